What follows belongs to an exercise in optimizing a design on an open flow for small area, a short achievable clock period and few clock cycles per item; a production flow would make more cautious choices. Only simulation tests tie the RTL to the original design; equivalence was not proved. Order is by start time. A run may have started before the one above it ended, and the first run may already hold edits. Not every run is shown, and edits may drop behaviour that the tests do not exercise.

==> design.v <==
`default_nettype none
package srpg_pkg;
	localparam int UPC_W = 5;
	localparam logic [UPC_W-1:0] UPC_FIN = 5'd21;
	localparam int F_W   = 98;    
	localparam int ACC_W = 128;
	typedef enum logic [2:0] {
		PH_START = 3'd0,
		PH_UP    = 3'd1,
		PH_CRUISE = 3'd2,
		PH_DOWN  = 3'd3,
		PH_END   = 3'd4
	} phase_t;
	typedef enum logic [3:0] {
		MS_NONE,
		MS_PP,
		MS_M0P0,
		MS_M0P1,
		MS_M1P0,
		MS_M1P1,
		MS_Q00,
		MS_Q01,
		MS_Q11,
		MS_PF0,
		MS_PF1
	} mul_sel_t;
	typedef enum logic [2:0] {
		AC_NONE,
		AC_LOAD0,
		AC_ADD32,
		AC_ADD33,
		AC_ADD64
	} acc_op_t;
	typedef enum logic [2:0] {
		MV_NONE,
		MV_P2,
		MV_Q,
		MV_F1,
		MV_F2,
		MV_F3,
		MV_R
	} mv_t;
	typedef enum logic [1:0] {
		SQ_NEXT,
		SQ_JMP_FIXED,
		SQ_FIN
	} seq_t;
	typedef struct packed {
		mul_sel_t mul_sel;
		acc_op_t  acc_op;
		mv_t      mv;
		seq_t     seq;
	} ucw_t;
	localparam ucw_t UCW_NOP = {MS_NONE, AC_NONE, MV_NONE, SQ_FIN};
	function automatic logic [11:0] ucode(logic [UPC_W-1:0] upc);
		case (upc)
			5'd0:  ucode = {MS_NONE, AC_NONE,  MV_NONE, SQ_JMP_FIXED};
			5'd1:  ucode = {MS_PP,   AC_NONE,  MV_NONE, SQ_NEXT};
			5'd2:  ucode = {MS_NONE, AC_LOAD0, MV_NONE, SQ_NEXT};
			5'd3:  ucode = {MS_NONE, AC_NONE,  MV_P2,   SQ_NEXT};
			5'd4:  ucode = {MS_M0P0, AC_NONE,  MV_NONE, SQ_NEXT};
			5'd5:  ucode = {MS_M0P1, AC_LOAD0, MV_NONE, SQ_NEXT};
			5'd6:  ucode = {MS_M1P0, AC_ADD32, MV_NONE, SQ_NEXT};
			5'd7:  ucode = {MS_M1P1, AC_ADD32, MV_NONE, SQ_NEXT};
			5'd8:  ucode = {MS_NONE, AC_ADD64, MV_NONE, SQ_NEXT};
			5'd9:  ucode = {MS_NONE, AC_NONE,  MV_Q,    SQ_NEXT};
			5'd10: ucode = {MS_Q00,  AC_NONE,  MV_NONE, SQ_NEXT};
			5'd11: ucode = {MS_Q01,  AC_LOAD0, MV_NONE, SQ_NEXT};
			5'd12: ucode = {MS_Q11,  AC_ADD33, MV_NONE, SQ_NEXT};
			5'd13: ucode = {MS_NONE, AC_ADD64, MV_NONE, SQ_NEXT};
			5'd14: ucode = {MS_NONE, AC_NONE,  MV_F1,   SQ_NEXT};
			5'd15: ucode = {MS_NONE, AC_NONE,  MV_F2,   SQ_NEXT};
			5'd16: ucode = {MS_NONE, AC_NONE,  MV_F3,   SQ_NEXT};
			5'd17: ucode = {MS_PF0,  AC_NONE,  MV_NONE, SQ_NEXT};
			5'd18: ucode = {MS_PF1,  AC_LOAD0, MV_NONE, SQ_NEXT};
			5'd19: ucode = {MS_NONE, AC_ADD32, MV_NONE, SQ_NEXT};
			5'd20: ucode = {MS_NONE, AC_NONE,  MV_R,    SQ_NEXT};
			5'd21: ucode = {MS_NONE, AC_NONE,  MV_NONE, SQ_FIN};
			default: ucode = UCW_NOP;
		endcase
	endfunction
endpackage
`default_nettype wire
`default_nettype none
import srpg_pkg::*;
module srpg_datapath (
	input  wire logic              clk,
	input  wire srpg_pkg::ucw_t    ctrl,
	input  wire logic              ramp_up,
	input  wire logic [31:0]       period,
	input  wire logic [55:0]       accel_m,
	output logic      [31:0]       ramp_val
);
	logic [31:0]      mul_a, mul_b;
	logic [63:0]      prod_q;
	logic [ACC_W-1:0] acc_q;
	logic [63:0]      p2_q;
	logic [63:0]      q_q;
	logic [F_W-1:0]   f_q;
	logic [31:0]      r_q;
	logic [31:0]      m1;
	logic [F_W:0]     f_diff;
	logic [31:0]      r_next;
	assign m1 = {8'b0, accel_m[55:32]};
	always_comb begin
		case (ctrl.mul_sel)
			MS_PP:   begin mul_a = period;         mul_b = period;       end
			MS_M0P0: begin mul_a = accel_m[31:0];  mul_b = p2_q[31:0];   end
			MS_M0P1: begin mul_a = accel_m[31:0];  mul_b = p2_q[63:32];  end
			MS_M1P0: begin mul_a = m1;             mul_b = p2_q[31:0];   end
			MS_M1P1: begin mul_a = m1;             mul_b = p2_q[63:32];  end
			MS_Q00:  begin mul_a = q_q[31:0];      mul_b = q_q[31:0];    end
			MS_Q01:  begin mul_a = q_q[31:0];      mul_b = q_q[63:32];   end
			MS_Q11:  begin mul_a = q_q[63:32];     mul_b = q_q[63:32];   end
			MS_PF0:  begin mul_a = period;         mul_b = f_q[31:0];    end
			MS_PF1:  begin mul_a = period;         mul_b = f_q[63:32];   end
			default: begin mul_a = '0;             mul_b = '0;           end
		endcase
	end
	assign f_diff = {1'b0, f_q} - {35'b0, q_q};
	always_comb begin
		if (period == '0) begin
			r_next = '0;
		end else if (f_q[F_W-1:64] != '0 || acc_q[95:64] != '0) begin
			r_next = '1;
		end else begin
			r_next = acc_q[63:32];
		end
	end
	always_ff @(posedge clk) begin
		if (ctrl.mul_sel != MS_NONE) begin
			prod_q <= mul_a * mul_b;
		end
		case (ctrl.acc_op)
			AC_LOAD0: acc_q <= {64'b0, prod_q};
			AC_ADD32: acc_q <= acc_q + {32'b0, prod_q, 32'b0};
			AC_ADD33: acc_q <= acc_q + {31'b0, prod_q, 33'b0};
			AC_ADD64: acc_q <= acc_q + {prod_q, 64'b0};
			default: ;
		endcase
		case (ctrl.mv)
			MV_P2: p2_q <= acc_q[63:0];
			MV_Q:  q_q  <= acc_q[119:56];
			MV_F1: f_q  <= {2'b0, acc_q[127:32]} + {3'b0, acc_q[127:33]};
			MV_F2: f_q  <= f_q + {{(F_W-33){1'b0}}, 1'b1, 32'b0};
			MV_F3: begin
				if (ramp_up) begin
					f_q <= f_diff[F_W] ? '0 : f_diff[F_W-1:0];
				end else begin
					f_q <= f_q + {34'b0, q_q};
				end
			end
			MV_R:  r_q  <= r_next;
			default: ;
		endcase
	end
	assign ramp_val = r_q;
endmodule
`default_nettype wire
`default_nettype none
import srpg_pkg::*;
module stepper_ramp_period_generator (
	input  wire logic        clk,
	input  wire logic        arst_n,
	input  wire logic        s_tvalid,
	output logic             s_tready,
	input  wire logic [31:0] s_tdata,    
	input  wire logic        s_tuser,    
	output logic             m_tvalid,
	input  wire logic        m_tready,
	output logic      [23:0] m_tdata,    
	output logic             m_tlast,    
	input  wire logic        cfg_we,
	input  wire logic [1:0]  cfg_index,
	input  wire logic [55:0] cfg_data
);
	localparam logic [1:0] REG_BASE   = 2'd0;
	localparam logic [1:0] REG_TARGET = 2'd1;
	localparam logic [1:0] REG_ACCEL  = 2'd2;
	localparam logic [1:0] REG_DIST   = 2'd3;
	logic [15:0]      base_q, target_q;
	logic [55:0]      accel_m_q;
	logic [31:0]      accel_dist_q;
	logic [31:0]      steps_done_q, total_q, period_q;
	logic             busy_q;
	logic [UPC_W-1:0] upc_q, upc_next;
	logic             begin_q;
	logic [31:0]      count_q;
	srpg_pkg::phase_t phase_q;
	srpg_pkg::phase_t phase_cls;
	logic             out_valid_q;
	logic [15:0]      out_period_q;
	srpg_pkg::phase_t out_phase_q;
	logic             out_last_q;
	srpg_pkg::ucw_t   ctrl;
	logic [31:0]      ramp_val;
	logic             accept, fixed_path, fin_go;
	logic [31:0]      lo_bound, hi_bound, np;
	logic [31:0]      steps_new;
	assign accept   = s_tvalid && s_tready;
	assign s_tready = !busy_q;
	assign ctrl     = busy_q ? srpg_pkg::ucode(upc_q) : UCW_NOP;
	always_comb begin
		if (steps_done_q == '0) begin
			phase_cls = PH_START;
		end else if (steps_done_q >= total_q) begin
			phase_cls = PH_END;
		end else if (steps_done_q <= accel_dist_q) begin
			phase_cls = PH_UP;
		end else if (total_q - steps_done_q <= accel_dist_q) begin
			phase_cls = PH_DOWN;
		end else begin
			phase_cls = PH_CRUISE;
		end
	end
	assign fixed_path = begin_q || !(phase_q == PH_UP || phase_q == PH_DOWN);
	assign fin_go     = busy_q && ctrl.seq == SQ_FIN && (!out_valid_q || m_tready);
	always_comb begin
		case (ctrl.seq)
			SQ_JMP_FIXED: upc_next = fixed_path ? UPC_FIN : upc_q + 1'b1;
			SQ_NEXT:      upc_next = upc_q + 1'b1;
			default:      upc_next = upc_q;
		endcase
	end
	assign lo_bound = {target_q, 16'b0};
	assign hi_bound = {base_q, 16'b0};
	always_comb begin
		case (phase_q)
			PH_CRUISE: np = lo_bound;
			PH_UP, PH_DOWN: begin
				if (ramp_val < lo_bound) begin
					np = lo_bound;
				end else if (ramp_val > hi_bound) begin
					np = hi_bound;
				end else begin
					np = ramp_val;
				end
			end
			default: np = hi_bound;
		endcase
	end
	assign steps_new = (steps_done_q < total_q) ? steps_done_q + 32'd1 : steps_done_q;
	srpg_datapath u_dp (
		.clk      (clk),
		.ctrl     (ctrl),
		.ramp_up  (phase_q == PH_UP),
		.period   (period_q),
		.accel_m  (accel_m_q),
		.ramp_val (ramp_val)
	);
	always_ff @(posedge clk or negedge arst_n) begin
		if (!arst_n) begin
			base_q       <= 16'hFFFF;
			target_q     <= 16'd1000;
			accel_m_q    <= '0;
			accel_dist_q <= '0;
		end else if (cfg_we) begin
			case (cfg_index)
				REG_BASE:   base_q       <= cfg_data[15:0];
				REG_TARGET: target_q     <= cfg_data[15:0];
				REG_ACCEL:  accel_m_q    <= cfg_data;
				REG_DIST:   accel_dist_q <= cfg_data[31:0];
				default: ;
			endcase
		end
	end
	always_ff @(posedge clk or negedge arst_n) begin
		if (!arst_n) begin
			busy_q       <= 1'b0;
			upc_q        <= '0;
			begin_q      <= 1'b0;
			phase_q      <= PH_START;
			steps_done_q <= '0;
			total_q      <= '0;
			period_q     <= '0;
			out_valid_q  <= 1'b0;
		end else begin
			if (fin_go) begin
				out_valid_q <= 1'b1;
			end else if (m_tready) begin
				out_valid_q <= 1'b0;
			end
			if (accept) begin
				busy_q  <= 1'b1;
				upc_q   <= '0;
				begin_q <= !s_tuser;
				phase_q <= s_tuser ? phase_cls : PH_START;
			end else if (fin_go) begin
				busy_q      <= 1'b0;
				if (begin_q) begin
					total_q      <= count_q;
					steps_done_q <= '0;
					period_q     <= '0;
				end else begin
					steps_done_q <= steps_new;
					period_q     <= np;
				end
			end else if (busy_q) begin
				upc_q <= upc_next;
			end
		end
	end
	always_ff @(posedge clk) begin
		if (accept) begin
			count_q <= s_tdata;
		end
		if (fin_go) begin
			out_period_q <= begin_q ? 16'd0 : np[31:16];
			out_phase_q  <= phase_q;
			out_last_q   <= begin_q ? (count_q == '0) : (steps_new >= total_q);
		end
	end
	assign m_tvalid = out_valid_q;
	assign m_tdata  = {5'b0, out_phase_q, out_period_q};
	assign m_tlast  = out_last_q;
endmodule
`default_nettype wire
==> run.sh <==
#!/bin/bash
# synth_recipe.tcl (not shown) runs the flow's synth.tcl, then flattens the netlist and writes it again
# the make line also repeats each setting of config.mk as NAME=value (left out here)
make -C /OpenROAD-flow-scripts/flow DESIGN_CONFIG=/design/flow/config.mk WORK_HOME=/design/flow/orfs CLKGATE_MAP_FILE= SYNTH_SCRIPT=/design/flow/synth_recipe.tcl finish
==> config.mk <==
export PLATFORM = sky130hd
export DESIGN_NAME = stepper_ramp_period_generator
export DESIGN_NICKNAME = stepper_ramp_period_generator
export VERILOG_FILES = /design/flow/design.v
export SDC_FILE = /design/flow/constraint.sdc
export NUM_CORES = 4
export LEC_CHECK = 0
export CAP_MARGIN = 20
export CORE_MARGIN = 2
export CORE_UTILIZATION = 40
export SLEW_MARGIN = 20
==> constraint.sdc <==
create_clock -name core_clock -period 12.0 [get_ports {clk}]
set_input_delay 2.4000 -clock core_clock [delete_from_list [all_inputs] [get_ports {clk}]]
set_output_delay 2.4000 -clock core_clock [all_outputs]
set_load 0.01 [all_outputs]
==> results of run 1 <==
==> metrics by stage <==
stage	setup slack (ns)	instances	util [%]	hold WS (ns)	instance area (µm²)
6_report	0.393	14600	43.8	0.389	106000
5_1_grt	0.0608	14600	43.8	0.413	106000
4_1_cts	0.418	14600	43.8	0.400	106000
3_5_place_dp	0.473	14400	42.5	0.405	103000
3_3_place_gp	0.379	14400	42.5	0.401	103000
2_1_floorplan	1.76	11400	-	0.400	97300
==> worst paths after layout <==
path	from	endpoint	slack (ns)	cells past startpoint
setup / recovery	upc_q[4]	u_dp.prod_q[60]	0.39	38
hold / removal	u_dp.acc_q[20]	u_dp.p2_q[20]	0.39	0
setup reg to reg	upc_q[4]	u_dp.prod_q[60]	0.39	38
hold reg to reg	u_dp.acc_q[20]	u_dp.p2_q[20]	0.39	0
max in group asynchronous	arst_n	upc_q[2]	8.76	2
min in group asynchronous	arst_n	accel_dist_q[13]	1.63	1
==> sequential cells by signal, summed over array words and instances, names as in the netlist <==
| signal | flops |
|---|---|
| period_q | 32 |
| count_q | 32 |
| phase_q | 3 |
| busy_q | 1 |
| accel_dist_q | 32 |
| base_q | 16 |
| out_phase_q | 3 |
| u_dp.r_q | 32 |
| u_dp.acc_q | 128 |
| out_valid_q | 1 |
| u_dp.prod_q | 64 |
| out_last_q | 1 |
| u_dp.p2_q | 64 |
| out_period_q | 16 |
| total_q | 32 |
| u_dp.f_q | 98 |
| accel_m_q | 56 |
| u_dp.q_q | 64 |
| begin_q | 1 |
| target_q | 16 |
| upc_q | 5 |
| steps_done_q | 32 |
==> repair_timing <==
action                     4_1_cts  5_1_grt
setup buffers                    0        3
setup endpoints to repair        0        5
resized for setup                0       12
==> cell type report <==
class	instances	area, µm²
Clock buffer	112	2460
Tap cell	3202	4010
Clock inverter	60	724
Fill cell	23900	136000
Timing Repair Buffer	433	3780
Antenna cell	14	35.0
Sequential cell	729	20800
Inverter	1399	5260
Multi-Input combinational cell	8663	69300
==> kinds of logic (layout without fill, tap and decap cells) <==
group / Yosys count / after routing / share of synthesized area (%)
and+or+nand+nor: 3466 / 3466 / 16.4
AOI/OAI and AO/OA: 2724 / 2724 / 18.0
buffers and inverters: 1996 / 2004 / 7.86
adders and majority gates: 1767 / 1767 / 29.7
DFF: 729 / 729 / 21.4
xor gates and xnor gates: 528 / 528 / 4.75
muxes: 173 / 173 / 1.96
other: 1 / 19 / 0.00385
==> layout by cell type (no fill, tap or decap), types with 27 or more instances in the layout <==
master,n
nand2b_1,111
a221oi_1,39
a22o_1,51
fa_1,903
o21bai_1,115
nor2b_1,81
o21ai_0,567
o211ai_1,66
edfxtp_1,502
and2_1,66
inv_1,1395
clkdlybuf4s50_1,116
nand4_1,211
o22ai_1,87
a21oi_1,787
nand2_1,1149
xnor2_1,334
and3_1,121
a31oi_1,69
nor4_1,96
xor2_1,193
and4_1,30
nor3_1,138
o21a_1,104
or2_2,43
buf_4,298
or3_1,33
a22oi_1,89
ha_1,864
o31ai_1,27
a221o_1,38
a21o_1,271
a211oi_1,75
dfrtp_1,204
nor2_1,1056
clkbuf_16,93
mux2i_1,32
mux2_2,141
o221ai_1,37
nand3_1,218
==> per-layer routing <==
metal	global-route usage (%)	vias up	share of wire, %
met3	7.68	946	10
met2	51.4	4909	42
met5	0	-	0.024
li1	-	39100	-
met4	16.3	16	5.7
met1	48.7	45600	42
==> critical path, delay by kind of cell (launching register included) <==
kind                       cells  cell delay [ns]
buffers and inverters          8             1.25
AOI/OAI and AO/OA             13             3.41
adders and majority gates      9             4.53
DFF                            1             0.49
xor gates and xnor gates       1             0.09
muxes                          1             0.26
and+or+nand+nor                6             1.29
==> flow_metrics.tcl, run 1 <==
set metrics [dict create \
    die_h_um 497 \
    num_rows 181 \
    critical_path.max_fanout 14 \
    ys_ff_latch 729 \
    synth-seq-area-share_pct 21.4 \
    drt-vias-per-instance 6.20 \
    synthCells 11400 \
    path_class "register to register" \
    finalSetupViolCount 0 \
    worst_slew_pin_slew_ns 1.23 \
    io_pins 123 \
    synth_edf_count 502 \
    min_period_over_period_pct 96.7 \
    hold_path.class "register to register" \
    slowest_delay_ns 0.57 \
    cp.arrival_ns 12.09 \
    grt_overflow_total 0 \
    nNetsFinal 13200 \
    htree_levels 3 \
    synth_largest_area_cell "fa_1" \
    io_buffers 117 \
    root_buffer "clkbuf_16" \
    wl_um 443000 \
    die_x_um 497 \
    hold_viol 0 \
    tns_ns 0 \
    finalCriticalPeriod_ns 11.61 \
    start_kind "register" \
    post-route-drc-count 0 \
    area_growth_pct 9.27 \
    synth_ff_type "edfxtp_1" \
    synthTopCellsByArea "fa_1 (19%), edfxtp_1 (15%), ha_1 (11%)" \
    outcome "no timing/DRC/antenna violations" \
    post-dp-hpwl_um 356000 \
    synth_most_common_cell "inv_1" \
    end_kind "register" \
    yosysTopAreaCellShare_pct 18.6 \
    holdBufCountCts 0 \
    cts_buffers 92 \
    cts_tree "done" \
    grt_pass1_vias 87900 \
    syn_area_per_cell_um2 8.55 \
    clk_latency_ns 0.79 \
    antenna_found_initial 37 \
    clk_pin_slew_ns 0.06 \
    clockBufferDepth 3 \
    synthesis.area_um2 97300 \
    clock_sinks 729 \
    vias 90600 \
    ys_warn_count 2 \
    drtIter0Drc 11000 \
    rsz0062_at_grt "no" \
    drtAntennaViolNets 0 \
    synthTopCellsByCount "inv_1 (1,395), nand2_1 (1,152), nor2_1 (1,064)" \
    max_cap_violations 0 \
    cp.required_ns 12.48 \
    fin_skew_ns 0.0840 \
    wl_per_cell_um 30.3 \
    drive_above_1_share_pct 6.91 \
    grt_max_degree 90 \
    slowest_stage "fa_1" \
    place_congestion 1.03 \
    core_um2 243000 \
    track_usage_pct 34.9 \
    dieArea_um2 247000 \
    maxSlewHeadroom_pct 17.7 \
    drt_pass1_iterations 8 \
    max_freq_mhz 86.2 \
    synth.distinct_cells 111 \
    path_common_cell "fa_1" \
    initial_core_util_pct 40.1 \
    async_reset_ff_share_pct 31.1 \
    maxSlewViolCount 0 \
    grt_first_pass_wirelength_um 632000 \
]
Testbench counts, summed over its fixed seeds: cycles 352,780, items 21,940.
Power of run 1 is left out: the tool's default activity adds up to more than one toggle a clock period on the data nets, which glitch-free logic cannot reach.
==> run 2: changes to the inputs <==
==> design.v (replaced) <==
`default_nettype none
package srpg_pkg;
	localparam logic [2:0] PH_START  = 3'd0;
	localparam logic [2:0] PH_UP     = 3'd1;
	localparam logic [2:0] PH_CRUISE = 3'd2;
	localparam logic [2:0] PH_DOWN   = 3'd3;
	localparam logic [2:0] PH_END    = 3'd4;
	localparam int ES_P2  = 0;    
	localparam int ES_A0  = 1;    
	localparam int ES_A1  = 2;    
	localparam int ES_A2  = 3;    
	localparam int ES_A3  = 4;    
	localparam int ES_Q0  = 5;    
	localparam int ES_Q1  = 6;    
	localparam int ES_Q2  = 7;    
	localparam int ES_F   = 8;    
	localparam int ES_R0  = 9;    
	localparam int ES_R1  = 10;   
	localparam int ES_RDY = 11;   
	localparam int ES_N   = 12;
endpackage
`default_nettype wire
`default_nettype none
import srpg_pkg::*;
module srpg_datapath (
	input  wire logic        clk,
	input  wire logic        arst_n,
	input  wire logic        restart,    
	input  wire logic        commit,     
	input  wire logic        spec_ok,    
	input  wire logic [31:0] spec_op,    
	input  wire logic        ramp_up,
	input  wire logic [31:0] period,
	input  wire logic [55:0] accel_m,
	output logic             ready,
	output logic [31:0]      r_fast,     
	output logic             r_fix,      
	output logic [31:0]      r_fixed     
);
	logic [ES_N-1:0] st;
	logic [65:0]     acc;
	logic [63:0]     x;
	logic            mhi, q1nz, fsat, big;
	logic [31:0]     m0, m1;
	logic [63:0]     q;
	logic [31:0]     q0, q1s;
	logic [31:0]     op_a, op_b;
	logic [65:0]     addend, mac;
	logic            m1nz, f1one, f1big;
	logic [63:0]     q2;
	logic [65:0]     fsum, fval;
	logic            fneg;
	assign m0   = accel_m[31:0];
	assign m1   = {8'b0, accel_m[55:32]};
	assign m1nz = accel_m[55:32] != '0;
	assign q   = mhi ? {acc[55:0], x[31:24]} : {22'b0, acc[65:24]};
	assign q0  = q[31:0];
	assign q1s = {x[47:32], 16'b0};
	assign f1one = x[63:32] == 32'd1;
	assign f1big = x[63:33] != '0;
	always_comb begin
		op_a   = '0;
		op_b   = '0;
		addend = '0;
		if (commit) begin
			op_a = spec_op;
			op_b = spec_op;
		end else begin
			case (1'b1)
				st[ES_P2]: begin op_a = period; op_b = period; end
				st[ES_A0]: begin op_a = m0; op_b = acc[31:0]; end
				st[ES_A1]: begin op_a = m0; op_b = x[63:32]; addend = {32'b0, acc[65:32]}; end
				st[ES_A2]: begin op_a = m1; op_b = x[31:0];  addend = acc; end
				st[ES_A3]: begin op_a = m1; op_b = x[63:32]; addend = {32'b0, acc[65:32]}; end
				st[ES_Q0]: begin op_a = q0; op_b = q0; end
				st[ES_Q1]: begin op_a = x[31:0]; op_b = {x[62:32], 1'b0}; addend = {32'b0, acc[65:32]}; end
				st[ES_Q2]: begin op_a = q1s; op_b = q1s; addend = acc; end
				st[ES_R0]: begin op_a = period; op_b = x[31:0]; addend = f1one ? {2'b0, period, 32'b0} : '0; end
				st[ES_R1]: begin op_a = period; op_b = x[63:32]; addend = {32'b0, acc[65:32]}; end
				default: ;
			endcase
		end
	end
	assign mac = addend + op_a * op_b;
	assign q2   = q1nz ? acc[63:0] : {32'b0, acc[63:32]};
	assign fsum = {2'b0, q2} + {3'b0, q2[63:1]} + {33'b0, 1'b1, 32'b0};
	assign fneg = ramp_up && (fsum < {2'b0, x});
	assign fval = ramp_up ? (fneg ? '0 : fsum - {2'b0, x}) : fsum + {2'b0, x};
	assign ready   = st[ES_RDY];
	assign r_fast  = acc[63:32];
	assign r_fix   = period == '0 || fsat || big || acc[65:64] != '0;
	always_comb begin
		if (period == '0) begin
			r_fixed = '0;
		end else if (fsat || (big ? acc[65:32] != '0 : acc[65:64] != '0)) begin
			r_fixed = '1;
		end else begin
			r_fixed = acc[31:0];
		end
	end
	always_ff @(posedge clk or negedge arst_n) begin
		if (!arst_n) begin
			st <= ES_N'(1) << ES_P2;
		end else if (restart) begin
			st <= ES_N'(1) << ES_P2;
		end else if (commit) begin
			st <= spec_ok ? ES_N'(1) << ES_A0 : ES_N'(1) << ES_P2;
		end else begin
			case (1'b1)
				st[ES_P2]: st <= ES_N'(1) << ES_A0;
				st[ES_A0]: st <= ES_N'(1) << ES_A1;
				st[ES_A1]: st <= m1nz ? ES_N'(1) << ES_A2 : ES_N'(1) << ES_Q0;
				st[ES_A2]: st <= ES_N'(1) << ES_A3;
				st[ES_A3]: st <= ES_N'(1) << ES_Q0;
				st[ES_Q0]: st <= (q[63:48] != '0) ? ES_N'(1) << ES_RDY :
				                 (q[63:32] != '0) ? ES_N'(1) << ES_Q1 : ES_N'(1) << ES_F;
				st[ES_Q1]: st <= ES_N'(1) << ES_Q2;
				st[ES_Q2]: st <= ES_N'(1) << ES_F;
				st[ES_F]:  st <= (fval[65:64] != '0) ? ES_N'(1) << ES_RDY : ES_N'(1) << ES_R0;
				st[ES_R0]: st <= f1big ? ES_N'(1) << ES_R1 : ES_N'(1) << ES_RDY;
				st[ES_R1]: st <= ES_N'(1) << ES_RDY;
				default:   st <= st;
			endcase
		end
	end
	always_ff @(posedge clk) begin
		if (commit || !(st[ES_RDY] || st[ES_F])) begin
			acc <= mac;
		end
		if (!commit && !restart) begin
			if (st[ES_A0]) x <= acc[63:0];
			if (st[ES_A3]) x[31:0] <= acc[31:0];
			if (st[ES_Q0]) x <= q;
			if (st[ES_F])  x <= fval[63:0];
			if (st[ES_A1]) mhi <= 1'b0;
			if (st[ES_A3]) mhi <= 1'b1;
			if (st[ES_Q0]) begin
				q1nz <= q[63:32] != '0;
				fsat <= q[63:48] != '0;
			end
			if (st[ES_F])  fsat <= fval[65:64] != '0;
			if (st[ES_R0]) big <= 1'b0;
			if (st[ES_R1]) big <= 1'b1;
		end
	end
endmodule
`default_nettype wire
`default_nettype none
import srpg_pkg::*;
module stepper_ramp_period_generator (
	input  wire logic        clk,
	input  wire logic        arst_n,
	input  wire logic        s_tvalid,
	output logic             s_tready,
	input  wire logic [31:0] s_tdata,    
	input  wire logic        s_tuser,    
	output logic             m_tvalid,
	input  wire logic        m_tready,
	output logic      [23:0] m_tdata,    
	output logic             m_tlast,    
	input  wire logic        cfg_we,
	input  wire logic [1:0]  cfg_index,
	input  wire logic [55:0] cfg_data
);
	logic [15:0] base_q, target_q;
	logic [55:0] accel_m_q;
	logic [31:0] accel_dist_q;
	logic [31:0] steps_done_q, total_q, period_q;
	logic [2:0]  phase_q;         
	logic        out_valid_q;
	logic [15:0] out_period_q;
	logic [2:0]  out_phase_q;
	logic        out_last_q;
	logic        accept, is_ramp, is_next;
	logic [31:0] lo_bound, hi_bound, np, r_val, spec_op;
	logic [31:0] steps_inc;
	logic        spec_ok, below, above;
	logic        eng_ready, r_fix;
	logic [31:0] r_fast, r_fixed;
	logic [31:0] steps_nx, total_nx, dist_nx;
	logic [2:0]  phase_nx;
	assign lo_bound = {target_q, 16'b0};
	assign hi_bound = {base_q, 16'b0};
	assign is_ramp  = phase_q == PH_UP || phase_q == PH_DOWN;
	assign s_tready = (!is_ramp || eng_ready) && (!out_valid_q || m_tready);
	assign accept   = s_tvalid && s_tready;
	assign is_next  = s_tuser;
	assign r_val = r_fix ? r_fixed : r_fast;
	assign below = r_val < lo_bound;
	assign above = r_val > hi_bound;
	always_comb begin
		if (phase_q == PH_CRUISE) begin
			np = lo_bound;
		end else if (is_ramp) begin
			np = below ? lo_bound : above ? hi_bound : r_val;
		end else begin
			np = hi_bound;
		end
	end
	assign spec_op = is_ramp ? r_fast : (phase_q == PH_CRUISE) ? lo_bound : hi_bound;
	assign spec_ok = !is_ramp || !(r_fix || below || above);
	assign steps_inc = (steps_done_q < total_q) ? steps_done_q + 32'd1 : steps_done_q;
	always_comb begin
		steps_nx = steps_done_q;
		total_nx = total_q;
		dist_nx  = accel_dist_q;
		if (accept) begin
			if (is_next) begin
				steps_nx = steps_inc;
			end else begin
				steps_nx = '0;
				total_nx = s_tdata;
			end
		end else if (cfg_we && cfg_index == 2'd3) begin
			dist_nx = cfg_data[31:0];
		end
		if (steps_nx == '0) begin
			phase_nx = PH_START;
		end else if (steps_nx >= total_nx) begin
			phase_nx = PH_END;
		end else if (steps_nx <= dist_nx) begin
			phase_nx = PH_UP;
		end else if (total_nx - steps_nx <= dist_nx) begin
			phase_nx = PH_DOWN;
		end else begin
			phase_nx = PH_CRUISE;
		end
	end
	srpg_datapath u_dp (
		.clk     (clk),
		.arst_n  (arst_n),
		.restart (cfg_we),
		.commit  (accept),
		.spec_ok (spec_ok && is_next),
		.spec_op (spec_op),
		.ramp_up (phase_q == PH_UP),
		.period  (period_q),
		.accel_m (accel_m_q),
		.ready   (eng_ready),
		.r_fast  (r_fast),
		.r_fix   (r_fix),
		.r_fixed (r_fixed)
	);
	always_ff @(posedge clk or negedge arst_n) begin
		if (!arst_n) begin
			base_q       <= 16'hFFFF;
			target_q     <= 16'd1000;
			accel_m_q    <= '0;
			accel_dist_q <= '0;
		end else if (cfg_we) begin
			case (cfg_index)
				2'd0: base_q       <= cfg_data[15:0];
				2'd1: target_q     <= cfg_data[15:0];
				2'd2: accel_m_q    <= cfg_data;
				2'd3: accel_dist_q <= cfg_data[31:0];
				default: ;
			endcase
		end
	end
	always_ff @(posedge clk or negedge arst_n) begin
		if (!arst_n) begin
			steps_done_q <= '0;
			total_q      <= '0;
			period_q     <= '0;
			phase_q      <= PH_START;
			out_valid_q  <= 1'b0;
		end else begin
			if (accept) begin
				out_valid_q <= 1'b1;
			end else if (m_tready) begin
				out_valid_q <= 1'b0;
			end
			if (accept || cfg_we) begin
				phase_q <= phase_nx;
			end
			if (accept) begin
				steps_done_q <= steps_nx;
				total_q      <= total_nx;
				period_q     <= is_next ? np : '0;
			end
		end
	end
	always_ff @(posedge clk) begin
		if (accept) begin
			out_period_q <= is_next ? np[31:16] : 16'd0;
			out_phase_q  <= is_next ? phase_q : PH_START;
			out_last_q   <= is_next ? (steps_inc >= total_q) : (s_tdata == '0);
		end
	end
	assign m_tvalid = out_valid_q;
	assign m_tdata  = {5'b0, out_phase_q, out_period_q};
	assign m_tlast  = out_last_q;
endmodule
`default_nettype wire
==> flow_metrics.tcl, run 2 <==
set metrics [dict create \
    outcome "complete, but fails checks" \
    check.faults "negative setup slack" \
    clock_sinks 386 \
    yosysTopAreaCellShare_pct 23.0 \
    die_h_um 447 \
    top_layer_used "met5" \
    met1_length_um 170000 \
    cts_tree "done" \
    hold_start "accel_m_q[31]" \
    start_kind "register" \
    vias 82200 \
    path_common_cell "fa_1" \
    syn_area_per_cell_um2 8.19 \
    cts_buffers 50 \
    grt_first_pass_wirelength_um 579000 \
    hold_path.class "register to register" \
    max_cap_violations 0 \
    end_kind "register" \
    min_period_over_period_pct 106 \
    r2r_slack_ns -0.73 \
    synthTopCellsByArea "fa_1 (23%), ha_1 (11%), dfrtp_1 (6.7%)" \
    wl_met3_um 48200 \
    dieArea_um2 199000 \
    initial_core_util_pct 40.2 \
    io_buffers 117 \
    slowest_delay_ns 0.79 \
    drtIter0Drc 10400 \
    post-dp-hpwl_um 338000 \
    worst-r2r-cell-count 48 \
    worst_slew_pin_slew_ns 1.23 \
    maxSlewViolCount 0 \
    clk_pin_slew_ns 0.07 \
    layout_common_cells "buf_4 (1,266), inv_1 (1,216), nand2_1 (993), nor2_1 (919), fa_1 (876)" \
    slowest_stage "a211oi_1" \
    rr_endpoint "u_dp.acc[64]" \
    hold_viol 0 \
    ys_warn_count 2 \
    rsz0062_at_grt "yes" \
    die_x_um 447 \
    grt_pass1_vias 79400 \
    nNetsFinal 12300 \
    track_usage_pct 40.4 \
    cp.required_ns 12.45 \
    core_um2 195000 \
    layout_commonest_cell "buf_4" \
    min_to "accel_m_q[31]" \
    root_buffer "clkbuf_16" \
    synthesis.area_um2 78400 \
    place_congestion 1.08 \
    drive_above_1_share_pct 20.6 \
    cp.arrival_ns 13.18 \
    reg.largest.list "u_dp.acc (66), u_dp.x (64), accel_m_q (56)" \
    synth-seq-area-share_pct 13.3 \
    antenna_found_initial 44 \
    async_reset_ff_share_pct 60.1 \
    htree_levels 2 \
    ys_ff_latch 386 \
    finalCriticalPeriod_ns 12.73 \
    min_path_cells 1 \
    max_freq_mhz 78.5 \
    drtAntennaViolNets 0 \
    wl_um 412000 \
    critical_path.max_fanout 19 \
    top_register "u_dp.acc" \
    fin_skew_ns 0.0593 \
    synthTopCellsByCount "inv_1 (1,233), nand2_1 (1,018), nor2_1 (989)" \
    io_pins 123 \
    wl_per_cell_um 31.0 \
    synth_ff_type "dfrtp_1" \
    synth.distinct_cells 112 \
    fin_ws_ns -0.733 \
    synth_most_common_cell "inv_1" \
    num_rows 162 \
    synth_edf_count 154 \
    largest_reg_flops 66 \
    wl_met2_um 169000 \
    tns_ns -7.44 \
    grt_max_degree 141 \
    finalSetupViolCount 23 \
    drt-vias-per-instance 6.19 \
    clockBufferDepth 3 \
    drt_pass1_iterations 12 \
    grt_overflow_total 0 \
    post-route-drc-count 0 \
    maxSlewHeadroom_pct 17.4 \
    area_growth_pct 23.3 \
    synth_largest_area_cell "fa_1" \
    path_class "register to register" \
    r2r-start "u_dp.mhi" \
    clk_latency_ns 0.72 \
    synthCells 9573 \
]
[run 2: cell count changes in the layout (fill, tap and decap cells not counted), sizes merged, moves of 78 or more]
cell,before,now
a21oi,793,532
buf,317,1419
edfxtp,502,154
ha,864,712
inv,1401,1241
nand2,1152,1018
nand3,221,132
nand4,212,121
nor2,1067,989
o21ai,597,444
xnor2,334,187
xor2,194,87
[run 2: through the flow]
stage | instance area (µm²) | setup WS, ns | instances | hold WS (ns) | util (%)
floorplan | 79600 | -0.493 | 9577 | 0.474 | -
global placement | 91900 | -1.98 | 13000 | 0.490 | 47.2
finish | 96600 | -0.733 | 13300 | 0.519 | 49.6
detailed placement | 91900 | -2.03 | 13000 | 0.502 | 47.2
CTS | 95600 | -0.599 | 13200 | 0.516 | 49.1
global route | 96500 | -0.986 | 13200 | 0.530 | 49.6
[run 2: worst max-delay path by stage]
stage	from	end	slack, ns
after detailed placement	m_tready	u_dp.acc[65]	-2.03
after global routing	m_tready	u_dp.acc[65]	-0.99
final	u_dp.mhi	u_dp.acc[64]	-0.73
after CTS	m_tready	u_dp.acc[65]	-0.60
after floorplan	m_tready	u_dp.acc[65]	-0.49
after global placement	m_tready	u_dp.acc[62]	-1.98
[run 2: logic make-up after synthesis]
family | synth area share (%)
flip-flops | 13.3
multiplexers | 3.65
buffers and inverters | 8.86
other | 0.00479
AO/OA/AOI/OAI | 20.1
AND/OR/NAND/NOR | 16.6
adder cells (fa/ha/maj) | 34.4
XOR/XNOR | 3.07
[run 2: timing repair]
item,4_1_cts,5_1_grt
cloned,4,0
setup buffers,90,40
gates resized for setup,252,146
pin swaps,137,106
hold endpoints to repair,0,0
hold buffers,0,0
setup endpoints to repair,41,34
[run 2: area by class of cell]
| class | instances | area, µm² |
|---|---|---|
| fill | 18800 | 98200 |
| multi-input combinational | 7365 | 63100 |
| timing repair buffer | 1535 | 13100 |
| sequential | 386 | 10500 |
| inverter | 1236 | 4660 |
| tap | 2624 | 3280 |
| clock buffer | 68 | 1490 |
| clock inverter | 25 | 429 |
| antenna | 44 | 110 |
| timing repair inverter | 1 | 16.3 |
[run 2: layer usage]
metal / vias up / global-route usage [%]
met2: 5136 / 58.0
met1: 41200 / 55.7
met4: 20 / 19.0
li1: 34800 / -
met5: - / 0.415
met3: 1040 / 11.5
[run 2: critical path, delay by kind of cell, from the launching register on]
family / cells / cell delay, ns
xor+xnor: 2 / 0.29
flops: 1 / 0.46
simple gates: 12 / 1.77
fa+ha+maj: 10 / 4.67
buf+inv: 8 / 1.15
mux: 1 / 0.43
compound gates: 15 / 3.65
Testbench counts for the RTL of run 2, summed over its fixed seeds: cycles 95,558, items 21,940.
Power of run 2 is left out for the same reason.
==> run 3: too many edits to list; what changed since run 2 <==
design.v: 294 -> 3997 lines; modules unchanged: 0
  srpg_datapath: edited, 122 -> 185 lines
  srpg_mac: new, 3627 lines, shown in part
  stepper_ramp_period_generator: edited, 144 -> 155 lines
  code outside the modules changed too, not shown
==> module srpg_datapath as of run 3 <==
module srpg_datapath (
	input  wire logic        clk,
	input  wire logic        arst_n,
	input  wire logic        restart,    
	input  wire logic        commit,     
	input  wire logic        park,       
	input  wire logic        spec_ok,    
	input  wire logic [31:0] spec_nx,    
	input  wire logic [31:0] p_nx,       
	input  wire logic        ramp_up,
	input  wire logic [31:0] period,
	input  wire logic [55:0] accel_m,
	output logic             ready,
	output logic [31:0]      r_fast,     
	output logic             r_fix,      
	output logic [31:0]      r_fixed     
);
	logic [ES_N-1:0] st, st_nx;
	logic [64:0]     acc, acc_nx;
	logic [63:0]     x, x_nx;
	logic [31:0]     op_a, op_b, op_a_nx, op_b_nx;
	logic            mhi, gen, fsat, big;
	logic            sv;    
	logic            mhi_nx;
	logic [31:0]     m0, m1;
	logic [63:0]     q;
	logic [64:0]     addend, mac, sq;
	logic            cin;
	logic            m1nz, pzero;
	logic            acc_en, go;
	assign m0    = accel_m[31:0];
	assign m1    = {8'b0, accel_m[55:32]};
	assign m1nz  = accel_m[55:32] != '0;
	assign pzero = period == '0;
	assign q  = mhi ? {acc[55:0], x[31:24]} : {23'b0, acc[64:24]};
	assign sq = ramp_up ? {~x, 1'b1} : {x, 1'b0};
	always_comb begin
		addend = '0;
		cin    = 1'b0;
		case (1'b1)
			st[ES_A1], st[ES_A3], st[ES_Q1], st[ES_R1]: addend = {32'b0, acc[64:32]};
			st[ES_A2], st[ES_Q2]: addend = acc;
			st[ES_F], st[ES_FA]: begin addend = sq; cin = ramp_up; end
			st[ES_FB]: addend = {{32{acc[64]}}, acc[64:32]};
			st[ES_R0]: addend = (gen || !acc[64]) ? {1'b0, period, 32'b0} : '0;
			default: ;
		endcase
	end
	srpg_mac u_mac (
		.a   (op_a),
		.b   (op_b),
		.c   (addend),
		.cin (cin),
		.y   (mac)
	);
	logic gsat, hnz;
	assign gsat = acc > 65'h1_FFFF_FFFD;
	assign hnz  = gen ? acc[64:1] != '0 : (!acc[64] && acc[63:33] != '0);
	assign go = restart || commit;
	always_comb begin
		st_nx = '0;
		if (go) begin
			if (park) begin
				st_nx[ES_RDY] = 1'b1;
			end else if (commit && st[ES_RDY] && sv && spec_ok) begin
				st_nx[ES_A0] = 1'b1;
			end else begin
				st_nx[ES_P2] = 1'b1;
			end
		end else begin
			case (1'b1)
				st[ES_RDY]: st_nx[ES_RDY] = 1'b1;
				st[ES_P2]: st_nx[ES_A0] = 1'b1;
				st[ES_A0]: st_nx[ES_A1] = 1'b1;
				st[ES_A1]: if (m1nz) st_nx[ES_A2] = 1'b1; else st_nx[ES_Q0] = 1'b1;
				st[ES_A2]: st_nx[ES_A3] = 1'b1;
				st[ES_A3]: st_nx[ES_Q0] = 1'b1;
				st[ES_Q0]: if (q[63:48] != '0) st_nx[ES_RDY] = 1'b1;
				           else if (q[63:32] != '0) st_nx[ES_Q1] = 1'b1;
				           else st_nx[ES_F] = 1'b1;
				st[ES_Q1]: st_nx[ES_Q2] = 1'b1;
				st[ES_Q2]: st_nx[ES_FA] = 1'b1;
				st[ES_F]:  st_nx[ES_R0] = 1'b1;
				st[ES_FA]: st_nx[ES_FB] = 1'b1;
				st[ES_FB]: st_nx[ES_R0] = 1'b1;
				st[ES_R0]: if (hnz && !(gen && gsat)) st_nx[ES_R1] = 1'b1; else st_nx[ES_RDY] = 1'b1;
				st[ES_R1]: st_nx[ES_RDY] = 1'b1;
				default:   st_nx[ES_RDY] = 1'b1;
			endcase
		end
	end
	assign acc_en = st[ES_RDY] ? commit : 1'b1;
	assign acc_nx = acc_en ? mac : acc;
	always_comb begin
		x_nx = x;
		if (!go) begin
			if (st[ES_A0] || st[ES_FA] || st[ES_R0]) x_nx = acc[63:0];
			if (st[ES_A3] || st[ES_FB]) x_nx[31:0] = acc[31:0];
			if (st[ES_Q0]) x_nx = q;
		end
	end
	assign mhi_nx = (st[ES_A1] || st[ES_A3]) ? st[ES_A3] : mhi;
	always_comb begin
		op_a_nx = op_a;
		op_b_nx = op_b;
		case (1'b1)
			st_nx[ES_RDY]: begin
				if (go) begin
					op_a_nx = spec_nx;
					op_b_nx = spec_nx;
				end else if (!st[ES_RDY]) begin
					op_a_nx = acc_nx[63:32];
					op_b_nx = acc_nx[63:32];
				end
			end
			st_nx[ES_P2]: begin op_a_nx = p_nx; op_b_nx = p_nx; end
			st_nx[ES_A0]: begin op_a_nx = acc_nx[31:0]; op_b_nx = m0; end
			st_nx[ES_A1]: begin op_a_nx = x_nx[63:32]; op_b_nx = m0; end
			st_nx[ES_A2]: begin op_a_nx = x_nx[31:0]; op_b_nx = m1; end
			st_nx[ES_A3]: begin op_a_nx = x_nx[63:32]; op_b_nx = m1; end
			st_nx[ES_Q0]: begin
				op_a_nx = mhi_nx ? {acc_nx[23:0], x_nx[31:24]} : acc_nx[55:24];
				op_b_nx = op_a_nx;
			end
			st_nx[ES_Q1]: begin op_a_nx = x_nx[31:0]; op_b_nx = {x_nx[62:32], 1'b0}; end
			st_nx[ES_Q2]: begin op_a_nx = {x_nx[47:32], 16'b0}; op_b_nx = op_a_nx; end
			st_nx[ES_F]:  begin op_a_nx = acc_nx[63:32]; op_b_nx = 32'd3; end
			st_nx[ES_FA]: begin op_a_nx = acc_nx[31:0]; op_b_nx = 32'd3; end
			st_nx[ES_FB]: begin op_a_nx = x_nx[63:32]; op_b_nx = 32'd3; end
			st_nx[ES_R0]: begin
				op_a_nx = st[ES_FB] ? {acc_nx[0], x_nx[31:1]} : acc_nx[32:1];
				op_b_nx = period;
			end
			st_nx[ES_R1]: begin
				op_a_nx = gen ? x_nx[32:1] : x_nx[63:33];
				op_b_nx = period;
			end
			default: ;
		endcase
	end
	assign ready  = st[ES_RDY];
	assign r_fast = acc[63:32];
	assign r_fix  = pzero || fsat || big || acc[64];
	always_comb begin
		if (pzero) begin
			r_fixed = '0;
		end else if (fsat || (big ? acc[64:32] != '0 : acc[64])) begin
			r_fixed = '1;
		end else begin
			r_fixed = acc[31:0];
		end
	end
	always_ff @(posedge clk or negedge arst_n) begin
		if (!arst_n) begin
			st <= ES_N'(1) << ES_RDY;
			sv <= 1'b0;
		end else begin
			st <= st_nx;
			if (go) begin
				sv <= park;
			end else if (st[ES_R0] || st[ES_R1]) begin
				sv <= 1'b1;
			end
		end
	end
	always_ff @(posedge clk) begin
		acc  <= acc_nx;
		x    <= x_nx;
		op_a <= op_a_nx;
		op_b <= op_b_nx;
		mhi  <= mhi_nx;
		if (!go) begin
			if (st[ES_Q0]) begin
				fsat <= q[63:48] != '0;
				gen  <= 1'b0;
			end
			if (st[ES_FA]) gen <= 1'b1;
			if (st[ES_R0]) begin
				big <= 1'b0;
				if (gen && gsat) fsat <= 1'b1;
			end
			if (st[ES_R1]) big <= 1'b1;
		end
	end
endmodule
==> module srpg_mac as of run 3, first 139 of 3627 lines <==
module srpg_mac (
	input  wire logic [31:0] a,
	input  wire logic [31:0] b,
	input  wire logic [64:0] c,
	input  wire logic        cin,
	output logic      [64:0] y
);
	wire one1;
	wire two2;
	wire neg3;
	wire pp4;
	wire pp5;
	wire pp6;
	wire pp7;
	wire pp8;
	wire pp9;
	wire pp10;
	wire pp11;
	wire pp12;
	wire pp13;
	wire pp14;
	wire pp15;
	wire pp16;
	wire pp17;
	wire pp18;
	wire pp19;
	wire pp20;
	wire pp21;
	wire pp22;
	wire pp23;
	wire pp24;
	wire pp25;
	wire pp26;
	wire pp27;
	wire pp28;
	wire pp29;
	wire pp30;
	wire pp31;
	wire pp32;
	wire pp33;
	wire pp34;
	wire pp35;
	wire pp36;
	wire ns37;
	wire one38;
	wire two39;
	wire neg40;
	wire pp41;
	wire pp42;
	wire pp43;
	wire pp44;
	wire pp45;
	wire pp46;
	wire pp47;
	wire pp48;
	wire pp49;
	wire pp50;
	wire pp51;
	wire pp52;
	wire pp53;
	wire pp54;
	wire pp55;
	wire pp56;
	wire pp57;
	wire pp58;
	wire pp59;
	wire pp60;
	wire pp61;
	wire pp62;
	wire pp63;
	wire pp64;
	wire pp65;
	wire pp66;
	wire pp67;
	wire pp68;
	wire pp69;
	wire pp70;
	wire pp71;
	wire pp72;
	wire pp73;
	wire ns74;
	wire one75;
	wire two76;
	wire neg77;
	wire pp78;
	wire pp79;
	wire pp80;
	wire pp81;
	wire pp82;
	wire pp83;
	wire pp84;
	wire pp85;
	wire pp86;
	wire pp87;
	wire pp88;
	wire pp89;
	wire pp90;
	wire pp91;
	wire pp92;
	wire pp93;
	wire pp94;
	wire pp95;
	wire pp96;
	wire pp97;
	wire pp98;
	wire pp99;
	wire pp100;
	wire pp101;
	wire pp102;
	wire pp103;
	wire pp104;
	wire pp105;
	wire pp106;
	wire pp107;
	wire pp108;
	wire pp109;
	wire pp110;
	wire ns111;
	wire one112;
	wire two113;
	wire neg114;
	wire pp115;
	wire pp116;
	wire pp117;
	wire pp118;
	wire pp119;
	wire pp120;
	wire pp121;
	wire pp122;
	wire pp123;
	wire pp124;
	wire pp125;
	wire pp126;
	wire pp127;
	wire pp128;
	wire pp129;
	wire pp130;
	wire pp131;
	wire pp132;
==> module stepper_ramp_period_generator as of run 3 <==
module stepper_ramp_period_generator (
	input  wire logic        clk,
	input  wire logic        arst_n,
	input  wire logic        s_tvalid,
	output logic             s_tready,
	input  wire logic [31:0] s_tdata,    
	input  wire logic        s_tuser,    
	output logic             m_tvalid,
	input  wire logic        m_tready,
	output logic      [23:0] m_tdata,    
	output logic             m_tlast,    
	input  wire logic        cfg_we,
	input  wire logic [1:0]  cfg_index,
	input  wire logic [55:0] cfg_data
);
	logic [15:0] base_q, target_q;
	logic [55:0] accel_m_q;
	logic [31:0] accel_dist_q;
	logic [31:0] steps_done_q, steps_left_q, period_q;
	logic [2:0]  phase_q;         
	logic        out_valid_q;
	logic [15:0] out_period_q;
	logic [2:0]  out_phase_q;
	logic        out_last_q;
	logic        accept, is_ramp, is_next, left_nz;
	logic [31:0] lo_bound, hi_bound, np, r_val, p_nx, spec_nx;
	logic        spec_ok, below, above;
	logic        eng_ready, r_fix;
	logic [31:0] r_fast, r_fixed;
	logic [31:0] done_nx, left_nx, dist_nx;
	logic [15:0] base_nx, target_nx;
	logic [2:0]  phase_nx;
	assign lo_bound = {target_q, 16'b0};
	assign hi_bound = {base_q, 16'b0};
	assign is_ramp  = phase_q == PH_UP || phase_q == PH_DOWN;
	assign left_nz  = steps_left_q != '0;
	assign s_tready = (!is_ramp || eng_ready) && (!out_valid_q || m_tready);
	assign accept   = s_tvalid && s_tready;
	assign is_next  = s_tuser;
	assign r_val = r_fix ? r_fixed : r_fast;
	assign below = r_val < lo_bound;
	assign above = r_val > hi_bound;
	always_comb begin
		if (phase_q == PH_CRUISE) begin
			np = lo_bound;
		end else if (is_ramp) begin
			np = below ? lo_bound : above ? hi_bound : r_val;
		end else begin
			np = hi_bound;
		end
	end
	assign spec_ok = !is_ramp || !(r_fix || below || above);
	always_comb begin
		done_nx   = steps_done_q;
		left_nx   = steps_left_q;
		dist_nx   = accel_dist_q;
		base_nx   = base_q;
		target_nx = target_q;
		if (accept) begin
			if (is_next) begin
				if (left_nz) begin
					done_nx = steps_done_q + 32'd1;
					left_nx = steps_left_q - 32'd1;
				end
			end else begin
				done_nx = '0;
				left_nx = s_tdata;
			end
		end else if (cfg_we) begin
			case (cfg_index)
				2'd0: base_nx   = cfg_data[15:0];
				2'd1: target_nx = cfg_data[15:0];
				2'd3: dist_nx   = cfg_data[31:0];
				default: ;
			endcase
		end
		if (done_nx == '0) begin
			phase_nx = PH_START;
		end else if (left_nx == '0) begin
			phase_nx = PH_END;
		end else if (done_nx <= dist_nx) begin
			phase_nx = PH_UP;
		end else if (left_nx <= dist_nx) begin
			phase_nx = PH_DOWN;
		end else begin
			phase_nx = PH_CRUISE;
		end
	end
	assign p_nx    = accept ? (is_next ? np : '0) : period_q;
	assign spec_nx = (phase_nx == PH_CRUISE) ? {target_nx, 16'b0} : {base_nx, 16'b0};
	srpg_datapath u_dp (
		.clk     (clk),
		.arst_n  (arst_n),
		.restart (cfg_we),
		.commit  (accept),
		.park    (!(phase_nx == PH_UP || phase_nx == PH_DOWN)),
		.spec_ok (spec_ok && is_next),
		.spec_nx (spec_nx),
		.p_nx    (p_nx),
		.ramp_up (phase_q == PH_UP),
		.period  (period_q),
		.accel_m (accel_m_q),
		.ready   (eng_ready),
		.r_fast  (r_fast),
		.r_fix   (r_fix),
		.r_fixed (r_fixed)
	);
	always_ff @(posedge clk or negedge arst_n) begin
		if (!arst_n) begin
			base_q       <= 16'hFFFF;
			target_q     <= 16'd1000;
			accel_m_q    <= '0;
			accel_dist_q <= '0;
		end else if (cfg_we) begin
			base_q       <= base_nx;
			target_q     <= target_nx;
			accel_dist_q <= dist_nx;
			if (cfg_index == 2'd2) begin
				accel_m_q <= cfg_data;
			end
		end
	end
	always_ff @(posedge clk or negedge arst_n) begin
		if (!arst_n) begin
			steps_done_q <= '0;
			steps_left_q <= '0;
			phase_q      <= PH_START;
			out_valid_q  <= 1'b0;
		end else begin
			if (accept) begin
				out_valid_q <= 1'b1;
			end else if (m_tready) begin
				out_valid_q <= 1'b0;
			end
			if (accept || cfg_we) begin
				phase_q <= phase_nx;
			end
			if (accept) begin
				steps_done_q <= done_nx;
				steps_left_q <= left_nx;
			end
		end
	end
	always_ff @(posedge clk) begin
		period_q <= p_nx;
		if (accept) begin
			out_period_q <= is_next ? np[31:16] : 16'd0;
			out_phase_q  <= is_next ? phase_q : PH_START;
			out_last_q   <= is_next ? (steps_left_q <= 32'd1) : (s_tdata == '0);
		end
	end
	assign m_tvalid = out_valid_q;
	assign m_tdata  = {5'b0, out_phase_q, out_period_q};
	assign m_tlast  = out_last_q;
endmodule
--- a/config.mk
+++ b/config.mk
@@ -6,4 +6,5 @@
 export NUM_CORES = 4
 export LEC_CHECK = 0
+export ABC_AREA = 1
 export CAP_MARGIN = 20
 export CORE_MARGIN = 2
==> flow_metrics.tcl, run 3 <==
set metrics [dict create \
    outcome "no timing/DRC/antenna violations" \
    grt_max_degree 96 \
    cp.arrival_ns 10.83 \
    slowest_stage "o211ai_1" \
    slowest_delay_ns 1.12 \
    drt_pass1_iterations 9 \
    drtIter0Drc 10500 \
    finalCriticalPeriod_ns 10.40 \
    io_buffers 117 \
    synth_most_common_cell "nand2_1" \
    synthesis.area_um2 64100 \
    syn_area_per_cell_um2 6.61 \
    synth_largest_area_cell "fa_1" \
    post-dp-hpwl_um 308000 \
    largest_reg_flops 65 \
    core_um2 159000 \
    hold_viol 0 \
    dieArea_um2 163000 \
    antenna_found_initial 13 \
    critical_path.max_fanout 7 \
    synthTopCellsByCount "nand2_1 (2,534), inv_1 (1,538), o21ai_0 (613)" \
    post-route-drc-count 0 \
    fin_skew_ns 0.0388 \
    synth_ff_type "dfrtp_1" \
    initial_core_util_pct 40.4 \
    cts_buffers 58 \
    ys_ff_latch 452 \
    grt_pass1_vias 69700 \
    finalSetupViolCount 0 \
    die_h_um 404 \
    end_kind "register" \
    maxSlewHeadroom_pct 6.73 \
    io_pins 123 \
    wl_per_cell_um 34.5 \
    synth.distinct_cells 59 \
    clk_latency_ns 0.72 \
    holdBufCountCts 0 \
    cts_tree "done" \
    rsz0062_at_grt "no" \
    layout_commonest_cell "nand2_1" \
    path_common_cell "nand2_1" \
    grt_first_pass_wirelength_um 553000 \
    cp.required_ns 12.42 \
    start_kind "register" \
    die_x_um 404 \
    synth_edf_count 88 \
    tns_ns 0 \
    hold_slack_ns 0.476 \
    wl_um 402000 \
    cts_resized 0 \
    hold_path.class "register to register" \
    htree_levels 2 \
    clk_pin_slew_ns 0.07 \
    area_growth_pct 8.89 \
    reg.largest.list "u_dp.acc (65), u_dp.x (64), accel_m_q (56)" \
    layout_common_cells "nand2_1 (2,529), inv_1 (1,518), o21ai_0 (609), nand3_1 (579), nor2_1 (551)" \
    num_rows 146 \
    max_cap_violations 0 \
    drt-vias-per-instance 6.21 \
    worst_slew_pin_slew_ns 1.39 \
    async_reset_ff_share_pct 44.9 \
    top_register "u_dp.acc" \
    cts_setup_buffers 0 \
    place_congestion 1.09 \
    root_buffer "clkbuf_16" \
    ys_warn_count 2 \
    fill_cells 16900 \
    synth-seq-area-share_pct 17.1 \
    track_usage_pct 48.1 \
    max_freq_mhz 96.1 \
    grt_overflow_total 0 \
    vias 72500 \
    drtAntennaViolNets 0 \
    synthCells 9691 \
    min_period_over_period_pct 86.7 \
    nNetsFinal 10400 \
    maxSlewViolCount 0 \
    synthTopCellsByArea "fa_1 (16%), nand2_1 (15%), inv_1 (9.0%)" \
    path_class "register to register" \
    yosysTopAreaCellShare_pct 16.1 \
    clockBufferDepth 3 \
    clock_sinks 452 \
    drive_above_1_share_pct 5.47 \
]
[run 3: cell count changes after synthesis, moves of 161 or more]
cell / change
a21o_1: -207
dfxtp_1: +161
fa_1: -387
ha_1: -489
inv_1: +305
nand2_1: +1516
nand3_1: +450
nor2_1: -432
o21ai_0: +194
o22ai_1: +451
xnor2_1: -164
xor2_1: +433
[run 3: logic make-up (layout without fill, tap and decap cells)]
| family | Yosys count | in the layout | synth area share, % |
|---|---|---|---|
| AO/OA/AOI/OAI | 1873 | 1873 | 16.7 |
| XOR/XNOR | 542 | 542 | 7.41 |
| adder cells (fa/ha/maj) | 739 | 739 | 20.4 |
| buffers and inverters | 2163 | 2061 | 13.0 |
| flip-flops | 452 | 452 | 17.1 |
| multiplexers | 15 | 15 | 0.258 |
| other | 1 | 11 | 0.00585 |
| AND/OR/NAND/NOR | 3906 | 3906 | 25.0 |
[run 3: cell type report]
class                      count  area, µm²  area share (%)
sequential                   452      11000            15.7
tap                         2072       2590            3.71
multi-input combinational   7080      45000            64.5
inverter                    1575       5920            8.48
clock buffer                  80       1710            2.45
antenna                        6       15.0          0.0215
timing repair buffer         377       3220            4.61
clock inverter                29        369           0.529
[run 3: metrics by stage]
stage	setup WS, ns	area (µm²)	cells	utilization, %
floorplan	5.01	64100	9695	-
global placement	1.94	67600	11600	42.6
detailed placement	2.02	67700	11600	42.6
CTS	2.00	69700	11700	43.9
global route	1.51	69800	11700	44.0
finish	1.60	69800	11700	44.0
[run 3: path summary, 6_finish.rpt]
| path | from | endpoint | slack (ns) | cells after the start |
|---|---|---|---|---|
| worst max-delay path | u_dp.op_b[7] | u_dp.op_b[5] | 1.60 | 39 |
| worst min-delay path | accel_dist_q[0] | accel_dist_q[0] | 0.48 | 2 |
| worst max register to register | u_dp.op_b[7] | u_dp.op_b[5] | 1.60 | 39 |
| worst min register to register | accel_dist_q[0] | accel_dist_q[0] | 0.48 | 2 |
| max in group asynchronous | arst_n | u_dp.st[6] | 8.00 | 3 |
| min in group asynchronous | arst_n | steps_left_q[31] | 1.73 | 1 |
[run 3: metal layers]
layer	up-vias	global-route usage (%)	wire, µm
li1	30800	-	-
met1	35000	59.4	151000
met2	5338	67.7	160000
met3	1387	18.2	53600
met4	16	35.7	37600
met5	-	0.416	158
[run 3: worst max-delay path, delay by kind of cell (launching register included)]
family	cells	cell delay [ns]
AOI/OAI and AO/OA	4	1.90
buffers and inverters	9	0.95
adders and majority gates	7	3.44
and+or+nand+nor	18	2.65
xor gates and xnor gates	1	0.15
DFF	1	0.97
Testbench counts for the RTL of run 3, summed over its fixed seeds: cycles 95,558, items 21,940.
Power of run 3 is left out for the same reason.
==> run 4: changes to the inputs <==
--- a/config.mk
+++ b/config.mk
@@ -10,3 +10,4 @@
 export CORE_MARGIN = 2
 export CORE_UTILIZATION = 40
+export SETUP_SLACK_MARGIN = 5
 export SLEW_MARGIN = 20
==> flow_metrics.tcl, run 4 <==
set metrics [dict create \
    slowest_delay_ns 0.59 \
    initial_core_util_pct 40.4 \
    largest_reg_flops 65 \
    tns_ns 0 \
    clk_latency_ns 0.73 \
    use_met1_pct 60.7 \
    rsz0062_at_grt "yes" \
    finalCriticalPeriod_ns 7.79 \
    finalSetupViolCount 0 \
    path_class "register to register" \
    die_x_um 404 \
    io_buffers 117 \
    synth_largest_area_cell "fa_1" \
    drtAntennaViolNets 0 \
    drt-vias-per-instance 6.31 \
    synth.area.mux_share_pct 0.258 \
    synth_xor_area_share_pct 7.41 \
    maxSlewHeadroom_pct 10.2 \
    cts_buffers 58 \
    synth-seq-area-share_pct 17.1 \
    cts_tree "done" \
    end_kind "register" \
    fill_cells 16100 \
    pre_cts_slack_ns 2.02 \
    synth_most_common_cell "nand2_1" \
    layout_common_cells "nand2_1 (2,281), inv_1 (1,422), o21ai_0 (548), xor2_1 (503), nand3_1 (489)" \
    drtIter0Drc 11100 \
    holdBufCountCts 0 \
    clock_sinks 452 \
    synth_comb_area_leader "simple AND/OR/NAND/NOR gates" \
    async_reset_ff_share_pct 44.9 \
    synth.distinct_cells 59 \
    fin_ws_ns 4.21 \
    synthTopCellsByArea "fa_1 (16%), nand2_1 (15%), inv_1 (9.0%)" \
    die_h_um 404 \
    synth_edf_count 88 \
    cp.arrival_ns 8.24 \
    path_common_cell "nand2_1" \
    clk_pin_slew_ns 0.06 \
    syn_area_per_cell_um2 6.61 \
    outcome "no timing/DRC/antenna violations" \
    critical_path.max_fanout 8 \
    stdcell_area_um2 79100 \
    synthesis.area_um2 64100 \
    io_pins 123 \
    synth-simple-area-share_pct 25.0 \
    layout_commonest_cell "nand2_1" \
    root_buffer "clkbuf_16" \
    wl_per_cell_um 35.0 \
    max_freq_mhz 128 \
    num_rows 146 \
    max_cap_violations 0 \
    track_usage_pct 50.1 \
    yosys.area_share.adder_pct 20.4 \
    min_period_over_period_pct 65.0 \
    multiInputGateArea_um2 49900 \
    antenna_found_initial 28 \
    top_register "u_dp.acc" \
    use_met2_pct 69.2 \
    dieArea_um2 163000 \
    dpl-instance-area_um2 67700 \
    nNetsFinal 10700 \
    drt_pass1_iterations 13 \
    vias 75800 \
    reg.largest.list "u_dp.acc (65), u_dp.x (64), accel_m_q (56)" \
    yosysTopAreaCellShare_pct 16.1 \
    synthCells 9691 \
    grt_overflow_total 0 \
    post-route-drc-count 0 \
    ys_ff_latch 452 \
    place_congestion 1.09 \
    wl_um 421000 \
    fin_skew_ns 0.0328 \
    synthTopCellsByCount "nand2_1 (2,534), inv_1 (1,538), o21ai_0 (613)" \
    core_um2 159000 \
    synth_ff_type "dfrtp_1" \
    grt.busiest_layer "met2" \
    hold_viol 0 \
    grt_first_pass_wirelength_um 575000 \
    cp.required_ns 12.44 \
    maxSlewViolCount 0 \
    worst_slew_pin_slew_ns 1.34 \
    drive_above_1_share_pct 17.4 \
    htree_levels 2 \
    hold_path.class "register to register" \
    regArea_um2 11000 \
    slowest_stage "fa_2" \
    grt_max_degree 96 \
    ys_warn_count 2 \
    area_growth_pct 23.4 \
    synth_compound_area_share_pct 16.7 \
    gr-usage-met3_pct 21.6 \
    clockBufferDepth 3 \
    start_kind "register" \
    grt_pass1_vias 72400 \
    post-dp-hpwl_um 308000 \
]
==> run 4: kinds of logic (layout without fill, tap and decap cells) <==
logic type / Yosys count / after routing
multiplexers: 15 / 15
flip-flops: 452 / 452
XOR/XNOR: 542 / 542
other: 1 / 21
AO/OA/AOI/OAI: 1873 / 1873
buffers and inverters: 2163 / 2384
adder cells (fa/ha/maj): 739 / 739
AND/OR/NAND/NOR: 3906 / 3909
==> run 4: layout make-up <==
class | instances | area share, %
multi-input combinational | 7083 | 63.0
tap | 2072 | 3.28
clock buffer | 80 | 2.16
timing repair inverter | 3 | 0.0253
timing repair buffer | 697 | 9.32
clock inverter | 29 | 0.466
inverter | 1575 | 7.80
sequential | 452 | 13.9
antenna | 16 | 0.0506
==> run 4: what timing repair did <==
| action | CTS | global route |
|---|---|---|
| endpoints found under the hold margin | 0 | 0 |
| endpoints found under the setup margin | 115 | 92 |
| resized for setup | 1184 | 355 |
| gates cloned | 17 | 6 |
| setup buffers | 247 | 57 |
| pin swaps | 265 | 165 |
==> run 4: per-layer routing <==
layer | vias up | wire, µm
li1 | 31400 | -
met2 | 6007 | 165000
met1 | 36600 | 152000
met5 | - | 320
met3 | 1753 | 60900
met4 | 18 | 43100
==> run 4: through the flow <==
stage / hold slack [ns] / utilization [%] / instances
after floorplan: 0.443 / - / 9695
after global placement: 0.458 / 42.6 / 11600
after detailed placement: 0.463 / 42.6 / 11600
after CTS: 0.478 / 48.6 / 11900
after global routing: 0.535 / 49.8 / 12000
final: 0.478 / 49.9 / 12000
==> run 4: path summary, 6_finish.rpt <==
check / from / to / slack (ns) / cells after the start
max in group asynchronous: arst_n / u_dp.st[5] / 8.02 / 3
min in group asynchronous: arst_n / steps_left_q[31] / 1.75 / 1
min reg2reg: accel_dist_q[0] / accel_dist_q[0] / 0.48 / 2
max: u_dp.op_b[14] / u_dp.op_b[15] / 4.21 / 41
max reg2reg: u_dp.op_b[14] / u_dp.op_b[15] / 4.21 / 41
min: accel_dist_q[0] / accel_dist_q[0] / 0.48 / 2
==> run 4: worst max-delay path, delay by kind of cell (launching register included) <==
| kind | cells | cell delay (ns) |
|---|---|---|
| fa+ha+maj | 7 | 3.46 |
| simple gates | 21 | 1.83 |
| compound gates | 5 | 0.62 |
| buf+inv | 7 | 0.85 |
| flops | 1 | 0.56 |
| xor+xnor | 1 | 0.17 |
Power of run 4 is left out for the same reason.
==> run 5: changes to the inputs <==
--- a/design.v
+++ b/design.v
@@ -34,5 +34,5 @@
 	input  wire logic [31:0] spec_nx,    
 	input  wire logic [31:0] p_nx,       
-	input  wire logic        ramp_up,
+	input  wire logic        ramp_up,    
 	input  wire logic [31:0] period,
 	input  wire logic [55:0] accel_m,
@@ -60,5 +60,5 @@
 	assign pzero = period == '0;
 	assign q  = mhi ? {acc[55:0], x[31:24]} : {23'b0, acc[64:24]};
-	assign sq = ramp_up ? {~x, 1'b1} : {x, 1'b0};
+	assign sq = {x, ramp_up};
 	always_comb begin
 		addend = '0;
@@ -123,5 +123,6 @@
 			if (st[ES_A0] || st[ES_FA] || st[ES_R0]) x_nx = acc[63:0];
 			if (st[ES_A3] || st[ES_FB]) x_nx[31:0] = acc[31:0];
-			if (st[ES_Q0]) x_nx = q;
+			if (st[ES_Q0]) x_nx = q ^ {64{ramp_up && q[63:32] == '0}};
+			if (st[ES_Q2]) x_nx = x ^ {64{ramp_up}};
 		end
 	end
@@ -3860,4 +3861,5 @@
 	logic [31:0] steps_done_q, steps_left_q, period_q;
 	logic [2:0]  phase_q;         
+	logic        up_q;            
 	logic        out_valid_q;
 	logic [15:0] out_period_q;
@@ -3939,5 +3941,5 @@
 		.spec_nx (spec_nx),
 		.p_nx    (p_nx),
-		.ramp_up (phase_q == PH_UP),
+		.ramp_up (up_q),
 		.period  (period_q),
 		.accel_m (accel_m_q),
@@ -3967,4 +3969,5 @@
 			steps_left_q <= '0;
 			phase_q      <= PH_START;
+			up_q         <= 1'b0;
 			out_valid_q  <= 1'b0;
 		end else begin
@@ -3976,4 +3979,5 @@
 			if (accept || cfg_we) begin
 				phase_q <= phase_nx;
+				up_q    <= phase_nx == PH_UP;
 			end
 			if (accept) begin
--- a/config.mk
+++ b/config.mk
@@ -9,5 +9,6 @@
 export CAP_MARGIN = 20
 export CORE_MARGIN = 2
-export CORE_UTILIZATION = 40
+export CORE_UTILIZATION = 60
+export PLACE_DENSITY = 0.75
 export SETUP_SLACK_MARGIN = 5
 export SLEW_MARGIN = 20
==> flow_metrics.tcl, run 5 <==
set metrics [dict create \
    synth_ff_type "dfrtp_1" \
    syn_area_per_cell_um2 6.73 \
    outcome "did not finish" \
    synthTopCellsByCount "nand2_1 (2,287), inv_1 (1,556), o21ai_0 (654)" \
    synth.distinct_cells 68 \
    synth_most_common_cell "nand2_1" \
    synthTopCellsByArea "fa_1 (16%), nand2_1 (14%), inv_1 (9.2%)" \
    die_h_um 329 \
    ys_warn_count 2 \
    synth_edf_count 88 \
    synthesis.area_um2 63500 \
    cts_buffers 57 \
    post-dp-hpwl_um 251000 \
    synthCells 9440 \
    grt_max_degree 81 \
    htree_levels 2 \
    tool.error "[ERROR GRT-0116] Global routing finished with congestion. Check the congestion regions in the DRC Viewer." \
    initial_core_util_pct 60.4 \
    dpl-instance-area_um2 65800 \
    io_buffers 117 \
    async_reset_ff_share_pct 45.0 \
    num_rows 119 \
    pre_cts_slack_ns 2.54 \
    clock_sinks 453 \
    synth_largest_area_cell "fa_1" \
    synth-seq-area-share_pct 17.3 \
    root_buffer "clkbuf_16" \
    lastStage "global routing" \
    holdBufCountCts 0 \
    io_pins 123 \
    place_congestion 1.33 \
    clockBufferDepth 3 \
    die_x_um 329 \
    yosysTopAreaCellShare_pct 16.2 \
    ys_ff_latch 453 \
]
## run 5: cell count changes after synthesis, sizes merged, moves of 20 or more
cell    before   now
o22ai      524   554
o211ai      93    69
nor2       572   514
a21oi      431   490
o21ai      659   704
inv       1562  1589
xor2       519   557
nand3b      34     8
nand2     2546  2298
nor3        34    61
mux2        12    32
nand3      585   417
## run 5: kinds of logic after synthesis
kind of cell	after synthesis	synth area share, %
simple gates	3467	22.5
buf+inv	2171	13.1
compound gates	1991	17.8
fa+ha+maj	739	20.6
xor+xnor	585	8.07
flops	453	17.3
mux	33	0.583
other cells	1	0.00591
## run 5: repair_timing
| item | CTS |
|---|---|
| setup buffers | 227 |
| pin swaps | 241 |
| endpoints found under the setup margin | 119 |
| hold endpoints to repair | 0 |
| gates cloned | 20 |
| resized for setup | 920 |
## run 5: through the flow
step           hold WS (ns)  std cells
2_1_floorplan         0.443       9444
3_3_place_gp          0.458      10600
3_5_place_dp          0.467      10600
4_1_cts               0.486      10900
## run 5: how the worst min path moves through the flow
stage,end,startpoint,slack [ns],cells after the start
after floorplan,accel_dist_q[0],accel_dist_q[0],0.44,2
after global placement,accel_dist_q[0],accel_dist_q[0],0.46,2
after detailed placement,accel_dist_q[0],accel_dist_q[0],0.47,2
after CTS,period_q[29],period_q[29],0.49,2
Testbench counts for the RTL of run 5, summed over its fixed seeds: cycles 95,558, items 21,940.
==> run 6: changes to the inputs <==
--- a/design.v
+++ b/design.v
@@ -20,5 +20,7 @@
 	localparam int ES_R0  = 12;   
 	localparam int ES_R1  = 13;   
-	localparam int ES_N   = 14;
+	localparam int ES_QL  = 14;   
+	localparam int ES_RL  = 15;   
+	localparam int ES_N   = 16;
 endpackage
 `default_nettype wire
@@ -101,5 +103,6 @@
 				st[ES_A1]: if (m1nz) st_nx[ES_A2] = 1'b1; else st_nx[ES_Q0] = 1'b1;
 				st[ES_A2]: st_nx[ES_A3] = 1'b1;
-				st[ES_A3]: st_nx[ES_Q0] = 1'b1;
+				st[ES_A3]: st_nx[ES_QL] = 1'b1;
+				st[ES_QL]: st_nx[ES_Q0] = 1'b1;
 				st[ES_Q0]: if (q[63:48] != '0) st_nx[ES_RDY] = 1'b1;
 				           else if (q[63:32] != '0) st_nx[ES_Q1] = 1'b1;
@@ -109,5 +112,6 @@
 				st[ES_F]:  st_nx[ES_R0] = 1'b1;
 				st[ES_FA]: st_nx[ES_FB] = 1'b1;
-				st[ES_FB]: st_nx[ES_R0] = 1'b1;
+				st[ES_FB]: st_nx[ES_RL] = 1'b1;
+				st[ES_RL]: st_nx[ES_R0] = 1'b1;
 				st[ES_R0]: if (hnz && !(gen && gsat)) st_nx[ES_R1] = 1'b1; else st_nx[ES_RDY] = 1'b1;
 				st[ES_R1]: st_nx[ES_RDY] = 1'b1;
@@ -116,5 +120,5 @@
 		end
 	end
-	assign acc_en = st[ES_RDY] ? commit : 1'b1;
+	assign acc_en = st[ES_RDY] ? commit : !(st[ES_QL] || st[ES_RL]);
 	assign acc_nx = acc_en ? mac : acc;
 	always_comb begin
@@ -128,42 +132,56 @@
 	end
 	assign mhi_nx = (st[ES_A1] || st[ES_A3]) ? st[ES_A3] : mhi;
+	logic [31:0] early_a, early_b;
+	logic        s_lo, s_q, s_hi, s_f0, s_early;
+	assign s_lo    = st_nx[ES_A0] || st_nx[ES_FA];
+	assign s_q     = st_nx[ES_Q0] && !st[ES_QL];
+	assign s_hi    = st_nx[ES_F] || (!go && st_nx[ES_RDY] && (st[ES_R0] || st[ES_R1]));
+	assign s_f0    = st_nx[ES_R0] && st[ES_F];
+	assign s_early = !(s_lo || s_q || s_hi || s_f0);
 	always_comb begin
-		op_a_nx = op_a;
-		op_b_nx = op_b;
-		case (1'b1)
-			st_nx[ES_RDY]: begin
-				if (go) begin
-					op_a_nx = spec_nx;
-					op_b_nx = spec_nx;
-				end else if (!st[ES_RDY]) begin
-					op_a_nx = acc_nx[63:32];
-					op_b_nx = acc_nx[63:32];
-				end
-			end
-			st_nx[ES_P2]: begin op_a_nx = p_nx; op_b_nx = p_nx; end
-			st_nx[ES_A0]: begin op_a_nx = acc_nx[31:0]; op_b_nx = m0; end
-			st_nx[ES_A1]: begin op_a_nx = x_nx[63:32]; op_b_nx = m0; end
-			st_nx[ES_A2]: begin op_a_nx = x_nx[31:0]; op_b_nx = m1; end
-			st_nx[ES_A3]: begin op_a_nx = x_nx[63:32]; op_b_nx = m1; end
-			st_nx[ES_Q0]: begin
-				op_a_nx = mhi_nx ? {acc_nx[23:0], x_nx[31:24]} : acc_nx[55:24];
-				op_b_nx = op_a_nx;
-			end
-			st_nx[ES_Q1]: begin op_a_nx = x_nx[31:0]; op_b_nx = {x_nx[62:32], 1'b0}; end
-			st_nx[ES_Q2]: begin op_a_nx = {x_nx[47:32], 16'b0}; op_b_nx = op_a_nx; end
-			st_nx[ES_F]:  begin op_a_nx = acc_nx[63:32]; op_b_nx = 32'd3; end
-			st_nx[ES_FA]: begin op_a_nx = acc_nx[31:0]; op_b_nx = 32'd3; end
-			st_nx[ES_FB]: begin op_a_nx = x_nx[63:32]; op_b_nx = 32'd3; end
-			st_nx[ES_R0]: begin
-				op_a_nx = st[ES_FB] ? {acc_nx[0], x_nx[31:1]} : acc_nx[32:1];
-				op_b_nx = period;
-			end
-			st_nx[ES_R1]: begin
-				op_a_nx = gen ? x_nx[32:1] : x_nx[63:33];
-				op_b_nx = period;
+		early_a = '0;
+		early_b = '0;
+		if (go) begin
+			if (st_nx[ES_RDY]) begin
+				early_a = spec_nx;
+				early_b = spec_nx;
+			end else if (st_nx[ES_P2]) begin
+				early_a = p_nx;
+				early_b = p_nx;
+			end else begin
+				early_b = m0;      
 			end
-			default: ;
-		endcase
+		end else begin
+			case (1'b1)
+				st[ES_RDY]: begin early_a = op_a; early_b = op_b; end
+				st[ES_P2]:  early_b = m0;
+				st[ES_A0]:  begin early_a = acc[63:32]; early_b = m0; end
+				st[ES_A1]:  begin
+					if (m1nz) begin early_a = x[31:0]; early_b = m1; end
+					else early_b = '0;    
+				end
+				st[ES_A2]:  begin early_a = x[63:32]; early_b = m1; end
+				st[ES_A3]:  ;             
+				st[ES_QL]:  begin early_a = q[31:0]; early_b = q[31:0]; end
+				st[ES_Q0]:  begin
+					if (q[63:48] != '0) ;               
+					else if (q[63:32] != '0) begin early_a = q[31:0]; early_b = {q[62:32], 1'b0}; end
+					else early_b = 32'd3;                
+				end
+				st[ES_Q1]:  begin early_a = {x[47:32], 16'b0}; early_b = {x[47:32], 16'b0}; end
+				st[ES_Q2]:  early_b = 32'd3;             
+				st[ES_FA]:  begin early_a = acc[63:32]; early_b = 32'd3; end
+				st[ES_FB]:  ;                            
+				st[ES_RL]:  begin early_a = {acc[0], x[31:1]}; early_b = period; end
+				st[ES_F]:   early_b = period;            
+				st[ES_R0]:  begin early_a = gen ? acc[32:1] : acc[63:33]; early_b = period; end
+				default: ;
+			endcase
+		end
 	end
+	assign op_a_nx = ({32{s_early}} & early_a) | ({32{s_lo}} & mac[31:0]) | ({32{s_q}} & mac[55:24])
+	               | ({32{s_hi}} & mac[63:32]) | ({32{s_f0}} & mac[32:1]);
+	assign op_b_nx = ({32{!(s_q || (s_hi && !st_nx[ES_F]))}} & early_b) | ({32{s_q}} & mac[55:24])
+	               | ({32{s_hi && !st_nx[ES_F]}} & mac[63:32]);
 	assign ready  = st[ES_RDY];
 	assign r_fast = acc[63:32];
--- a/config.mk
+++ b/config.mk
@@ -9,6 +9,5 @@
 export CAP_MARGIN = 20
 export CORE_MARGIN = 2
-export CORE_UTILIZATION = 60
-export PLACE_DENSITY = 0.75
+export CORE_UTILIZATION = 40
 export SETUP_SLACK_MARGIN = 5
 export SLEW_MARGIN = 20
==> flow_metrics.tcl, run 6 <==
set metrics [dict create \
    hold_slack_ns 0.491 \
    synth_largest_area_cell "fa_1" \
    synthTopCellsByCount "inv_1 (1,474), nand2_1 (1,463), xor2_1 (602)" \
    yosysTopAreaCellShare_pct 16.8 \
    post-route-drc-count 0 \
    root_buffer "clkbuf_16" \
    vias 67600 \
    finalSetupViolCount 0 \
    top_register "u_dp.acc" \
    clk_pin_slew_ns 0.06 \
    slowest_delay_ns 0.83 \
    layout_commonest_cell "nand2_1" \
    critical_path.max_fanout 19 \
    clk_latency_ns 0.73 \
    wl_per_cell_um 32.9 \
    synth-seq-area-share_pct 19.1 \
    maxSlewViolCount 0 \
    drive_above_1_share_pct 14.0 \
    crit_family "compound AO/OA/AOI/OAI gates" \
    max_freq_mhz 137 \
    cp_num_buf_inv 11 \
    cts_buffers 59 \
    core_um2 152000 \
    synth.distinct_cells 70 \
    maxSlewHeadroom_pct 17.3 \
    clock_sinks 455 \
    pre_cts_slack_ns 2.91 \
    reg.largest.list "u_dp.acc (65), u_dp.x (64), accel_m_q (56)" \
    synth_most_common_cell "inv_1" \
    num_rows 143 \
    cp.arrival_ns 7.87 \
    grt_max_degree 111 \
    finalCriticalPeriod_ns 7.29 \
    worst_slew_pin_slew_ns 1.23 \
    slowest_stage "a211oi_1" \
    cp.required_ns 12.58 \
    start_kind "register" \
    regArea_um2 11800 \
    rr_endpoint "u_dp.op_a[31]" \
    min_to "accel_m_q[31]" \
    multiInputGateArea_um2 44600 \
    tns_ns 0 \
    path_class "register to register" \
    htree_levels 2 \
    worst-r2r-cell-count 31 \
    ys_ff_latch 455 \
    min_path_cells 2 \
    holdBufCountCts 0 \
    syn_area_per_cell_um2 7.23 \
    largest_reg_flops 65 \
    hold_start "accel_m_q[31]" \
    grt_overflow_total 0 \
    fin_ws_ns 4.71 \
    grt_pass1_vias 64000 \
    clockBufferDepth 3 \
    fill_cells 15200 \
    io_buffers 117 \
    drt_pass1_iterations 8 \
    rsz0062_at_grt "yes" \
    synth_edf_count 153 \
    ys_warn_count 2 \
    dpl-instance-area_um2 64400 \
    post-dp-hpwl_um 247000 \
    layout_common_cells "nand2_1 (1,419), inv_1 (1,392), xor2_1 (566), o21ai_0 (546), o22ai_1 (494)" \
    stdcell_area_um2 73400 \
    io_pins 123 \
    initial_core_util_pct 40.3 \
    synthTopCellsByArea "fa_1 (17%), inv_1 (9.0%), nand2_1 (9.0%)" \
    wl_um 351000 \
    nNetsFinal 9404 \
    r2r_slack_ns 4.71 \
    synthCells 8489 \
    hold_viol 0 \
    grt_first_pass_wirelength_um 477000 \
    synthesis.area_um2 61300 \
    async_reset_ff_share_pct 45.3 \
    dieArea_um2 157000 \
    place_congestion 1.09 \
    die_x_um 396 \
    cts_tree "done" \
    drtAntennaViolNets 0 \
    end_kind "register" \
    die_h_um 396 \
    synth_ff_type "dfrtp_1" \
    fin_skew_ns 0.0828 \
    hold_path.class "register to register" \
    area_growth_pct 19.7 \
    min_period_over_period_pct 60.8 \
    outcome "no timing/DRC/antenna violations" \
    drt-vias-per-instance 6.34 \
    track_usage_pct 42.1 \
    max_cap_violations 0 \
    antenna_found_initial 19 \
    r2r-start "u_dp.acc[64]" \
    drtIter0Drc 10100 \
]
[run 6: per-stage QoR]
stage,std cells,util (%)
after detailed placement,10300,42.4
after CTS,10500,46.1
after global routing,10700,48.3
final,10700,48.3
after global placement,10300,42.4
after floorplan,8493,-
[run 6: worst max path at each step]
| stage | start | slack, ns | endpoint | cells after the start |
|---|---|---|---|---|
| 5_1_grt | u_dp.op_b[11] | 4.67 | u_dp.op_a[23] | 31 |
| 3_5_place_dp | u_dp.op_b[21] | 2.91 | u_dp.op_a[29] | 31 |
| 3_3_place_gp | u_dp.st[11] | 2.86 | u_dp.op_a[29] | 31 |
| 6_report | u_dp.acc[64] | 4.71 | u_dp.op_a[31] | 31 |
| 2_1_floorplan | u_dp.op_b[7] | 5.01 | u_dp.acc[64] | 33 |
| 4_1_cts | u_dp.op_b[13] | 4.93 | u_dp.op_a[28] | 31 |
[run 6: routing by layer]
layer	global-route usage, %	up-vias	share of wire (%)
met5	0.862	-	0.094
met4	30.0	18	9.7
met3	14.6	1471	14
met2	60.8	5388	40
met1	52.1	32700	36
li1	-	28000	-
[run 6: logic make-up after synthesis]
| family | count (synthesis) | share of synthesized area (%) |
|---|---|---|
| adders and majority gates | 740 | 21.4 |
| buffers and inverters | 2077 | 12.9 |
| muxes | 30 | 0.538 |
| other | 1 | 0.00611 |
| xor gates and xnor gates | 645 | 9.21 |
| and+or+nand+nor | 2459 | 16.8 |
| AOI/OAI and AO/OA | 2082 | 20.0 |
| DFF | 455 | 19.1 |
[run 6: area by class of cell]
| class | instances | share of cell area [%] |
|---|---|---|
| Clock inverter | 36 | 0.539 |
| Inverter | 1506 | 7.94 |
| Sequential cell | 455 | 16.0 |
| Timing Repair Buffer | 582 | 8.89 |
| Tap cell | 2030 | 3.46 |
| Antenna cell | 16 | 0.0545 |
| Multi-Input combinational cell | 5965 | 60.8 |
| Timing Repair inverter | 1 | 0.0102 |
| Clock buffer | 76 | 2.24 |
[run 6: repair_timing]
action,in CTS,in global routing
gates resized for setup,491,418
hold endpoints to repair,0,0
endpoints found under the setup margin,129,103
setup buffers,125,107
pin swaps,85,98
cloned,18,25
[run 6: worst reg2reg max path: cells and delay by family, from the launching register on]
| family | cells | cell delay, ns |
|---|---|---|
| fa+ha+maj | 6 | 2.34 |
| buf+inv | 11 | 1.60 |
| flops | 1 | 0.40 |
| simple gates | 3 | 0.39 |
| compound gates | 10 | 2.36 |
| xor+xnor | 1 | 0.09 |
Testbench counts for the RTL of run 6, summed over its fixed seeds: cycles 95,558, items 21,940.
Power of run 6 is left out for the same reason.
==> run 7: too many edits to list; what changed since run 6 <==
design.v: 4019 -> 5113 lines; modules unchanged: 0
  srpg_datapath: edited, 202 -> 206 lines
  srpg_mac: edited, 3627 -> 4715 lines, shown in part
  stepper_ramp_period_generator: edited, 158 -> 160 lines
==> module srpg_datapath, changes in run 7 <==
@@ -5,6 +5,7 @@
 	input  wire logic        commit,     
 	input  wire logic        park,       
-	input  wire logic        spec_ok,    
 	input  wire logic [31:0] spec_nx,    
+	input  wire logic        guess_bound,  
+	input  wire logic [31:0] guess_val,
 	input  wire logic [31:0] p_nx,       
 	input  wire logic        ramp_up,    
@@ -63,5 +64,5 @@
 			if (park) begin
 				st_nx[ES_RDY] = 1'b1;
-			end else if (commit && st[ES_RDY] && sv && spec_ok) begin
+			end else if (commit && st[ES_RDY] && sv && p_nx == op_a) begin
 				st_nx[ES_A0] = 1'b1;
 			end else begin
@@ -108,5 +109,5 @@
 	assign s_lo    = st_nx[ES_A0] || st_nx[ES_FA];
 	assign s_q     = st_nx[ES_Q0] && !st[ES_QL];
-	assign s_hi    = st_nx[ES_F] || (!go && st_nx[ES_RDY] && (st[ES_R0] || st[ES_R1]));
+	assign s_hi    = st_nx[ES_F] || (!go && st_nx[ES_RDY] && (st[ES_R0] || st[ES_R1]) && !guess_bound);
 	assign s_f0    = st_nx[ES_R0] && st[ES_F];
 	assign s_early = !(s_lo || s_q || s_hi || s_f0);
@@ -124,4 +125,7 @@
 				early_b = m0;      
 			end
+		end else if (st_nx[ES_RDY] && (st[ES_R0] || st[ES_R1])) begin
+			early_a = guess_val;
+			early_b = guess_val;
 		end else begin
 			case (1'b1)
==> module srpg_mac, changes in run 7, first 127 of 5492 lines <==
@@ -636,1182 +636,1726 @@
 	wire fs629;
 	wire fc630;
-	wire hs631;
-	wire hc632;
-	wire fs633;
-	wire fc634;
-	wire hs635;
-	wire hc636;
-	wire fs637;
-	wire fc638;
+	wire ft631;
+	wire hs632;
+	wire hc633;
+	wire fs634;
+	wire fc635;
+	wire ft636;
+	wire hs637;
+	wire hc638;
 	wire fs639;
 	wire fc640;
-	wire hs641;
-	wire hc642;
-	wire fs643;
-	wire fc644;
-	wire fs645;
-	wire fc646;
-	wire hs647;
-	wire hc648;
-	wire fs649;
-	wire fc650;
-	wire fs651;
-	wire fc652;
-	wire fs653;
-	wire fc654;
-	wire hs655;
-	wire hc656;
-	wire fs657;
-	wire fc658;
-	wire fs659;
-	wire fc660;
+	wire ft641;
+	wire fs642;
+	wire fc643;
+	wire ft644;
+	wire hs645;
+	wire hc646;
+	wire fs647;
+	wire fc648;
+	wire ft649;
+	wire fs650;
+	wire fc651;
+	wire ft652;
+	wire hs653;
+	wire hc654;
+	wire fs655;
+	wire fc656;
+	wire ft657;
+	wire fs658;
+	wire fc659;
+	wire ft660;
 	wire fs661;
 	wire fc662;
-	wire hs663;
-	wire hc664;
-	wire fs665;
-	wire fc666;
-	wire fs667;
-	wire fc668;
+	wire ft663;
+	wire hs664;
+	wire hc665;
+	wire fs666;
+	wire fc667;
+	wire ft668;
 	wire fs669;
 	wire fc670;
-	wire fs671;
-	wire fc672;
-	wire hs673;
-	wire hc674;
-	wire fs675;
-	wire fc676;
+	wire ft671;
+	wire fs672;
+	wire fc673;
+	wire ft674;
+	wire hs675;
+	wire hc676;
 	wire fs677;
 	wire fc678;
-	wire fs679;
-	wire fc680;
-	wire fs681;
-	wire fc682;
-	wire hs683;
-	wire hc684;
-	wire fs685;
-	wire fc686;
-	wire fs687;
-	wire fc688;
-	wire fs689;
-	wire fc690;
+	wire ft679;
+	wire fs680;
+	wire fc681;
+	wire ft682;
+	wire fs683;
+	wire fc684;
+	wire ft685;
+	wire fs686;
+	wire fc687;
+	wire ft688;
+	wire hs689;
+	wire hc690;
 	wire fs691;
 	wire fc692;
-	wire fs693;
-	wire fc694;
-	wire fs695;
-	wire fc696;
+	wire ft693;
+	wire fs694;
+	wire fc695;
+	wire ft696;
 	wire fs697;
 	wire fc698;
==> module stepper_ramp_period_generator, changes in run 7 <==
@@ -20,11 +20,10 @@
 	logic [2:0]  phase_q;         
 	logic        up_q;            
+	logic        gb_q, gh_q;      
 	logic        out_valid_q;
-	logic [15:0] out_period_q;
 	logic [2:0]  out_phase_q;
-	logic        out_last_q;
 	logic        accept, is_ramp, is_next, left_nz;
 	logic [31:0] lo_bound, hi_bound, np, r_val, p_nx, spec_nx;
-	logic        spec_ok, below, above;
+	logic        below, above;
 	logic        eng_ready, r_fix;
 	logic [31:0] r_fast, r_fixed;
@@ -51,5 +50,4 @@
 		end
 	end
-	assign spec_ok = !is_ramp || !(r_fix || below || above);
 	always_comb begin
 		done_nx   = steps_done_q;
@@ -96,6 +94,7 @@
 		.commit  (accept),
 		.park    (!(phase_nx == PH_UP || phase_nx == PH_DOWN)),
-		.spec_ok (spec_ok && is_next),
 		.spec_nx (spec_nx),
+		.guess_bound (gb_q),
+		.guess_val (gh_q ? hi_bound : lo_bound),
 		.p_nx    (p_nx),
 		.ramp_up (up_q),
@@ -128,4 +127,6 @@
 			phase_q      <= PH_START;
 			up_q         <= 1'b0;
+			gb_q         <= 1'b0;
+			gh_q         <= 1'b0;
 			out_valid_q  <= 1'b0;
 		end else begin
@@ -138,4 +139,7 @@
 				phase_q <= phase_nx;
 				up_q    <= phase_nx == PH_UP;
+				gb_q    <= (phase_nx == PH_UP && p_nx == {target_nx, 16'b0})
+				        || (phase_nx == PH_DOWN && p_nx == {base_nx, 16'b0});
+				gh_q    <= phase_nx == PH_DOWN;
 			end
 			if (accept) begin
@@ -148,11 +152,9 @@
 		period_q <= p_nx;
 		if (accept) begin
-			out_period_q <= is_next ? np[31:16] : 16'd0;
 			out_phase_q  <= is_next ? phase_q : PH_START;
-			out_last_q   <= is_next ? (steps_left_q <= 32'd1) : (s_tdata == '0);
 		end
 	end
 	assign m_tvalid = out_valid_q;
-	assign m_tdata  = {5'b0, out_phase_q, out_period_q};
-	assign m_tlast  = out_last_q;
+	assign m_tdata  = {5'b0, out_phase_q, period_q[31:16]};
+	assign m_tlast  = !left_nz;
 endmodule
--- a/config.mk
+++ b/config.mk
@@ -12,2 +12,3 @@
 export SETUP_SLACK_MARGIN = 5
 export SLEW_MARGIN = 20
+export TNS_END_PERCENT = 0
==> flow_metrics.tcl, run 7 <==
set metrics [dict create \
    outcome "no timing/DRC/antenna violations" \
    antenna_found_initial 26 \
    synth-seq-area-share_pct 18.6 \
    synthCells 8382 \
    end_kind "register" \
    rr_endpoint "u_dp.op_a[3]" \
    fin_skew_ns 0.0317 \
    min_period_over_period_pct 61.6 \
    post-route-util_pct 46.8 \
    reg.largest.list "u_dp.acc (65), u_dp.x (64), accel_m_q (56)" \
    cp.required_ns 12.59 \
    synth_most_common_cell "nand2_1" \
    rsz0062_at_grt "yes" \
    ys_ff_latch 440 \
    fill_cells 15400 \
    r2r-start "u_dp.op_b[13]" \
    async_reset_ff_share_pct 47.3 \
    max_freq_mhz 135 \
    holdBufCountCts 0 \
    slowest_stage "ha_2" \
    clk_pin_slew_ns 0.07 \
    grt_first_pass_wirelength_um 521000 \
    path_common_cell "fa_1" \
    grt_max_degree 108 \
    die_h_um 393 \
    hold_viol 0 \
    start_kind "register" \
    clockBufferDepth 3 \
    grt_pass1_vias 64300 \
    initial_core_util_pct 40.3 \
    post-dp-hpwl_um 288000 \
    clk_latency_ns 0.70 \
    layout_commonest_cell "nand2_1" \
    wl_um 381000 \
    dp_cells 10200 \
    regArea_um2 11300 \
    wl_per_cell_um 36.3 \
    synth.distinct_cells 74 \
    maxSlewHeadroom_pct 9.07 \
    cp.arrival_ns 7.98 \
    worst_slew_pin_slew_ns 1.36 \
    root_buffer "clkbuf_16" \
    synth_ff_type "dfrtp_1" \
    area_growth_pct 16.0 \
    post-route-drc-count 0 \
    core_um2 150000 \
    synthesis.area_um2 60500 \
    pre_cts_slack_ns 2.42 \
    drtAntennaViolNets 0 \
    yosysTopAreaCellShare_pct 17.1 \
    fin_cells 10500 \
    drive_above_1_share_pct 13.2 \
    finalCriticalPeriod_ns 7.39 \
    synthTopCellsByArea "fa_1 (17%), nand2_1 (9.1%), xor2_1 (8.6%)" \
    max_cap_violations 0 \
    drt-vias-per-instance 6.47 \
    drt_pass1_iterations 7 \
    io_pins 123 \
    synth_edf_count 136 \
    worst-r2r-cell-count 28 \
    grt_overflow_total 0 \
    vias 67800 \
    startpoint "u_dp.op_b[13]" \
    io_buffers 117 \
    dieArea_um2 155000 \
    num_rows 142 \
    syn_area_per_cell_um2 7.22 \
    ys_warn_count 2 \
    finalSetupViolCount 0 \
    slowest_delay_ns 0.55 \
    cts_buffers 55 \
    place_congestion 1.09 \
    synthTopCellsByCount "nand2_1 (1,474), inv_1 (1,162), o21ai_0 (698)" \
    die_x_um 393 \
    top_register "u_dp.acc" \
    track_usage_pct 48.2 \
    clock_sinks 440 \
    fin_ws_ns 4.61 \
    r2r_slack_ns 4.61 \
    layout_common_cells "nand2_1 (1,444), inv_1 (1,104), o21ai_0 (642), xor2_1 (578), o22ai_1 (554)" \
    path_class "register to register" \
    cts_tree "done" \
    multiInputGateArea_um2 44500 \
    drtIter0Drc 10400 \
    maxSlewViolCount 0 \
    nNetsFinal 9248 \
    critical_path.max_fanout 15 \
    synth_largest_area_cell "fa_1" \
    hold_path.class "register to register" \
    largest_reg_flops 65 \
    tns_ns 0 \
    crit_path_end "u_dp.op_a[3]" \
    hold_start "accel_dist_q[0]" \
    htree_levels 2 \
]
run 7: repair_timing:
action                                  4_1_cts  5_1_grt
endpoints found under the setup margin      116      103
pin swaps                                   122       17
resized for setup                           673       60
gates cloned                                  8        2
setup buffers                               130       18
run 7: worst min-delay path by stage:
stage	end	depth (start not counted)
after floorplan	u_dp.gen	0
after global placement	accel_dist_q[0]	2
after detailed placement	gb_q	2
after CTS	gb_q	2
after global routing	gb_q	2
final	accel_dist_q[0]	2
run 7: logic make-up after synthesis:
logic type,count (synthesis),share of synthesized area (%)
simple gates,2490,17.0
compound gates,2235,21.5
buf+inv,1816,11.5
fa+ha+maj,741,21.7
xor+xnor,618,8.94
flops,440,18.6
mux,41,0.752
other cells,1,0.00619
run 7: area by class of cell:
class                   instances  share of cell area [%]
repair inverters                1                  0.0107
inverters                    1234                    6.78
flip-flops and latches        440                    16.1
repair buffers                545                    7.41
well taps                    2016                    3.59
diodes                         10                  0.0356
multi-input cells            6134                    63.4
clock inverters                29                   0.376
clock buffers                  75                    2.23
run 7: layer usage:
| layer | global-route usage, % | share of wire [%] | vias up |
|---|---|---|---|
| li1 | - | - | 28000 |
| met2 | 70.2 | 41 | 5354 |
| met1 | 59.2 | 36 | 33000 |
| met4 | 34.0 | 9.4 | 22 |
| met3 | 17.0 | 13 | 1426 |
| met5 | 0 | 0.040 | - |
run 7: metrics by stage:
stage / area (µm²) / hold WS, ns
after floorplan: 60600 / 0.423
after detailed placement: 64200 / 0.471
after global routing: 70200 / 0.525
after CTS: 69800 / 0.488
final: 70200 / 0.488
after global placement: 64200 / 0.462
run 7: worst max-delay path: cells and delay by family, from the launching register on:
kind / cells / cell delay, ns
compound gates: 7 / 0.90
simple gates: 5 / 0.71
flops: 1 / 0.35
buf+inv: 8 / 1.57
fa+ha+maj: 6 / 3.03
xor+xnor: 2 / 0.67
Testbench counts for the RTL of run 7, summed over its fixed seeds: cycles 94,077, items 21,940.
Power of run 7 is left out for the same reason.
==> run 8: changes to the inputs <==
--- a/design.v
+++ b/design.v
@@ -4973,4 +4973,5 @@
 	logic        up_q;            
 	logic        gb_q, gh_q;      
+	logic        rep_q, rep_nx;   
 	logic        out_valid_q;
 	logic [2:0]  out_phase_q;
@@ -4987,5 +4988,5 @@
 	assign is_ramp  = phase_q == PH_UP || phase_q == PH_DOWN;
 	assign left_nz  = steps_left_q != '0;
-	assign s_tready = (!is_ramp || eng_ready) && (!out_valid_q || m_tready);
+	assign s_tready = (!is_ramp || rep_q || eng_ready) && (!out_valid_q || m_tready);
 	assign accept   = s_tvalid && s_tready;
 	assign is_next  = s_tuser;
@@ -5038,6 +5039,7 @@
 		end
 	end
-	assign p_nx    = accept ? (is_next ? np : '0) : period_q;
-	assign spec_nx = (phase_nx == PH_CRUISE) ? {target_nx, 16'b0} : {base_nx, 16'b0};
+	assign p_nx    = (accept && !(is_next && is_ramp && rep_q)) ? (is_next ? np : '0) : period_q;
+	assign rep_nx  = accept && is_next && is_ramp && (rep_q || np == period_q) && phase_nx == phase_q;
+	assign spec_nx = rep_nx ? period_q : (phase_nx == PH_CRUISE) ? {target_nx, 16'b0} : {base_nx, 16'b0};
 	srpg_datapath u_dp (
 		.clk     (clk),
@@ -5045,5 +5047,5 @@
 		.restart (cfg_we),
 		.commit  (accept),
-		.park    (!(phase_nx == PH_UP || phase_nx == PH_DOWN)),
+		.park    (!(phase_nx == PH_UP || phase_nx == PH_DOWN) || rep_nx),
 		.spec_nx (spec_nx),
 		.guess_bound (gb_q),
@@ -5080,4 +5082,5 @@
 			up_q         <= 1'b0;
 			gb_q         <= 1'b0;
+			rep_q        <= 1'b0;
 			gh_q         <= 1'b0;
 			out_valid_q  <= 1'b0;
@@ -5094,4 +5097,5 @@
 				        || (phase_nx == PH_DOWN && p_nx == {base_nx, 16'b0});
 				gh_q    <= phase_nx == PH_DOWN;
+				rep_q   <= rep_nx;
 			end
 			if (accept) begin
==> flow_metrics.tcl, run 8 <==
set metrics [dict create \
    outcome "no timing/DRC/antenna violations" \
    htree_levels 2 \
    min_period_over_period_pct 59.0 \
    track_usage_pct 49.7 \
    synth_most_common_cell "nand2_1" \
    antenna_found_initial 31 \
    reg.largest.list "u_dp.acc (65), u_dp.x (64), accel_m_q (56)" \
    layout_commonest_cell "nand2_1" \
    cp_num_buf_inv 8 \
    synth.distinct_cells 66 \
    core_um2 154000 \
    clk_pin_slew_ns 0.06 \
    cts_buffers 56 \
    synthCells 8642 \
    min_path_cells 2 \
    tns_ns 0 \
    synthTopCellsByArea "fa_1 (17%), nand2_1 (9.6%), xor2_1 (8.7%)" \
    pre_cts_slack_ns 2.07 \
    root_buffer "clkbuf_16" \
    use_met1_pct 63.6 \
    drive_above_1_share_pct 17.5 \
    clock_sinks 441 \
    drtAntennaViolNets 0 \
    dp_cells 10500 \
    crit_family "simple AND/OR/NAND/NOR gates" \
    largest_reg_flops 65 \
    fill_cells 15400 \
    area_growth_pct 23.2 \
    grt_max_degree 102 \
    io_buffers 117 \
    clk_latency_ns 0.70 \
    grt.busiest_layer "met2" \
    syn_area_per_cell_um2 7.16 \
    num_rows 144 \
    ys_ff_latch 441 \
    io_pins 123 \
    clockBufferDepth 3 \
    nNetsFinal 9706 \
    hold_viol 0 \
    rsz0062_at_grt "yes" \
    layout_common_cells "nand2_1 (1,507), inv_1 (1,162), o21ai_0 (618), xor2_1 (585), o22ai_1 (491)" \
    max_freq_mhz 141 \
    post-route-util_pct 49.6 \
    use_met2_pct 68.5 \
    fin_cells 11000 \
    ys_warn_count 2 \
    synth_largest_area_cell "fa_1" \
    post-route-drc-count 0 \
    finalCriticalPeriod_ns 7.08 \
    drt_pass1_iterations 8 \
    holdBufCountCts 0 \
    fin_ws_ns 4.92 \
    synthTopCellsByCount "nand2_1 (1,585), inv_1 (1,238), o21ai_0 (705)" \
    max_cap_violations 0 \
    post-dp-hpwl_um 302000 \
    synthesis.area_um2 61900 \
    yosysTopAreaCellShare_pct 16.8 \
    worst_slew_pin_slew_ns 1.43 \
    maxSlewViolCount 0 \
    wl_um 416000 \
    synth_edf_count 136 \
    drtIter0Drc 11600 \
    end_kind "register" \
    die_h_um 397 \
    cts_tree "done" \
    grt_first_pass_wirelength_um 548000 \
    worst-r2r-cell-count 41 \
    start_kind "register" \
    slowest_stage "edfxtp_1" \
    finalSetupViolCount 0 \
    critical_path.max_fanout 26 \
    vias 71800 \
    synth-seq-area-share_pct 18.2 \
    cp.required_ns 12.60 \
    cp.arrival_ns 7.68 \
    top_register "u_dp.acc" \
    place_congestion 1.11 \
    path_class "register to register" \
    hold_path.class "register to register" \
    cp.depth 41 \
    drt-vias-per-instance 6.54 \
    maxSlewHeadroom_pct 3.79 \
    die_x_um 397 \
    gr-usage-met3_pct 20.4 \
    synth_ff_type "dfrtp_1" \
    initial_core_util_pct 40.2 \
    slowest_delay_ns 0.57 \
    r2r_slack_ns 4.92 \
    grt_pass1_vias 66100 \
    fin_skew_ns 0.0381 \
    async_reset_ff_share_pct 47.4 \
    wl_per_cell_um 37.9 \
    grt_overflow_total 0 \
    dieArea_um2 158000 \
]
==> run 8: cell types whose count changed after synthesis, moves of 18 or more <==
cell      previous run  this run
nand2_1           1474      1585
nand3_1            286       401
o21a_1              13        52
nand4_1             61        92
a21oi_1            572       511
o22ai_1            559       534
inv_1             1162      1238
inv_2               48        30
o21ai_1             40        20
clkbuf_1           435       457
==> run 8: worst min-delay path, stage by stage (launching register included) <==
cell and delay [ns]:
dfrtp_1 0.32, nand2_1 0.06, o21ai_0 0.07
==> run 8: routing by layer <==
layer / routed length (µm) / up-vias
met3: 63900 / 1516
met2: 162000 / 6011
met4: 35000 / 48
li1: - / 29200
met5: 993 / -
met1: 154000 / 35000
==> run 8: final timing paths <==
kind	start	to
worst max register to register	u_dp.acc[38]	u_dp.op_a[11]
max in group asynchronous	arst_n	u_dp.sv
worst max-delay path	u_dp.acc[38]	u_dp.op_a[11]
min in group asynchronous	arst_n	steps_left_q[8]
worst min register to register	accel_dist_q[0]	accel_dist_q[0]
worst min-delay path	accel_dist_q[0]	accel_dist_q[0]
==> run 8: cells by family after synthesis <==
family | synth area share (%)
compound gates | 20.8
buf+inv | 11.7
other cells | 0.00606
fa+ha+maj | 21.3
xor+xnor | 9.10
mux | 0.585
simple gates | 18.4
flops | 18.2
==> run 8: layout make-up <==
| cell class | count | area [µm²] | area share, % |
|---|---|---|---|
| Timing Repair Buffer | 754 | 8040 | 10.6 |
| Inverter | 1280 | 4980 | 6.53 |
| Antenna cell | 15 | 37.5 | 0.0492 |
| Timing Repair inverter | 2 | 20.0 | 0.0263 |
| Clock inverter | 26 | 374 | 0.491 |
| Sequential cell | 441 | 11400 | 14.9 |
| Multi-Input combinational cell | 6334 | 47100 | 61.8 |
| Tap cell | 2044 | 2560 | 3.35 |
| Clock buffer | 80 | 1700 | 2.23 |
==> run 8: metrics by stage <==
stage	hold slack (ns)	instance area [µm²]
after CTS	0.482	71000
after global routing	0.535	76200
final	0.480	76200
after floorplan	0.423	61900
after detailed placement	0.445	65700
after global placement	0.429	65600
==> run 8: what timing repair did <==
item                                    4_1_cts  5_1_grt
gates resized for setup                     533      690
endpoints found under the setup margin      151      102
gates cloned                                  9       31
pin swaps                                    59      224
setup buffers                               121      199
Testbench counts for the RTL of run 8, summed over its fixed seeds: cycles 86,652, items 21,940.
Power of run 8 is left out for the same reason.
==> run 9: changes to the inputs <==
--- a/config.mk
+++ b/config.mk
@@ -10,5 +10,5 @@
 export CORE_MARGIN = 2
 export CORE_UTILIZATION = 40
-export SETUP_SLACK_MARGIN = 5
+export SETUP_SLACK_MARGIN = 4.5
 export SLEW_MARGIN = 20
 export TNS_END_PERCENT = 0
==> flow_metrics.tcl, run 9 <==
set metrics [dict create \
    finalSetupViolCount 0 \
    clock_sinks 441 \
    grt_pass1_vias 65300 \
    worst_slew_pin_slew_ns 1.38 \
    synthTopCellsByCount "nand2_1 (1,585), inv_1 (1,238), o21ai_0 (705)" \
    post-dp-hpwl_um 302000 \
    ys_warn_count 2 \
    clk_pin_slew_ns 0.07 \
    synth_edf_count 136 \
    hold_viol 0 \
    grt_first_pass_wirelength_um 542000 \
    tns_ns 0 \
    io_pins 123 \
    syn_area_per_cell_um2 7.16 \
    top_register "u_dp.acc" \
    finalCriticalPeriod_ns 7.54 \
    drt-vias-per-instance 6.48 \
    fill_cells 15800 \
    area_growth_pct 15.2 \
    max_cap_violations 0 \
    synth_ff_type "dfrtp_1" \
    track_usage_pct 49.0 \
    path_class "register to register" \
    place_congestion 1.11 \
    end_kind "register" \
    synth.distinct_cells 66 \
    drtIter0Drc 11100 \
    cp.required_ns 12.62 \
    cts_tree "done" \
    layout_common_cells "nand2_1 (1,562), inv_1 (1,202), o21ai_0 (641), xor2_1 (602), o22ai_1 (530)" \
    vias 69900 \
    cts_buffers 56 \
    synth-seq-area-share_pct 18.2 \
    die_h_um 397 \
    root_buffer "clkbuf_16" \
    drive_above_1_share_pct 11.3 \
    largest_reg_flops 65 \
    dieArea_um2 158000 \
    outcome "no timing/DRC/antenna violations" \
    worst-r2r-cell-count 40 \
    regArea_um2 11400 \
    grt_overflow_total 0 \
    yosysTopAreaCellShare_pct 16.8 \
    ys_ff_latch 441 \
    maxSlewViolCount 0 \
    post-route-drc-count 0 \
    num_rows 144 \
    synth_largest_area_cell "fa_1" \
    clk_latency_ns 0.70 \
    drtAntennaViolNets 0 \
    async_reset_ff_share_pct 47.4 \
    nNetsFinal 9502 \
    drt_pass1_iterations 9 \
    cp.arrival_ns 8.16 \
    holdBufCountCts 0 \
    io_buffers 117 \
    wl_um 401000 \
    start_kind "register" \
    synthCells 8642 \
    reg.largest.list "u_dp.acc (65), u_dp.x (64), accel_m_q (56)" \
    synth_most_common_cell "nand2_1" \
    min_period_over_period_pct 62.8 \
    die_x_um 397 \
    rsz0062_at_grt "yes" \
    slowest_stage "nor2_1" \
    maxSlewHeadroom_pct 7.99 \
    multiInputGateArea_um2 45000 \
    hold_path.class "register to register" \
    synthesis.area_um2 61900 \
    wl_per_cell_um 37.2 \
    max_freq_mhz 133 \
    grt_max_degree 102 \
    critical_path.max_fanout 33 \
    slowest_delay_ns 0.52 \
    core_um2 154000 \
    synthTopCellsByArea "fa_1 (17%), nand2_1 (9.6%), xor2_1 (8.7%)" \
    min_path_cells 2 \
    antenna_found_initial 30 \
    layout_commonest_cell "nand2_1" \
    clockBufferDepth 3 \
    htree_levels 2 \
    path_common_cell "nand2_1" \
    hold_slack_ns 0.480 \
    fin_skew_ns 0.0317 \
    initial_core_util_pct 40.2 \
]
## run 9: cell counts after synthesis
No cell type changed its count.
## run 9: logic make-up (layout without fill, tap and decap cells)
group / count (synthesis) / in the layout / synth area share, %
simple gates: 2722 / 2722 / 18.4
compound gates: 2186 / 2186 / 20.8
buf+inv: 1875 / 1942 / 11.7
fa+ha+maj: 741 / 741 / 21.3
xor+xnor: 643 / 643 / 9.10
flops: 441 / 441 / 18.2
mux: 33 / 33 / 0.585
other cells: 1 / 30 / 0.00606
## run 9: critical path: cells and delay by family, from the launching register on
kind,cells,cell delay (ns)
and+or+nand+nor,27,4.76
buffers and inverters,9,1.43
DFF,1,0.49
AOI/OAI and AO/OA,3,0.36
adders and majority gates,1,0.32
## run 9: layer usage
layer  vias up  track usage, %  wire length [µm]
met2      5720            68.2            158000
met1     34000            63.4            153000
met3      1333            18.9             58000
li1      28800               -                 -
met4        36            29.8             31600
met5         -            1.79               739
## run 9: what timing repair did
item / in CTS / in global routing
pin swaps: 25 / 40
cloned: 1 / 7
setup buffers: 71 / 75
resized for setup: 298 / 291
endpoints found under the setup margin: 115 / 95
## run 9: worst paths after layout
| path | start | end | slack (ns) |
|---|---|---|---|
| worst max-delay path | period_q[22] | u_dp.op_b[23] | 4.46 |
| worst min-delay path | accel_dist_q[0] | accel_dist_q[0] | 0.48 |
| worst max register to register | period_q[22] | u_dp.op_b[23] | 4.46 |
| worst min register to register | accel_dist_q[0] | accel_dist_q[0] | 0.48 |
| max in group asynchronous | arst_n | u_dp.sv | 7.99 |
| min in group asynchronous | arst_n | steps_left_q[8] | 1.71 |
## run 9: final cells by class
type	count	area share, %
well taps	2044	3.59
diodes	25	0.0878
repair inverters	1	0.0123
repair buffers	555	7.48
clock inverters	26	0.525
multi-input cells	6330	63.1
clock buffers	80	2.38
inverters	1280	6.91
flip-flops and latches	441	15.9
## run 9: stage by stage
step                instances  util, %  area, µm²  setup WS, ns
floorplan                8646        -      61900          5.09
global placement        10500     42.7      65600          2.01
detailed placement      10500     42.7      65700          2.07
CTS                     10700     45.1      69400          4.41
global route            10800     46.3      71200          4.44
finish                  10800     46.3      71300          4.46
Power of run 9 is left out for the same reason.
==> run 10: changes to the inputs <==
--- a/design.v
+++ b/design.v
@@ -32,6 +32,4 @@
 	input  wire logic        restart,    
 	input  wire logic        commit,     
-	input  wire logic        park,       
-	input  wire logic [31:0] spec_nx,    
 	input  wire logic        guess_bound,  
 	input  wire logic [31:0] guess_val,
@@ -86,11 +84,9 @@
 	assign gsat = acc > 65'h1_FFFF_FFFD;
 	assign hnz  = gen ? acc[64:1] != '0 : (!acc[64] && acc[63:33] != '0);
-	assign go = restart || commit;
+	assign go = restart;
 	always_comb begin
 		st_nx = '0;
 		if (go) begin
-			if (park) begin
-				st_nx[ES_RDY] = 1'b1;
-			end else if (commit && st[ES_RDY] && sv && p_nx == op_a) begin
+			if (commit && st[ES_RDY] && sv && p_nx == op_a) begin
 				st_nx[ES_A0] = 1'b1;
 			end else begin
@@ -121,5 +117,5 @@
 		end
 	end
-	assign acc_en = st[ES_RDY] ? commit : !(st[ES_QL] || st[ES_RL]);
+	assign acc_en = st[ES_RDY] ? go : !(st[ES_QL] || st[ES_RL]);
 	assign acc_nx = acc_en ? mac : acc;
 	always_comb begin
@@ -144,8 +140,5 @@
 		early_b = '0;
 		if (go) begin
-			if (st_nx[ES_RDY]) begin
-				early_a = spec_nx;
-				early_b = spec_nx;
-			end else if (st_nx[ES_P2]) begin
+			if (st_nx[ES_P2]) begin
 				early_a = p_nx;
 				early_b = p_nx;
@@ -207,5 +200,5 @@
 			st <= st_nx;
 			if (go) begin
-				sv <= park;
+				sv <= 1'b0;
 			end else if (st[ES_R0] || st[ES_R1]) begin
 				sv <= 1'b1;
@@ -4972,12 +4965,13 @@
 	logic [2:0]  phase_q;         
 	logic        up_q;            
+	logic        eng_ok;          
+	logic        up_nx, restart, out_begin_q;
 	logic        gb_q, gh_q;      
-	logic        rep_q, rep_nx;   
 	logic        out_valid_q;
 	logic [2:0]  out_phase_q;
 	logic        accept, is_ramp, is_next, left_nz;
-	logic [31:0] lo_bound, hi_bound, np, r_val, p_nx, spec_nx;
+	logic [31:0] lo_bound, hi_bound, np, r_val, p_nx;
 	logic        below, above;
-	logic        eng_ready, r_fix;
+	logic        eng_ready, eng_ready_dp, r_fix;
 	logic [31:0] r_fast, r_fixed;
 	logic [31:0] done_nx, left_nx, dist_nx;
@@ -4987,6 +4981,7 @@
 	assign hi_bound = {base_q, 16'b0};
 	assign is_ramp  = phase_q == PH_UP || phase_q == PH_DOWN;
+	assign eng_ready = eng_ready_dp && eng_ok;
 	assign left_nz  = steps_left_q != '0;
-	assign s_tready = (!is_ramp || rep_q || eng_ready) && (!out_valid_q || m_tready);
+	assign s_tready = (!is_ramp || eng_ready) && (!out_valid_q || m_tready);
 	assign accept   = s_tvalid && s_tready;
 	assign is_next  = s_tuser;
@@ -5039,14 +5034,12 @@
 		end
 	end
-	assign p_nx    = (accept && !(is_next && is_ramp && rep_q)) ? (is_next ? np : '0) : period_q;
-	assign rep_nx  = accept && is_next && is_ramp && (rep_q || np == period_q) && phase_nx == phase_q;
-	assign spec_nx = rep_nx ? period_q : (phase_nx == PH_CRUISE) ? {target_nx, 16'b0} : {base_nx, 16'b0};
+	assign p_nx    = accept ? (is_next ? np : hi_bound) : period_q;
+	assign up_nx   = !(phase_nx == PH_CRUISE || phase_nx == PH_DOWN);
+	assign restart = cfg_we || (accept && (!eng_ok || p_nx != period_q || up_nx != up_q));
 	srpg_datapath u_dp (
 		.clk     (clk),
 		.arst_n  (arst_n),
-		.restart (cfg_we),
+		.restart (restart),
 		.commit  (accept),
-		.park    (!(phase_nx == PH_UP || phase_nx == PH_DOWN) || rep_nx),
-		.spec_nx (spec_nx),
 		.guess_bound (gb_q),
 		.guess_val (gh_q ? hi_bound : lo_bound),
@@ -5055,5 +5048,5 @@
 		.period  (period_q),
 		.accel_m (accel_m_q),
-		.ready   (eng_ready),
+		.ready   (eng_ready_dp),
 		.r_fast  (r_fast),
 		.r_fix   (r_fix),
@@ -5081,6 +5074,6 @@
 			phase_q      <= PH_START;
 			up_q         <= 1'b0;
+			eng_ok       <= 1'b0;
 			gb_q         <= 1'b0;
-			rep_q        <= 1'b0;
 			gh_q         <= 1'b0;
 			out_valid_q  <= 1'b0;
@@ -5093,9 +5086,9 @@
 			if (accept || cfg_we) begin
 				phase_q <= phase_nx;
-				up_q    <= phase_nx == PH_UP;
+				up_q    <= up_nx;
+				eng_ok  <= 1'b1;
 				gb_q    <= (phase_nx == PH_UP && p_nx == {target_nx, 16'b0})
 				        || (phase_nx == PH_DOWN && p_nx == {base_nx, 16'b0});
 				gh_q    <= phase_nx == PH_DOWN;
-				rep_q   <= rep_nx;
 			end
 			if (accept) begin
@@ -5109,8 +5102,9 @@
 		if (accept) begin
 			out_phase_q  <= is_next ? phase_q : PH_START;
+			out_begin_q  <= !is_next;
 		end
 	end
 	assign m_tvalid = out_valid_q;
-	assign m_tdata  = {5'b0, out_phase_q, period_q[31:16]};
+	assign m_tdata  = {5'b0, out_phase_q, out_begin_q ? 16'd0 : period_q[31:16]};
 	assign m_tlast  = !left_nz;
 endmodule
--- a/config.mk
+++ b/config.mk
@@ -10,5 +10,5 @@
 export CORE_MARGIN = 2
 export CORE_UTILIZATION = 40
-export SETUP_SLACK_MARGIN = 4.5
+export SETUP_SLACK_MARGIN = 5
 export SLEW_MARGIN = 20
 export TNS_END_PERCENT = 0
==> flow_metrics.tcl, run 10 <==
set metrics [dict create \
    holdBufCountCts 0 \
    synth_most_common_cell "nand2_1" \
    synthCells 8630 \
    grt_overflow_total 0 \
    cp_num_buf_inv 11 \
    synthTopCellsByArea "fa_1 (17%), nand2_1 (9.7%), xor2_1 (8.2%)" \
    synth.distinct_cells 67 \
    rsz0062_at_grt "yes" \
    finalCriticalPeriod_ns 7.49 \
    dpl-instance-area_um2 66200 \
    synth_ff_type "dfrtp_1" \
    wl_um 392000 \
    nNetsFinal 9731 \
    drt_pass1_iterations 22 \
    post-route-drc-count 0 \
    tns_ns 0 \
    finalSetupViolCount 0 \
    end_kind "register" \
    regArea_um2 11400 \
    place_congestion 1.12 \
    cp.required_ns 12.39 \
    clk_latency_ns 0.69 \
    antenna_found_initial 39 \
    crit_family "simple AND/OR/NAND/NOR gates" \
    start_kind "register" \
    wl_per_cell_um 35.6 \
    cts_buffers 53 \
    io_buffers 117 \
    reg.largest.list "u_dp.acc (65), u_dp.x (64), accel_m_q (56)" \
    clockBufferDepth 3 \
    hold_slack_ns 0.490 \
    synth_largest_area_cell "fa_1" \
    fill_cells 15400 \
    ys_ff_latch 442 \
    maxSlewHeadroom_pct 13.7 \
    yosysTopAreaCellShare_pct 16.9 \
    slowest_delay_ns 0.51 \
    outcome "no timing/DRC/antenna violations" \
    grt_first_pass_wirelength_um 529000 \
    layout_common_cells "nand2_1 (1,547), inv_1 (1,179), nor2_1 (639), o21ai_0 (592), xor2_1 (544)" \
    num_rows 143 \
    grt_pass1_vias 66200 \
    critical_path.max_fanout 14 \
    vias 70700 \
    slowest_stage "nand3b_1" \
    dieArea_um2 157000 \
    initial_core_util_pct 40.4 \
    top_register "u_dp.acc" \
    async_reset_ff_share_pct 47.3 \
    synthesis.area_um2 61400 \
    max_cap_violations 0 \
    drive_above_1_share_pct 15.2 \
    synth-seq-area-share_pct 18.4 \
    drtIter0Drc 11000 \
    synth_edf_count 137 \
    multiInputGateArea_um2 45600 \
    cp.arrival_ns 7.88 \
    ys_warn_count 2 \
    htree_levels 2 \
    clk_pin_slew_ns 0.06 \
    post-dp-hpwl_um 285000 \
    layout_commonest_cell "nand2_1" \
    track_usage_pct 47.9 \
    maxSlewViolCount 0 \
    io_pins 123 \
    root_buffer "clkbuf_16" \
    die_h_um 396 \
    largest_reg_flops 65 \
    syn_area_per_cell_um2 7.12 \
    grt_max_degree 93 \
    worst_slew_pin_slew_ns 1.29 \
    clock_sinks 442 \
    hold_path.class "register to register" \
    synthTopCellsByCount "nand2_1 (1,585), inv_1 (1,240), nor2_1 (707)" \
    max_freq_mhz 133 \
    fin_skew_ns 0.0240 \
    path_class "register to register" \
    cts_tree "done" \
    die_x_um 396 \
    r2r_slack_ns 4.51 \
    stdcell_area_um2 74500 \
    drtAntennaViolNets 0 \
    drt-vias-per-instance 6.43 \
    area_growth_pct 21.3 \
    hold_viol 0 \
    core_um2 152000 \
    min_period_over_period_pct 62.4 \
]
## run 10: layout make-up
class | count | share of cell area, %
Sequential cell | 442 | 15.3
Clock inverter | 22 | 0.292
Multi-Input combinational cell | 6349 | 61.2
Timing Repair inverter | 2 | 0.0185
Timing Repair Buffer | 770 | 10.8
Clock buffer | 77 | 2.19
Inverter | 1276 | 6.69
Antenna cell | 33 | 0.111
Tap cell | 2030 | 3.41
## run 10: path summary, 6_finish.rpt
| check | start | to | depth (start not counted) |
|---|---|---|---|
| min in group asynchronous | arst_n | steps_left_q[30] | 1 |
| min reg2reg | accel_dist_q[0] | accel_dist_q[0] | 2 |
| max in group asynchronous | arst_n | u_dp.st[11] | 3 |
| max reg2reg | u_dp.acc[40] | u_dp.x[30] | 40 |
| min | accel_dist_q[0] | accel_dist_q[0] | 2 |
| max | u_dp.acc[40] | u_dp.x[30] | 40 |
## run 10: layer usage
metal | GRT usage, % | wire length [µm]
met2 | 66.3 | 154000
met1 | 61.8 | 147000
met4 | 30.3 | 32700
met5 | 1.94 | 492
met3 | 18.6 | 57000
## run 10: cells by family after synthesis
group	after synthesis	synth area share (%)
mux	29	0.521
compound gates	2044	19.7
simple gates	2879	19.2
flops	442	18.4
buf+inv	1848	11.5
xor+xnor	646	9.21
other cells	1	0.00610
fa+ha+maj	741	21.4
## run 10: worst min-delay path, cell delays in order, from the launching register on
cell	delay [ns]
dfrtp_1	0.32
nand2_1	0.07
o21ai_0	0.07
## run 10: through the flow
| stage | instances | setup WS (ns) | utilization [%] |
|---|---|---|---|
| after detailed placement | 10600 | 2.29 | 43.5 |
| after CTS | 10900 | 4.85 | 47.6 |
| after global routing | 11000 | 4.62 | 48.9 |
| final | 11000 | 4.51 | 49.0 |
| after global placement | 10600 | 1.87 | 43.5 |
| after floorplan | 8634 | 4.55 | - |
## run 10: timing repair
action / CTS / global route
gates cloned: 25 / 13
gates resized for setup: 613 / 285
setup endpoints to repair: 262 / 238
setup buffers: 178 / 59
pin swaps: 105 / 110
Testbench counts for the RTL of run 10, summed over its fixed seeds: cycles 84,664, items 21,940.
Power of run 10 is left out for the same reason.
==> run 11: changes to the inputs <==
--- a/config.mk
+++ b/config.mk
@@ -10,5 +10,5 @@
 export CORE_MARGIN = 2
 export CORE_UTILIZATION = 40
-export SETUP_SLACK_MARGIN = 5
+export SETUP_SLACK_MARGIN = 4.5
 export SLEW_MARGIN = 20
 export TNS_END_PERCENT = 0
==> flow_metrics.tcl, run 11 <==
set metrics [dict create \
    synthTopCellsByArea "fa_1 (17%), nand2_1 (9.7%), xor2_1 (8.2%)" \
    end_kind "register" \
    use_met1_pct 60.0 \
    layout_common_cells "nand2_1 (1,553), inv_1 (1,175), nor2_1 (654), o21ai_0 (616), xor2_1 (539)" \
    drt_pass1_iterations 10 \
    synth_edf_count 137 \
    post-route-util_pct 47.6 \
    maxSlewViolCount 0 \
    finalSetupViolCount 0 \
    gr-usage-met3_pct 16.0 \
    grt.busiest_layer "met2" \
    max_freq_mhz 132 \
    grt_pass1_vias 64100 \
    ys_ff_latch 442 \
    path_class "register to register" \
    grt_overflow_total 0 \
    antenna_found_initial 30 \
    synth-seq-area-share_pct 18.4 \
    track_usage_pct 46.3 \
    grt_first_pass_wirelength_um 513000 \
    num_rows 143 \
    initial_core_util_pct 40.4 \
    stdcell_area_um2 72500 \
    finalCriticalPeriod_ns 7.58 \
    core_um2 152000 \
    maxSlewHeadroom_pct 9.93 \
    syn_area_per_cell_um2 7.12 \
    largest_reg_flops 65 \
    synth.area.mux_share_pct 0.521 \
    synth-simple-area-share_pct 19.2 \
    wl_um 378000 \
    synthTopCellsByCount "nand2_1 (1,585), inv_1 (1,240), nor2_1 (707)" \
    dpl-instance-area_um2 65500 \
    synth_xor_area_share_pct 9.21 \
    critical_path.max_fanout 37 \
    fin_skew_ns 0.0382 \
    slowest_stage "dfrtp_4" \
    post-dp-hpwl_um 279000 \
    yosysTopAreaCellShare_pct 16.9 \
    die_h_um 396 \
    tns_ns 0 \
    path_common_cell "nand2_1" \
    clockBufferDepth 3 \
    dieArea_um2 157000 \
    grt_max_degree 99 \
    synth_compound_area_share_pct 19.7 \
    synth_largest_area_cell "fa_1" \
    max_cap_violations 0 \
    use_met2_pct 65.6 \
    drtIter0Drc 10900 \
    outcome "no timing/DRC/antenna violations" \
    clock_sinks 442 \
    synthesis.area_um2 61400 \
    area_growth_pct 18.0 \
    min_period_over_period_pct 63.1 \
    wl_per_cell_um 34.9 \
    drtAntennaViolNets 0 \
    ys_warn_count 2 \
    worst_slew_pin_slew_ns 1.33 \
    synth_ff_type "dfrtp_1" \
    async_reset_ff_share_pct 47.3 \
    nNetsFinal 9593 \
    reg.largest.list "u_dp.acc (65), u_dp.x (64), accel_m_q (56)" \
    io_pins 123 \
    root_buffer "clkbuf_16" \
    yosys.area_share.adder_pct 21.4 \
    die_x_um 396 \
    vias 68800 \
    clk_pin_slew_ns 0.07 \
    start_kind "register" \
    top_register "u_dp.acc" \
    cts_tree "done" \
    synth.distinct_cells 67 \
    rsz0062_at_grt "yes" \
    slowest_delay_ns 0.79 \
    htree_levels 2 \
    place_congestion 1.11 \
    drt-vias-per-instance 6.34 \
    hold_path.class "register to register" \
    io_buffers 117 \
    cp.required_ns 12.60 \
    synth_comb_area_leader "adder cells" \
    synth_most_common_cell "nand2_1" \
    r2r_slack_ns 4.42 \
    drive_above_1_share_pct 13.0 \
    cp.arrival_ns 8.18 \
    cts_buffers 59 \
    layout_commonest_cell "nand2_1" \
    clk_latency_ns 0.73 \
    post-route-drc-count 0 \
    synthCells 8630 \
    hold_viol 0 \
]
[run 11: what timing repair did]
item	CTS	global route
cloned	12	12
endpoints found under the setup margin	250	202
pin swaps	37	108
hold buffers	0	0
resized for setup	358	350
setup buffers	98	91
[run 11: worst max-delay path: cells and delay by family, from the launching register on]
kind                       cells  cell delay, ns
xor gates and xnor gates       1            0.45
DFF                            1            0.79
adders and majority gates      7            2.91
buffers and inverters          6            0.87
AOI/OAI and AO/OA              4            1.12
and+or+nand+nor               10            1.36
[run 11: worst paths after layout]
kind	start	to	cells after the start
max in group asynchronous	arst_n	u_dp.st[2]	2
min	eng_ok	eng_ok	2
min in group asynchronous	arst_n	steps_left_q[30]	1
max	u_dp.st[11]	u_dp.op_a[30]	28
max reg2reg	u_dp.st[11]	u_dp.op_a[30]	28
min reg2reg	eng_ok	eng_ok	2
[run 11: routing by layer]
layer,up-vias,wire length (µm),share of wire [%]
met5,-,187,0.049
met4,22,31600,8.4
met3,1330,53000,14
met2,5314,152000,40
met1,33400,142000,38
li1,28700,-,-
[run 11: layout make-up]
type                    count  area [µm²]
clock inverters            34         459
fillers                 15500       79800
inverters                1276        4980
diodes                     14        35.0
multi-input cells        6348       45200
repair inverters            4        20.0
flip-flops and latches    442       11400
clock buffers              78        1670
repair buffers            625        6220
well taps                2030        2540
[run 11: cell families (layout without fill, tap and decap cells)]
group,after synthesis,count (layout)
AO/OA/AOI/OAI,2044,2044
AND/OR/NAND/NOR,2879,2883
buffers and inverters,1848,2017
other,1,19
XOR/XNOR,646,646
adder cells (fa/ha/maj),741,741
flip-flops,442,442
multiplexers,29,29
[run 11: stage by stage]
step	std cells	hold slack (ns)	setup slack [ns]
2_1_floorplan	8634	0.435	4.52
3_3_place_gp	10500	0.453	1.33
3_5_place_dp	10500	0.457	2.25
4_1_cts	10700	0.483	4.43
5_1_grt	10800	0.500	4.36
6_report	10900	0.479	4.42
Power of run 11 is left out for the same reason.
==> run 12: changes to the inputs <==
--- a/config.mk
+++ b/config.mk
@@ -9,5 +9,6 @@
 export CAP_MARGIN = 20
 export CORE_MARGIN = 2
-export CORE_UTILIZATION = 40
+export CORE_UTILIZATION = 48
+export PLACE_DENSITY = 0.65
 export SETUP_SLACK_MARGIN = 4.5
 export SLEW_MARGIN = 20
==> flow_metrics.tcl, run 12 <==
set metrics [dict create \
    maxSlewHeadroom_pct 4.15 \
    place_congestion 1.15 \
    layout_common_cells "nand2_1 (1,573), inv_1 (1,209), nor2_1 (674), o21ai_0 (621), xor2_1 (550)" \
    drt-vias-per-instance 6.79 \
    hold_path.class "register to register" \
    grt.busiest_layer "met2" \
    crit_family "adder cells" \
    layout_commonest_cell "nand2_1" \
    holdBufCountCts 0 \
    dieArea_um2 131000 \
    finalCriticalPeriod_ns 7.73 \
    min_period_over_period_pct 64.4 \
    worst-r2r-cell-count 32 \
    cp.arrival_ns 8.37 \
    synth_most_common_cell "nand2_1" \
    wl_um 361000 \
    reg.largest.list "u_dp.acc (65), u_dp.x (64), accel_m_q (56)" \
    synth_edf_count 137 \
    cp.required_ns 12.64 \
    num_rows 131 \
    die_x_um 362 \
    grt_max_degree 103 \
    end_kind "register" \
    max_cap_violations 0 \
    synthCells 8630 \
    drtAntennaViolNets 0 \
    finalSetupViolCount 0 \
    post-route-drc-count 0 \
    grt_overflow_total 0 \
    cts_buffers 52 \
    async_reset_ff_share_pct 47.3 \
    clock_sinks 442 \
    hold_start "accel_dist_q[0]" \
    htree_levels 2 \
    core_um2 127000 \
    clk_latency_ns 0.70 \
    top_register "u_dp.acc" \
    start_kind "register" \
    use_met1_pct 67.4 \
    drtIter0Drc 13000 \
    synth_largest_area_cell "fa_1" \
    synth.distinct_cells 67 \
    syn_area_per_cell_um2 7.12 \
    largest_reg_flops 65 \
    fin_skew_ns 0.0425 \
    yosysTopAreaCellShare_pct 16.9 \
    max_freq_mhz 129 \
    clockBufferDepth 3 \
    cp_num_buf_inv 7 \
    synthTopCellsByArea "fa_1 (17%), nand2_1 (9.7%), xor2_1 (8.2%)" \
    vias 70200 \
    area_growth_pct 12.8 \
    min_path_cells 2 \
    initial_core_util_pct 48.2 \
    rsz0062_at_grt "yes" \
    maxSlewViolCount 0 \
    ys_warn_count 2 \
    post-dp-hpwl_um 267000 \
    wl_per_cell_um 34.9 \
    post-route-util_pct 54.4 \
    cts_tree "done" \
    drive_above_1_share_pct 9.54 \
    root_buffer "clkbuf_16" \
    io_buffers 117 \
    outcome "no timing/DRC/antenna violations" \
    hold_viol 0 \
    synth-seq-area-share_pct 18.4 \
    grt_pass1_vias 64800 \
    clk_pin_slew_ns 0.07 \
    r2r_slack_ns 4.27 \
    path_class "register to register" \
    r2r-start "u_dp.st[10]" \
    gr-usage-met3_pct 23.1 \
    io_pins 123 \
    min_to "accel_dist_q[0]" \
    synth_ff_type "dfrtp_1" \
    antenna_found_initial 34 \
    rr_endpoint "u_dp.op_a[29]" \
    track_usage_pct 53.4 \
    tns_ns 0 \
    synthTopCellsByCount "nand2_1 (1,585), inv_1 (1,240), nor2_1 (707)" \
    grt_first_pass_wirelength_um 497000 \
    critical_path.max_fanout 13 \
    drt_pass1_iterations 14 \
    slowest_delay_ns 0.54 \
    synthesis.area_um2 61400 \
    nNetsFinal 9440 \
    die_h_um 362 \
    slowest_stage "o21ai_1" \
    hold_slack_ns 0.477 \
    ys_ff_latch 442 \
    use_met2_pct 72.1 \
    worst_slew_pin_slew_ns 1.43 \
]
## run 12: how the worst max path moves through the flow
| stage | start | end | slack, ns | cells past startpoint |
|---|---|---|---|---|
| floorplan | m_tready | u_dp.acc[0] | 4.52 | 36 |
| global placement | u_dp.op_b[5] | u_dp.op_a[27] | 2.13 | 30 |
| detailed placement | u_dp.op_b[1] | u_dp.op_a[31] | 2.07 | 33 |
| CTS | u_dp.op_b[1] | u_dp.op_a[25] | 4.43 | 37 |
| global route | u_dp.op_b[15] | u_dp.op_a[27] | 4.13 | 33 |
| finish | u_dp.st[10] | u_dp.op_a[29] | 4.27 | 32 |
## run 12: cells by family (layout without fill, tap and decap cells)
logic type	Yosys count	count (layout)	synth area share [%]
multiplexers	29	29	0.521
buffers and inverters	1848	1857	11.5
other	1	42	0.00610
flip-flops	442	442	18.4
AND/OR/NAND/NOR	2879	2882	19.2
XOR/XNOR	646	646	9.21
AO/OA/AOI/OAI	2044	2045	19.7
adder cells (fa/ha/maj)	741	741	21.4
## run 12: per-stage QoR
step,std cells,setup WS (ns),instance area (µm²)
2_1_floorplan,8634,4.52,61600
3_3_place_gp,10100,2.13,64600
3_5_place_dp,10100,2.07,64600
4_1_cts,10200,4.43,67900
5_1_grt,10300,4.13,69200
6_report,10300,4.27,69300
## run 12: final cells by class
class | count | area [µm²]
antenna | 37 | 92.6
timing repair buffer | 480 | 4650
tap | 1662 | 2080
clock inverter | 28 | 279
sequential | 442 | 11400
fill | 12400 | 58100
inverter | 1276 | 4890
clock buffer | 70 | 1520
multi-input combinational | 6348 | 44400
timing repair inverter | 3 | 22.5
## run 12: tightest hold or removal path: cells and delay by family (launching register included)
| family | cells | cell delay (ns) |
|---|---|---|
| flip-flops | 1 | 0.32 |
| AND/OR/NAND/NOR | 1 | 0.06 |
| AO/OA/AOI/OAI | 1 | 0.06 |
## run 12: what timing repair did
| action | in CTS | in global routing |
|---|---|---|
| pin swaps | 28 | 42 |
| setup buffers | 53 | 53 |
| gates cloned | 6 | 5 |
| endpoints found under the setup margin | 253 | 239 |
| resized for setup | 278 | 155 |
## run 12: layer usage
| metal | part of all wire (%) | vias up |
|---|---|---|
| met2 | 38 | 6355 |
| met4 | 9.5 | 32 |
| li1 | - | 28400 |
| met1 | 36 | 33600 |
| met3 | 16 | 1824 |
| met5 | 0.14 | - |
Power of run 12 is left out for the same reason.
==> run 13: changes to the inputs <==
--- a/design.v
+++ b/design.v
@@ -4939,5 +4939,727 @@
 	wire [64:0] r0 = {fc2348, fc2345, fc2342, fc2339, fc2336, fc2333, fc2330, fc2327, fc2324, fc2321, fc2318, fc2315, fc2312, fc2309, fc2306, fc2303, fc2300, fc2297, fc2294, fc2291, fc2288, fc2285, fc2282, fc2279, fc2276, fc2273, fc2270, fc2267, fc2264, fc2261, fc2258, fc2255, fc2252, fc2249, fc2246, fc2243, fc2240, fc2237, fc2234, fc2231, fc2228, fc2225, fc2222, fc2219, fc2216, fc2213, fc2210, fc2207, fc2204, fc2201, fc2198, fc2195, fc2192, fc2189, fc2186, fc2183, fc2180, fc2177, fc2174, fc2171, fc2168, fc2165, fc2162, hc2160, hs2159};
 	wire [64:0] r1 = {fs2350, fs2347, fs2344, fs2341, fs2338, fs2335, fs2332, fs2329, fs2326, fs2323, fs2320, fs2317, fs2314, fs2311, fs2308, fs2305, fs2302, fs2299, fs2296, fs2293, fs2290, fs2287, fs2284, fs2281, fs2278, fs2275, fs2272, fs2269, fs2266, fs2263, fs2260, fs2257, fs2254, fs2251, fs2248, fs2245, fs2242, fs2239, fs2236, fs2233, fs2230, fs2227, fs2224, fs2221, fs2218, fs2215, fs2212, fs2209, fs2206, fs2203, fs2200, fs2197, fs2194, fs2191, fs2188, fs2185, fs2182, fs2179, fs2176, fs2173, fs2170, fs2167, fs2164, fs2161, cin};
-	assign y = r0 + r1;
+	wire [64:0] g0 = r0 & r1;
+	wire [64:0] p0 = r0 ^ r1;
+	wire cpg1 = g0[1] | (p0[1] & g0[0]);
+	wire cpp1 = p0[1] & p0[0];
+	wire cpg2 = g0[2] | (p0[2] & g0[1]);
+	wire cpp2 = p0[2] & p0[1];
+	wire cpg3 = g0[3] | (p0[3] & g0[2]);
+	wire cpp3 = p0[3] & p0[2];
+	wire cpg4 = g0[4] | (p0[4] & g0[3]);
+	wire cpp4 = p0[4] & p0[3];
+	wire cpg5 = g0[5] | (p0[5] & g0[4]);
+	wire cpp5 = p0[5] & p0[4];
+	wire cpg6 = g0[6] | (p0[6] & g0[5]);
+	wire cpp6 = p0[6] & p0[5];
+	wire cpg7 = g0[7] | (p0[7] & g0[6]);
+	wire cpp7 = p0[7] & p0[6];
+	wire cpg8 = g0[8] | (p0[8] & g0[7]);
+	wire cpp8 = p0[8] & p0[7];
+	wire cpg9 = g0[9] | (p0[9] & g0[8]);
+	wire cpp9 = p0[9] & p0[8];
+	wire cpg10 = g0[10] | (p0[10] & g0[9]);
+	wire cpp10 = p0[10] & p0[9];
+	wire cpg11 = g0[11] | (p0[11] & g0[10]);
+	wire cpp11 = p0[11] & p0[10];
+	wire cpg12 = g0[12] | (p0[12] & g0[11]);
+	wire cpp12 = p0[12] & p0[11];
+	wire cpg13 = g0[13] | (p0[13] & g0[12]);
+	wire cpp13 = p0[13] & p0[12];
+	wire cpg14 = g0[14] | (p0[14] & g0[13]);
+	wire cpp14 = p0[14] & p0[13];
+	wire cpg15 = g0[15] | (p0[15] & g0[14]);
+	wire cpp15 = p0[15] & p0[14];
+	wire cpg16 = g0[16] | (p0[16] & g0[15]);
+	wire cpp16 = p0[16] & p0[15];
+	wire cpg17 = g0[17] | (p0[17] & g0[16]);
+	wire cpp17 = p0[17] & p0[16];
+	wire cpg18 = g0[18] | (p0[18] & g0[17]);
+	wire cpp18 = p0[18] & p0[17];
+	wire cpg19 = g0[19] | (p0[19] & g0[18]);
+	wire cpp19 = p0[19] & p0[18];
+	wire cpg20 = g0[20] | (p0[20] & g0[19]);
+	wire cpp20 = p0[20] & p0[19];
+	wire cpg21 = g0[21] | (p0[21] & g0[20]);
+	wire cpp21 = p0[21] & p0[20];
+	wire cpg22 = g0[22] | (p0[22] & g0[21]);
+	wire cpp22 = p0[22] & p0[21];
+	wire cpg23 = g0[23] | (p0[23] & g0[22]);
+	wire cpp23 = p0[23] & p0[22];
+	wire cpg24 = g0[24] | (p0[24] & g0[23]);
+	wire cpp24 = p0[24] & p0[23];
+	wire cpg25 = g0[25] | (p0[25] & g0[24]);
+	wire cpp25 = p0[25] & p0[24];
+	wire cpg26 = g0[26] | (p0[26] & g0[25]);
+	wire cpp26 = p0[26] & p0[25];
+	wire cpg27 = g0[27] | (p0[27] & g0[26]);
+	wire cpp27 = p0[27] & p0[26];
+	wire cpg28 = g0[28] | (p0[28] & g0[27]);
+	wire cpp28 = p0[28] & p0[27];
+	wire cpg29 = g0[29] | (p0[29] & g0[28]);
+	wire cpp29 = p0[29] & p0[28];
+	wire cpg30 = g0[30] | (p0[30] & g0[29]);
+	wire cpp30 = p0[30] & p0[29];
+	wire cpg31 = g0[31] | (p0[31] & g0[30]);
+	wire cpp31 = p0[31] & p0[30];
+	wire cpg32 = g0[32] | (p0[32] & g0[31]);
+	wire cpp32 = p0[32] & p0[31];
+	wire cpg33 = g0[33] | (p0[33] & g0[32]);
+	wire cpp33 = p0[33] & p0[32];
+	wire cpg34 = g0[34] | (p0[34] & g0[33]);
+	wire cpp34 = p0[34] & p0[33];
+	wire cpg35 = g0[35] | (p0[35] & g0[34]);
+	wire cpp35 = p0[35] & p0[34];
+	wire cpg36 = g0[36] | (p0[36] & g0[35]);
+	wire cpp36 = p0[36] & p0[35];
+	wire cpg37 = g0[37] | (p0[37] & g0[36]);
+	wire cpp37 = p0[37] & p0[36];
+	wire cpg38 = g0[38] | (p0[38] & g0[37]);
+	wire cpp38 = p0[38] & p0[37];
+	wire cpg39 = g0[39] | (p0[39] & g0[38]);
+	wire cpp39 = p0[39] & p0[38];
+	wire cpg40 = g0[40] | (p0[40] & g0[39]);
+	wire cpp40 = p0[40] & p0[39];
+	wire cpg41 = g0[41] | (p0[41] & g0[40]);
+	wire cpp41 = p0[41] & p0[40];
+	wire cpg42 = g0[42] | (p0[42] & g0[41]);
+	wire cpp42 = p0[42] & p0[41];
+	wire cpg43 = g0[43] | (p0[43] & g0[42]);
+	wire cpp43 = p0[43] & p0[42];
+	wire cpg44 = g0[44] | (p0[44] & g0[43]);
+	wire cpp44 = p0[44] & p0[43];
+	wire cpg45 = g0[45] | (p0[45] & g0[44]);
+	wire cpp45 = p0[45] & p0[44];
+	wire cpg46 = g0[46] | (p0[46] & g0[45]);
+	wire cpp46 = p0[46] & p0[45];
+	wire cpg47 = g0[47] | (p0[47] & g0[46]);
+	wire cpp47 = p0[47] & p0[46];
+	wire cpg48 = g0[48] | (p0[48] & g0[47]);
+	wire cpp48 = p0[48] & p0[47];
+	wire cpg49 = g0[49] | (p0[49] & g0[48]);
+	wire cpp49 = p0[49] & p0[48];
+	wire cpg50 = g0[50] | (p0[50] & g0[49]);
+	wire cpp50 = p0[50] & p0[49];
+	wire cpg51 = g0[51] | (p0[51] & g0[50]);
+	wire cpp51 = p0[51] & p0[50];
+	wire cpg52 = g0[52] | (p0[52] & g0[51]);
+	wire cpp52 = p0[52] & p0[51];
+	wire cpg53 = g0[53] | (p0[53] & g0[52]);
+	wire cpp53 = p0[53] & p0[52];
+	wire cpg54 = g0[54] | (p0[54] & g0[53]);
+	wire cpp54 = p0[54] & p0[53];
+	wire cpg55 = g0[55] | (p0[55] & g0[54]);
+	wire cpp55 = p0[55] & p0[54];
+	wire cpg56 = g0[56] | (p0[56] & g0[55]);
+	wire cpp56 = p0[56] & p0[55];
+	wire cpg57 = g0[57] | (p0[57] & g0[56]);
+	wire cpp57 = p0[57] & p0[56];
+	wire cpg58 = g0[58] | (p0[58] & g0[57]);
+	wire cpp58 = p0[58] & p0[57];
+	wire cpg59 = g0[59] | (p0[59] & g0[58]);
+	wire cpp59 = p0[59] & p0[58];
+	wire cpg60 = g0[60] | (p0[60] & g0[59]);
+	wire cpp60 = p0[60] & p0[59];
+	wire cpg61 = g0[61] | (p0[61] & g0[60]);
+	wire cpp61 = p0[61] & p0[60];
+	wire cpg62 = g0[62] | (p0[62] & g0[61]);
+	wire cpp62 = p0[62] & p0[61];
+	wire cpg63 = g0[63] | (p0[63] & g0[62]);
+	wire cpp63 = p0[63] & p0[62];
+	wire cpg64 = g0[64] | (p0[64] & g0[63]);
+	wire cpp64 = p0[64] & p0[63];
+	wire cpg65 = cpg2 | (cpp2 & g0[0]);
+	wire cpp65 = cpp2 & p0[0];
+	wire cpg66 = cpg3 | (cpp3 & cpg1);
+	wire cpp66 = cpp3 & cpp1;
+	wire cpg67 = cpg4 | (cpp4 & cpg2);
+	wire cpp67 = cpp4 & cpp2;
+	wire cpg68 = cpg5 | (cpp5 & cpg3);
+	wire cpp68 = cpp5 & cpp3;
+	wire cpg69 = cpg6 | (cpp6 & cpg4);
+	wire cpp69 = cpp6 & cpp4;
+	wire cpg70 = cpg7 | (cpp7 & cpg5);
+	wire cpp70 = cpp7 & cpp5;
+	wire cpg71 = cpg8 | (cpp8 & cpg6);
+	wire cpp71 = cpp8 & cpp6;
+	wire cpg72 = cpg9 | (cpp9 & cpg7);
+	wire cpp72 = cpp9 & cpp7;
+	wire cpg73 = cpg10 | (cpp10 & cpg8);
+	wire cpp73 = cpp10 & cpp8;
+	wire cpg74 = cpg11 | (cpp11 & cpg9);
+	wire cpp74 = cpp11 & cpp9;
+	wire cpg75 = cpg12 | (cpp12 & cpg10);
+	wire cpp75 = cpp12 & cpp10;
+	wire cpg76 = cpg13 | (cpp13 & cpg11);
+	wire cpp76 = cpp13 & cpp11;
+	wire cpg77 = cpg14 | (cpp14 & cpg12);
+	wire cpp77 = cpp14 & cpp12;
+	wire cpg78 = cpg15 | (cpp15 & cpg13);
+	wire cpp78 = cpp15 & cpp13;
+	wire cpg79 = cpg16 | (cpp16 & cpg14);
+	wire cpp79 = cpp16 & cpp14;
+	wire cpg80 = cpg17 | (cpp17 & cpg15);
+	wire cpp80 = cpp17 & cpp15;
+	wire cpg81 = cpg18 | (cpp18 & cpg16);
+	wire cpp81 = cpp18 & cpp16;
+	wire cpg82 = cpg19 | (cpp19 & cpg17);
+	wire cpp82 = cpp19 & cpp17;
+	wire cpg83 = cpg20 | (cpp20 & cpg18);
+	wire cpp83 = cpp20 & cpp18;
+	wire cpg84 = cpg21 | (cpp21 & cpg19);
+	wire cpp84 = cpp21 & cpp19;
+	wire cpg85 = cpg22 | (cpp22 & cpg20);
+	wire cpp85 = cpp22 & cpp20;
+	wire cpg86 = cpg23 | (cpp23 & cpg21);
+	wire cpp86 = cpp23 & cpp21;
+	wire cpg87 = cpg24 | (cpp24 & cpg22);
+	wire cpp87 = cpp24 & cpp22;
+	wire cpg88 = cpg25 | (cpp25 & cpg23);
+	wire cpp88 = cpp25 & cpp23;
+	wire cpg89 = cpg26 | (cpp26 & cpg24);
+	wire cpp89 = cpp26 & cpp24;
+	wire cpg90 = cpg27 | (cpp27 & cpg25);
+	wire cpp90 = cpp27 & cpp25;
+	wire cpg91 = cpg28 | (cpp28 & cpg26);
+	wire cpp91 = cpp28 & cpp26;
+	wire cpg92 = cpg29 | (cpp29 & cpg27);
+	wire cpp92 = cpp29 & cpp27;
+	wire cpg93 = cpg30 | (cpp30 & cpg28);
+	wire cpp93 = cpp30 & cpp28;
+	wire cpg94 = cpg31 | (cpp31 & cpg29);
+	wire cpp94 = cpp31 & cpp29;
+	wire cpg95 = cpg32 | (cpp32 & cpg30);
+	wire cpp95 = cpp32 & cpp30;
+	wire cpg96 = cpg33 | (cpp33 & cpg31);
+	wire cpp96 = cpp33 & cpp31;
+	wire cpg97 = cpg34 | (cpp34 & cpg32);
+	wire cpp97 = cpp34 & cpp32;
+	wire cpg98 = cpg35 | (cpp35 & cpg33);
+	wire cpp98 = cpp35 & cpp33;
+	wire cpg99 = cpg36 | (cpp36 & cpg34);
+	wire cpp99 = cpp36 & cpp34;
+	wire cpg100 = cpg37 | (cpp37 & cpg35);
+	wire cpp100 = cpp37 & cpp35;
+	wire cpg101 = cpg38 | (cpp38 & cpg36);
+	wire cpp101 = cpp38 & cpp36;
+	wire cpg102 = cpg39 | (cpp39 & cpg37);
+	wire cpp102 = cpp39 & cpp37;
+	wire cpg103 = cpg40 | (cpp40 & cpg38);
+	wire cpp103 = cpp40 & cpp38;
+	wire cpg104 = cpg41 | (cpp41 & cpg39);
+	wire cpp104 = cpp41 & cpp39;
+	wire cpg105 = cpg42 | (cpp42 & cpg40);
+	wire cpp105 = cpp42 & cpp40;
+	wire cpg106 = cpg43 | (cpp43 & cpg41);
+	wire cpp106 = cpp43 & cpp41;
+	wire cpg107 = cpg44 | (cpp44 & cpg42);
+	wire cpp107 = cpp44 & cpp42;
+	wire cpg108 = cpg45 | (cpp45 & cpg43);
+	wire cpp108 = cpp45 & cpp43;
+	wire cpg109 = cpg46 | (cpp46 & cpg44);
+	wire cpp109 = cpp46 & cpp44;
+	wire cpg110 = cpg47 | (cpp47 & cpg45);
+	wire cpp110 = cpp47 & cpp45;
+	wire cpg111 = cpg48 | (cpp48 & cpg46);
+	wire cpp111 = cpp48 & cpp46;
+	wire cpg112 = cpg49 | (cpp49 & cpg47);
+	wire cpp112 = cpp49 & cpp47;
+	wire cpg113 = cpg50 | (cpp50 & cpg48);
+	wire cpp113 = cpp50 & cpp48;
+	wire cpg114 = cpg51 | (cpp51 & cpg49);
+	wire cpp114 = cpp51 & cpp49;
+	wire cpg115 = cpg52 | (cpp52 & cpg50);
+	wire cpp115 = cpp52 & cpp50;
+	wire cpg116 = cpg53 | (cpp53 & cpg51);
+	wire cpp116 = cpp53 & cpp51;
+	wire cpg117 = cpg54 | (cpp54 & cpg52);
+	wire cpp117 = cpp54 & cpp52;
+	wire cpg118 = cpg55 | (cpp55 & cpg53);
+	wire cpp118 = cpp55 & cpp53;
+	wire cpg119 = cpg56 | (cpp56 & cpg54);
+	wire cpp119 = cpp56 & cpp54;
+	wire cpg120 = cpg57 | (cpp57 & cpg55);
+	wire cpp120 = cpp57 & cpp55;
+	wire cpg121 = cpg58 | (cpp58 & cpg56);
+	wire cpp121 = cpp58 & cpp56;
+	wire cpg122 = cpg59 | (cpp59 & cpg57);
+	wire cpp122 = cpp59 & cpp57;
+	wire cpg123 = cpg60 | (cpp60 & cpg58);
+	wire cpp123 = cpp60 & cpp58;
+	wire cpg124 = cpg61 | (cpp61 & cpg59);
+	wire cpp124 = cpp61 & cpp59;
+	wire cpg125 = cpg62 | (cpp62 & cpg60);
+	wire cpp125 = cpp62 & cpp60;
+	wire cpg126 = cpg63 | (cpp63 & cpg61);
+	wire cpp126 = cpp63 & cpp61;
+	wire cpg127 = cpg64 | (cpp64 & cpg62);
+	wire cpp127 = cpp64 & cpp62;
+	wire cpg128 = cpg67 | (cpp67 & g0[0]);
+	wire cpp128 = cpp67 & p0[0];
+	wire cpg129 = cpg68 | (cpp68 & cpg1);
+	wire cpp129 = cpp68 & cpp1;
+	wire cpg130 = cpg69 | (cpp69 & cpg65);
+	wire cpp130 = cpp69 & cpp65;
+	wire cpg131 = cpg70 | (cpp70 & cpg66);
+	wire cpp131 = cpp70 & cpp66;
+	wire cpg132 = cpg71 | (cpp71 & cpg67);
+	wire cpp132 = cpp71 & cpp67;
+	wire cpg133 = cpg72 | (cpp72 & cpg68);
+	wire cpp133 = cpp72 & cpp68;
+	wire cpg134 = cpg73 | (cpp73 & cpg69);
+	wire cpp134 = cpp73 & cpp69;
+	wire cpg135 = cpg74 | (cpp74 & cpg70);
+	wire cpp135 = cpp74 & cpp70;
+	wire cpg136 = cpg75 | (cpp75 & cpg71);
+	wire cpp136 = cpp75 & cpp71;
+	wire cpg137 = cpg76 | (cpp76 & cpg72);
+	wire cpp137 = cpp76 & cpp72;
+	wire cpg138 = cpg77 | (cpp77 & cpg73);
+	wire cpp138 = cpp77 & cpp73;
+	wire cpg139 = cpg78 | (cpp78 & cpg74);
+	wire cpp139 = cpp78 & cpp74;
+	wire cpg140 = cpg79 | (cpp79 & cpg75);
+	wire cpp140 = cpp79 & cpp75;
+	wire cpg141 = cpg80 | (cpp80 & cpg76);
+	wire cpp141 = cpp80 & cpp76;
+	wire cpg142 = cpg81 | (cpp81 & cpg77);
+	wire cpp142 = cpp81 & cpp77;
+	wire cpg143 = cpg82 | (cpp82 & cpg78);
+	wire cpp143 = cpp82 & cpp78;
+	wire cpg144 = cpg83 | (cpp83 & cpg79);
+	wire cpp144 = cpp83 & cpp79;
+	wire cpg145 = cpg84 | (cpp84 & cpg80);
+	wire cpp145 = cpp84 & cpp80;
+	wire cpg146 = cpg85 | (cpp85 & cpg81);
+	wire cpp146 = cpp85 & cpp81;
+	wire cpg147 = cpg86 | (cpp86 & cpg82);
+	wire cpp147 = cpp86 & cpp82;
+	wire cpg148 = cpg87 | (cpp87 & cpg83);
+	wire cpp148 = cpp87 & cpp83;
+	wire cpg149 = cpg88 | (cpp88 & cpg84);
+	wire cpp149 = cpp88 & cpp84;
+	wire cpg150 = cpg89 | (cpp89 & cpg85);
+	wire cpp150 = cpp89 & cpp85;
+	wire cpg151 = cpg90 | (cpp90 & cpg86);
+	wire cpp151 = cpp90 & cpp86;
+	wire cpg152 = cpg91 | (cpp91 & cpg87);
+	wire cpp152 = cpp91 & cpp87;
+	wire cpg153 = cpg92 | (cpp92 & cpg88);
+	wire cpp153 = cpp92 & cpp88;
+	wire cpg154 = cpg93 | (cpp93 & cpg89);
+	wire cpp154 = cpp93 & cpp89;
+	wire cpg155 = cpg94 | (cpp94 & cpg90);
+	wire cpp155 = cpp94 & cpp90;
+	wire cpg156 = cpg95 | (cpp95 & cpg91);
+	wire cpp156 = cpp95 & cpp91;
+	wire cpg157 = cpg96 | (cpp96 & cpg92);
+	wire cpp157 = cpp96 & cpp92;
+	wire cpg158 = cpg97 | (cpp97 & cpg93);
+	wire cpp158 = cpp97 & cpp93;
+	wire cpg159 = cpg98 | (cpp98 & cpg94);
+	wire cpp159 = cpp98 & cpp94;
+	wire cpg160 = cpg99 | (cpp99 & cpg95);
+	wire cpp160 = cpp99 & cpp95;
+	wire cpg161 = cpg100 | (cpp100 & cpg96);
+	wire cpp161 = cpp100 & cpp96;
+	wire cpg162 = cpg101 | (cpp101 & cpg97);
+	wire cpp162 = cpp101 & cpp97;
+	wire cpg163 = cpg102 | (cpp102 & cpg98);
+	wire cpp163 = cpp102 & cpp98;
+	wire cpg164 = cpg103 | (cpp103 & cpg99);
+	wire cpp164 = cpp103 & cpp99;
+	wire cpg165 = cpg104 | (cpp104 & cpg100);
+	wire cpp165 = cpp104 & cpp100;
+	wire cpg166 = cpg105 | (cpp105 & cpg101);
+	wire cpp166 = cpp105 & cpp101;
+	wire cpg167 = cpg106 | (cpp106 & cpg102);
+	wire cpp167 = cpp106 & cpp102;
+	wire cpg168 = cpg107 | (cpp107 & cpg103);
+	wire cpp168 = cpp107 & cpp103;
+	wire cpg169 = cpg108 | (cpp108 & cpg104);
+	wire cpp169 = cpp108 & cpp104;
+	wire cpg170 = cpg109 | (cpp109 & cpg105);
+	wire cpp170 = cpp109 & cpp105;
+	wire cpg171 = cpg110 | (cpp110 & cpg106);
+	wire cpp171 = cpp110 & cpp106;
+	wire cpg172 = cpg111 | (cpp111 & cpg107);
+	wire cpp172 = cpp111 & cpp107;
+	wire cpg173 = cpg112 | (cpp112 & cpg108);
+	wire cpp173 = cpp112 & cpp108;
+	wire cpg174 = cpg113 | (cpp113 & cpg109);
+	wire cpp174 = cpp113 & cpp109;
+	wire cpg175 = cpg114 | (cpp114 & cpg110);
+	wire cpp175 = cpp114 & cpp110;
+	wire cpg176 = cpg115 | (cpp115 & cpg111);
+	wire cpp176 = cpp115 & cpp111;
+	wire cpg177 = cpg116 | (cpp116 & cpg112);
+	wire cpp177 = cpp116 & cpp112;
+	wire cpg178 = cpg117 | (cpp117 & cpg113);
+	wire cpp178 = cpp117 & cpp113;
+	wire cpg179 = cpg118 | (cpp118 & cpg114);
+	wire cpp179 = cpp118 & cpp114;
+	wire cpg180 = cpg119 | (cpp119 & cpg115);
+	wire cpp180 = cpp119 & cpp115;
+	wire cpg181 = cpg120 | (cpp120 & cpg116);
+	wire cpp181 = cpp120 & cpp116;
+	wire cpg182 = cpg121 | (cpp121 & cpg117);
+	wire cpp182 = cpp121 & cpp117;
+	wire cpg183 = cpg122 | (cpp122 & cpg118);
+	wire cpp183 = cpp122 & cpp118;
+	wire cpg184 = cpg123 | (cpp123 & cpg119);
+	wire cpp184 = cpp123 & cpp119;
+	wire cpg185 = cpg124 | (cpp124 & cpg120);
+	wire cpp185 = cpp124 & cpp120;
+	wire cpg186 = cpg125 | (cpp125 & cpg121);
+	wire cpp186 = cpp125 & cpp121;
+	wire cpg187 = cpg126 | (cpp126 & cpg122);
+	wire cpp187 = cpp126 & cpp122;
+	wire cpg188 = cpg127 | (cpp127 & cpg123);
+	wire cpp188 = cpp127 & cpp123;
+	wire cpg189 = cpg132 | (cpp132 & g0[0]);
+	wire cpp189 = cpp132 & p0[0];
+	wire cpg190 = cpg133 | (cpp133 & cpg1);
+	wire cpp190 = cpp133 & cpp1;
+	wire cpg191 = cpg134 | (cpp134 & cpg65);
+	wire cpp191 = cpp134 & cpp65;
+	wire cpg192 = cpg135 | (cpp135 & cpg66);
+	wire cpp192 = cpp135 & cpp66;
+	wire cpg193 = cpg136 | (cpp136 & cpg128);
+	wire cpp193 = cpp136 & cpp128;
+	wire cpg194 = cpg137 | (cpp137 & cpg129);
+	wire cpp194 = cpp137 & cpp129;
+	wire cpg195 = cpg138 | (cpp138 & cpg130);
+	wire cpp195 = cpp138 & cpp130;
+	wire cpg196 = cpg139 | (cpp139 & cpg131);
+	wire cpp196 = cpp139 & cpp131;
+	wire cpg197 = cpg140 | (cpp140 & cpg132);
+	wire cpp197 = cpp140 & cpp132;
+	wire cpg198 = cpg141 | (cpp141 & cpg133);
+	wire cpp198 = cpp141 & cpp133;
+	wire cpg199 = cpg142 | (cpp142 & cpg134);
+	wire cpp199 = cpp142 & cpp134;
+	wire cpg200 = cpg143 | (cpp143 & cpg135);
+	wire cpp200 = cpp143 & cpp135;
+	wire cpg201 = cpg144 | (cpp144 & cpg136);
+	wire cpp201 = cpp144 & cpp136;
+	wire cpg202 = cpg145 | (cpp145 & cpg137);
+	wire cpp202 = cpp145 & cpp137;
+	wire cpg203 = cpg146 | (cpp146 & cpg138);
+	wire cpp203 = cpp146 & cpp138;
+	wire cpg204 = cpg147 | (cpp147 & cpg139);
+	wire cpp204 = cpp147 & cpp139;
+	wire cpg205 = cpg148 | (cpp148 & cpg140);
+	wire cpp205 = cpp148 & cpp140;
+	wire cpg206 = cpg149 | (cpp149 & cpg141);
+	wire cpp206 = cpp149 & cpp141;
+	wire cpg207 = cpg150 | (cpp150 & cpg142);
+	wire cpp207 = cpp150 & cpp142;
+	wire cpg208 = cpg151 | (cpp151 & cpg143);
+	wire cpp208 = cpp151 & cpp143;
+	wire cpg209 = cpg152 | (cpp152 & cpg144);
+	wire cpp209 = cpp152 & cpp144;
+	wire cpg210 = cpg153 | (cpp153 & cpg145);
+	wire cpp210 = cpp153 & cpp145;
+	wire cpg211 = cpg154 | (cpp154 & cpg146);
+	wire cpp211 = cpp154 & cpp146;
+	wire cpg212 = cpg155 | (cpp155 & cpg147);
+	wire cpp212 = cpp155 & cpp147;
+	wire cpg213 = cpg156 | (cpp156 & cpg148);
+	wire cpp213 = cpp156 & cpp148;
+	wire cpg214 = cpg157 | (cpp157 & cpg149);
+	wire cpp214 = cpp157 & cpp149;
+	wire cpg215 = cpg158 | (cpp158 & cpg150);
+	wire cpp215 = cpp158 & cpp150;
+	wire cpg216 = cpg159 | (cpp159 & cpg151);
+	wire cpp216 = cpp159 & cpp151;
+	wire cpg217 = cpg160 | (cpp160 & cpg152);
+	wire cpp217 = cpp160 & cpp152;
+	wire cpg218 = cpg161 | (cpp161 & cpg153);
+	wire cpp218 = cpp161 & cpp153;
+	wire cpg219 = cpg162 | (cpp162 & cpg154);
+	wire cpp219 = cpp162 & cpp154;
+	wire cpg220 = cpg163 | (cpp163 & cpg155);
+	wire cpp220 = cpp163 & cpp155;
+	wire cpg221 = cpg164 | (cpp164 & cpg156);
+	wire cpp221 = cpp164 & cpp156;
+	wire cpg222 = cpg165 | (cpp165 & cpg157);
+	wire cpp222 = cpp165 & cpp157;
+	wire cpg223 = cpg166 | (cpp166 & cpg158);
+	wire cpp223 = cpp166 & cpp158;
+	wire cpg224 = cpg167 | (cpp167 & cpg159);
+	wire cpp224 = cpp167 & cpp159;
+	wire cpg225 = cpg168 | (cpp168 & cpg160);
+	wire cpp225 = cpp168 & cpp160;
+	wire cpg226 = cpg169 | (cpp169 & cpg161);
+	wire cpp226 = cpp169 & cpp161;
+	wire cpg227 = cpg170 | (cpp170 & cpg162);
+	wire cpp227 = cpp170 & cpp162;
+	wire cpg228 = cpg171 | (cpp171 & cpg163);
+	wire cpp228 = cpp171 & cpp163;
+	wire cpg229 = cpg172 | (cpp172 & cpg164);
+	wire cpp229 = cpp172 & cpp164;
+	wire cpg230 = cpg173 | (cpp173 & cpg165);
+	wire cpp230 = cpp173 & cpp165;
+	wire cpg231 = cpg174 | (cpp174 & cpg166);
+	wire cpp231 = cpp174 & cpp166;
+	wire cpg232 = cpg175 | (cpp175 & cpg167);
+	wire cpp232 = cpp175 & cpp167;
+	wire cpg233 = cpg176 | (cpp176 & cpg168);
+	wire cpp233 = cpp176 & cpp168;
+	wire cpg234 = cpg177 | (cpp177 & cpg169);
+	wire cpp234 = cpp177 & cpp169;
+	wire cpg235 = cpg178 | (cpp178 & cpg170);
+	wire cpp235 = cpp178 & cpp170;
+	wire cpg236 = cpg179 | (cpp179 & cpg171);
+	wire cpp236 = cpp179 & cpp171;
+	wire cpg237 = cpg180 | (cpp180 & cpg172);
+	wire cpp237 = cpp180 & cpp172;
+	wire cpg238 = cpg181 | (cpp181 & cpg173);
+	wire cpp238 = cpp181 & cpp173;
+	wire cpg239 = cpg182 | (cpp182 & cpg174);
+	wire cpp239 = cpp182 & cpp174;
+	wire cpg240 = cpg183 | (cpp183 & cpg175);
+	wire cpp240 = cpp183 & cpp175;
+	wire cpg241 = cpg184 | (cpp184 & cpg176);
+	wire cpp241 = cpp184 & cpp176;
+	wire cpg242 = cpg185 | (cpp185 & cpg177);
+	wire cpp242 = cpp185 & cpp177;
+	wire cpg243 = cpg186 | (cpp186 & cpg178);
+	wire cpp243 = cpp186 & cpp178;
+	wire cpg244 = cpg187 | (cpp187 & cpg179);
+	wire cpp244 = cpp187 & cpp179;
+	wire cpg245 = cpg188 | (cpp188 & cpg180);
+	wire cpp245 = cpp188 & cpp180;
+	wire cpg246 = cpg197 | (cpp197 & g0[0]);
+	wire cpp246 = cpp197 & p0[0];
+	wire cpg247 = cpg198 | (cpp198 & cpg1);
+	wire cpp247 = cpp198 & cpp1;
+	wire cpg248 = cpg199 | (cpp199 & cpg65);
+	wire cpp248 = cpp199 & cpp65;
+	wire cpg249 = cpg200 | (cpp200 & cpg66);
+	wire cpp249 = cpp200 & cpp66;
+	wire cpg250 = cpg201 | (cpp201 & cpg128);
+	wire cpp250 = cpp201 & cpp128;
+	wire cpg251 = cpg202 | (cpp202 & cpg129);
+	wire cpp251 = cpp202 & cpp129;
+	wire cpg252 = cpg203 | (cpp203 & cpg130);
+	wire cpp252 = cpp203 & cpp130;
+	wire cpg253 = cpg204 | (cpp204 & cpg131);
+	wire cpp253 = cpp204 & cpp131;
+	wire cpg254 = cpg205 | (cpp205 & cpg189);
+	wire cpp254 = cpp205 & cpp189;
+	wire cpg255 = cpg206 | (cpp206 & cpg190);
+	wire cpp255 = cpp206 & cpp190;
+	wire cpg256 = cpg207 | (cpp207 & cpg191);
+	wire cpp256 = cpp207 & cpp191;
+	wire cpg257 = cpg208 | (cpp208 & cpg192);
+	wire cpp257 = cpp208 & cpp192;
+	wire cpg258 = cpg209 | (cpp209 & cpg193);
+	wire cpp258 = cpp209 & cpp193;
+	wire cpg259 = cpg210 | (cpp210 & cpg194);
+	wire cpp259 = cpp210 & cpp194;
+	wire cpg260 = cpg211 | (cpp211 & cpg195);
+	wire cpp260 = cpp211 & cpp195;
+	wire cpg261 = cpg212 | (cpp212 & cpg196);
+	wire cpp261 = cpp212 & cpp196;
+	wire cpg262 = cpg213 | (cpp213 & cpg197);
+	wire cpp262 = cpp213 & cpp197;
+	wire cpg263 = cpg214 | (cpp214 & cpg198);
+	wire cpp263 = cpp214 & cpp198;
+	wire cpg264 = cpg215 | (cpp215 & cpg199);
+	wire cpp264 = cpp215 & cpp199;
+	wire cpg265 = cpg216 | (cpp216 & cpg200);
+	wire cpp265 = cpp216 & cpp200;
+	wire cpg266 = cpg217 | (cpp217 & cpg201);
+	wire cpp266 = cpp217 & cpp201;
+	wire cpg267 = cpg218 | (cpp218 & cpg202);
+	wire cpp267 = cpp218 & cpp202;
+	wire cpg268 = cpg219 | (cpp219 & cpg203);
+	wire cpp268 = cpp219 & cpp203;
+	wire cpg269 = cpg220 | (cpp220 & cpg204);
+	wire cpp269 = cpp220 & cpp204;
+	wire cpg270 = cpg221 | (cpp221 & cpg205);
+	wire cpp270 = cpp221 & cpp205;
+	wire cpg271 = cpg222 | (cpp222 & cpg206);
+	wire cpp271 = cpp222 & cpp206;
+	wire cpg272 = cpg223 | (cpp223 & cpg207);
+	wire cpp272 = cpp223 & cpp207;
+	wire cpg273 = cpg224 | (cpp224 & cpg208);
+	wire cpp273 = cpp224 & cpp208;
+	wire cpg274 = cpg225 | (cpp225 & cpg209);
+	wire cpp274 = cpp225 & cpp209;
+	wire cpg275 = cpg226 | (cpp226 & cpg210);
+	wire cpp275 = cpp226 & cpp210;
+	wire cpg276 = cpg227 | (cpp227 & cpg211);
+	wire cpp276 = cpp227 & cpp211;
+	wire cpg277 = cpg228 | (cpp228 & cpg212);
+	wire cpp277 = cpp228 & cpp212;
+	wire cpg278 = cpg229 | (cpp229 & cpg213);
+	wire cpp278 = cpp229 & cpp213;
+	wire cpg279 = cpg230 | (cpp230 & cpg214);
+	wire cpp279 = cpp230 & cpp214;
+	wire cpg280 = cpg231 | (cpp231 & cpg215);
+	wire cpp280 = cpp231 & cpp215;
+	wire cpg281 = cpg232 | (cpp232 & cpg216);
+	wire cpp281 = cpp232 & cpp216;
+	wire cpg282 = cpg233 | (cpp233 & cpg217);
+	wire cpp282 = cpp233 & cpp217;
+	wire cpg283 = cpg234 | (cpp234 & cpg218);
+	wire cpp283 = cpp234 & cpp218;
+	wire cpg284 = cpg235 | (cpp235 & cpg219);
+	wire cpp284 = cpp235 & cpp219;
+	wire cpg285 = cpg236 | (cpp236 & cpg220);
+	wire cpp285 = cpp236 & cpp220;
+	wire cpg286 = cpg237 | (cpp237 & cpg221);
+	wire cpp286 = cpp237 & cpp221;
+	wire cpg287 = cpg238 | (cpp238 & cpg222);
+	wire cpp287 = cpp238 & cpp222;
+	wire cpg288 = cpg239 | (cpp239 & cpg223);
+	wire cpp288 = cpp239 & cpp223;
+	wire cpg289 = cpg240 | (cpp240 & cpg224);
+	wire cpp289 = cpp240 & cpp224;
+	wire cpg290 = cpg241 | (cpp241 & cpg225);
+	wire cpp290 = cpp241 & cpp225;
+	wire cpg291 = cpg242 | (cpp242 & cpg226);
+	wire cpp291 = cpp242 & cpp226;
+	wire cpg292 = cpg243 | (cpp243 & cpg227);
+	wire cpp292 = cpp243 & cpp227;
+	wire cpg293 = cpg244 | (cpp244 & cpg228);
+	wire cpp293 = cpp244 & cpp228;
+	wire cpg294 = cpg245 | (cpp245 & cpg229);
+	wire cpp294 = cpp245 & cpp229;
+	wire cpg295 = cpg262 | (cpp262 & g0[0]);
+	wire cpp295 = cpp262 & p0[0];
+	wire cpg296 = cpg263 | (cpp263 & cpg1);
+	wire cpp296 = cpp263 & cpp1;
+	wire cpg297 = cpg264 | (cpp264 & cpg65);
+	wire cpp297 = cpp264 & cpp65;
+	wire cpg298 = cpg265 | (cpp265 & cpg66);
+	wire cpp298 = cpp265 & cpp66;
+	wire cpg299 = cpg266 | (cpp266 & cpg128);
+	wire cpp299 = cpp266 & cpp128;
+	wire cpg300 = cpg267 | (cpp267 & cpg129);
+	wire cpp300 = cpp267 & cpp129;
+	wire cpg301 = cpg268 | (cpp268 & cpg130);
+	wire cpp301 = cpp268 & cpp130;
+	wire cpg302 = cpg269 | (cpp269 & cpg131);
+	wire cpp302 = cpp269 & cpp131;
+	wire cpg303 = cpg270 | (cpp270 & cpg189);
+	wire cpp303 = cpp270 & cpp189;
+	wire cpg304 = cpg271 | (cpp271 & cpg190);
+	wire cpp304 = cpp271 & cpp190;
+	wire cpg305 = cpg272 | (cpp272 & cpg191);
+	wire cpp305 = cpp272 & cpp191;
+	wire cpg306 = cpg273 | (cpp273 & cpg192);
+	wire cpp306 = cpp273 & cpp192;
+	wire cpg307 = cpg274 | (cpp274 & cpg193);
+	wire cpp307 = cpp274 & cpp193;
+	wire cpg308 = cpg275 | (cpp275 & cpg194);
+	wire cpp308 = cpp275 & cpp194;
+	wire cpg309 = cpg276 | (cpp276 & cpg195);
+	wire cpp309 = cpp276 & cpp195;
+	wire cpg310 = cpg277 | (cpp277 & cpg196);
+	wire cpp310 = cpp277 & cpp196;
+	wire cpg311 = cpg278 | (cpp278 & cpg246);
+	wire cpp311 = cpp278 & cpp246;
+	wire cpg312 = cpg279 | (cpp279 & cpg247);
+	wire cpp312 = cpp279 & cpp247;
+	wire cpg313 = cpg280 | (cpp280 & cpg248);
+	wire cpp313 = cpp280 & cpp248;
+	wire cpg314 = cpg281 | (cpp281 & cpg249);
+	wire cpp314 = cpp281 & cpp249;
+	wire cpg315 = cpg282 | (cpp282 & cpg250);
+	wire cpp315 = cpp282 & cpp250;
+	wire cpg316 = cpg283 | (cpp283 & cpg251);
+	wire cpp316 = cpp283 & cpp251;
+	wire cpg317 = cpg284 | (cpp284 & cpg252);
+	wire cpp317 = cpp284 & cpp252;
+	wire cpg318 = cpg285 | (cpp285 & cpg253);
+	wire cpp318 = cpp285 & cpp253;
+	wire cpg319 = cpg286 | (cpp286 & cpg254);
+	wire cpp319 = cpp286 & cpp254;
+	wire cpg320 = cpg287 | (cpp287 & cpg255);
+	wire cpp320 = cpp287 & cpp255;
+	wire cpg321 = cpg288 | (cpp288 & cpg256);
+	wire cpp321 = cpp288 & cpp256;
+	wire cpg322 = cpg289 | (cpp289 & cpg257);
+	wire cpp322 = cpp289 & cpp257;
+	wire cpg323 = cpg290 | (cpp290 & cpg258);
+	wire cpp323 = cpp290 & cpp258;
+	wire cpg324 = cpg291 | (cpp291 & cpg259);
+	wire cpp324 = cpp291 & cpp259;
+	wire cpg325 = cpg292 | (cpp292 & cpg260);
+	wire cpp325 = cpp292 & cpp260;
+	wire cpg326 = cpg293 | (cpp293 & cpg261);
+	wire cpp326 = cpp293 & cpp261;
+	wire cpg327 = cpg294 | (cpp294 & cpg262);
+	wire cpp327 = cpp294 & cpp262;
+	wire cpg328 = cpg327 | (cpp327 & g0[0]);
+	wire cpp328 = cpp327 & p0[0];
+	assign y[0] = p0[0];
+	assign y[1] = p0[1] ^ g0[0];
+	assign y[2] = p0[2] ^ cpg1;
+	assign y[3] = p0[3] ^ cpg65;
+	assign y[4] = p0[4] ^ cpg66;
+	assign y[5] = p0[5] ^ cpg128;
+	assign y[6] = p0[6] ^ cpg129;
+	assign y[7] = p0[7] ^ cpg130;
+	assign y[8] = p0[8] ^ cpg131;
+	assign y[9] = p0[9] ^ cpg189;
+	assign y[10] = p0[10] ^ cpg190;
+	assign y[11] = p0[11] ^ cpg191;
+	assign y[12] = p0[12] ^ cpg192;
+	assign y[13] = p0[13] ^ cpg193;
+	assign y[14] = p0[14] ^ cpg194;
+	assign y[15] = p0[15] ^ cpg195;
+	assign y[16] = p0[16] ^ cpg196;
+	assign y[17] = p0[17] ^ cpg246;
+	assign y[18] = p0[18] ^ cpg247;
+	assign y[19] = p0[19] ^ cpg248;
+	assign y[20] = p0[20] ^ cpg249;
+	assign y[21] = p0[21] ^ cpg250;
+	assign y[22] = p0[22] ^ cpg251;
+	assign y[23] = p0[23] ^ cpg252;
+	assign y[24] = p0[24] ^ cpg253;
+	assign y[25] = p0[25] ^ cpg254;
+	assign y[26] = p0[26] ^ cpg255;
+	assign y[27] = p0[27] ^ cpg256;
+	assign y[28] = p0[28] ^ cpg257;
+	assign y[29] = p0[29] ^ cpg258;
+	assign y[30] = p0[30] ^ cpg259;
+	assign y[31] = p0[31] ^ cpg260;
+	assign y[32] = p0[32] ^ cpg261;
+	assign y[33] = p0[33] ^ cpg295;
+	assign y[34] = p0[34] ^ cpg296;
+	assign y[35] = p0[35] ^ cpg297;
+	assign y[36] = p0[36] ^ cpg298;
+	assign y[37] = p0[37] ^ cpg299;
+	assign y[38] = p0[38] ^ cpg300;
+	assign y[39] = p0[39] ^ cpg301;
+	assign y[40] = p0[40] ^ cpg302;
+	assign y[41] = p0[41] ^ cpg303;
+	assign y[42] = p0[42] ^ cpg304;
+	assign y[43] = p0[43] ^ cpg305;
+	assign y[44] = p0[44] ^ cpg306;
+	assign y[45] = p0[45] ^ cpg307;
+	assign y[46] = p0[46] ^ cpg308;
+	assign y[47] = p0[47] ^ cpg309;
+	assign y[48] = p0[48] ^ cpg310;
+	assign y[49] = p0[49] ^ cpg311;
+	assign y[50] = p0[50] ^ cpg312;
+	assign y[51] = p0[51] ^ cpg313;
+	assign y[52] = p0[52] ^ cpg314;
+	assign y[53] = p0[53] ^ cpg315;
+	assign y[54] = p0[54] ^ cpg316;
+	assign y[55] = p0[55] ^ cpg317;
+	assign y[56] = p0[56] ^ cpg318;
+	assign y[57] = p0[57] ^ cpg319;
+	assign y[58] = p0[58] ^ cpg320;
+	assign y[59] = p0[59] ^ cpg321;
+	assign y[60] = p0[60] ^ cpg322;
+	assign y[61] = p0[61] ^ cpg323;
+	assign y[62] = p0[62] ^ cpg324;
+	assign y[63] = p0[63] ^ cpg325;
+	assign y[64] = p0[64] ^ cpg326;
 endmodule
 `default_nettype wire
--- a/config.mk
+++ b/config.mk
@@ -9,6 +9,5 @@
 export CAP_MARGIN = 20
 export CORE_MARGIN = 2
-export CORE_UTILIZATION = 48
-export PLACE_DENSITY = 0.65
+export CORE_UTILIZATION = 40
 export SETUP_SLACK_MARGIN = 4.5
 export SLEW_MARGIN = 20
==> flow_metrics.tcl, run 13 <==
set metrics [dict create \
    synth-seq-area-share_pct 18.4 \
    clk_pin_slew_ns 0.07 \
    cts_tree "done" \
    synth_xor_area_share_pct 9.66 \
    ys_warn_count 2 \
    synthCells 8488 \
    synth_comb_area_leader "adder cells" \
    clock_sinks 442 \
    synthesis.area_um2 61300 \
    finalSetupViolCount 0 \
    synth.area.mux_share_pct 0.684 \
    synthTopCellsByCount "nand2_1 (1,620), inv_1 (1,120), o21ai_0 (644)" \
    max_cap_violations 0 \
    finalCriticalPeriod_ns 7.58 \
    hold_path.class "register to register" \
    clockBufferDepth 3 \
    synth_compound_area_share_pct 20.1 \
    fin_skew_ns 0.0483 \
    layout_common_cells "nand2_1 (1,605), inv_1 (1,087), o21ai_0 (591), xor2_1 (573), nor2_1 (512)" \
    synthTopCellsByArea "fa_1 (17%), nand2_1 (9.9%), xor2_1 (8.5%)" \
    hold_viol 0 \
    slowest_delay_ns 0.62 \
    start_kind "register" \
    synth_largest_area_cell "fa_1" \
    yosys.area_share.adder_pct 21.5 \
    holdBufCountCts 0 \
    pre_cts_slack_ns 2.49 \
    drt_pass1_iterations 9 \
    syn_area_per_cell_um2 7.22 \
    synth-simple-area-share_pct 18.7 \
    clk_latency_ns 0.75 \
    root_buffer "clkbuf_16" \
    cts_buffers 56 \
    wl_um 400000 \
    grt_overflow_total 0 \
    die_x_um 395 \
    synth_edf_count 137 \
    worst-r2r-cell-count 42 \
    async_reset_ff_share_pct 47.3 \
    track_usage_pct 49.8 \
    min_path_cells 2 \
    layout_commonest_cell "nand2_1" \
    num_rows 143 \
    synth_ff_type "dfrtp_1" \
    io_buffers 117 \
    dieArea_um2 156000 \
    cp.depth 42 \
    wl_per_cell_um 37.6 \
    grt_first_pass_wirelength_um 544000 \
    post-dp-hpwl_um 299000 \
    maxSlewHeadroom_pct 6.02 \
    synth.distinct_cells 66 \
    tns_ns 0 \
    crit_family "simple AND/OR/NAND/NOR gates" \
    worst_slew_pin_slew_ns 1.40 \
    drtAntennaViolNets 0 \
    htree_levels 2 \
    cp.arrival_ns 8.22 \
    initial_core_util_pct 40.3 \
    vias 69100 \
    slowest_stage "edfxtp_1" \
    rsz0062_at_grt "yes" \
    core_um2 152000 \
    area_growth_pct 14.7 \
    cp_num_buf_inv 6 \
    min_period_over_period_pct 63.1 \
    synth_most_common_cell "nand2_1" \
    drtIter0Drc 9894 \
    ys_ff_latch 442 \
    place_congestion 1.13 \
    die_h_um 395 \
    outcome "no timing/DRC/antenna violations" \
    drive_above_1_share_pct 11.2 \
    io_pins 123 \
    max_freq_mhz 132 \
    fin_ws_ns 4.42 \
    grt_max_degree 127 \
    drt-vias-per-instance 6.51 \
    cp.required_ns 12.64 \
    post-route-drc-count 0 \
    yosysTopAreaCellShare_pct 16.9 \
    critical_path.max_fanout 23 \
    antenna_found_initial 46 \
    maxSlewViolCount 0 \
    reg.largest.list "u_dp.acc (65), u_dp.x (64), accel_m_q (56)" \
    path_common_cell "nand2_1" \
    nNetsFinal 9348 \
    path_class "register to register" \
    end_kind "register" \
    largest_reg_flops 65 \
    top_register "u_dp.acc" \
    grt_pass1_vias 65800 \
    fill_cells 15700 \
]
## run 13: cell types whose count changed in the layout (fill, tap and decap cells not counted), sizes merged, moves of 20 or more
| cell | before | now |
|---|---|---|
| nand3 | 366 | 346 |
| buf | 358 | 422 |
| a32oi | 44 | 22 |
| nor2 | 717 | 569 |
| nand2 | 1603 | 1627 |
| inv | 1257 | 1128 |
| a21oi | 417 | 498 |
| a221oi | 2 | 24 |
| clkbuf | 76 | 96 |
| o211ai | 74 | 109 |
| o221ai | 76 | 42 |
## run 13: cell families (layout without fill, tap and decap cells)
kind of cell    after synthesis  count (layout)
simple gates               2746            2748
compound gates             2097            2097
buf+inv                    1748            1814
fa+ha+maj                   740             740
xor+xnor                    676             676
flops                       442             442
mux                          38              38
other cells                   1              30
## run 13: area by class of cell
class                      count  area [µm²]  share of cell area (%)
antenna                       25        62.6                  0.0890
clock buffer                  89        1730                    2.46
clock inverter                17         198                   0.281
inverter                    1159        4470                    6.36
multi-input combinational   6304       44800                    63.7
sequential                   442       11400                    16.2
tap                         2030        2540                    3.61
timing repair buffer         545        5150                    7.33
timing repair inverter         4        30.0                  0.0427
## run 13: final timing paths
| kind | slack, ns | start | to |
|---|---|---|---|
| setup / recovery | 4.42 | u_dp.acc[60] | u_dp.op_a[8] |
| hold / removal | 0.48 | eng_ok | eng_ok |
| setup reg to reg | 4.42 | u_dp.acc[60] | u_dp.op_a[8] |
| hold reg to reg | 0.48 | eng_ok | eng_ok |
| max in group asynchronous | 8.95 | arst_n | u_dp.st[2] |
| min in group asynchronous | 1.72 | arst_n | accel_dist_q[22] |
## run 13: stage by stage
step                cells  util (%)  cell area, µm²  hold slack, ns
finish              10600      46.2           70300           0.475
global route        10600      46.2           70300           0.510
CTS                 10500      45.3           68900           0.478
detailed placement  10300      42.8           65200           0.463
global placement    10300      42.8           65100           0.456
floorplan            8492         -           61400           0.434
## run 13: worst reg2reg max path: cells and delay by family, from the launching register on
kind | cells | cell delay [ns]
buffers and inverters | 6 | 1.29
AND/OR/NAND/NOR | 34 | 5.17
adder cells (fa/ha/maj) | 1 | 0.29
flip-flops | 1 | 0.62
AO/OA/AOI/OAI | 1 | 0.15
## run 13: per-layer routing
metal | global-route usage (%) | routed length, µm | up-vias
li1 | - | - | 28300
met1 | 57.7 | 138000 | 33400
met2 | 74.5 | 169000 | 5624
met3 | 16.4 | 48900 | 1735
met4 | 41.4 | 43400 | 16
met5 | 0 | 111 | -
## run 13: repair_timing
action | CTS | global route
endpoints found under the setup margin | 254 | 147
gates resized for setup | 282 | 193
pin swaps | 25 | 27
setup buffers | 80 | 42
gates cloned | 6 | 4
Testbench counts for the RTL of run 13, summed over its fixed seeds: cycles 84,664, items 21,940.
Power of run 13 is left out for the same reason.
==> run 14: changes to the inputs <==
--- a/design.v
+++ b/design.v
@@ -32,6 +32,4 @@
 	input  wire logic        restart,    
 	input  wire logic        commit,     
-	input  wire logic        guess_bound,  
-	input  wire logic [31:0] guess_val,
 	input  wire logic [31:0] p_nx,       
 	input  wire logic        ramp_up,    
@@ -133,5 +131,5 @@
 	assign s_lo    = st_nx[ES_A0] || st_nx[ES_FA];
 	assign s_q     = st_nx[ES_Q0] && !st[ES_QL];
-	assign s_hi    = st_nx[ES_F] || (!go && st_nx[ES_RDY] && (st[ES_R0] || st[ES_R1]) && !guess_bound);
+	assign s_hi    = st_nx[ES_F] || (!go && st_nx[ES_RDY] && (st[ES_R0] || st[ES_R1]));
 	assign s_f0    = st_nx[ES_R0] && st[ES_F];
 	assign s_early = !(s_lo || s_q || s_hi || s_f0);
@@ -146,7 +144,4 @@
 				early_b = m0;      
 			end
-		end else if (st_nx[ES_RDY] && (st[ES_R0] || st[ES_R1])) begin
-			early_a = guess_val;
-			early_b = guess_val;
 		end else begin
 			case (1'b1)
@@ -5689,5 +5684,4 @@
 	logic        eng_ok;          
 	logic        up_nx, restart, out_begin_q;
-	logic        gb_q, gh_q;      
 	logic        out_valid_q;
 	logic [2:0]  out_phase_q;
@@ -5764,6 +5758,4 @@
 		.restart (restart),
 		.commit  (accept),
-		.guess_bound (gb_q),
-		.guess_val (gh_q ? hi_bound : lo_bound),
 		.p_nx    (p_nx),
 		.ramp_up (up_q),
@@ -5797,6 +5789,4 @@
 			up_q         <= 1'b0;
 			eng_ok       <= 1'b0;
-			gb_q         <= 1'b0;
-			gh_q         <= 1'b0;
 			out_valid_q  <= 1'b0;
 		end else begin
@@ -5810,7 +5800,4 @@
 				up_q    <= up_nx;
 				eng_ok  <= 1'b1;
-				gb_q    <= (phase_nx == PH_UP && p_nx == {target_nx, 16'b0})
-				        || (phase_nx == PH_DOWN && p_nx == {base_nx, 16'b0});
-				gh_q    <= phase_nx == PH_DOWN;
 			end
 			if (accept) begin
==> flow_metrics.tcl, run 14 <==
set metrics [dict create \
    outcome "no timing/DRC/antenna violations" \
    maxSlewViolCount 0 \
    fill_cells 15000 \
    clk_pin_slew_ns 0.06 \
    critical_path.max_fanout 30 \
    end_kind "register" \
    place_congestion 1.14 \
    rsz0062_at_grt "yes" \
    path_class "register to register" \
    die_h_um 390 \
    finalCriticalPeriod_ns 7.48 \
    synth_most_common_cell "nand2_1" \
    startpoint "u_dp.op_a[2]" \
    worst_slew_pin_slew_ns 1.27 \
    io_buffers 117 \
    slowest_stage "dfxtp_1" \
    min_period_over_period_pct 62.3 \
    drt_pass1_iterations 9 \
    drtAntennaViolNets 0 \
    maxSlewHeadroom_pct 14.5 \
    holdBufCountCts 0 \
    core_um2 148000 \
    dieArea_um2 152000 \
    rr_endpoint "u_dp.op_a[18]" \
    die_x_um 390 \
    nNetsFinal 9002 \
    synthTopCellsByCount "nand2_1 (1,269), inv_1 (1,161), o21ai_0 (702)" \
    r2r-start "u_dp.op_a[2]" \
    cp.arrival_ns 8.12 \
    root_buffer "clkbuf_16" \
    initial_core_util_pct 40.4 \
    reg.largest.list "u_dp.acc (65), u_dp.x (64), accel_m_q (56)" \
    io_pins 123 \
    start_kind "register" \
    wl_per_cell_um 33.9 \
    tns_ns 0 \
    largest_reg_flops 65 \
    ys_ff_latch 440 \
    synthesis.area_um2 59700 \
    top_register "u_dp.acc" \
    clockBufferDepth 3 \
    layout_common_cells "nand2_1 (1,252), inv_1 (1,138), o21ai_0 (644), xor2_1 (562), nor2_1 (531)" \
    finalSetupViolCount 0 \
    synth.distinct_cells 68 \
    synth_largest_area_cell "fa_1" \
    max_cap_violations 0 \
    max_freq_mhz 134 \
    clock_sinks 440 \
    cts_tree "done" \
    path_common_cell "nand2_1" \
    grt_overflow_total 0 \
    fin_skew_ns 0.0843 \
    crit_path_end "u_dp.op_a[18]" \
    slowest_delay_ns 0.80 \
    post-dp-hpwl_um 257000 \
    vias 65800 \
    wl_um 345000 \
    antenna_found_initial 17 \
    area_growth_pct 14.2 \
    drive_above_1_share_pct 10.0 \
    clk_latency_ns 0.71 \
    synth-seq-area-share_pct 18.8 \
    r2r_slack_ns 4.52 \
    cts_buffers 54 \
    drt-vias-per-instance 6.48 \
    worst-r2r-cell-count 29 \
    layout_commonest_cell "nand2_1" \
    track_usage_pct 44.0 \
    async_reset_ff_share_pct 47.0 \
    synthTopCellsByArea "fa_1 (17%), xor2_1 (8.5%), nand2_1 (8.0%)" \
    grt_max_degree 104 \
    htree_levels 2 \
    grt_pass1_vias 61300 \
    drtIter0Drc 10700 \
    syn_area_per_cell_um2 7.30 \
    ys_warn_count 2 \
    num_rows 141 \
    synth_ff_type "dfrtp_1" \
    hold_viol 0 \
    yosysTopAreaCellShare_pct 17.4 \
    synth_edf_count 137 \
    grt_first_pass_wirelength_um 478000 \
    synthCells 8187 \
    post-route-drc-count 0 \
    hold_path.class "register to register" \
    cp.required_ns 12.64 \
]
## run 14: critical path: cells and delay by family (launching register included)
kind            cells  cell delay (ns)
compound gates     10             2.18
xor+xnor            2             0.67
fa+ha+maj           4             1.85
buf+inv             6             0.97
flops               1             0.80
simple gates        7             1.01
## run 14: stage by stage
step | instance area (µm²) | worst slack [ns] | utilization, % | cells | hold slack (ns)
4_1_cts | 66600 | 4.41 | 45.0 | 10100 | 0.485
3_5_place_dp | 63100 | 2.15 | 42.6 | 9900 | 0.471
3_3_place_gp | 63000 | 2.19 | 42.6 | 9900 | 0.461
5_1_grt | 68200 | 4.45 | 46.0 | 10100 | 0.515
2_1_floorplan | 59900 | 4.52 | - | 8191 | 0.423
6_report | 68200 | 4.52 | 46.1 | 10200 | 0.489
## run 14: per-layer routing
metal  global-route usage (%)  share of wire [%]
met1                     54.8                 36
met3                     17.9                 15
met4                     31.0                9.2
met2                     61.3                 39
met5                    0.128              0.025
## run 14: logic make-up after synthesis
group           Yosys count  share of synthesized area, %
xor+xnor                629                          9.22
flops                   440                          18.8
simple gates           2379                          16.6
compound gates         2206                          21.4
mux                      32                         0.584
buf+inv                1760                          11.3
other cells               1                       0.00628
fa+ha+maj               740                          22.0
## run 14: area by class of cell
cell class / count / area, µm² / area share, %
Timing Repair Buffer: 478 / 4620 / 6.78
Antenna cell: 15 / 37.5 / 0.0550
Inverter: 1192 / 4580 / 6.71
Clock buffer: 70 / 1510 / 2.22
Multi-Input combinational cell: 5997 / 43200 / 63.3
Sequential cell: 440 / 11300 / 16.6
Tap cell: 1930 / 2410 / 3.54
Clock inverter: 31 / 508 / 0.745
Timing Repair inverter: 3 / 20.0 / 0.0294
## run 14: how the worst min path moves through the flow
| stage | startpoint | end | slack, ns | cells after the start |
|---|---|---|---|---|
| after floorplan | u_dp.st[10] | u_dp.gen | 0.42 | 0 |
| after global placement | accel_dist_q[0] | accel_dist_q[0] | 0.46 | 2 |
| after detailed placement | eng_ok | eng_ok | 0.47 | 2 |
| after CTS | eng_ok | eng_ok | 0.49 | 2 |
| after global routing | eng_ok | eng_ok | 0.52 | 2 |
| final | accel_m_q[5] | accel_m_q[5] | 0.49 | 2 |
## run 14: what timing repair did
item	4_1_cts	5_1_grt
setup endpoints to repair	254	238
setup buffers	53	64
endpoints found under the hold margin	0	0
cloned	7	9
gates resized for setup	217	241
pin swaps	20	26
Testbench counts for the RTL of run 14, summed over its fixed seeds: cycles 84,735, items 21,940.
Power of run 14 is left out for the same reason.
==> run 15: changes to the inputs <==
--- a/config.mk
+++ b/config.mk
@@ -9,5 +9,6 @@
 export CAP_MARGIN = 20
 export CORE_MARGIN = 2
-export CORE_UTILIZATION = 40
+export CORE_UTILIZATION = 48
+export PLACE_DENSITY = 0.65
 export SETUP_SLACK_MARGIN = 4.5
 export SLEW_MARGIN = 20
==> flow_metrics.tcl, run 15 <==
set metrics [dict create \
    die_h_um 357 \
    ys_warn_count 2 \
    worst_slew_pin_slew_ns 1.35 \
    regArea_um2 11300 \
    tns_ns 0 \
    synth_comb_area_leader "adder cells" \
    drtAntennaViolNets 0 \
    maxSlewHeadroom_pct 9.33 \
    min_period_over_period_pct 63.0 \
    rsz0062_at_grt "yes" \
    synth_edf_count 137 \
    async_reset_ff_share_pct 47.0 \
    ys_ff_latch 440 \
    syn_area_per_cell_um2 7.30 \
    fin_skew_ns 0.131 \
    path_class "register to register" \
    layout_common_cells "nand2_1 (1,259), inv_1 (1,139), o21ai_0 (653), xor2_1 (563), nor2_1 (534)" \
    drive_above_1_share_pct 9.45 \
    finalCriticalPeriod_ns 7.57 \
    max_cap_violations 0 \
    area_growth_pct 12.7 \
    post-dp-hpwl_um 263000 \
    io_pins 123 \
    synth_largest_area_cell "fa_1" \
    grt_overflow_total 0 \
    synth_ff_type "dfrtp_1" \
    hold_path.class "register to register" \
    met1_length_um 122000 \
    cp.arrival_ns 8.21 \
    grt_max_degree 91 \
    largest_reg_flops 65 \
    die_x_um 357 \
    antenna_found_initial 35 \
    critical_path.max_fanout 19 \
    clock_sinks 440 \
    multiInputGateArea_um2 42900 \
    cts_tree "done" \
    cp.required_ns 12.64 \
    synthTopCellsByArea "fa_1 (17%), xor2_1 (8.5%), nand2_1 (8.0%)" \
    clockBufferDepth 3 \
    initial_core_util_pct 48.3 \
    root_buffer "clkbuf_16" \
    post-route-drc-count 0 \
    start_kind "register" \
    synth_compound_area_share_pct 21.4 \
    finalSetupViolCount 0 \
    core_um2 124000 \
    clk_latency_ns 0.75 \
    wl_met2_um 138000 \
    wl_met3_um 57000 \
    layout_commonest_cell "nand2_1" \
    end_kind "register" \
    yosysTopAreaCellShare_pct 17.4 \
    dieArea_um2 127000 \
    synth.area.mux_share_pct 0.584 \
    synthTopCellsByCount "nand2_1 (1,269), inv_1 (1,161), o21ai_0 (702)" \
    io_buffers 117 \
    drt-vias-per-instance 6.86 \
    top_register "u_dp.acc" \
    num_rows 129 \
    outcome "no timing/DRC/antenna violations" \
    hold_slack_ns 0.482 \
    track_usage_pct 54.0 \
    top_layer_used "met5" \
    drtIter0Drc 12000 \
    place_congestion 1.14 \
    synthCells 8187 \
    grt_pass1_vias 62900 \
    reg.largest.list "u_dp.acc (65), u_dp.x (64), accel_m_q (56)" \
    fill_cells 12100 \
    vias 67700 \
    drt_pass1_iterations 13 \
    wl_um 354000 \
    clk_pin_slew_ns 0.07 \
    wl_per_cell_um 35.9 \
    synth.distinct_cells 68 \
    maxSlewViolCount 0 \
    htree_levels 2 \
    nNetsFinal 8992 \
    synth_xor_area_share_pct 9.22 \
    synthesis.area_um2 59700 \
    cts_buffers 57 \
    grt_first_pass_wirelength_um 486000 \
    yosys.area_share.adder_pct 22.0 \
    synth-seq-area-share_pct 18.8 \
    synth-simple-area-share_pct 16.6 \
    max_freq_mhz 132 \
    synth_most_common_cell "nand2_1" \
    hold_viol 0 \
]
## run 15: cell counts after synthesis
No cell type changed its count.
## run 15: per-layer routing
layer | up-vias | GRT usage [%]
li1 | 27200 | -
met5 | - | 0.815
met2 | 6224 | 74.2
met4 | 36 | 40.8
met3 | 1737 | 24.5
met1 | 32500 | 65.6
## run 15: per-stage QoR
step / utilization, % / cells / area (µm²) / setup slack, ns
final: 54.5 / 9866 / 67300 / 4.43
after global placement: 50.7 / 9614 / 62700 / 2.54
after CTS: 53.4 / 9780 / 66000 / 4.46
after floorplan: - / 8191 / 59900 / 4.52
after global routing: 54.4 / 9848 / 67300 / 4.40
after detailed placement: 50.7 / 9614 / 62700 / 2.36
## run 15: layout make-up
cell class / instances / area share, %
Antenna cell: 24 / 0.0892
Clock inverter: 21 / 0.379
Multi-Input combinational cell: 5996 / 63.7
Clock buffer: 87 / 2.63
Sequential cell: 440 / 16.8
Timing Repair inverter: 3 / 0.0353
Tap cell: 1637 / 3.04
Inverter: 1192 / 6.79
Timing Repair Buffer: 466 / 6.53
## run 15: final timing paths
kind	cells after the start	to	slack, ns	start
min in group asynchronous	1	accel_m_q[47]	1.73	arst_n
worst min-delay path	2	accel_dist_q[0]	0.48	accel_dist_q[0]
worst max register to register	25	u_dp.op_a[24]	4.43	u_dp.st[5]
max in group asynchronous	2	accel_dist_q[29]	8.85	arst_n
worst max-delay path	25	u_dp.op_a[24]	4.43	u_dp.st[5]
worst min register to register	2	accel_dist_q[0]	0.48	accel_dist_q[0]
## run 15: cells by family after synthesis
group | count (synthesis)
AOI/OAI and AO/OA | 2206
muxes | 32
DFF | 440
other | 1
adders and majority gates | 740
xor gates and xnor gates | 629
buffers and inverters | 1760
and+or+nand+nor | 2379
## run 15: worst max-delay path, stage by stage (launching register included)
cell and delay, ns:
dfrtp_1 0.36, buf_4 0.23, clkinvlp_4 0.21, nand2_1 0.15
nor3_4 0.23, buf_12 0.18, clkinv_4 0.20, a21oi_1 0.42
o211ai_1 0.50, fa_1 0.57, fa_1 0.53, fa_1 0.45
fa_1 0.50, fa_1 0.51, inv_1 0.04, ha_1 0.35
nand2_1 0.17, nor2_2 0.23, inv_1 0.09, nor2_1 0.14
nand3_1 0.18, o41ai_4 0.50, xor2_2 0.38, a21boi_0 0.23
nor2_1 0.05, nand3_1 0.09
## run 15: what timing repair did
action                     in CTS  in global routing
setup buffers                  52                 54
gates resized for setup       170                201
gates cloned                    6                  5
hold buffers                    0                  0
pin swaps                      25                 36
setup endpoints to repair     256                240
Power of run 15 is left out for the same reason.
==> run 16: changes to the inputs <==
--- a/config.mk
+++ b/config.mk
@@ -9,6 +9,6 @@
 export CAP_MARGIN = 20
 export CORE_MARGIN = 2
-export CORE_UTILIZATION = 48
-export PLACE_DENSITY = 0.65
+export CORE_UTILIZATION = 45
+export PLACE_DENSITY = 0.62
 export SETUP_SLACK_MARGIN = 4.5
 export SLEW_MARGIN = 20
==> flow_metrics.tcl, run 16 <==
set metrics [dict create \
    outcome "no timing/DRC/antenna violations" \
    io_pins 123 \
    nNetsFinal 8995 \
    synth_comb_area_leader "adder cells" \
    cts_buffers 57 \
    critical_path.max_fanout 31 \
    drt-vias-per-instance 6.73 \
    synthTopCellsByArea "fa_1 (17%), xor2_1 (8.5%), nand2_1 (8.0%)" \
    track_usage_pct 52.0 \
    synth_compound_area_share_pct 21.4 \
    htree_levels 2 \
    async_reset_ff_share_pct 47.0 \
    synth.area.mux_share_pct 0.584 \
    die_x_um 368 \
    min_period_over_period_pct 63.2 \
    drtIter0Drc 10900 \
    cp.required_ns 12.58 \
    place_congestion 1.11 \
    synth-simple-area-share_pct 16.6 \
    drt_pass1_iterations 13 \
    synth-seq-area-share_pct 18.8 \
    fin_skew_ns 0.125 \
    reg.largest.list "u_dp.acc (65), u_dp.x (64), accel_m_q (56)" \
    finalSetupViolCount 0 \
    drtAntennaViolNets 0 \
    maxSlewHeadroom_pct 10.1 \
    maxSlewViolCount 0 \
    io_buffers 117 \
    max_freq_mhz 132 \
    synth_xor_area_share_pct 9.22 \
    synth.distinct_cells 68 \
    hold_viol 0 \
    die_h_um 368 \
    path_class "register to register" \
    synth_most_common_cell "nand2_1" \
    clock_sinks 440 \
    post-dp-hpwl_um 269000 \
    area_growth_pct 13.1 \
    end_kind "register" \
    synth_ff_type "dfrtp_1" \
    core_um2 132000 \
    clk_latency_ns 0.76 \
    clk_pin_slew_ns 0.06 \
    tns_ns 0 \
    rsz0062_at_grt "yes" \
    grt_max_degree 108 \
    max_cap_violations 0 \
    grt_pass1_vias 62800 \
    cts_tree "done" \
    wl_per_cell_um 36.4 \
    finalCriticalPeriod_ns 7.59 \
    ys_warn_count 2 \
    syn_area_per_cell_um2 7.30 \
    vias 67200 \
    worst_slew_pin_slew_ns 1.34 \
    root_buffer "clkbuf_16" \
    synthCells 8187 \
    synthesis.area_um2 59700 \
    layout_commonest_cell "nand2_1" \
    dieArea_um2 136000 \
    yosysTopAreaCellShare_pct 17.4 \
    layout_common_cells "nand2_1 (1,256), inv_1 (1,133), o21ai_0 (655), xor2_1 (561), nor2_1 (531)" \
    synth_largest_area_cell "fa_1" \
    cp.arrival_ns 8.17 \
    post-route-drc-count 0 \
    hold_path.class "register to register" \
    synthTopCellsByCount "nand2_1 (1,269), inv_1 (1,161), o21ai_0 (702)" \
    start_kind "register" \
    grt_first_pass_wirelength_um 498000 \
    antenna_found_initial 26 \
    synth_edf_count 137 \
    num_rows 133 \
    drive_above_1_share_pct 9.92 \
    yosys.area_share.adder_pct 22.0 \
    wl_um 363000 \
    clockBufferDepth 3 \
    grt_overflow_total 0 \
    top_register "u_dp.acc" \
    ys_ff_latch 440 \
    initial_core_util_pct 45.4 \
    largest_reg_flops 65 \
]
## run 16: worst paths after layout
kind                              startpoint  slack [ns]               end  cells past startpoint
worst max register to register  u_dp.op_b[9]        4.41     u_dp.op_a[12]                     25
min in group asynchronous             arst_n        1.71  accel_dist_q[17]                      1
worst max-delay path            u_dp.op_b[9]        4.41     u_dp.op_a[12]                     25
worst min register to register  accel_m_q[5]        0.49      accel_m_q[5]                      2
worst min-delay path            accel_m_q[5]        0.49      accel_m_q[5]                      2
max in group asynchronous             arst_n        8.91        u_dp.st[8]                      2
## run 16: cell families after synthesis
logic type               count (synthesis)
multiplexers                            32
AND/OR/NAND/NOR                       2379
adder cells (fa/ha/maj)                740
XOR/XNOR                               629
AO/OA/AOI/OAI                         2206
buffers and inverters                 1760
flip-flops                             440
other                                    1
## run 16: final cells by class
cell class	count	area, µm²
repair buffers	464	4350
flip-flops and latches	440	11300
multi-input cells	6000	43100
inverters	1192	4590
diodes	14	35.0
fillers	13200	64100
clock buffers	83	1660
well taps	1755	2200
repair inverters	4	28.8
clock inverters	25	300
## run 16: what timing repair did
| item | CTS | global route |
|---|---|---|
| hold buffers | 0 | 0 |
| cloned | 9 | 5 |
| endpoints found under the setup margin | 255 | 240 |
| pin swaps | 15 | 41 |
| setup buffers | 43 | 65 |
| gates resized for setup | 184 | 238 |
## run 16: layer usage
metal	vias to the layer above	GRT usage (%)	part of all wire, %
met5	-	0.107	0.055
met4	24	38.2	9.9
met3	1600	22.3	15
met2	5751	72.1	39
met1	32600	63.9	35
li1	27200	-	-
## run 16: stage by stage
stage	std cells	util, %	area (µm²)	setup slack (ns)	hold WS, ns
floorplan	8191	-	59900	4.52	0.423
global placement	9729	47.7	62800	1.85	0.458
detailed placement	9729	47.8	62900	2.02	0.463
CTS	9889	50.1	65900	4.32	0.480
global route	9966	51.3	67500	4.37	0.516
finish	9977	51.3	67600	4.41	0.488
## run 16: worst max-delay path, cell delays in order, from the launching register on
cell     delay, ns
dfxtp_2       0.46
buf_6         0.28
nor2_1        0.11
a21oi_2       0.14
buf_8         0.32
o22ai_1       0.14
xor2_1        0.18
fa_1          0.54
fa_1          0.59
fa_1          0.45
fa_1          0.44
fa_1          0.52
fa_1          0.61
inv_1         0.10
ha_2          0.44
nand2_1       0.11
nor2_2        0.23
inv_1         0.09
o21ai_2       0.26
a21oi_2       0.13
o21ai_4       0.26
xor2_1        0.69
nand2_1       0.17
nand2_1       0.10
nor2_1        0.04
nand2_1       0.05
Power of run 16 is left out for the same reason.
==> run 17: changes to the inputs <==
--- a/config.mk
+++ b/config.mk
@@ -9,6 +9,8 @@
 export CAP_MARGIN = 20
 export CORE_MARGIN = 2
-export CORE_UTILIZATION = 45
-export PLACE_DENSITY = 0.62
+export CORE_UTILIZATION = 48
+export CTS_CLUSTER_DIAMETER = 80
+export CTS_CLUSTER_SIZE = 30
+export PLACE_DENSITY = 0.65
 export SETUP_SLACK_MARGIN = 4.5
 export SLEW_MARGIN = 20
==> flow_metrics.tcl, run 17 <==
set metrics [dict create \
    drt_pass1_iterations 9 \
    place_congestion 1.14 \
    min_path_cells 2 \
    async_reset_ff_share_pct 47.0 \
    outcome "no timing/DRC/antenna violations" \
    max_cap_violations 0 \
    drt-vias-per-instance 6.87 \
    wl_um 353000 \
    antenna_found_initial 30 \
    finalCriticalPeriod_ns 7.49 \
    r2r_slack_ns 4.51 \
    holdBufCountCts 0 \
    cts_buffers 40 \
    initial_core_util_pct 48.3 \
    max_freq_mhz 134 \
    post-route-util_pct 54.1 \
    post-dp-hpwl_um 263000 \
    hold_start "accel_dist_q[0]" \
    start_kind "register" \
    synthTopCellsByCount "nand2_1 (1,269), inv_1 (1,161), o21ai_0 (702)" \
    fin_skew_ns 0.104 \
    hold_path.class "register to register" \
    post-route-drc-count 0 \
    ys_ff_latch 440 \
    worst-r2r-cell-count 24 \
    critical_path.max_fanout 26 \
    rr_endpoint "u_dp.op_a[28]" \
    synth_most_common_cell "nand2_1" \
    min_period_over_period_pct 62.4 \
    synth.distinct_cells 68 \
    path_class "register to register" \
    largest_reg_flops 65 \
    vias 67700 \
    path_common_cell "fa_1" \
    grt_first_pass_wirelength_um 485000 \
    die_h_um 357 \
    pre_cts_slack_ns 2.36 \
    drive_above_1_share_pct 9.46 \
    grt_overflow_total 0 \
    io_pins 123 \
    syn_area_per_cell_um2 7.30 \
    finalSetupViolCount 0 \
    rsz0062_at_grt "yes" \
    root_buffer "clkbuf_16" \
    path_cells "buf_4 > inv_1 > buf_6 > o22ai_1 > xor2_1 > fa_1 > fa_1 > fa_1 > fa_1 > fa_1 > fa_1 > inv_1 > ha_1 > a21oi_1 > inv_1 > a21oi_1 > o21a_1 > o21ai_0 > a21oi_1 > nand2_1 > xor2_4 > a21boi_0 > nor2_1 > nand3_1" \
    synth_edf_count 137 \
    wl_per_cell_um 35.8 \
    clk_latency_ns 0.71 \
    clockBufferDepth 3 \
    cts_tree "done" \
    grt_max_degree 91 \
    layout_commonest_cell "nand2_1" \
    area_growth_pct 12.0 \
    tns_ns 0 \
    synth_ff_type "dfrtp_1" \
    slowest_delay_ns 0.55 \
    nNetsFinal 8996 \
    worst_slew_pin_slew_ns 1.33 \
    num_rows 129 \
    yosysTopAreaCellShare_pct 17.4 \
    slowest_stage "fa_1" \
    fin_ws_ns 4.51 \
    maxSlewHeadroom_pct 10.8 \
    reg.largest.list "u_dp.acc (65), u_dp.x (64), accel_m_q (56)" \
    track_usage_pct 53.8 \
    clk_pin_slew_ns 0.08 \
    dieArea_um2 127000 \
    synthTopCellsByArea "fa_1 (17%), xor2_1 (8.5%), nand2_1 (8.0%)" \
    ys_warn_count 2 \
    die_x_um 357 \
    layout_common_cells "nand2_1 (1,257), inv_1 (1,139), o21ai_0 (653), xor2_1 (564), nor2_1 (535)" \
    top_register "u_dp.acc" \
    min_to "accel_dist_q[0]" \
    synthesis.area_um2 59700 \
    cp.required_ns 12.59 \
    synth-seq-area-share_pct 18.8 \
    synth_largest_area_cell "fa_1" \
    r2r-start "u_dp.op_a[22]" \
    htree_levels 2 \
    core_um2 124000 \
    end_kind "register" \
    clock_sinks 440 \
    drtAntennaViolNets 0 \
    hold_viol 0 \
    drtIter0Drc 12000 \
    cp.arrival_ns 8.08 \
    maxSlewViolCount 0 \
    io_buffers 117 \
    grt_pass1_vias 62700 \
    synthCells 8187 \
]
[run 17: routing by layer]
layer,track usage [%],up-vias,part of all wire [%]
met1,65.6,32500,35
li1,-,27200,-
met5,0,-,0.13
met4,41.4,30,10
met3,23.6,1697,16
met2,73.9,6215,39
[run 17: worst max-delay path, delay by kind of cell (launching register included)]
family          cells  cell delay (ns)
compound gates      7             1.65
xor+xnor            2             0.50
fa+ha+maj           7             3.34
buf+inv             5             1.00
flops               1             0.51
simple gates        3             0.30
[run 17: worst max-delay path by stage]
stage / from / endpoint / slack (ns) / cells after the start
5_1_grt: u_dp.op_b[31] / u_dp.op_a[18] / 4.44 / 33
4_1_cts: u_dp.op_b[1] / u_dp.op_a[25] / 4.46 / 26
3_5_place_dp: s_tuser / u_dp.op_a[24] / 2.36 / 27
3_3_place_gp: m_tready / u_dp.op_a[19] / 2.54 / 34
2_1_floorplan: m_tready / u_dp.acc[0] / 4.52 / 35
6_report: u_dp.op_a[22] / u_dp.op_a[28] / 4.51 / 24
[run 17: kinds of logic (layout without fill, tap and decap cells)]
| family | Yosys count | count (layout) | share of synthesized area, % |
|---|---|---|---|
| and+or+nand+nor | 2379 | 2383 | 16.6 |
| buffers and inverters | 1760 | 1757 | 11.3 |
| adders and majority gates | 740 | 740 | 22.0 |
| muxes | 32 | 32 | 0.584 |
| other | 1 | 31 | 0.00628 |
| DFF | 440 | 440 | 18.8 |
| xor gates and xnor gates | 629 | 629 | 9.22 |
| AOI/OAI and AO/OA | 2206 | 2206 | 21.4 |
[run 17: repair_timing]
action                                  CTS  global route
gates resized for setup                 166           213
endpoints found under the setup margin  256           240
pin swaps                                24            31
gates cloned                              6             4
setup buffers                            52            74
[run 17: through the flow]
| stage | cells | area [µm²] | hold slack, ns |
|---|---|---|---|
| CTS | 9746 | 65300 | 0.486 |
| finish | 9855 | 66900 | 0.485 |
| global placement | 9614 | 62700 | 0.460 |
| floorplan | 8191 | 59900 | 0.423 |
| global route | 9833 | 66800 | 0.529 |
| detailed placement | 9614 | 62700 | 0.467 |
[run 17: layout make-up]
cell class	instances	area, µm²
antenna	26	65.1
clock buffer	43	1020
clock inverter	31	380
fill	12100	56700
inverter	1192	4580
multi-input combinational	5995	42900
sequential	440	11300
tap	1637	2050
timing repair buffer	488	4560
timing repair inverter	3	23.8
Power of run 17 is left out for the same reason.
==> run 18: changes to the inputs <==
--- a/design.v
+++ b/design.v
@@ -4938,723 +4938,453 @@
 	wire cpg1 = g0[1] | (p0[1] & g0[0]);
 	wire cpp1 = p0[1] & p0[0];
-	wire cpg2 = g0[2] | (p0[2] & g0[1]);
-	wire cpp2 = p0[2] & p0[1];
-	wire cpg3 = g0[3] | (p0[3] & g0[2]);
-	wire cpp3 = p0[3] & p0[2];
-	wire cpg4 = g0[4] | (p0[4] & g0[3]);
-	wire cpp4 = p0[4] & p0[3];
-	wire cpg5 = g0[5] | (p0[5] & g0[4]);
-	wire cpp5 = p0[5] & p0[4];
-	wire cpg6 = g0[6] | (p0[6] & g0[5]);
-	wire cpp6 = p0[6] & p0[5];
-	wire cpg7 = g0[7] | (p0[7] & g0[6]);
-	wire cpp7 = p0[7] & p0[6];
-	wire cpg8 = g0[8] | (p0[8] & g0[7]);
-	wire cpp8 = p0[8] & p0[7];
-	wire cpg9 = g0[9] | (p0[9] & g0[8]);
-	wire cpp9 = p0[9] & p0[8];
-	wire cpg10 = g0[10] | (p0[10] & g0[9]);
-	wire cpp10 = p0[10] & p0[9];
-	wire cpg11 = g0[11] | (p0[11] & g0[10]);
-	wire cpp11 = p0[11] & p0[10];
-	wire cpg12 = g0[12] | (p0[12] & g0[11]);
-	wire cpp12 = p0[12] & p0[11];
-	wire cpg13 = g0[13] | (p0[13] & g0[12]);
-	wire cpp13 = p0[13] & p0[12];
-	wire cpg14 = g0[14] | (p0[14] & g0[13]);
-	wire cpp14 = p0[14] & p0[13];
-	wire cpg15 = g0[15] | (p0[15] & g0[14]);
-	wire cpp15 = p0[15] & p0[14];
-	wire cpg16 = g0[16] | (p0[16] & g0[15]);
-	wire cpp16 = p0[16] & p0[15];
-	wire cpg17 = g0[17] | (p0[17] & g0[16]);
-	wire cpp17 = p0[17] & p0[16];
-	wire cpg18 = g0[18] | (p0[18] & g0[17]);
-	wire cpp18 = p0[18] & p0[17];
-	wire cpg19 = g0[19] | (p0[19] & g0[18]);
-	wire cpp19 = p0[19] & p0[18];
-	wire cpg20 = g0[20] | (p0[20] & g0[19]);
-	wire cpp20 = p0[20] & p0[19];
-	wire cpg21 = g0[21] | (p0[21] & g0[20]);
-	wire cpp21 = p0[21] & p0[20];
-	wire cpg22 = g0[22] | (p0[22] & g0[21]);
-	wire cpp22 = p0[22] & p0[21];
-	wire cpg23 = g0[23] | (p0[23] & g0[22]);
-	wire cpp23 = p0[23] & p0[22];
-	wire cpg24 = g0[24] | (p0[24] & g0[23]);
-	wire cpp24 = p0[24] & p0[23];
-	wire cpg25 = g0[25] | (p0[25] & g0[24]);
-	wire cpp25 = p0[25] & p0[24];
-	wire cpg26 = g0[26] | (p0[26] & g0[25]);
-	wire cpp26 = p0[26] & p0[25];
-	wire cpg27 = g0[27] | (p0[27] & g0[26]);
-	wire cpp27 = p0[27] & p0[26];
-	wire cpg28 = g0[28] | (p0[28] & g0[27]);
-	wire cpp28 = p0[28] & p0[27];
-	wire cpg29 = g0[29] | (p0[29] & g0[28]);
-	wire cpp29 = p0[29] & p0[28];
-	wire cpg30 = g0[30] | (p0[30] & g0[29]);
-	wire cpp30 = p0[30] & p0[29];
-	wire cpg31 = g0[31] | (p0[31] & g0[30]);
-	wire cpp31 = p0[31] & p0[30];
-	wire cpg32 = g0[32] | (p0[32] & g0[31]);
-	wire cpp32 = p0[32] & p0[31];
-	wire cpg33 = g0[33] | (p0[33] & g0[32]);
-	wire cpp33 = p0[33] & p0[32];
-	wire cpg34 = g0[34] | (p0[34] & g0[33]);
-	wire cpp34 = p0[34] & p0[33];
-	wire cpg35 = g0[35] | (p0[35] & g0[34]);
-	wire cpp35 = p0[35] & p0[34];
-	wire cpg36 = g0[36] | (p0[36] & g0[35]);
-	wire cpp36 = p0[36] & p0[35];
-	wire cpg37 = g0[37] | (p0[37] & g0[36]);
-	wire cpp37 = p0[37] & p0[36];
-	wire cpg38 = g0[38] | (p0[38] & g0[37]);
-	wire cpp38 = p0[38] & p0[37];
-	wire cpg39 = g0[39] | (p0[39] & g0[38]);
-	wire cpp39 = p0[39] & p0[38];
-	wire cpg40 = g0[40] | (p0[40] & g0[39]);
-	wire cpp40 = p0[40] & p0[39];
-	wire cpg41 = g0[41] | (p0[41] & g0[40]);
-	wire cpp41 = p0[41] & p0[40];
-	wire cpg42 = g0[42] | (p0[42] & g0[41]);
-	wire cpp42 = p0[42] & p0[41];
-	wire cpg43 = g0[43] | (p0[43] & g0[42]);
-	wire cpp43 = p0[43] & p0[42];
-	wire cpg44 = g0[44] | (p0[44] & g0[43]);
-	wire cpp44 = p0[44] & p0[43];
-	wire cpg45 = g0[45] | (p0[45] & g0[44]);
-	wire cpp45 = p0[45] & p0[44];
-	wire cpg46 = g0[46] | (p0[46] & g0[45]);
-	wire cpp46 = p0[46] & p0[45];
-	wire cpg47 = g0[47] | (p0[47] & g0[46]);
-	wire cpp47 = p0[47] & p0[46];
-	wire cpg48 = g0[48] | (p0[48] & g0[47]);
-	wire cpp48 = p0[48] & p0[47];
-	wire cpg49 = g0[49] | (p0[49] & g0[48]);
-	wire cpp49 = p0[49] & p0[48];
-	wire cpg50 = g0[50] | (p0[50] & g0[49]);
-	wire cpp50 = p0[50] & p0[49];
-	wire cpg51 = g0[51] | (p0[51] & g0[50]);
-	wire cpp51 = p0[51] & p0[50];
-	wire cpg52 = g0[52] | (p0[52] & g0[51]);
-	wire cpp52 = p0[52] & p0[51];
-	wire cpg53 = g0[53] | (p0[53] & g0[52]);
-	wire cpp53 = p0[53] & p0[52];
-	wire cpg54 = g0[54] | (p0[54] & g0[53]);
-	wire cpp54 = p0[54] & p0[53];
-	wire cpg55 = g0[55] | (p0[55] & g0[54]);
-	wire cpp55 = p0[55] & p0[54];
-	wire cpg56 = g0[56] | (p0[56] & g0[55]);
-	wire cpp56 = p0[56] & p0[55];
-	wire cpg57 = g0[57] | (p0[57] & g0[56]);
-	wire cpp57 = p0[57] & p0[56];
-	wire cpg58 = g0[58] | (p0[58] & g0[57]);
-	wire cpp58 = p0[58] & p0[57];
-	wire cpg59 = g0[59] | (p0[59] & g0[58]);
-	wire cpp59 = p0[59] & p0[58];
-	wire cpg60 = g0[60] | (p0[60] & g0[59]);
-	wire cpp60 = p0[60] & p0[59];
-	wire cpg61 = g0[61] | (p0[61] & g0[60]);
-	wire cpp61 = p0[61] & p0[60];
-	wire cpg62 = g0[62] | (p0[62] & g0[61]);
-	wire cpp62 = p0[62] & p0[61];
-	wire cpg63 = g0[63] | (p0[63] & g0[62]);
-	wire cpp63 = p0[63] & p0[62];
-	wire cpg64 = g0[64] | (p0[64] & g0[63]);
-	wire cpp64 = p0[64] & p0[63];
-	wire cpg65 = cpg2 | (cpp2 & g0[0]);
-	wire cpp65 = cpp2 & p0[0];
-	wire cpg66 = cpg3 | (cpp3 & cpg1);
-	wire cpp66 = cpp3 & cpp1;
-	wire cpg67 = cpg4 | (cpp4 & cpg2);
-	wire cpp67 = cpp4 & cpp2;
-	wire cpg68 = cpg5 | (cpp5 & cpg3);
-	wire cpp68 = cpp5 & cpp3;
-	wire cpg69 = cpg6 | (cpp6 & cpg4);
-	wire cpp69 = cpp6 & cpp4;
-	wire cpg70 = cpg7 | (cpp7 & cpg5);
-	wire cpp70 = cpp7 & cpp5;
-	wire cpg71 = cpg8 | (cpp8 & cpg6);
-	wire cpp71 = cpp8 & cpp6;
-	wire cpg72 = cpg9 | (cpp9 & cpg7);
-	wire cpp72 = cpp9 & cpp7;
-	wire cpg73 = cpg10 | (cpp10 & cpg8);
-	wire cpp73 = cpp10 & cpp8;
-	wire cpg74 = cpg11 | (cpp11 & cpg9);
-	wire cpp74 = cpp11 & cpp9;
-	wire cpg75 = cpg12 | (cpp12 & cpg10);
-	wire cpp75 = cpp12 & cpp10;
-	wire cpg76 = cpg13 | (cpp13 & cpg11);
-	wire cpp76 = cpp13 & cpp11;
-	wire cpg77 = cpg14 | (cpp14 & cpg12);
-	wire cpp77 = cpp14 & cpp12;
-	wire cpg78 = cpg15 | (cpp15 & cpg13);
-	wire cpp78 = cpp15 & cpp13;
-	wire cpg79 = cpg16 | (cpp16 & cpg14);
-	wire cpp79 = cpp16 & cpp14;
-	wire cpg80 = cpg17 | (cpp17 & cpg15);
-	wire cpp80 = cpp17 & cpp15;
-	wire cpg81 = cpg18 | (cpp18 & cpg16);
-	wire cpp81 = cpp18 & cpp16;
-	wire cpg82 = cpg19 | (cpp19 & cpg17);
-	wire cpp82 = cpp19 & cpp17;
-	wire cpg83 = cpg20 | (cpp20 & cpg18);
-	wire cpp83 = cpp20 & cpp18;
-	wire cpg84 = cpg21 | (cpp21 & cpg19);
-	wire cpp84 = cpp21 & cpp19;
-	wire cpg85 = cpg22 | (cpp22 & cpg20);
-	wire cpp85 = cpp22 & cpp20;
-	wire cpg86 = cpg23 | (cpp23 & cpg21);
-	wire cpp86 = cpp23 & cpp21;
-	wire cpg87 = cpg24 | (cpp24 & cpg22);
-	wire cpp87 = cpp24 & cpp22;
-	wire cpg88 = cpg25 | (cpp25 & cpg23);
-	wire cpp88 = cpp25 & cpp23;
-	wire cpg89 = cpg26 | (cpp26 & cpg24);
-	wire cpp89 = cpp26 & cpp24;
-	wire cpg90 = cpg27 | (cpp27 & cpg25);
-	wire cpp90 = cpp27 & cpp25;
-	wire cpg91 = cpg28 | (cpp28 & cpg26);
-	wire cpp91 = cpp28 & cpp26;
-	wire cpg92 = cpg29 | (cpp29 & cpg27);
-	wire cpp92 = cpp29 & cpp27;
-	wire cpg93 = cpg30 | (cpp30 & cpg28);
-	wire cpp93 = cpp30 & cpp28;
-	wire cpg94 = cpg31 | (cpp31 & cpg29);
-	wire cpp94 = cpp31 & cpp29;
-	wire cpg95 = cpg32 | (cpp32 & cpg30);
-	wire cpp95 = cpp32 & cpp30;
-	wire cpg96 = cpg33 | (cpp33 & cpg31);
-	wire cpp96 = cpp33 & cpp31;
-	wire cpg97 = cpg34 | (cpp34 & cpg32);
-	wire cpp97 = cpp34 & cpp32;
-	wire cpg98 = cpg35 | (cpp35 & cpg33);
-	wire cpp98 = cpp35 & cpp33;
-	wire cpg99 = cpg36 | (cpp36 & cpg34);
-	wire cpp99 = cpp36 & cpp34;
-	wire cpg100 = cpg37 | (cpp37 & cpg35);
-	wire cpp100 = cpp37 & cpp35;
-	wire cpg101 = cpg38 | (cpp38 & cpg36);
-	wire cpp101 = cpp38 & cpp36;
-	wire cpg102 = cpg39 | (cpp39 & cpg37);
-	wire cpp102 = cpp39 & cpp37;
-	wire cpg103 = cpg40 | (cpp40 & cpg38);
-	wire cpp103 = cpp40 & cpp38;
-	wire cpg104 = cpg41 | (cpp41 & cpg39);
-	wire cpp104 = cpp41 & cpp39;
-	wire cpg105 = cpg42 | (cpp42 & cpg40);
-	wire cpp105 = cpp42 & cpp40;
-	wire cpg106 = cpg43 | (cpp43 & cpg41);
-	wire cpp106 = cpp43 & cpp41;
-	wire cpg107 = cpg44 | (cpp44 & cpg42);
-	wire cpp107 = cpp44 & cpp42;
-	wire cpg108 = cpg45 | (cpp45 & cpg43);
-	wire cpp108 = cpp45 & cpp43;
-	wire cpg109 = cpg46 | (cpp46 & cpg44);
-	wire cpp109 = cpp46 & cpp44;
-	wire cpg110 = cpg47 | (cpp47 & cpg45);
-	wire cpp110 = cpp47 & cpp45;
-	wire cpg111 = cpg48 | (cpp48 & cpg46);
-	wire cpp111 = cpp48 & cpp46;
-	wire cpg112 = cpg49 | (cpp49 & cpg47);
-	wire cpp112 = cpp49 & cpp47;
-	wire cpg113 = cpg50 | (cpp50 & cpg48);
-	wire cpp113 = cpp50 & cpp48;
-	wire cpg114 = cpg51 | (cpp51 & cpg49);
-	wire cpp114 = cpp51 & cpp49;
-	wire cpg115 = cpg52 | (cpp52 & cpg50);
-	wire cpp115 = cpp52 & cpp50;
-	wire cpg116 = cpg53 | (cpp53 & cpg51);
-	wire cpp116 = cpp53 & cpp51;
-	wire cpg117 = cpg54 | (cpp54 & cpg52);
-	wire cpp117 = cpp54 & cpp52;
-	wire cpg118 = cpg55 | (cpp55 & cpg53);
-	wire cpp118 = cpp55 & cpp53;
-	wire cpg119 = cpg56 | (cpp56 & cpg54);
-	wire cpp119 = cpp56 & cpp54;
-	wire cpg120 = cpg57 | (cpp57 & cpg55);
-	wire cpp120 = cpp57 & cpp55;
-	wire cpg121 = cpg58 | (cpp58 & cpg56);
-	wire cpp121 = cpp58 & cpp56;
-	wire cpg122 = cpg59 | (cpp59 & cpg57);
-	wire cpp122 = cpp59 & cpp57;
-	wire cpg123 = cpg60 | (cpp60 & cpg58);
-	wire cpp123 = cpp60 & cpp58;
-	wire cpg124 = cpg61 | (cpp61 & cpg59);
-	wire cpp124 = cpp61 & cpp59;
-	wire cpg125 = cpg62 | (cpp62 & cpg60);
-	wire cpp125 = cpp62 & cpp60;
-	wire cpg126 = cpg63 | (cpp63 & cpg61);
-	wire cpp126 = cpp63 & cpp61;
-	wire cpg127 = cpg64 | (cpp64 & cpg62);
-	wire cpp127 = cpp64 & cpp62;
-	wire cpg128 = cpg67 | (cpp67 & g0[0]);
-	wire cpp128 = cpp67 & p0[0];
-	wire cpg129 = cpg68 | (cpp68 & cpg1);
-	wire cpp129 = cpp68 & cpp1;
-	wire cpg130 = cpg69 | (cpp69 & cpg65);
-	wire cpp130 = cpp69 & cpp65;
-	wire cpg131 = cpg70 | (cpp70 & cpg66);
-	wire cpp131 = cpp70 & cpp66;
-	wire cpg132 = cpg71 | (cpp71 & cpg67);
-	wire cpp132 = cpp71 & cpp67;
-	wire cpg133 = cpg72 | (cpp72 & cpg68);
-	wire cpp133 = cpp72 & cpp68;
-	wire cpg134 = cpg73 | (cpp73 & cpg69);
-	wire cpp134 = cpp73 & cpp69;
-	wire cpg135 = cpg74 | (cpp74 & cpg70);
-	wire cpp135 = cpp74 & cpp70;
-	wire cpg136 = cpg75 | (cpp75 & cpg71);
-	wire cpp136 = cpp75 & cpp71;
-	wire cpg137 = cpg76 | (cpp76 & cpg72);
-	wire cpp137 = cpp76 & cpp72;
-	wire cpg138 = cpg77 | (cpp77 & cpg73);
-	wire cpp138 = cpp77 & cpp73;
-	wire cpg139 = cpg78 | (cpp78 & cpg74);
-	wire cpp139 = cpp78 & cpp74;
-	wire cpg140 = cpg79 | (cpp79 & cpg75);
-	wire cpp140 = cpp79 & cpp75;
-	wire cpg141 = cpg80 | (cpp80 & cpg76);
-	wire cpp141 = cpp80 & cpp76;
-	wire cpg142 = cpg81 | (cpp81 & cpg77);
-	wire cpp142 = cpp81 & cpp77;
-	wire cpg143 = cpg82 | (cpp82 & cpg78);
-	wire cpp143 = cpp82 & cpp78;
-	wire cpg144 = cpg83 | (cpp83 & cpg79);
-	wire cpp144 = cpp83 & cpp79;
-	wire cpg145 = cpg84 | (cpp84 & cpg80);
-	wire cpp145 = cpp84 & cpp80;
-	wire cpg146 = cpg85 | (cpp85 & cpg81);
-	wire cpp146 = cpp85 & cpp81;
-	wire cpg147 = cpg86 | (cpp86 & cpg82);
-	wire cpp147 = cpp86 & cpp82;
-	wire cpg148 = cpg87 | (cpp87 & cpg83);
-	wire cpp148 = cpp87 & cpp83;
-	wire cpg149 = cpg88 | (cpp88 & cpg84);
-	wire cpp149 = cpp88 & cpp84;
-	wire cpg150 = cpg89 | (cpp89 & cpg85);
-	wire cpp150 = cpp89 & cpp85;
-	wire cpg151 = cpg90 | (cpp90 & cpg86);
-	wire cpp151 = cpp90 & cpp86;
-	wire cpg152 = cpg91 | (cpp91 & cpg87);
-	wire cpp152 = cpp91 & cpp87;
-	wire cpg153 = cpg92 | (cpp92 & cpg88);
-	wire cpp153 = cpp92 & cpp88;
-	wire cpg154 = cpg93 | (cpp93 & cpg89);
-	wire cpp154 = cpp93 & cpp89;
-	wire cpg155 = cpg94 | (cpp94 & cpg90);
-	wire cpp155 = cpp94 & cpp90;
-	wire cpg156 = cpg95 | (cpp95 & cpg91);
-	wire cpp156 = cpp95 & cpp91;
-	wire cpg157 = cpg96 | (cpp96 & cpg92);
-	wire cpp157 = cpp96 & cpp92;
-	wire cpg158 = cpg97 | (cpp97 & cpg93);
-	wire cpp158 = cpp97 & cpp93;
-	wire cpg159 = cpg98 | (cpp98 & cpg94);
-	wire cpp159 = cpp98 & cpp94;
-	wire cpg160 = cpg99 | (cpp99 & cpg95);
-	wire cpp160 = cpp99 & cpp95;
-	wire cpg161 = cpg100 | (cpp100 & cpg96);
-	wire cpp161 = cpp100 & cpp96;
-	wire cpg162 = cpg101 | (cpp101 & cpg97);
-	wire cpp162 = cpp101 & cpp97;
-	wire cpg163 = cpg102 | (cpp102 & cpg98);
-	wire cpp163 = cpp102 & cpp98;
-	wire cpg164 = cpg103 | (cpp103 & cpg99);
-	wire cpp164 = cpp103 & cpp99;
-	wire cpg165 = cpg104 | (cpp104 & cpg100);
-	wire cpp165 = cpp104 & cpp100;
-	wire cpg166 = cpg105 | (cpp105 & cpg101);
-	wire cpp166 = cpp105 & cpp101;
-	wire cpg167 = cpg106 | (cpp106 & cpg102);
-	wire cpp167 = cpp106 & cpp102;
-	wire cpg168 = cpg107 | (cpp107 & cpg103);
-	wire cpp168 = cpp107 & cpp103;
-	wire cpg169 = cpg108 | (cpp108 & cpg104);
-	wire cpp169 = cpp108 & cpp104;
-	wire cpg170 = cpg109 | (cpp109 & cpg105);
-	wire cpp170 = cpp109 & cpp105;
-	wire cpg171 = cpg110 | (cpp110 & cpg106);
-	wire cpp171 = cpp110 & cpp106;
-	wire cpg172 = cpg111 | (cpp111 & cpg107);
-	wire cpp172 = cpp111 & cpp107;
-	wire cpg173 = cpg112 | (cpp112 & cpg108);
-	wire cpp173 = cpp112 & cpp108;
-	wire cpg174 = cpg113 | (cpp113 & cpg109);
-	wire cpp174 = cpp113 & cpp109;
-	wire cpg175 = cpg114 | (cpp114 & cpg110);
-	wire cpp175 = cpp114 & cpp110;
-	wire cpg176 = cpg115 | (cpp115 & cpg111);
-	wire cpp176 = cpp115 & cpp111;
-	wire cpg177 = cpg116 | (cpp116 & cpg112);
-	wire cpp177 = cpp116 & cpp112;
-	wire cpg178 = cpg117 | (cpp117 & cpg113);
-	wire cpp178 = cpp117 & cpp113;
-	wire cpg179 = cpg118 | (cpp118 & cpg114);
-	wire cpp179 = cpp118 & cpp114;
-	wire cpg180 = cpg119 | (cpp119 & cpg115);
-	wire cpp180 = cpp119 & cpp115;
-	wire cpg181 = cpg120 | (cpp120 & cpg116);
-	wire cpp181 = cpp120 & cpp116;
-	wire cpg182 = cpg121 | (cpp121 & cpg117);
-	wire cpp182 = cpp121 & cpp117;
-	wire cpg183 = cpg122 | (cpp122 & cpg118);
-	wire cpp183 = cpp122 & cpp118;
-	wire cpg184 = cpg123 | (cpp123 & cpg119);
-	wire cpp184 = cpp123 & cpp119;
-	wire cpg185 = cpg124 | (cpp124 & cpg120);
-	wire cpp185 = cpp124 & cpp120;
-	wire cpg186 = cpg125 | (cpp125 & cpg121);
-	wire cpp186 = cpp125 & cpp121;
-	wire cpg187 = cpg126 | (cpp126 & cpg122);
-	wire cpp187 = cpp126 & cpp122;
-	wire cpg188 = cpg127 | (cpp127 & cpg123);
-	wire cpp188 = cpp127 & cpp123;
-	wire cpg189 = cpg132 | (cpp132 & g0[0]);
-	wire cpp189 = cpp132 & p0[0];
-	wire cpg190 = cpg133 | (cpp133 & cpg1);
-	wire cpp190 = cpp133 & cpp1;
-	wire cpg191 = cpg134 | (cpp134 & cpg65);
-	wire cpp191 = cpp134 & cpp65;
-	wire cpg192 = cpg135 | (cpp135 & cpg66);
-	wire cpp192 = cpp135 & cpp66;
-	wire cpg193 = cpg136 | (cpp136 & cpg128);
-	wire cpp193 = cpp136 & cpp128;
-	wire cpg194 = cpg137 | (cpp137 & cpg129);
-	wire cpp194 = cpp137 & cpp129;
-	wire cpg195 = cpg138 | (cpp138 & cpg130);
-	wire cpp195 = cpp138 & cpp130;
-	wire cpg196 = cpg139 | (cpp139 & cpg131);
-	wire cpp196 = cpp139 & cpp131;
-	wire cpg197 = cpg140 | (cpp140 & cpg132);
-	wire cpp197 = cpp140 & cpp132;
-	wire cpg198 = cpg141 | (cpp141 & cpg133);
-	wire cpp198 = cpp141 & cpp133;
-	wire cpg199 = cpg142 | (cpp142 & cpg134);
-	wire cpp199 = cpp142 & cpp134;
-	wire cpg200 = cpg143 | (cpp143 & cpg135);
-	wire cpp200 = cpp143 & cpp135;
-	wire cpg201 = cpg144 | (cpp144 & cpg136);
-	wire cpp201 = cpp144 & cpp136;
-	wire cpg202 = cpg145 | (cpp145 & cpg137);
-	wire cpp202 = cpp145 & cpp137;
-	wire cpg203 = cpg146 | (cpp146 & cpg138);
-	wire cpp203 = cpp146 & cpp138;
-	wire cpg204 = cpg147 | (cpp147 & cpg139);
-	wire cpp204 = cpp147 & cpp139;
-	wire cpg205 = cpg148 | (cpp148 & cpg140);
-	wire cpp205 = cpp148 & cpp140;
-	wire cpg206 = cpg149 | (cpp149 & cpg141);
-	wire cpp206 = cpp149 & cpp141;
-	wire cpg207 = cpg150 | (cpp150 & cpg142);
-	wire cpp207 = cpp150 & cpp142;
-	wire cpg208 = cpg151 | (cpp151 & cpg143);
-	wire cpp208 = cpp151 & cpp143;
-	wire cpg209 = cpg152 | (cpp152 & cpg144);
-	wire cpp209 = cpp152 & cpp144;
-	wire cpg210 = cpg153 | (cpp153 & cpg145);
-	wire cpp210 = cpp153 & cpp145;
-	wire cpg211 = cpg154 | (cpp154 & cpg146);
-	wire cpp211 = cpp154 & cpp146;
-	wire cpg212 = cpg155 | (cpp155 & cpg147);
-	wire cpp212 = cpp155 & cpp147;
-	wire cpg213 = cpg156 | (cpp156 & cpg148);
-	wire cpp213 = cpp156 & cpp148;
-	wire cpg214 = cpg157 | (cpp157 & cpg149);
-	wire cpp214 = cpp157 & cpp149;
-	wire cpg215 = cpg158 | (cpp158 & cpg150);
-	wire cpp215 = cpp158 & cpp150;
-	wire cpg216 = cpg159 | (cpp159 & cpg151);
-	wire cpp216 = cpp159 & cpp151;
-	wire cpg217 = cpg160 | (cpp160 & cpg152);
-	wire cpp217 = cpp160 & cpp152;
-	wire cpg218 = cpg161 | (cpp161 & cpg153);
-	wire cpp218 = cpp161 & cpp153;
-	wire cpg219 = cpg162 | (cpp162 & cpg154);
-	wire cpp219 = cpp162 & cpp154;
-	wire cpg220 = cpg163 | (cpp163 & cpg155);
-	wire cpp220 = cpp163 & cpp155;
-	wire cpg221 = cpg164 | (cpp164 & cpg156);
-	wire cpp221 = cpp164 & cpp156;
-	wire cpg222 = cpg165 | (cpp165 & cpg157);
-	wire cpp222 = cpp165 & cpp157;
-	wire cpg223 = cpg166 | (cpp166 & cpg158);
-	wire cpp223 = cpp166 & cpp158;
-	wire cpg224 = cpg167 | (cpp167 & cpg159);
-	wire cpp224 = cpp167 & cpp159;
-	wire cpg225 = cpg168 | (cpp168 & cpg160);
-	wire cpp225 = cpp168 & cpp160;
-	wire cpg226 = cpg169 | (cpp169 & cpg161);
-	wire cpp226 = cpp169 & cpp161;
-	wire cpg227 = cpg170 | (cpp170 & cpg162);
-	wire cpp227 = cpp170 & cpp162;
-	wire cpg228 = cpg171 | (cpp171 & cpg163);
-	wire cpp228 = cpp171 & cpp163;
-	wire cpg229 = cpg172 | (cpp172 & cpg164);
-	wire cpp229 = cpp172 & cpp164;
-	wire cpg230 = cpg173 | (cpp173 & cpg165);
-	wire cpp230 = cpp173 & cpp165;
-	wire cpg231 = cpg174 | (cpp174 & cpg166);
-	wire cpp231 = cpp174 & cpp166;
-	wire cpg232 = cpg175 | (cpp175 & cpg167);
-	wire cpp232 = cpp175 & cpp167;
-	wire cpg233 = cpg176 | (cpp176 & cpg168);
-	wire cpp233 = cpp176 & cpp168;
-	wire cpg234 = cpg177 | (cpp177 & cpg169);
-	wire cpp234 = cpp177 & cpp169;
-	wire cpg235 = cpg178 | (cpp178 & cpg170);
-	wire cpp235 = cpp178 & cpp170;
-	wire cpg236 = cpg179 | (cpp179 & cpg171);
-	wire cpp236 = cpp179 & cpp171;
-	wire cpg237 = cpg180 | (cpp180 & cpg172);
-	wire cpp237 = cpp180 & cpp172;
-	wire cpg238 = cpg181 | (cpp181 & cpg173);
-	wire cpp238 = cpp181 & cpp173;
-	wire cpg239 = cpg182 | (cpp182 & cpg174);
-	wire cpp239 = cpp182 & cpp174;
-	wire cpg240 = cpg183 | (cpp183 & cpg175);
-	wire cpp240 = cpp183 & cpp175;
-	wire cpg241 = cpg184 | (cpp184 & cpg176);
-	wire cpp241 = cpp184 & cpp176;
-	wire cpg242 = cpg185 | (cpp185 & cpg177);
-	wire cpp242 = cpp185 & cpp177;
-	wire cpg243 = cpg186 | (cpp186 & cpg178);
-	wire cpp243 = cpp186 & cpp178;
-	wire cpg244 = cpg187 | (cpp187 & cpg179);
-	wire cpp244 = cpp187 & cpp179;
-	wire cpg245 = cpg188 | (cpp188 & cpg180);
-	wire cpp245 = cpp188 & cpp180;
-	wire cpg246 = cpg197 | (cpp197 & g0[0]);
-	wire cpp246 = cpp197 & p0[0];
-	wire cpg247 = cpg198 | (cpp198 & cpg1);
-	wire cpp247 = cpp198 & cpp1;
-	wire cpg248 = cpg199 | (cpp199 & cpg65);
-	wire cpp248 = cpp199 & cpp65;
-	wire cpg249 = cpg200 | (cpp200 & cpg66);
-	wire cpp249 = cpp200 & cpp66;
-	wire cpg250 = cpg201 | (cpp201 & cpg128);
-	wire cpp250 = cpp201 & cpp128;
-	wire cpg251 = cpg202 | (cpp202 & cpg129);
-	wire cpp251 = cpp202 & cpp129;
-	wire cpg252 = cpg203 | (cpp203 & cpg130);
-	wire cpp252 = cpp203 & cpp130;
-	wire cpg253 = cpg204 | (cpp204 & cpg131);
-	wire cpp253 = cpp204 & cpp131;
-	wire cpg254 = cpg205 | (cpp205 & cpg189);
-	wire cpp254 = cpp205 & cpp189;
-	wire cpg255 = cpg206 | (cpp206 & cpg190);
-	wire cpp255 = cpp206 & cpp190;
-	wire cpg256 = cpg207 | (cpp207 & cpg191);
-	wire cpp256 = cpp207 & cpp191;
-	wire cpg257 = cpg208 | (cpp208 & cpg192);
-	wire cpp257 = cpp208 & cpp192;
-	wire cpg258 = cpg209 | (cpp209 & cpg193);
-	wire cpp258 = cpp209 & cpp193;
-	wire cpg259 = cpg210 | (cpp210 & cpg194);
-	wire cpp259 = cpp210 & cpp194;
-	wire cpg260 = cpg211 | (cpp211 & cpg195);
-	wire cpp260 = cpp211 & cpp195;
-	wire cpg261 = cpg212 | (cpp212 & cpg196);
-	wire cpp261 = cpp212 & cpp196;
-	wire cpg262 = cpg213 | (cpp213 & cpg197);
-	wire cpp262 = cpp213 & cpp197;
-	wire cpg263 = cpg214 | (cpp214 & cpg198);
-	wire cpp263 = cpp214 & cpp198;
-	wire cpg264 = cpg215 | (cpp215 & cpg199);
-	wire cpp264 = cpp215 & cpp199;
-	wire cpg265 = cpg216 | (cpp216 & cpg200);
-	wire cpp265 = cpp216 & cpp200;
-	wire cpg266 = cpg217 | (cpp217 & cpg201);
-	wire cpp266 = cpp217 & cpp201;
-	wire cpg267 = cpg218 | (cpp218 & cpg202);
-	wire cpp267 = cpp218 & cpp202;
-	wire cpg268 = cpg219 | (cpp219 & cpg203);
-	wire cpp268 = cpp219 & cpp203;
-	wire cpg269 = cpg220 | (cpp220 & cpg204);
-	wire cpp269 = cpp220 & cpp204;
-	wire cpg270 = cpg221 | (cpp221 & cpg205);
-	wire cpp270 = cpp221 & cpp205;
-	wire cpg271 = cpg222 | (cpp222 & cpg206);
-	wire cpp271 = cpp222 & cpp206;
-	wire cpg272 = cpg223 | (cpp223 & cpg207);
-	wire cpp272 = cpp223 & cpp207;
-	wire cpg273 = cpg224 | (cpp224 & cpg208);
-	wire cpp273 = cpp224 & cpp208;
-	wire cpg274 = cpg225 | (cpp225 & cpg209);
-	wire cpp274 = cpp225 & cpp209;
-	wire cpg275 = cpg226 | (cpp226 & cpg210);
-	wire cpp275 = cpp226 & cpp210;
-	wire cpg276 = cpg227 | (cpp227 & cpg211);
-	wire cpp276 = cpp227 & cpp211;
-	wire cpg277 = cpg228 | (cpp228 & cpg212);
-	wire cpp277 = cpp228 & cpp212;
-	wire cpg278 = cpg229 | (cpp229 & cpg213);
-	wire cpp278 = cpp229 & cpp213;
-	wire cpg279 = cpg230 | (cpp230 & cpg214);
-	wire cpp279 = cpp230 & cpp214;
-	wire cpg280 = cpg231 | (cpp231 & cpg215);
-	wire cpp280 = cpp231 & cpp215;
-	wire cpg281 = cpg232 | (cpp232 & cpg216);
-	wire cpp281 = cpp232 & cpp216;
-	wire cpg282 = cpg233 | (cpp233 & cpg217);
-	wire cpp282 = cpp233 & cpp217;
-	wire cpg283 = cpg234 | (cpp234 & cpg218);
-	wire cpp283 = cpp234 & cpp218;
-	wire cpg284 = cpg235 | (cpp235 & cpg219);
-	wire cpp284 = cpp235 & cpp219;
-	wire cpg285 = cpg236 | (cpp236 & cpg220);
-	wire cpp285 = cpp236 & cpp220;
-	wire cpg286 = cpg237 | (cpp237 & cpg221);
-	wire cpp286 = cpp237 & cpp221;
-	wire cpg287 = cpg238 | (cpp238 & cpg222);
-	wire cpp287 = cpp238 & cpp222;
-	wire cpg288 = cpg239 | (cpp239 & cpg223);
-	wire cpp288 = cpp239 & cpp223;
-	wire cpg289 = cpg240 | (cpp240 & cpg224);
-	wire cpp289 = cpp240 & cpp224;
-	wire cpg290 = cpg241 | (cpp241 & cpg225);
-	wire cpp290 = cpp241 & cpp225;
-	wire cpg291 = cpg242 | (cpp242 & cpg226);
-	wire cpp291 = cpp242 & cpp226;
-	wire cpg292 = cpg243 | (cpp243 & cpg227);
-	wire cpp292 = cpp243 & cpp227;
-	wire cpg293 = cpg244 | (cpp244 & cpg228);
-	wire cpp293 = cpp244 & cpp228;
-	wire cpg294 = cpg245 | (cpp245 & cpg229);
-	wire cpp294 = cpp245 & cpp229;
-	wire cpg295 = cpg262 | (cpp262 & g0[0]);
-	wire cpp295 = cpp262 & p0[0];
-	wire cpg296 = cpg263 | (cpp263 & cpg1);
-	wire cpp296 = cpp263 & cpp1;
-	wire cpg297 = cpg264 | (cpp264 & cpg65);
-	wire cpp297 = cpp264 & cpp65;
-	wire cpg298 = cpg265 | (cpp265 & cpg66);
-	wire cpp298 = cpp265 & cpp66;
-	wire cpg299 = cpg266 | (cpp266 & cpg128);
-	wire cpp299 = cpp266 & cpp128;
-	wire cpg300 = cpg267 | (cpp267 & cpg129);
-	wire cpp300 = cpp267 & cpp129;
-	wire cpg301 = cpg268 | (cpp268 & cpg130);
-	wire cpp301 = cpp268 & cpp130;
-	wire cpg302 = cpg269 | (cpp269 & cpg131);
-	wire cpp302 = cpp269 & cpp131;
-	wire cpg303 = cpg270 | (cpp270 & cpg189);
-	wire cpp303 = cpp270 & cpp189;
-	wire cpg304 = cpg271 | (cpp271 & cpg190);
-	wire cpp304 = cpp271 & cpp190;
-	wire cpg305 = cpg272 | (cpp272 & cpg191);
-	wire cpp305 = cpp272 & cpp191;
-	wire cpg306 = cpg273 | (cpp273 & cpg192);
-	wire cpp306 = cpp273 & cpp192;
-	wire cpg307 = cpg274 | (cpp274 & cpg193);
-	wire cpp307 = cpp274 & cpp193;
-	wire cpg308 = cpg275 | (cpp275 & cpg194);
-	wire cpp308 = cpp275 & cpp194;
-	wire cpg309 = cpg276 | (cpp276 & cpg195);
-	wire cpp309 = cpp276 & cpp195;
-	wire cpg310 = cpg277 | (cpp277 & cpg196);
-	wire cpp310 = cpp277 & cpp196;
-	wire cpg311 = cpg278 | (cpp278 & cpg246);
-	wire cpp311 = cpp278 & cpp246;
-	wire cpg312 = cpg279 | (cpp279 & cpg247);
-	wire cpp312 = cpp279 & cpp247;
-	wire cpg313 = cpg280 | (cpp280 & cpg248);
-	wire cpp313 = cpp280 & cpp248;
-	wire cpg314 = cpg281 | (cpp281 & cpg249);
-	wire cpp314 = cpp281 & cpp249;
-	wire cpg315 = cpg282 | (cpp282 & cpg250);
-	wire cpp315 = cpp282 & cpp250;
-	wire cpg316 = cpg283 | (cpp283 & cpg251);
-	wire cpp316 = cpp283 & cpp251;
-	wire cpg317 = cpg284 | (cpp284 & cpg252);
-	wire cpp317 = cpp284 & cpp252;
-	wire cpg318 = cpg285 | (cpp285 & cpg253);
-	wire cpp318 = cpp285 & cpp253;
-	wire cpg319 = cpg286 | (cpp286 & cpg254);
-	wire cpp319 = cpp286 & cpp254;
-	wire cpg320 = cpg287 | (cpp287 & cpg255);
-	wire cpp320 = cpp287 & cpp255;
-	wire cpg321 = cpg288 | (cpp288 & cpg256);
-	wire cpp321 = cpp288 & cpp256;
-	wire cpg322 = cpg289 | (cpp289 & cpg257);
-	wire cpp322 = cpp289 & cpp257;
-	wire cpg323 = cpg290 | (cpp290 & cpg258);
-	wire cpp323 = cpp290 & cpp258;
-	wire cpg324 = cpg291 | (cpp291 & cpg259);
-	wire cpp324 = cpp291 & cpp259;
-	wire cpg325 = cpg292 | (cpp292 & cpg260);
-	wire cpp325 = cpp292 & cpp260;
-	wire cpg326 = cpg293 | (cpp293 & cpg261);
-	wire cpp326 = cpp293 & cpp261;
-	wire cpg327 = cpg294 | (cpp294 & cpg262);
-	wire cpp327 = cpp294 & cpp262;
-	wire cpg328 = cpg327 | (cpp327 & g0[0]);
-	wire cpp328 = cpp327 & p0[0];
+	wire cpg2 = g0[3] | (p0[3] & g0[2]);
+	wire cpp2 = p0[3] & p0[2];
+	wire cpg3 = g0[5] | (p0[5] & g0[4]);
+	wire cpp3 = p0[5] & p0[4];
+	wire cpg4 = g0[7] | (p0[7] & g0[6]);
+	wire cpp4 = p0[7] & p0[6];
+	wire cpg5 = g0[9] | (p0[9] & g0[8]);
+	wire cpp5 = p0[9] & p0[8];
+	wire cpg6 = g0[11] | (p0[11] & g0[10]);
+	wire cpp6 = p0[11] & p0[10];
+	wire cpg7 = g0[13] | (p0[13] & g0[12]);
+	wire cpp7 = p0[13] & p0[12];
+	wire cpg8 = g0[15] | (p0[15] & g0[14]);
+	wire cpp8 = p0[15] & p0[14];
+	wire cpg9 = g0[17] | (p0[17] & g0[16]);
+	wire cpp9 = p0[17] & p0[16];
+	wire cpg10 = g0[19] | (p0[19] & g0[18]);
+	wire cpp10 = p0[19] & p0[18];
+	wire cpg11 = g0[21] | (p0[21] & g0[20]);
+	wire cpp11 = p0[21] & p0[20];
+	wire cpg12 = g0[23] | (p0[23] & g0[22]);
+	wire cpp12 = p0[23] & p0[22];
+	wire cpg13 = g0[25] | (p0[25] & g0[24]);
+	wire cpp13 = p0[25] & p0[24];
+	wire cpg14 = g0[27] | (p0[27] & g0[26]);
+	wire cpp14 = p0[27] & p0[26];
+	wire cpg15 = g0[29] | (p0[29] & g0[28]);
+	wire cpp15 = p0[29] & p0[28];
+	wire cpg16 = g0[31] | (p0[31] & g0[30]);
+	wire cpp16 = p0[31] & p0[30];
+	wire cpg17 = g0[33] | (p0[33] & g0[32]);
+	wire cpp17 = p0[33] & p0[32];
+	wire cpg18 = g0[35] | (p0[35] & g0[34]);
+	wire cpp18 = p0[35] & p0[34];
+	wire cpg19 = g0[37] | (p0[37] & g0[36]);
+	wire cpp19 = p0[37] & p0[36];
+	wire cpg20 = g0[39] | (p0[39] & g0[38]);
+	wire cpp20 = p0[39] & p0[38];
+	wire cpg21 = g0[41] | (p0[41] & g0[40]);
+	wire cpp21 = p0[41] & p0[40];
+	wire cpg22 = g0[43] | (p0[43] & g0[42]);
+	wire cpp22 = p0[43] & p0[42];
+	wire cpg23 = g0[45] | (p0[45] & g0[44]);
+	wire cpp23 = p0[45] & p0[44];
+	wire cpg24 = g0[47] | (p0[47] & g0[46]);
+	wire cpp24 = p0[47] & p0[46];
+	wire cpg25 = g0[49] | (p0[49] & g0[48]);
+	wire cpp25 = p0[49] & p0[48];
+	wire cpg26 = g0[51] | (p0[51] & g0[50]);
+	wire cpp26 = p0[51] & p0[50];
+	wire cpg27 = g0[53] | (p0[53] & g0[52]);
+	wire cpp27 = p0[53] & p0[52];
+	wire cpg28 = g0[55] | (p0[55] & g0[54]);
+	wire cpp28 = p0[55] & p0[54];
+	wire cpg29 = g0[57] | (p0[57] & g0[56]);
+	wire cpp29 = p0[57] & p0[56];
+	wire cpg30 = g0[59] | (p0[59] & g0[58]);
+	wire cpp30 = p0[59] & p0[58];
+	wire cpg31 = g0[61] | (p0[61] & g0[60]);
+	wire cpp31 = p0[61] & p0[60];
+	wire cpg32 = g0[63] | (p0[63] & g0[62]);
+	wire cpp32 = p0[63] & p0[62];
+	wire cpg33 = g0[2] | (p0[2] & cpg1);
+	wire cpp33 = p0[2] & cpp1;
+	wire cpg34 = cpg2 | (cpp2 & cpg1);
+	wire cpp34 = cpp2 & cpp1;
+	wire cpg35 = g0[6] | (p0[6] & cpg3);
+	wire cpp35 = p0[6] & cpp3;
+	wire cpg36 = cpg4 | (cpp4 & cpg3);
+	wire cpp36 = cpp4 & cpp3;
+	wire cpg37 = g0[10] | (p0[10] & cpg5);
+	wire cpp37 = p0[10] & cpp5;
+	wire cpg38 = cpg6 | (cpp6 & cpg5);
+	wire cpp38 = cpp6 & cpp5;
+	wire cpg39 = g0[14] | (p0[14] & cpg7);
+	wire cpp39 = p0[14] & cpp7;
+	wire cpg40 = cpg8 | (cpp8 & cpg7);
+	wire cpp40 = cpp8 & cpp7;
+	wire cpg41 = g0[18] | (p0[18] & cpg9);
+	wire cpp41 = p0[18] & cpp9;
+	wire cpg42 = cpg10 | (cpp10 & cpg9);
+	wire cpp42 = cpp10 & cpp9;
+	wire cpg43 = g0[22] | (p0[22] & cpg11);
+	wire cpp43 = p0[22] & cpp11;
+	wire cpg44 = cpg12 | (cpp12 & cpg11);
+	wire cpp44 = cpp12 & cpp11;
+	wire cpg45 = g0[26] | (p0[26] & cpg13);
+	wire cpp45 = p0[26] & cpp13;
+	wire cpg46 = cpg14 | (cpp14 & cpg13);
+	wire cpp46 = cpp14 & cpp13;
+	wire cpg47 = g0[30] | (p0[30] & cpg15);
+	wire cpp47 = p0[30] & cpp15;
+	wire cpg48 = cpg16 | (cpp16 & cpg15);
+	wire cpp48 = cpp16 & cpp15;
+	wire cpg49 = g0[34] | (p0[34] & cpg17);
+	wire cpp49 = p0[34] & cpp17;
+	wire cpg50 = cpg18 | (cpp18 & cpg17);
+	wire cpp50 = cpp18 & cpp17;
+	wire cpg51 = g0[38] | (p0[38] & cpg19);
+	wire cpp51 = p0[38] & cpp19;
+	wire cpg52 = cpg20 | (cpp20 & cpg19);
+	wire cpp52 = cpp20 & cpp19;
+	wire cpg53 = g0[42] | (p0[42] & cpg21);
+	wire cpp53 = p0[42] & cpp21;
+	wire cpg54 = cpg22 | (cpp22 & cpg21);
+	wire cpp54 = cpp22 & cpp21;
+	wire cpg55 = g0[46] | (p0[46] & cpg23);
+	wire cpp55 = p0[46] & cpp23;
+	wire cpg56 = cpg24 | (cpp24 & cpg23);
+	wire cpp56 = cpp24 & cpp23;
+	wire cpg57 = g0[50] | (p0[50] & cpg25);
+	wire cpp57 = p0[50] & cpp25;
+	wire cpg58 = cpg26 | (cpp26 & cpg25);
+	wire cpp58 = cpp26 & cpp25;
+	wire cpg59 = g0[54] | (p0[54] & cpg27);
+	wire cpp59 = p0[54] & cpp27;
+	wire cpg60 = cpg28 | (cpp28 & cpg27);
+	wire cpp60 = cpp28 & cpp27;
+	wire cpg61 = g0[58] | (p0[58] & cpg29);
+	wire cpp61 = p0[58] & cpp29;
+	wire cpg62 = cpg30 | (cpp30 & cpg29);
+	wire cpp62 = cpp30 & cpp29;
+	wire cpg63 = g0[62] | (p0[62] & cpg31);
+	wire cpp63 = p0[62] & cpp31;
+	wire cpg64 = cpg32 | (cpp32 & cpg31);
+	wire cpp64 = cpp32 & cpp31;
+	wire cpg65 = g0[4] | (p0[4] & cpg34);
+	wire cpp65 = p0[4] & cpp34;
+	wire cpg66 = cpg3 | (cpp3 & cpg34);
+	wire cpp66 = cpp3 & cpp34;
+	wire cpg67 = cpg35 | (cpp35 & cpg34);
+	wire cpp67 = cpp35 & cpp34;
+	wire cpg68 = cpg36 | (cpp36 & cpg34);
+	wire cpp68 = cpp36 & cpp34;
+	wire cpg69 = g0[12] | (p0[12] & cpg38);
+	wire cpp69 = p0[12] & cpp38;
+	wire cpg70 = cpg7 | (cpp7 & cpg38);
+	wire cpp70 = cpp7 & cpp38;
+	wire cpg71 = cpg39 | (cpp39 & cpg38);
+	wire cpp71 = cpp39 & cpp38;
+	wire cpg72 = cpg40 | (cpp40 & cpg38);
+	wire cpp72 = cpp40 & cpp38;
+	wire cpg73 = g0[20] | (p0[20] & cpg42);
+	wire cpp73 = p0[20] & cpp42;
+	wire cpg74 = cpg11 | (cpp11 & cpg42);
+	wire cpp74 = cpp11 & cpp42;
+	wire cpg75 = cpg43 | (cpp43 & cpg42);
+	wire cpp75 = cpp43 & cpp42;
+	wire cpg76 = cpg44 | (cpp44 & cpg42);
+	wire cpp76 = cpp44 & cpp42;
+	wire cpg77 = g0[28] | (p0[28] & cpg46);
+	wire cpp77 = p0[28] & cpp46;
+	wire cpg78 = cpg15 | (cpp15 & cpg46);
+	wire cpp78 = cpp15 & cpp46;
+	wire cpg79 = cpg47 | (cpp47 & cpg46);
+	wire cpp79 = cpp47 & cpp46;
+	wire cpg80 = cpg48 | (cpp48 & cpg46);
+	wire cpp80 = cpp48 & cpp46;
+	wire cpg81 = g0[36] | (p0[36] & cpg50);
+	wire cpp81 = p0[36] & cpp50;
+	wire cpg82 = cpg19 | (cpp19 & cpg50);
+	wire cpp82 = cpp19 & cpp50;
+	wire cpg83 = cpg51 | (cpp51 & cpg50);
+	wire cpp83 = cpp51 & cpp50;
+	wire cpg84 = cpg52 | (cpp52 & cpg50);
+	wire cpp84 = cpp52 & cpp50;
+	wire cpg85 = g0[44] | (p0[44] & cpg54);
+	wire cpp85 = p0[44] & cpp54;
+	wire cpg86 = cpg23 | (cpp23 & cpg54);
+	wire cpp86 = cpp23 & cpp54;
+	wire cpg87 = cpg55 | (cpp55 & cpg54);
+	wire cpp87 = cpp55 & cpp54;
+	wire cpg88 = cpg56 | (cpp56 & cpg54);
+	wire cpp88 = cpp56 & cpp54;
+	wire cpg89 = g0[52] | (p0[52] & cpg58);
+	wire cpp89 = p0[52] & cpp58;
+	wire cpg90 = cpg27 | (cpp27 & cpg58);
+	wire cpp90 = cpp27 & cpp58;
+	wire cpg91 = cpg59 | (cpp59 & cpg58);
+	wire cpp91 = cpp59 & cpp58;
+	wire cpg92 = cpg60 | (cpp60 & cpg58);
+	wire cpp92 = cpp60 & cpp58;
+	wire cpg93 = g0[60] | (p0[60] & cpg62);
+	wire cpp93 = p0[60] & cpp62;
+	wire cpg94 = cpg31 | (cpp31 & cpg62);
+	wire cpp94 = cpp31 & cpp62;
+	wire cpg95 = cpg63 | (cpp63 & cpg62);
+	wire cpp95 = cpp63 & cpp62;
+	wire cpg96 = cpg64 | (cpp64 & cpg62);
+	wire cpp96 = cpp64 & cpp62;
+	wire cpg97 = g0[8] | (p0[8] & cpg68);
+	wire cpp97 = p0[8] & cpp68;
+	wire cpg98 = cpg5 | (cpp5 & cpg68);
+	wire cpp98 = cpp5 & cpp68;
+	wire cpg99 = cpg37 | (cpp37 & cpg68);
+	wire cpp99 = cpp37 & cpp68;
+	wire cpg100 = cpg38 | (cpp38 & cpg68);
+	wire cpp100 = cpp38 & cpp68;
+	wire cpg101 = cpg69 | (cpp69 & cpg68);
+	wire cpp101 = cpp69 & cpp68;
+	wire cpg102 = cpg70 | (cpp70 & cpg68);
+	wire cpp102 = cpp70 & cpp68;
+	wire cpg103 = cpg71 | (cpp71 & cpg68);
+	wire cpp103 = cpp71 & cpp68;
+	wire cpg104 = cpg72 | (cpp72 & cpg68);
+	wire cpp104 = cpp72 & cpp68;
+	wire cpg105 = g0[24] | (p0[24] & cpg76);
+	wire cpp105 = p0[24] & cpp76;
+	wire cpg106 = cpg13 | (cpp13 & cpg76);
+	wire cpp106 = cpp13 & cpp76;
+	wire cpg107 = cpg45 | (cpp45 & cpg76);
+	wire cpp107 = cpp45 & cpp76;
+	wire cpg108 = cpg46 | (cpp46 & cpg76);
+	wire cpp108 = cpp46 & cpp76;
+	wire cpg109 = cpg77 | (cpp77 & cpg76);
+	wire cpp109 = cpp77 & cpp76;
+	wire cpg110 = cpg78 | (cpp78 & cpg76);
+	wire cpp110 = cpp78 & cpp76;
+	wire cpg111 = cpg79 | (cpp79 & cpg76);
+	wire cpp111 = cpp79 & cpp76;
+	wire cpg112 = cpg80 | (cpp80 & cpg76);
+	wire cpp112 = cpp80 & cpp76;
+	wire cpg113 = g0[40] | (p0[40] & cpg84);
+	wire cpp113 = p0[40] & cpp84;
+	wire cpg114 = cpg21 | (cpp21 & cpg84);
+	wire cpp114 = cpp21 & cpp84;
+	wire cpg115 = cpg53 | (cpp53 & cpg84);
+	wire cpp115 = cpp53 & cpp84;
+	wire cpg116 = cpg54 | (cpp54 & cpg84);
+	wire cpp116 = cpp54 & cpp84;
+	wire cpg117 = cpg85 | (cpp85 & cpg84);
+	wire cpp117 = cpp85 & cpp84;
+	wire cpg118 = cpg86 | (cpp86 & cpg84);
+	wire cpp118 = cpp86 & cpp84;
+	wire cpg119 = cpg87 | (cpp87 & cpg84);
+	wire cpp119 = cpp87 & cpp84;
+	wire cpg120 = cpg88 | (cpp88 & cpg84);
+	wire cpp120 = cpp88 & cpp84;
+	wire cpg121 = g0[56] | (p0[56] & cpg92);
+	wire cpp121 = p0[56] & cpp92;
+	wire cpg122 = cpg29 | (cpp29 & cpg92);
+	wire cpp122 = cpp29 & cpp92;
+	wire cpg123 = cpg61 | (cpp61 & cpg92);
+	wire cpp123 = cpp61 & cpp92;
+	wire cpg124 = cpg62 | (cpp62 & cpg92);
+	wire cpp124 = cpp62 & cpp92;
+	wire cpg125 = cpg93 | (cpp93 & cpg92);
+	wire cpp125 = cpp93 & cpp92;
+	wire cpg126 = cpg94 | (cpp94 & cpg92);
+	wire cpp126 = cpp94 & cpp92;
+	wire cpg127 = cpg95 | (cpp95 & cpg92);
+	wire cpp127 = cpp95 & cpp92;
+	wire cpg128 = cpg96 | (cpp96 & cpg92);
+	wire cpp128 = cpp96 & cpp92;
+	wire cpg129 = g0[16] | (p0[16] & cpg104);
+	wire cpp129 = p0[16] & cpp104;
+	wire cpg130 = cpg9 | (cpp9 & cpg104);
+	wire cpp130 = cpp9 & cpp104;
+	wire cpg131 = cpg41 | (cpp41 & cpg104);
+	wire cpp131 = cpp41 & cpp104;
+	wire cpg132 = cpg42 | (cpp42 & cpg104);
+	wire cpp132 = cpp42 & cpp104;
+	wire cpg133 = cpg73 | (cpp73 & cpg104);
+	wire cpp133 = cpp73 & cpp104;
+	wire cpg134 = cpg74 | (cpp74 & cpg104);
+	wire cpp134 = cpp74 & cpp104;
+	wire cpg135 = cpg75 | (cpp75 & cpg104);
+	wire cpp135 = cpp75 & cpp104;
+	wire cpg136 = cpg76 | (cpp76 & cpg104);
+	wire cpp136 = cpp76 & cpp104;
+	wire cpg137 = cpg105 | (cpp105 & cpg104);
+	wire cpp137 = cpp105 & cpp104;
+	wire cpg138 = cpg106 | (cpp106 & cpg104);
+	wire cpp138 = cpp106 & cpp104;
+	wire cpg139 = cpg107 | (cpp107 & cpg104);
+	wire cpp139 = cpp107 & cpp104;
+	wire cpg140 = cpg108 | (cpp108 & cpg104);
+	wire cpp140 = cpp108 & cpp104;
+	wire cpg141 = cpg109 | (cpp109 & cpg104);
+	wire cpp141 = cpp109 & cpp104;
+	wire cpg142 = cpg110 | (cpp110 & cpg104);
+	wire cpp142 = cpp110 & cpp104;
+	wire cpg143 = cpg111 | (cpp111 & cpg104);
+	wire cpp143 = cpp111 & cpp104;
+	wire cpg144 = cpg112 | (cpp112 & cpg104);
+	wire cpp144 = cpp112 & cpp104;
+	wire cpg145 = g0[48] | (p0[48] & cpg120);
+	wire cpp145 = p0[48] & cpp120;
+	wire cpg146 = cpg25 | (cpp25 & cpg120);
+	wire cpp146 = cpp25 & cpp120;
+	wire cpg147 = cpg57 | (cpp57 & cpg120);
+	wire cpp147 = cpp57 & cpp120;
+	wire cpg148 = cpg58 | (cpp58 & cpg120);
+	wire cpp148 = cpp58 & cpp120;
+	wire cpg149 = cpg89 | (cpp89 & cpg120);
+	wire cpp149 = cpp89 & cpp120;
+	wire cpg150 = cpg90 | (cpp90 & cpg120);
+	wire cpp150 = cpp90 & cpp120;
+	wire cpg151 = cpg91 | (cpp91 & cpg120);
+	wire cpp151 = cpp91 & cpp120;
+	wire cpg152 = cpg92 | (cpp92 & cpg120);
+	wire cpp152 = cpp92 & cpp120;
+	wire cpg153 = cpg121 | (cpp121 & cpg120);
+	wire cpp153 = cpp121 & cpp120;
+	wire cpg154 = cpg122 | (cpp122 & cpg120);
+	wire cpp154 = cpp122 & cpp120;
+	wire cpg155 = cpg123 | (cpp123 & cpg120);
+	wire cpp155 = cpp123 & cpp120;
+	wire cpg156 = cpg124 | (cpp124 & cpg120);
+	wire cpp156 = cpp124 & cpp120;
+	wire cpg157 = cpg125 | (cpp125 & cpg120);
+	wire cpp157 = cpp125 & cpp120;
+	wire cpg158 = cpg126 | (cpp126 & cpg120);
+	wire cpp158 = cpp126 & cpp120;
+	wire cpg159 = cpg127 | (cpp127 & cpg120);
+	wire cpp159 = cpp127 & cpp120;
+	wire cpg160 = cpg128 | (cpp128 & cpg120);
+	wire cpp160 = cpp128 & cpp120;
+	wire cpg161 = g0[32] | (p0[32] & cpg144);
+	wire cpp161 = p0[32] & cpp144;
+	wire cpg162 = cpg17 | (cpp17 & cpg144);
+	wire cpp162 = cpp17 & cpp144;
+	wire cpg163 = cpg49 | (cpp49 & cpg144);
+	wire cpp163 = cpp49 & cpp144;
+	wire cpg164 = cpg50 | (cpp50 & cpg144);
+	wire cpp164 = cpp50 & cpp144;
+	wire cpg165 = cpg81 | (cpp81 & cpg144);
+	wire cpp165 = cpp81 & cpp144;
+	wire cpg166 = cpg82 | (cpp82 & cpg144);
+	wire cpp166 = cpp82 & cpp144;
+	wire cpg167 = cpg83 | (cpp83 & cpg144);
+	wire cpp167 = cpp83 & cpp144;
+	wire cpg168 = cpg84 | (cpp84 & cpg144);
+	wire cpp168 = cpp84 & cpp144;
+	wire cpg169 = cpg113 | (cpp113 & cpg144);
+	wire cpp169 = cpp113 & cpp144;
+	wire cpg170 = cpg114 | (cpp114 & cpg144);
+	wire cpp170 = cpp114 & cpp144;
+	wire cpg171 = cpg115 | (cpp115 & cpg144);
+	wire cpp171 = cpp115 & cpp144;
+	wire cpg172 = cpg116 | (cpp116 & cpg144);
+	wire cpp172 = cpp116 & cpp144;
+	wire cpg173 = cpg117 | (cpp117 & cpg144);
+	wire cpp173 = cpp117 & cpp144;
+	wire cpg174 = cpg118 | (cpp118 & cpg144);
+	wire cpp174 = cpp118 & cpp144;
+	wire cpg175 = cpg119 | (cpp119 & cpg144);
+	wire cpp175 = cpp119 & cpp144;
+	wire cpg176 = cpg120 | (cpp120 & cpg144);
+	wire cpp176 = cpp120 & cpp144;
+	wire cpg177 = cpg145 | (cpp145 & cpg144);
+	wire cpp177 = cpp145 & cpp144;
+	wire cpg178 = cpg146 | (cpp146 & cpg144);
+	wire cpp178 = cpp146 & cpp144;
+	wire cpg179 = cpg147 | (cpp147 & cpg144);
+	wire cpp179 = cpp147 & cpp144;
+	wire cpg180 = cpg148 | (cpp148 & cpg144);
+	wire cpp180 = cpp148 & cpp144;
+	wire cpg181 = cpg149 | (cpp149 & cpg144);
+	wire cpp181 = cpp149 & cpp144;
+	wire cpg182 = cpg150 | (cpp150 & cpg144);
+	wire cpp182 = cpp150 & cpp144;
+	wire cpg183 = cpg151 | (cpp151 & cpg144);
+	wire cpp183 = cpp151 & cpp144;
+	wire cpg184 = cpg152 | (cpp152 & cpg144);
+	wire cpp184 = cpp152 & cpp144;
+	wire cpg185 = cpg153 | (cpp153 & cpg144);
+	wire cpp185 = cpp153 & cpp144;
+	wire cpg186 = cpg154 | (cpp154 & cpg144);
+	wire cpp186 = cpp154 & cpp144;
+	wire cpg187 = cpg155 | (cpp155 & cpg144);
+	wire cpp187 = cpp155 & cpp144;
+	wire cpg188 = cpg156 | (cpp156 & cpg144);
+	wire cpp188 = cpp156 & cpp144;
+	wire cpg189 = cpg157 | (cpp157 & cpg144);
+	wire cpp189 = cpp157 & cpp144;
+	wire cpg190 = cpg158 | (cpp158 & cpg144);
+	wire cpp190 = cpp158 & cpp144;
+	wire cpg191 = cpg159 | (cpp159 & cpg144);
+	wire cpp191 = cpp159 & cpp144;
+	wire cpg192 = cpg160 | (cpp160 & cpg144);
+	wire cpp192 = cpp160 & cpp144;
+	wire cpg193 = g0[64] | (p0[64] & cpg192);
+	wire cpp193 = p0[64] & cpp192;
 	assign y[0] = p0[0];
 	assign y[1] = p0[1] ^ g0[0];
 	assign y[2] = p0[2] ^ cpg1;
-	assign y[3] = p0[3] ^ cpg65;
-	assign y[4] = p0[4] ^ cpg66;
-	assign y[5] = p0[5] ^ cpg128;
-	assign y[6] = p0[6] ^ cpg129;
-	assign y[7] = p0[7] ^ cpg130;
-	assign y[8] = p0[8] ^ cpg131;
-	assign y[9] = p0[9] ^ cpg189;
-	assign y[10] = p0[10] ^ cpg190;
-	assign y[11] = p0[11] ^ cpg191;
-	assign y[12] = p0[12] ^ cpg192;
-	assign y[13] = p0[13] ^ cpg193;
-	assign y[14] = p0[14] ^ cpg194;
-	assign y[15] = p0[15] ^ cpg195;
-	assign y[16] = p0[16] ^ cpg196;
-	assign y[17] = p0[17] ^ cpg246;
-	assign y[18] = p0[18] ^ cpg247;
-	assign y[19] = p0[19] ^ cpg248;
-	assign y[20] = p0[20] ^ cpg249;
-	assign y[21] = p0[21] ^ cpg250;
-	assign y[22] = p0[22] ^ cpg251;
-	assign y[23] = p0[23] ^ cpg252;
-	assign y[24] = p0[24] ^ cpg253;
-	assign y[25] = p0[25] ^ cpg254;
-	assign y[26] = p0[26] ^ cpg255;
-	assign y[27] = p0[27] ^ cpg256;
-	assign y[28] = p0[28] ^ cpg257;
-	assign y[29] = p0[29] ^ cpg258;
-	assign y[30] = p0[30] ^ cpg259;
-	assign y[31] = p0[31] ^ cpg260;
-	assign y[32] = p0[32] ^ cpg261;
-	assign y[33] = p0[33] ^ cpg295;
-	assign y[34] = p0[34] ^ cpg296;
-	assign y[35] = p0[35] ^ cpg297;
-	assign y[36] = p0[36] ^ cpg298;
-	assign y[37] = p0[37] ^ cpg299;
-	assign y[38] = p0[38] ^ cpg300;
-	assign y[39] = p0[39] ^ cpg301;
-	assign y[40] = p0[40] ^ cpg302;
-	assign y[41] = p0[41] ^ cpg303;
-	assign y[42] = p0[42] ^ cpg304;
-	assign y[43] = p0[43] ^ cpg305;
-	assign y[44] = p0[44] ^ cpg306;
-	assign y[45] = p0[45] ^ cpg307;
-	assign y[46] = p0[46] ^ cpg308;
-	assign y[47] = p0[47] ^ cpg309;
-	assign y[48] = p0[48] ^ cpg310;
-	assign y[49] = p0[49] ^ cpg311;
-	assign y[50] = p0[50] ^ cpg312;
-	assign y[51] = p0[51] ^ cpg313;
-	assign y[52] = p0[52] ^ cpg314;
-	assign y[53] = p0[53] ^ cpg315;
-	assign y[54] = p0[54] ^ cpg316;
-	assign y[55] = p0[55] ^ cpg317;
-	assign y[56] = p0[56] ^ cpg318;
-	assign y[57] = p0[57] ^ cpg319;
-	assign y[58] = p0[58] ^ cpg320;
-	assign y[59] = p0[59] ^ cpg321;
-	assign y[60] = p0[60] ^ cpg322;
-	assign y[61] = p0[61] ^ cpg323;
-	assign y[62] = p0[62] ^ cpg324;
-	assign y[63] = p0[63] ^ cpg325;
-	assign y[64] = p0[64] ^ cpg326;
+	assign y[3] = p0[3] ^ cpg33;
+	assign y[4] = p0[4] ^ cpg34;
+	assign y[5] = p0[5] ^ cpg65;
+	assign y[6] = p0[6] ^ cpg66;
+	assign y[7] = p0[7] ^ cpg67;
+	assign y[8] = p0[8] ^ cpg68;
+	assign y[9] = p0[9] ^ cpg97;
+	assign y[10] = p0[10] ^ cpg98;
+	assign y[11] = p0[11] ^ cpg99;
+	assign y[12] = p0[12] ^ cpg100;
+	assign y[13] = p0[13] ^ cpg101;
+	assign y[14] = p0[14] ^ cpg102;
+	assign y[15] = p0[15] ^ cpg103;
+	assign y[16] = p0[16] ^ cpg104;
+	assign y[17] = p0[17] ^ cpg129;
+	assign y[18] = p0[18] ^ cpg130;
+	assign y[19] = p0[19] ^ cpg131;
+	assign y[20] = p0[20] ^ cpg132;
+	assign y[21] = p0[21] ^ cpg133;
+	assign y[22] = p0[22] ^ cpg134;
+	assign y[23] = p0[23] ^ cpg135;
+	assign y[24] = p0[24] ^ cpg136;
+	assign y[25] = p0[25] ^ cpg137;
+	assign y[26] = p0[26] ^ cpg138;
+	assign y[27] = p0[27] ^ cpg139;
+	assign y[28] = p0[28] ^ cpg140;
+	assign y[29] = p0[29] ^ cpg141;
+	assign y[30] = p0[30] ^ cpg142;
+	assign y[31] = p0[31] ^ cpg143;
+	assign y[32] = p0[32] ^ cpg144;
+	assign y[33] = p0[33] ^ cpg161;
+	assign y[34] = p0[34] ^ cpg162;
+	assign y[35] = p0[35] ^ cpg163;
+	assign y[36] = p0[36] ^ cpg164;
+	assign y[37] = p0[37] ^ cpg165;
+	assign y[38] = p0[38] ^ cpg166;
+	assign y[39] = p0[39] ^ cpg167;
+	assign y[40] = p0[40] ^ cpg168;
+	assign y[41] = p0[41] ^ cpg169;
+	assign y[42] = p0[42] ^ cpg170;
+	assign y[43] = p0[43] ^ cpg171;
+	assign y[44] = p0[44] ^ cpg172;
+	assign y[45] = p0[45] ^ cpg173;
+	assign y[46] = p0[46] ^ cpg174;
+	assign y[47] = p0[47] ^ cpg175;
+	assign y[48] = p0[48] ^ cpg176;
+	assign y[49] = p0[49] ^ cpg177;
+	assign y[50] = p0[50] ^ cpg178;
+	assign y[51] = p0[51] ^ cpg179;
+	assign y[52] = p0[52] ^ cpg180;
+	assign y[53] = p0[53] ^ cpg181;
+	assign y[54] = p0[54] ^ cpg182;
+	assign y[55] = p0[55] ^ cpg183;
+	assign y[56] = p0[56] ^ cpg184;
+	assign y[57] = p0[57] ^ cpg185;
+	assign y[58] = p0[58] ^ cpg186;
+	assign y[59] = p0[59] ^ cpg187;
+	assign y[60] = p0[60] ^ cpg188;
+	assign y[61] = p0[61] ^ cpg189;
+	assign y[62] = p0[62] ^ cpg190;
+	assign y[63] = p0[63] ^ cpg191;
+	assign y[64] = p0[64] ^ cpg192;
 endmodule
 `default_nettype wire
--- a/config.mk
+++ b/config.mk
@@ -10,6 +10,4 @@
 export CORE_MARGIN = 2
 export CORE_UTILIZATION = 48
-export CTS_CLUSTER_DIAMETER = 80
-export CTS_CLUSTER_SIZE = 30
 export PLACE_DENSITY = 0.65
 export SETUP_SLACK_MARGIN = 4.5
==> flow_metrics.tcl, run 18 <==
set metrics [dict create \
    grt_pass1_vias 61100 \
    maxSlewHeadroom_pct 7.43 \
    outcome "no timing/DRC/antenna violations" \
    end_kind "register" \
    clockBufferDepth 3 \
    ys_ff_latch 440 \
    cp.required_ns 12.54 \
    post-route-drc-count 0 \
    holdBufCountCts 0 \
    worst_slew_pin_slew_ns 1.37 \
    max_cap_violations 0 \
    core_um2 122000 \
    yosysTopAreaCellShare_pct 17.7 \
    finalCriticalPeriod_ns 7.67 \
    r2r_slack_ns 4.33 \
    post-dp-hpwl_um 249000 \
    r2r-start "u_dp.acc[49]" \
    drtAntennaViolNets 0 \
    synthesis.area_um2 59000 \
    track_usage_pct 52.1 \
    synthTopCellsByCount "nand2_1 (1,398), inv_1 (1,096), o21ai_0 (652)" \
    maxSlewViolCount 0 \
    num_rows 128 \
    max_freq_mhz 130 \
    die_x_um 355 \
    io_pins 123 \
    drtIter0Drc 11500 \
    worst-r2r-cell-count 38 \
    die_h_um 355 \
    synthCells 8049 \
    drt-vias-per-instance 6.73 \
    rsz0062_at_grt "yes" \
    slowest_stage "a221oi_2" \
    min_to "accel_dist_q[0]" \
    finalSetupViolCount 0 \
    critical_path.max_fanout 48 \
    area_growth_pct 14.2 \
    path_common_cell "nand2_1" \
    synth_ff_type "dfrtp_1" \
    place_congestion 1.13 \
    start_kind "register" \
    grt_overflow_total 0 \
    htree_levels 2 \
    wl_per_cell_um 34.9 \
    grt_first_pass_wirelength_um 465000 \
    synth_most_common_cell "nand2_1" \
    tns_ns 0 \
    hold_start "accel_dist_q[0]" \
    top_register "u_dp.acc" \
    async_reset_ff_share_pct 47.0 \
    grt_max_degree 80 \
    clk_latency_ns 0.68 \
    clk_pin_slew_ns 0.07 \
    cp.arrival_ns 8.21 \
    drt_pass1_iterations 12 \
    root_buffer "clkbuf_16" \
    clock_sinks 440 \
    fill_cells 11800 \
    synth-seq-area-share_pct 19.0 \
    synth_largest_area_cell "fa_1" \
    drive_above_1_share_pct 11.7 \
    initial_core_util_pct 48.4 \
    antenna_found_initial 37 \
    wl_um 341000 \
    min_period_over_period_pct 63.9 \
    min_path_cells 2 \
    path_class "register to register" \
    vias 65700 \
    fin_skew_ns 0.0387 \
    layout_commonest_cell "nand2_1" \
    synthTopCellsByArea "fa_1 (18%), nand2_1 (8.9%), xor2_1 (8.4%)" \
    slowest_delay_ns 0.52 \
    ys_warn_count 2 \
    dieArea_um2 126000 \
    rr_endpoint "u_dp.op_b[26]" \
    cts_tree "done" \
    synth.distinct_cells 66 \
    hold_viol 0 \
    reg.largest.list "u_dp.acc (65), u_dp.x (64), accel_m_q (56)" \
    io_buffers 117 \
    cts_buffers 52 \
    nNetsFinal 8911 \
    largest_reg_flops 65 \
    hold_path.class "register to register" \
    layout_common_cells "nand2_1 (1,364), inv_1 (1,056), o21ai_0 (603), xor2_1 (553), o22ai_1 (520)" \
    syn_area_per_cell_um2 7.33 \
    synth_edf_count 137 \
]
[run 18: cell types whose count changed after synthesis, sizes merged, moves of 18 or more]
cell,change
a211oi,-23
a21oi,-69
a22oi,+19
a31oi,-22
buf,-18
clkbuf,+19
inv,-54
nand2,+128
nand3,+40
nand3b,+23
nor2,-86
o2111ai,+21
o21ai,-58
o31ai,-19
[run 18: timing repair]
item	CTS	global route
setup buffers	78	84
endpoints found under the setup margin	252	236
gates resized for setup	222	317
pin swaps	15	52
gates cloned	3	12
[run 18: critical path: cells and delay by family, from the launching register on]
kind            cells  cell delay (ns)
buf+inv             6             1.31
simple gates       29             4.85
flops               1             0.32
fa+ha+maj           1             0.22
compound gates      2             0.78
[run 18: per-stage QoR]
step	setup WS, ns	cells	util (%)	hold slack (ns)	instance area [µm²]
3_5_place_dp	2.60	9465	50.9	0.472	62000
3_3_place_gp	2.76	9465	50.9	0.462	62000
4_1_cts	4.44	9644	53.6	0.489	65300
2_1_floorplan	4.49	8053	-	0.423	59200
6_report	4.33	9763	55.3	0.491	67400
5_1_grt	4.36	9745	55.3	0.529	67400
[run 18: layer usage]
layer / up-vias / global-route usage [%] / part of all wire, %
li1: 26800 / - / -
met1: 31400 / 64.3 / 35
met2: 5926 / 71.4 / 39
met3: 1515 / 23.7 / 16
met4: 44 / 37.4 / 9.4
met5: - / 0.377 / 0.14
[run 18: cell families after synthesis]
family,after synthesis,synth area share (%)
XOR/XNOR,610,9.05
buffers and inverters,1715,11.1
AO/OA/AOI/OAI,2032,20.0
AND/OR/NAND/NOR,2462,17.5
flip-flops,440,19.0
other,1,0.00635
multiplexers,45,0.848
adder cells (fa/ha/maj),744,22.4
[run 18: final cells by class]
cell class / count / area, µm² / share of cell area, %
inverter: 1146 / 4460 / 6.61
antenna: 23 / 57.6 / 0.0854
clock buffer: 70 / 1530 / 2.28
sequential: 440 / 11300 / 16.8
clock inverter: 28 / 317 / 0.470
multi-input combinational: 5902 / 42600 / 63.2
timing repair buffer: 528 / 5080 / 7.54
timing repair inverter: 1 / 7.51 / 0.0111
tap: 1625 / 2030 / 3.02
[run 18: how the worst max path moves through the flow]
stage,from,end,slack [ns],depth (start not counted)
2_1_floorplan,m_tready,u_dp.acc[0],4.49,40
3_5_place_dp,m_tready,u_dp.x[10],2.60,31
3_3_place_gp,m_tready,u_dp.op_a[27],2.76,33
6_report,u_dp.acc[49],u_dp.op_b[26],4.33,38
5_1_grt,u_dp.op_b[11],u_dp.acc[64],4.36,37
4_1_cts,u_dp.op_a[30],u_dp.op_a[29],4.44,34
Testbench counts for the RTL of run 18, summed over its fixed seeds: cycles 84,735, items 21,940.
Power of run 18 is left out for the same reason.

==> static timing again, ports no longer ideal <==
In the flow no input, the clock included, has a driving cell. The finished layouts below were timed again as built, in two steps.
Step 1 assumes that a clkbuf_16 drives the clock port and a buf_2 every other input.
Step 2, shift: input delay + t, output delay - t, t = (earliest + latest rising clock arrival at the registers) / 2. This alone moves slack from input paths to output paths.
Three values: ideal, step 1, step 2; two values: the first two.
run | shift t [ns] | slack for setup (ns) | hold slack, ns | worst setup path at the end | slew at the worst register clock pin (ns)
run 1 | 0.849 | 0.393 / 0.393 / 0.393 | 0.389 / 0.389 / 0.389 | register to register | 0.07 / 0.07
run 2 | 0.758 | -0.733 / -0.733 / -1.447 | 0.519 / 0.519 / 0.519 | input to register | 0.08 / 0.08
run 3 | 0.780 | 1.596 / 1.596 / 1.596 | 0.476 / 0.476 / 0.476 | register to register | 0.07 / 0.07
run 4 | 0.788 | 4.205 / 4.205 / 3.883 | 0.478 / 0.478 / 0.478 | input to register | 0.07 / 0.07
run 6 | 0.775 | 4.708 / 4.708 / 4.541 | 0.491 / 0.491 / 0.491 | input to register | 0.07 / 0.07
run 7 | 0.748 | 4.611 / 4.611 / 4.097 | 0.488 / 0.488 / 0.488 | input to register | 0.08 / 0.08
run 8 | 0.759 | 4.917 / 4.917 / 4.247 | 0.480 / 0.480 / 0.480 | input to register | 0.07 / 0.07
run 9 | 0.755 | 4.460 / 4.460 / 4.057 | 0.480 / 0.480 / 0.480 | input to register | 0.07 / 0.07
run 10 | 0.749 | 4.509 / 4.509 / 4.097 | 0.490 / 0.490 / 0.490 | input to register | 0.08 / 0.08
run 11 | 0.788 | 4.423 / 4.423 / 3.777 | 0.479 / 0.479 / 0.479 | input to register | 0.09 / 0.09
run 12 | 0.749 | 4.269 / 4.269 / 3.764 | 0.477 / 0.477 / 0.477 | input to register | 0.07 / 0.07
run 13 | 0.790 | 4.423 / 4.423 / 3.684 | 0.475 / 0.475 / 0.475 | input to register | 0.07 / 0.07
run 14 | 0.740 | 4.521 / 4.521 / 3.939 | 0.489 / 0.489 / 0.489 | input to register | 0.07 / 0.07
run 15 | 0.759 | 4.434 / 4.434 / 3.945 | 0.482 / 0.482 / 0.482 | input to register | 0.07 / 0.07
run 16 | 0.780 | 4.414 / 4.414 / 3.932 | 0.488 / 0.488 / 0.488 | input to register | 0.07 / 0.07
run 17 | 0.739 | 4.509 / 4.509 / 3.950 | 0.485 / 0.485 / 0.485 | input to register | 0.10 / 0.10
run 18 | 0.742 | 4.327 / 4.327 / 3.972 | 0.491 / 0.491 / 0.491 | input to register | 0.08 / 0.08
The setup slack of run 13, which loses most, moves by 0.000 ns with the drivers and by -0.739 ns with both steps.
